Background: an optimization exercise with open tools, aiming at small area, a short achievable clock period and few clock cycles per item. Do not read the settings as production practice.
Where RTL was checked, it was by simulation tests only, not by an equivalence proof against the original.
The runs stand in the order in which they began. Some may have run side by side, so a run need not build on the results above it, and the first need not be the original design.
Not every run is shown, and edits may drop behaviour that the tests do not exercise.
No functional check of the RTL was part of runs 2 to 6, 11, 12, 19, 20 and 25.
No activity file was given, so power comes from the tool's default toggle rates.

## design/flow/design.v

```verilog
package ooo_pkg;
    localparam int DATA_W    = 8;
    localparam int REG_COUNT = 8;
endpackage
`timescale 1ns/1ps
module ooo_core (
    input  logic       clk,
    input  logic       rst,
    input  logic       in_valid,
    input  logic [2:0] in_op,
    input  logic [2:0] in_dst,
    input  logic [2:0] in_src_a,
    input  logic [2:0] in_src_b,
    input  logic [7:0] in_imm,
    output logic       retire_valid,
    output logic [2:0] retire_dst,
    output logic [7:0] retire_value
);
    logic       s1_valid;
    logic       s1_ldi;
    logic [2:0] s1_dst;
    logic [7:0] s1_pl;
    logic [7:0] regfile [8];
    logic [1:0] op;
    logic [7:0] a;
    logic [7:0] b;
    logic [7:0] sum;
    logic [7:0] result;
    logic [7:0] wdata;
    logic [7:0] wen;
    always_ff @(posedge clk) begin
        s1_valid <= in_valid && !rst;
        s1_ldi <= in_op[2];
        s1_dst <= in_dst;
        s1_pl <= in_op[2] ? in_imm : {in_op[1:0], in_src_a, in_src_b};
    end
    assign op = s1_pl[7:6];
    assign a = regfile[s1_pl[5:3]];
    assign b = regfile[s1_pl[2:0]];
    assign sum = a + (b ^ {8{op[0]}}) + {7'd0, op[0]};
    always_comb begin
        if (s1_ldi) begin
            result = s1_pl;
        end else begin
            case (op)
                2'd2:    result = a & b;
                2'd3:    result = a ^ b;
                default: result = sum;
            endcase
        end
    end
    assign wdata = rst ? 8'd0 : result;
    for (genvar r = 0; r < 8; r++) begin : g_wen
        assign wen[r] = rst || (s1_valid && s1_dst == 3'(r));
    end
    always_ff @(posedge clk) begin
        for (int r = 0; r < 8; r++) begin
            if (wen[r]) begin
                regfile[r] <= wdata;
            end
        end
    end
    always_ff @(posedge clk) begin
        retire_valid <= s1_valid && !rst;
        retire_dst <= s1_dst;
        retire_value <= result;
    end
endmodule
```

## design/flow/run.sh

```bash
#!/bin/bash
# synth_recipe.tcl (not shown) runs the flow's synth.tcl, then flattens the netlist and writes it again
# the make line also repeats each setting of config.mk as NAME=value (left out here)
make -C /OpenROAD-flow-scripts/flow DESIGN_CONFIG=/design/flow/config.mk WORK_HOME=/design/flow/orfs CLKGATE_MAP_FILE= SYNTH_SCRIPT=/design/flow/synth_recipe.tcl finish
```

## design/flow/config.mk

```make
export PLATFORM = sky130hd
export DESIGN_NAME = ooo_core
export DESIGN_NICKNAME = ooo_core
export VERILOG_FILES = /design/flow/design.v
export SDC_FILE = /design/flow/constraint.sdc
export NUM_CORES = 4
export LEC_CHECK = 0
export CAP_MARGIN = 20
export CORE_MARGIN = 2
export CORE_UTILIZATION = 40
export PLACE_DENSITY = 0.6
export SLEW_MARGIN = 20
```

## design/flow/constraint.sdc

```tcl
create_clock -name core_clock -period 8.0 [get_ports {clk}]
set_input_delay 1.6000 -clock core_clock [delete_from_list [all_inputs] [get_ports {clk}]]
set_output_delay 1.6000 -clock core_clock [all_outputs]
set_load 0.01 [all_outputs]
```

==> impl_metrics.toml, run 1 <==
[final_layout]
layout_common_cells = "edfxtp_1, nor2_1, clkdlybuf4s50_1"
fill_cells = 988
diodes = 0
final_common_cell = "edfxtp_1"
final_cells = 562
syn2layout_area_growth_pct = 16.5
drive_above_1_share_pct = 10.2
multi_input_area_sq_mm = 0.00197
final_nets = 455
regArea_sq_mm = 0.00242

[grt]
grt_max_degree = 28
grt_pass1_vias = 3153
gr-total-overflow = 0
grt_pass1_wl_microns = 17300
track_usage_pct = 18.3
antenna_found_initial = 0

[routing]
totalWireLength_microns = 11000
vias_per_cell = 5.72
vias = 3216
wl_per_cell_microns = 19.6
dr.first_iter.drc_count = 251
dr.pass1.iters = 6
ant_nets = 0
route.detailed.drc = 0

[placed_design]
dpl_worst_slack_ns = 3.37
portBuffers = 34
place.gp.congestion = 0.947
dp_cells = 546
hpwl_microns = 7860

[worst_hold_path]
min_from = "s1_dst[2]"
hold_path_depth = 0
hold_class = "flip-flop to flip-flop"
min_to = "retire_dst[2]"

[synth]
synth_area_sq_mm = 0.00454
yosysSeqAreaShare_pct = 53.4
syn-mean-instance-area_sq_um = 11.6
syn_inst = 392
ys_types = 53
ys.flop_type = "edfxtp_1"
ys_async_sr_fraction_pct = 0
syn-num-nets = 430
synth_seq_cells = 89
synth-edff-count = 64
yosysWarnings = 2

[run]
maxCapViolations = 0

[clocking]
path_clk_slew_ns = 0.06
cts_sinks = 89
root_buffer = "clkbuf_16"
cts_max_level = 3
numCtsBuffers = 9
holdBufCountCts = 0
cts_tree = "built"
clock_tree.buffer_depth = 2
cts-resized-gates = 0
postCtsSetupBuffers = 0
clock_latency_ns = 0.35

[sta]
slew_violations = 0
slew_headroom_pct = 38.6
rsz0062_at_grt = "false"
fin_tns_setup_ns = 0
period_minus_slack_ns = 4.51
worstMarginPinSlew_ns = 0.919
setup_viol = 0
final.setup.worst_slack_ns = 3.49
max_freq_mhz = 222
hold-worst-slack_ns = 0.424
finalHoldViolCount = 0
finalCritPeriodShare_pct = 56.3
clock-skew-final_ns = 0.0112

[floorplanning]
start_util_pct = 41.5
ioPinCount = 35
row_count = 38
dieArea_sq_mm = 0.0122
fp.dieH_microns = 111
die_x_microns = 111
core_area_sq_mm = 0.0109

[critical_path]
crit_slowest_cell = "dfxtp_1"
crit_chain = "inv_1 -> nor2_1 -> a22o_1 -> a221oi_1 -> nor2_1 -> xor2_1 -> ha_1 -> and3_1 -> a221o_1 -> a21o_1 -> a41o_1 -> a221oi_2 -> mux2i_1 -> a21oi_1"
critPathLaunchType = "flip-flop"
r2r_end = "regfile[5][7]"
critPathMaxFanout = 23
crit_top_cell = "nor2_1"
worstPathArrival_ns = 4.56
path_delay_family = "compound AO/OA/AOI/OAI gates"
max_stage_delay_ns = 0.83
rr_worst_depth = 14
timing.rr.start = "s1_pl[1]"
worst-path-buf-inv = 1
reg2reg_slack_ns = 3.49
critical_path_required_ns = 8.06
cp-end-kind = "flip-flop"
crit_type = "flip-flop to flip-flop"

[power_and_ir_drop]
ir_drop_mv = 0.159
total_power_mw = 1.39
p_leak_nw = 2.06
powerDensity_mw_per_mm2 = 263

[status]
outcome = "timing/DRC/antenna clean"
## stage by stage
step           util, %  instance area, sq um
2_1_floorplan        -                  4540
6_report          48.4                  5290
3_3_place_gp      45.5                  4980
5_1_grt           48.4                  5290
4_1_cts           48.3                  5280
3_5_place_dp      45.5                  4980
## routing by layer
layer  GRT usage [%]  vias up  wire [microns]
li1                -     1531               -
met1            25.8     1531            5160
met2            27.2      128            4780
met3            4.39       26             758
met4            7.42        0             298
met5               0        -               0
## registers in the layout, summed over array words and instances, names as in the netlist
register,flops
regfile,64
retire_dst,3
retire_valid,1
retire_value,8
s1_dst,3
s1_ldi,1
s1_pl,8
s1_valid,1
## where the power goes
part           switching [mW]  internal, mW
Clock                   0.178         0.251
Sequential             0.0440         0.571
Combinational           0.185         0.162
## worst max-delay path by stage
stage / from / end / slack, ns / depth (start not counted)
after global routing: s1_pl[1] / regfile[0][7] / 3.14 / 14
after CTS: s1_pl[1] / regfile[1][6] / 3.34 / 16
after detailed placement: s1_pl[1] / regfile[1][6] / 3.37 / 16
after global placement: s1_pl[1] / regfile[4][6] / 3.65 / 16
after floorplan: s1_pl[0] / regfile[0][7] / 4.11 / 14
final: s1_pl[1] / regfile[5][7] / 3.49 / 14
## kinds of logic after synthesis
logic type	count (synthesis)	share of synthesized area, %
compound gates	100	15.6
simple gates	95	10.3
flops	89	53.4
mux	42	10.4
buf+inv	38	3.42
fa+ha+maj	15	4.30
xor+xnor	13	2.51
## synth_stat cells, drive strengths merged (2+ instances only)
master | n | share of area, %
a22o | 8 | 1.5
a31oi | 3 | 0.41
inv | 15 | 1.2
and3 | 3 | 0.41
nand2 | 14 | 1.2
mux4 | 3 | 1.5
dfxtp | 25 | 11
nand2b | 5 | 0.69
a21oi | 25 | 2.8
a21o | 3 | 0.50
a211oi | 2 | 0.44
o21ai | 17 | 1.9
mux2 | 13 | 3.2
nor3 | 4 | 0.44
nor3b | 2 | 0.33
ha | 14 | 3.9
o211ai | 2 | 0.33
a221oi | 6 | 1.3
a22oi | 9 | 1.5
a41o | 4 | 0.88
buf | 11 | 1.2
xor2 | 10 | 1.9
nor2b | 17 | 2.3
a221o | 2 | 0.44
clkbuf | 12 | 0.99
edfxtp | 64 | 42
nand3b | 2 | 0.33
nor2 | 37 | 3.1
o221ai | 2 | 0.39
o22ai | 4 | 0.55
mux2i | 26 | 5.7
nand3 | 4 | 0.44
or3 | 2 | 0.28
a31o | 4 | 0.77
o32a | 2 | 0.44
xnor2 | 3 | 0.58
## layout make-up
cell class	count	share of cell area [%]
clock buffer	10	4.52
clock inverter	6	1.25
inverter	15	1.06
multi-input combinational	265	37.2
sequential	89	45.8
tap	140	3.31
timing repair buffer	37	6.86
Testbench counts, summed over its fixed seeds: cycles 4,816, items 4,800.
==> inputs of run 2 (changes only) <==
--- a/design/flow/design.v
+++ b/design/flow/design.v
@@ -29,5 +29,7 @@
     logic [7:0] wdata;
     logic [7:0] wen;
+    logic       rst_q;
     always_ff @(posedge clk) begin
+        rst_q <= rst;
         s1_valid <= in_valid && !rst;
         s1_ldi <= in_op[2];
@@ -50,7 +52,7 @@
         end
     end
-    assign wdata = rst ? 8'd0 : result;
+    assign wdata = rst_q ? 8'd0 : result;
     for (genvar r = 0; r < 8; r++) begin : g_wen
-        assign wen[r] = rst || (s1_valid && s1_dst == 3'(r));
+        assign wen[r] = rst_q || (s1_valid && s1_dst == 3'(r));
     end
     always_ff @(posedge clk) begin
--- a/design/flow/config.mk
+++ b/design/flow/config.mk
@@ -10,3 +10,5 @@
 export CORE_UTILIZATION = 40
 export PLACE_DENSITY = 0.6
+export SETUP_SLACK_MARGIN = 5
 export SLEW_MARGIN = 20
+export TNS_END_PERCENT = 10
==> run 2 against run 1 <==
Net effect: still clean; core utilization rose by 3.3 points; sequential cell count rose by 1; sequential power rose by 1%; routed wire length rose by 8.8%; die area rose by 2.6%; worst setup slack improved by 1.1 ns; synthesized cell count rose by 2.3%; power rose by 14%; critical path type unchanged; highest routed layer unchanged.
==> impl_metrics.toml, run 2 <==
[grt]
grt_max_degree = 28
antenna_found_initial = 0
grt_pass1_wl_microns = 19000
gr-total-overflow = 0
grt_pass1_vias = 3409
track_usage_pct = 19.9

[synth]
syn-mean-instance-area_sq_um = 11.6
yosysSeqAreaShare_pct = 52.4
synth.area.top_cells = "edfxtp_1, dfxtp_1, mux2_2, mux4_2, ha_1"
synth_top_area_share_pct = 41.2
synth-edff-count = 64
syn_inst = 401
synth_area_sq_mm = 0.00466
yosysTopAreaCell = "edfxtp_1"
yosysWarnings = 2
synth.most_common_cell = "edfxtp_1"
ys_async_sr_fraction_pct = 0
ys_types = 52
synth_seq_cells = 90
ys.flop_type = "edfxtp_1"
yosys-top-cells-count = "edfxtp_1, nor2_1, a21oi_1"
syn-num-nets = 439

[final_layout]
multi_input_area_sq_mm = 0.00230
layout_common_cells = "edfxtp_1, clkdlybuf4s50_1, nor2_1"
final_nets = 492
regMostFlops = "regfile"
regArea_sq_mm = 0.00245
diodes = 0
largest_reg_flops = 64
syn2layout_area_growth_pct = 26.6
final_common_cell = "edfxtp_1"
fill_cells = 983
drive_above_1_share_pct = 28.1
final_area_sq_mm = 0.00590
reg_top3 = "regfile (64), retire_value (8), s1_pl (8)"
final_cells = 602

[routing]
dr.first_iter.drc_count = 318
ant_nets = 0
wl_met1_microns = 5330
route.detailed.drc = 0
dr_wl_met3_microns = 716
dr.pass1.iters = 6
totalWireLength_microns = 12000
met2RoutedLength_microns = 5670
top_layer_used = "met4"
wl_per_cell_microns = 19.9
vias = 3425
vias_per_cell = 5.69

[sta]
slew_violations = 0
setup_viol = 0
slew_headroom_pct = 25.3
period_minus_slack_ns = 3.44
clock-skew-final_ns = 0.00767
max_freq_mhz = 291
hold-worst-slack_ns = 0.423
rsz0062_at_grt = "true"
finalHoldViolCount = 0
fin_tns_setup_ns = 0
finalCritPeriodShare_pct = 43.0
worstMarginPinSlew_ns = 1.12

[floorplanning]
fp.dieH_microns = 112
start_util_pct = 40.8
ioPinCount = 35
core_area_sq_mm = 0.0114
die_x_microns = 112
row_count = 39
dieArea_sq_mm = 0.0125

[clocking]
cts_max_level = 3
clock_tree.buffer_depth = 2
holdBufCountCts = 0
root_buffer = "clkbuf_16"
clock_latency_ns = 0.35
numCtsBuffers = 9
path_clk_slew_ns = 0.07
cts_tree = "built"
cts_sinks = 90

[status]
outcome = "timing/DRC/antenna clean"

[placed_design]
dp_cells = 558
place.gp.congestion = 0.910
portBuffers = 34
dpl-instance-area_sq_mm = 0.00512
hpwl_microns = 7500

[run]
maxCapViolations = 0

[power_and_ir_drop]
ir_drop_mv = 0.125
p_leak_nw = 2.25
powerDensity_mw_per_mm2 = 268
total_power_mw = 1.58

[critical_path]
rr_worst_depth = 12
critical_path_required_ns = 8.07
crit_type = "flip-flop to flip-flop"
cp-end-kind = "flip-flop"
worstPathArrival_ns = 3.51
critPathLaunchType = "flip-flop"
critPathMaxFanout = 8

[worst_hold_path]
hold_class = "flip-flop to flip-flop"
hold_path_depth = 0
## run 2: critical path, stage by stage, from the launching register on
cell and delay (ns):
dfxtp_4 0.42, buf_6 0.12, mux4_2 0.48, mux2_4 0.31, xor2_2 0.16, ha_4 0.35, a211oi_2 0.09, o211ai_1 0.24
nor2_1 0.08, a21oi_2 0.22, o31ai_4 0.10, nor2b_1 0.15, a221o_2 0.44
## run 2: layout make-up
cell class / instances / share of cell area [%]
Clock buffer: 10 / 4.24
Clock inverter: 6 / 0.848
Inverter: 15 / 1.08
Multi-Input combinational cell: 273 / 38.9
Sequential cell: 90 / 41.6
Tap cell: 143 / 3.03
Timing Repair Buffer: 65 / 10.3
## run 2: cell families (layout without fill, tap and decap cells)
| family | Yosys count | in the layout | share of synthesized area (%) |
|---|---|---|---|
| simple gates | 100 | 100 | 10.1 |
| compound gates | 98 | 98 | 14.0 |
| flops | 90 | 90 | 52.4 |
| mux | 45 | 45 | 12.7 |
| buf+inv | 38 | 96 | 3.51 |
| fa+ha+maj | 15 | 15 | 4.19 |
| xor+xnor | 15 | 15 | 3.14 |
## run 2: final timing paths
kind              slack (ns)             to      start
setup / recovery        4.56  regfile[4][7]   s1_pl[0]
hold / removal          0.42  retire_dst[2]  s1_dst[2]
setup reg to reg        4.56  regfile[4][7]   s1_pl[0]
hold reg to reg         0.42  retire_dst[2]  s1_dst[2]
## run 2: what timing repair did
action,in CTS,in global routing
endpoints found under the hold margin,0,0
pin swaps,12,20
setup buffers,22,6
endpoints found under the setup margin,71,70
cloned,0,0
resized for setup,43,24
## run 2: where the power goes
part | total, mW | internal (mW) | switching [mW] | leakage (nW)
Combinational | 0.541 | 0.276 | 0.265 | 1.23
Sequential | 0.623 | 0.579 | 0.0441 | 0.876
Clock | 0.420 | 0.232 | 0.188 | 0.151
Total | 1.58 | 1.09 | 0.497 | 2.25
## run 2: layer usage
layer | vias up | GRT usage (%)
met5 | - | 0
met4 | 0 | 6.75
met3 | 21 | 5.55
met2 | 123 | 31.0
met1 | 1685 | 26.9
li1 | 1596 | -
## run 2: stage by stage
step,setup WS (ns),util (%)
2_1_floorplan,4.73,-
3_3_place_gp,3.89,44.9
3_5_place_dp,3.77,44.9
4_1_cts,4.64,50.4
5_1_grt,4.41,51.7
6_report,4.56,51.7
==> inputs of run 3 (changes only) <==
==> design/flow/design.v (replaced) <==
package ooo_pkg;
    localparam int DATA_W    = 8;
    localparam int REG_COUNT = 8;
endpackage
`timescale 1ns/1ps
module ooo_core (
    input  logic       clk,
    input  logic       rst,
    input  logic       in_valid,
    input  logic [2:0] in_op,
    input  logic [2:0] in_dst,
    input  logic [2:0] in_src_a,
    input  logic [2:0] in_src_b,
    input  logic [7:0] in_imm,
    output logic       retire_valid,
    output logic [2:0] retire_dst,
    output logic [7:0] retire_value
);
    logic       x_valid;
    logic [2:0] x_dst;
    logic [1:0] x_op;
    logic [7:0] x_a;
    logic [7:0] x_b;
    logic       x_fwd_a;
    logic       x_fwd_b;
    logic [7:0] regfile [8];
    logic       ldi;
    logic [7:0] a;
    logic [7:0] b;
    logic [7:0] sum;
    logic [7:0] result;
    logic [7:0] wdata;
    logic [7:0] wen;
    assign ldi = in_op[2];
    always_ff @(posedge clk) begin
        x_valid <= in_valid && !rst;
        x_dst <= in_dst;
        x_op <= ldi ? 2'd0 : in_op[1:0];
        x_a <= ldi ? in_imm : regfile[in_src_a];
        x_b <= ldi ? 8'd0 : regfile[in_src_b];
        x_fwd_a <= !ldi && x_valid && in_src_a == x_dst;
        x_fwd_b <= !ldi && x_valid && in_src_b == x_dst;
    end
    assign a = x_fwd_a ? retire_value : x_a;
    assign b = x_fwd_b ? retire_value : x_b;
    assign sum = a + (b ^ {8{x_op[0]}}) + {7'd0, x_op[0]};
    always_comb begin
        case (x_op)
            2'd2:    result = a & b;
            2'd3:    result = a ^ b;
            default: result = sum;
        endcase
    end
    assign wdata = rst ? 8'd0 : result;
    for (genvar r = 0; r < 8; r++) begin : g_wen
        assign wen[r] = rst || (x_valid && x_dst == 3'(r));
    end
    always_ff @(posedge clk) begin
        for (int r = 0; r < 8; r++) begin
            if (wen[r]) begin
                regfile[r] <= wdata;
            end
        end
    end
    always_ff @(posedge clk) begin
        retire_valid <= x_valid && !rst;
        retire_dst <= x_dst;
        retire_value <= result;
    end
endmodule
==> run 3 against run 2 <==
Net effect: die area increased by 11%; first-iteration DRC count shrank 21%; clock skew grew 0.0027 ns; critical path depth fell by 7; non-clock buffer count decreased by 25; cell count up 5.8%; worst setup slack improved by 0.37 ns; synthesized cell count up 10%; worst hold slack better by 0.059 ns; power decreased by 4.4%; highest routed layer unchanged.
==> impl_metrics.toml, run 3 <==
[status]
outcome = "timing/DRC/antenna clean"

[critical_path]
crit_slowest_cell = "mux4_2"
critical_path_required_ns = 8.22
timing.rr.start = "x_fwd_b"
startpoint = "in_src_b[0]"
worstPathArrival_ns = 3.29
crit_type = "primary input to flip-flop"
critPathLaunchType = "primary input"
cp-end-kind = "flip-flop"
crit_chain = "clkdlybuf4s50_1 -> buf_6 -> mux4_2 -> a21oi_1 -> nor3_1"
critPathMaxFanout = 27
rr_worst_depth = 8
path_delay_family = "buffers and inverters"
max_stage_delay_ns = 0.55
worst-path-buf-inv = 2
reg2reg_slack_ns = 4.95
r2r_end = "regfile[4][6]"

[synth]
synth.most_common_cell = "edfxtp_1"
synth_seq_cells = 100
yosysSeqAreaShare_pct = 50.8
synth.area.top_cells = "edfxtp_1, dfxtp_1, mux2i_1, mux4_2, mux2_2"
ys_types = 57
syn-num-nets = 479
synth_top_area_share_pct = 36.9
yosysWarnings = 2
yosys-top-cells-count = "edfxtp_1, dfxtp_1, mux2i_1"
syn-mean-instance-area_sq_um = 11.8
yosysTopAreaCell = "edfxtp_1"
ys.flop_type = "edfxtp_1"
synth-edff-count = 64
syn_inst = 441
synth_area_sq_mm = 0.00520
ys_async_sr_fraction_pct = 0

[final_layout]
drive_above_1_share_pct = 15.7
final_cells = 637
largest_reg_flops = 64
final_nets = 498
fill_cells = 1141
final_area_sq_mm = 0.00604
regMostFlops = "regfile"
layout_common_cells = "edfxtp_1, dfxtp_1, mux2i_1, clkdlybuf4s50_1, nor2_1"
multi_input_area_sq_mm = 0.00243
final_common_cell = "edfxtp_1"
syn2layout_area_growth_pct = 16.2
diodes = 0
regArea_sq_mm = 0.00265

[grt]
gr-total-overflow = 0
antenna_found_initial = 0
track_usage_pct = 18.6
grt_max_degree = 28
grt_pass1_vias = 3564
grt_pass1_wl_microns = 19800

[placed_design]
place.gp.congestion = 0.875
dp_cells = 620
hpwl_microns = 8330
dpl-instance-area_sq_mm = 0.00565
portBuffers = 34

[clocking]
cts_max_level = 3
root_buffer = "clkbuf_16"
numCtsBuffers = 9
clock_tree.buffer_depth = 2
cts_tree = "built"
path_clk_slew_ns = 0.07
clock_latency_ns = 0.34
cts_sinks = 100

[routing]
totalWireLength_microns = 12400
route.detailed.drc = 0
vias_per_cell = 5.48
dr.pass1.iters = 5
ant_nets = 0
vias = 3490
dr.first_iter.drc_count = 251
wl_per_cell_microns = 19.5

[power_and_ir_drop]
powerDensity_mw_per_mm2 = 251
ir_drop_mv = 0.180
power_frac_seq_pct = 46.2
swShare_pct = 28.1
p_leak_nw = 2.26
internal-power_mw = 1.09
pwr-share-clk_pct = 31.3
total_power_mw = 1.51
p_comb_share_pct = 22.6
power_switching_mw = 0.426

[floorplanning]
ioPinCount = 35
dieArea_sq_mm = 0.0139
start_util_pct = 41.0
die_x_microns = 118
core_area_sq_mm = 0.0127
row_count = 41
fp.dieH_microns = 118

[sta]
rsz0062_at_grt = "true"
clock-skew-final_ns = 0.0104
period_minus_slack_ns = 3.07
finalHoldViolCount = 0
worstMarginPinSlew_ns = 0.952
slew_headroom_pct = 36.5
max_freq_mhz = 326
finalCritPeriodShare_pct = 38.4
slew_violations = 0
fin_tns_setup_ns = 0
setup_viol = 0

[worst_hold_path]
min_from = "x_dst[2]"
hold_class = "flip-flop to flip-flop"
min_to = "retire_dst[2]"
hold_path_depth = 0

[run]
maxCapViolations = 0
==> run 3: cell types whose count changed in the layout (fill, tap and decap cells not counted), sizes merged, moves of 7 or more <==
cell    change
buf        -25
mux2i      +18
a21oi      -16
nor2       -11
dfxtp      +10
nor3       +10
xnor2       +9
a211oi      +7
o21ai       -7
==> run 3: routing by layer <==
layer	wire length [microns]	GRT usage (%)	vias up
met5	0	0	-
met2	6100	31.1	76
li1	-	-	1691
met3	574	3.20	11
met1	5630	25.1	1712
met4	128	4.37	0
==> run 3: layout make-up <==
class                   instances  area share, %
clock buffers                  10           3.79
clock inverters                 6           1.59
inverters                      13          0.807
multi-input cells             296           40.3
flip-flops and latches        100           43.8
well taps                     172           3.56
repair buffers                 40           6.23
==> run 3: worst register-to-register path: cells and delay by family (launching register included) <==
family | cells | cell delay (ns)
compound gates | 3 | 0.62
xor+xnor | 1 | 0.13
fa+ha+maj | 1 | 0.37
flops | 1 | 0.57
mux | 1 | 0.42
simple gates | 2 | 0.72
==> run 3: logic make-up after synthesis <==
kind of cell	after synthesis	synth area share [%]
buffers and inverters	45	3.68
AO/OA/AOI/OAI	85	11.2
multiplexers	65	15.9
adder cells (fa/ha/maj)	15	3.75
AND/OR/NAND/NOR	110	11.1
XOR/XNOR	21	3.54
flip-flops	100	50.8
==> run 3: power by group through the flow <==
stage / combinational [mW] / sequential, mW / clock, mW
global route: 0.376 / 0.708 / 0.501
detailed placement: 0.328 / 0.709 / 0
floorplan: 0.218 / 0.697 / 0
finish: 0.342 / 0.699 / 0.474
global placement: 0.323 / 0.704 / 0
CTS: 0.338 / 0.698 / 0.483
==> run 3: timing repair <==
| item | CTS | global route |
|---|---|---|
| setup endpoints to repair | 129 | 77 |
| resized for setup | 15 | 10 |
| setup buffers | 0 | 1 |
| pin swaps | 0 | 1 |
| hold buffers | 0 | 0 |
==> run 3: per-stage QoR <==
stage | hold WS (ns) | util, % | setup WS (ns)
CTS | 0.489 | 47.6 | 4.73
global route | 0.507 | 47.7 | 4.82
global placement | 0.470 | 44.6 | 4.07
floorplan | 0.329 | - | 5.11
detailed placement | 0.475 | 44.6 | 4.05
finish | 0.482 | 47.7 | 4.93
==> run 3: worst max-delay path by stage <==
stage	slack, ns	depth (start not counted)	to
3_5_place_dp	4.05	6	x_b[1]
3_3_place_gp	4.07	6	x_b[1]
6_report	4.93	5	x_b[1]
5_1_grt	4.82	8	regfile[5][7]
4_1_cts	4.73	6	x_b[1]
2_1_floorplan	5.11	9	regfile[0][7]
==> inputs of run 4 (changes only) <==
==> design/flow/flow/run.sh (new file) <==
#!/bin/bash
# Standard layout, with timing repair aimed below the standard settings' limit.
set -euo pipefail
bash standard.sh SETUP_SLACK_MARGIN=5.7 finish > standard_flow.log 2>&1
==> design/flow/standard.sh (new file) <==
#!/bin/bash
# synth_recipe.tcl (not shown) runs the flow's synth.tcl, then flattens the netlist and writes it again
# the make line also repeats each setting of config.mk as NAME=value (left out here)
make -C /OpenROAD-flow-scripts/flow DESIGN_CONFIG=/design/flow/config.mk WORK_HOME=/design/flow/orfs CLKGATE_MAP_FILE= SYNTH_SCRIPT=/design/flow/synth_recipe.tcl "${@:-finish}"
--- a/design/flow/config.mk
+++ b/design/flow/config.mk
@@ -6,4 +6,5 @@
 export NUM_CORES = 4
 export LEC_CHECK = 0
+export ABC_AREA = 1
 export CAP_MARGIN = 20
 export CORE_MARGIN = 2
removed: design/flow/run.sh
==> run 4 against run 3 <==
Net effect: global-route usage rose by 3.7 points; die area fell by 5.9%; clock power decreased by 3%; sequential power is 3.9% lower; power down 1.1%; highest routed layer unchanged; critical path type unchanged; synthesized area shrank 6.1%; design area grew 6.9%; core utilization grew 6.3 points; critical endpoint is now x_a[2]; largest cell class unchanged; worst setup slack better by 0.62 ns; via count is 16% higher.
==> impl_metrics.toml, run 4 <==
[final_layout]
final_cells = 752
largest_reg_flops = 64
regMostFlops = "regfile"
diodes = 0
syn2layout_area_growth_pct = 32.2
drive_above_1_share_pct = 30.1
layout_common_cells = "inv_1, nand2_1, edfxtp_1"
final_nets = 638
final_common_cell = "inv_1"

[clocking]
cts_sinks = 100
numCtsBuffers = 9
cts_max_level = 3
clock_tree.buffer_depth = 2
clock_latency_ns = 0.35
cts_tree = "built"
holdBufCountCts = 0
path_clk_slew_ns = 0.06
root_buffer = "clkbuf_16"

[synth]
ys_async_sr_fraction_pct = 0
synth_seq_cells = 100
ys.flop_type = "edfxtp_1"
synth.most_common_cell = "nand2_1"
ys_types = 41
yosys-top-cells-count = "nand2_1, inv_1, edfxtp_1"
syn-mean-instance-area_sq_um = 9.25
synth.area.top_cells = "edfxtp_1, dfxtp_1, nand2_1, inv_1, o22ai_1"
synth_top_area_share_pct = 39.3
yosysSeqAreaShare_pct = 54.1
synth-edff-count = 64
syn_inst = 528
syn-num-nets = 566
synth_area_sq_mm = 0.00489
yosysTopAreaCell = "edfxtp_1"
yosysWarnings = 2

[worst_hold_path]
min_from = "x_dst[0]"
hold_path_depth = 0
hold_class = "flip-flop to flip-flop"
min_to = "retire_dst[0]"

[routing]
vias = 4040
ant_nets = 0
totalWireLength_microns = 13700
dr.pass1.iters = 5
dr.first_iter.drc_count = 336
vias_per_cell = 5.37
wl_per_cell_microns = 18.2
route.detailed.drc = 0

[grt]
gr-total-overflow = 0
met1_usage_pct = 29.6
top_usage_layer = "met2"
grtUsageMet2_pct = 35.6
grt_pass1_wl_microns = 22000
grt_use_met3_pct = 3.86
antenna_found_initial = 0
grt_pass1_vias = 4106
grt_max_degree = 17
track_usage_pct = 22.2

[critical_path]
critPathMaxFanout = 9
worst-path-buf-inv = 2
crit_type = "primary input to flip-flop"
reg2reg_slack_ns = 5.60
crit_slowest_cell = "nor4_2"
crit_chain = "buf_4 -> inv_4 -> nand3_2 -> o22ai_1 -> nor4_2 -> a21o_1 -> nand2_1"
critPathLaunchType = "primary input"
critical_path_required_ns = 8.24
worstPathArrival_ns = 2.69
rr_worst_depth = 10
timing.rr.start = "x_fwd_a"
cp-end-kind = "flip-flop"
max_stage_delay_ns = 0.31
path_delay_family = "simple AND/OR/NAND/NOR gates"
r2r_end = "regfile[0][2]"

[placed_design]
dp_cells = 706
dpl_worst_slack_ns = 4.35
portBuffers = 34
place.gp.congestion = 0.905
hpwl_microns = 9670

[floorplanning]
row_count = 40
ioPinCount = 35
dieArea_sq_mm = 0.0131
fp.dieH_microns = 115
start_util_pct = 40.8
die_x_microns = 115
core_area_sq_mm = 0.0120

[sta]
fin_tns_setup_ns = 0
max_freq_mhz = 408
rsz0062_at_grt = "true"
finalHoldViolCount = 0
period_minus_slack_ns = 2.45
clock-skew-final_ns = 0.00738
setup_viol = 0
finalCritPeriodShare_pct = 30.6
final.setup.worst_slack_ns = 5.55
slew_headroom_pct = 62.7
worstMarginPinSlew_ns = 0.560
slew_violations = 0

[power_and_ir_drop]
ir_drop_mv = 0.127
p_leak_nw = 2.74
powerDensity_mw_per_mm2 = 232

[run]
maxCapViolations = 0

[status]
outcome = "timing/DRC/antenna clean"
-- run 4: timing repair --
item,in CTS,in global routing
setup buffers,18,11
endpoints found under the setup margin,165,144
pin swaps,19,25
cloned,1,0
resized for setup,162,39
-- run 4: report_power, final --
| group | switching [mW] | leakage [nW] | total (mW) | internal (mW) |
|---|---|---|---|---|
| sequential | 0.0333 | 0.960 | 0.672 | 0.639 |
| combinational | 0.210 | 1.63 | 0.364 | 0.154 |
| clock | 0.187 | 0.155 | 0.462 | 0.275 |
-- run 4: worst max path at each step --
stage	endpoint	cells past startpoint	start	slack, ns
final	x_a[2]	7	in_src_a[0]	5.55
after global routing	regfile[6][7]	14	x_fwd_b	5.46
after CTS	regfile[0][6]	16	x_fwd_b	5.54
after detailed placement	x_b[2]	6	in_src_b[1]	4.35
after global placement	x_b[2]	6	in_src_b[1]	4.35
after floorplan	x_a[7]	9	in_src_a[2]	5.50
-- run 4: final cells by class --
cell class / count / area [sq um]
clock buffer: 10 / 229
tap: 147 / 184
inverter: 98 / 390
sequential: 100 / 2660
fill: 1057 / 5500
clock inverter: 6 / 86.3
multi-input combinational: 319 / 2290
timing repair buffer: 72 / 618
-- run 4: through the flow --
stage | power, mW | cell area, sq um | hold slack (ns) | utilization [%]
finish | 1.50 | 6460 | 0.409 | 54.0
global route | 1.57 | 6460 | 0.437 | 54.0
CTS | 1.46 | 6190 | 0.418 | 51.7
detailed placement | 0.958 | 5540 | 0.409 | 46.3
global placement | 0.954 | 5540 | 0.402 | 46.3
floorplan | 0.851 | 5080 | 0.373 | -
-- run 4: worst register-to-register path, stage by stage (launching register included) --
cell and delay (ns):
dfxtp_4 0.39, inv_4 0.08, or2_2 0.29, o21ai_2 0.11, fa_2 0.25, inv_2 0.05
buf_4 0.12, buf_4 0.12, buf_4 0.12, o21ai_0 0.41, a21oi_4 0.19
-- run 4: per-layer routing --
| metal | wire [microns] | part of all wire [%] |
|---|---|---|
| met1 | 6120 | 45 |
| met2 | 6470 | 47 |
| met3 | 656 | 4.8 |
| met4 | 405 | 3.0 |
| met5 | 0 | 0 |
-- run 4: logic make-up (layout without fill, tap and decap cells) --
| logic type | count (synthesis) | after routing | synth area share, % |
|---|---|---|---|
| adder cells (fa/ha/maj) | 15 | 15 | 3.99 |
| AO/OA/AOI/OAI | 114 | 114 | 14.8 |
| XOR/XNOR | 8 | 8 | 1.43 |
| buffers and inverters | 109 | 186 | 9.01 |
| AND/OR/NAND/NOR | 182 | 182 | 16.7 |
| flip-flops | 100 | 100 | 54.1 |
==> inputs of run 5 (changes only) <==
==> design/flow/run.sh (new file) <==
#!/bin/bash
# synth_recipe.tcl (not shown) runs the flow's synth.tcl, then flattens the netlist and writes it again
# the make line also repeats each setting of config.mk as NAME=value (left out here)
make -C /OpenROAD-flow-scripts/flow DESIGN_CONFIG=/design/flow/config.mk WORK_HOME=/design/flow/orfs CLKGATE_MAP_FILE= SYNTH_SCRIPT=/design/flow/synth_recipe.tcl finish
removed: design/flow/flow/run.sh
removed: design/flow/standard.sh
==> run 5 against run 4 <==
Net effect: design area is 10% lower; largest power group unchanged; still clean on timing, DRC and antenna; routed wire length is 2.9% lower; critical path type unchanged; register-to-register slack lost 0.41 ns; synthesized cell count is the same; combinational power fell by 23%.
==> impl_metrics.toml, run 5 <==
[critical_path]
max_stage_delay_ns = 0.45
crit_chain = "clkdlybuf4s15_1 -> inv_1 -> nand3_2 -> inv_1 -> nand2_1 -> o221ai_1 -> nor3_1 -> a21oi_1 -> a21o_1"
critPathLaunchType = "primary input"
critical_path_required_ns = 8.24
worst-path-buf-inv = 3
cp-end-kind = "flip-flop"
worstPathArrival_ns = 3.45
critPathMaxFanout = 9
crit_slowest_cell = "clkdlybuf4s15_1"
crit_top_cell = "inv_1"
path_delay_family = "buffers and inverters"
crit_type = "primary input to flip-flop"

[synth]
yosysSeqAreaShare_pct = 54.1
syn-mean-instance-area_sq_um = 9.25
yosysWarnings = 2
syn-num-nets = 566
synth-edff-count = 64
synth.area.top_cells = "edfxtp_1, dfxtp_1, nand2_1, inv_1, o22ai_1"
ys_async_sr_fraction_pct = 0
ys.flop_type = "edfxtp_1"
synth_top_area_share_pct = 39.3
synth_area_sq_mm = 0.00489
ys_types = 41
yosys-top-cells-count = "nand2_1, inv_1, edfxtp_1"
syn_inst = 528
yosysTopAreaCell = "edfxtp_1"
synth.most_common_cell = "nand2_1"
synth_seq_cells = 100

[clocking]
postCtsSetupBuffers = 0
clock_tree.buffer_depth = 2
cts_max_level = 3
root_buffer = "clkbuf_16"
clock_latency_ns = 0.34
path_clk_slew_ns = 0.06
cts_sinks = 100
numCtsBuffers = 9
cts_tree = "built"

[placed_design]
dpl-instance-area_sq_mm = 0.00537
portBuffers = 34
place.gp.congestion = 0.930
dp_cells = 700
hpwl_microns = 10100

[sta]
slew_violations = 0
worstMarginPinSlew_ns = 0.815
rsz0062_at_grt = "true"
clock-skew-final_ns = 0.00994
setup_viol = 0
finalCritPeriodShare_pct = 40.2
slew_headroom_pct = 45.2
period_minus_slack_ns = 3.22
max_freq_mhz = 311
finalHoldViolCount = 0
fin_tns_setup_ns = 0

[routing]
met2RoutedLength_microns = 6320
route.detailed.drc = 0
top_layer_used = "met4"
dr_wl_met3_microns = 722
wl_per_cell_microns = 18.5
wl_met1_microns = 5900
vias = 3883
dr.pass1.iters = 6
ant_nets = 0
totalWireLength_microns = 13300
dr.first_iter.drc_count = 379
vias_per_cell = 5.42

[final_layout]
regMostFlops = "regfile"
drive_above_1_share_pct = 10.7
diodes = 0
layout_common_cells = "nand2_1, inv_1, edfxtp_1"
fill_cells = 1130
final_cells = 716
syn2layout_area_growth_pct = 18.8
final_area_sq_mm = 0.00581
largest_reg_flops = 64
final_nets = 602
final_common_cell = "nand2_1"

[grt]
antenna_found_initial = 0
grt_pass1_wl_microns = 20500
grt_max_degree = 24
grt_pass1_vias = 3675
track_usage_pct = 21.0
gr-total-overflow = 0

[status]
outcome = "timing/DRC/antenna clean"

[floorplanning]
row_count = 40
core_area_sq_mm = 0.0120
ioPinCount = 35
dieArea_sq_mm = 0.0131
fp.dieH_microns = 115
start_util_pct = 40.8
die_x_microns = 115

[power_and_ir_drop]
p_leak_nw = 2.50
ir_drop_mv = 0.140
powerDensity_mw_per_mm2 = 242

[worst_hold_path]
hold_class = "flip-flop to flip-flop"

[run]
maxCapViolations = 0
==> run 5: cell counts after synthesis <==
Identical to the previous run, type by type.
==> run 5: worst reg2reg max path, stage by stage (launching register included) <==
cell      delay (ns)
dfxtp_2         0.48
inv_4           0.11
or2_2           0.28
o21ai_0         0.20
inv_1           0.09
ha_1            0.28
nand2_1         0.05
nand3b_1        0.15
nand2_1         0.15
nand4_1         0.14
nand3_1         0.11
nand3_2         0.10
a21oi_2         0.42
==> run 5: area by class of cell <==
class | instances | area [sq um] | share of cell area [%]
multi-input combinational | 319 | 1920 | 33.1
clock inverter | 7 | 91.3 | 1.57
inverter | 98 | 375 | 6.46
sequential | 100 | 2650 | 45.6
timing repair buffer | 36 | 360 | 6.21
clock buffer | 9 | 225 | 3.88
tap | 147 | 184 | 3.17
==> run 5: kinds of logic after synthesis <==
kind of cell    share of synthesized area [%]
xor+xnor                                 1.43
simple gates                             16.7
buf+inv                                  9.01
flops                                    54.1
compound gates                           14.8
fa+ha+maj                                3.99
==> run 5: metrics by stage <==
stage	utilization, %	setup WS [ns]	power, mW	hold slack, ns
2_1_floorplan	-	5.31	0.839	0.373
3_3_place_gp	44.8	4.24	0.950	0.418
3_5_place_dp	44.9	4.27	0.954	0.413
4_1_cts	47.9	4.68	1.41	0.421
5_1_grt	48.5	4.73	1.48	0.430
6_report	48.5	4.78	1.41	0.422
==> run 5: routing by layer <==
| layer | GRT usage, % | vias to the layer above |
|---|---|---|
| li1 | - | 1890 |
| met1 | 28.7 | 1822 |
| met2 | 33.8 | 148 |
| met3 | 3.55 | 23 |
| met4 | 7.32 | 0 |
| met5 | 0 | - |
==> run 5: power by group <==
group	internal, mW	total [mW]	switching, mW	leakage (nW)
clock	0.272	0.455	0.182	0.147
combinational	0.105	0.281	0.176	1.40
sequential	0.637	0.672	0.0347	0.958
total	1.01	1.41	0.394	2.50
==> run 5: timing repair <==
| item | in CTS | in global routing |
|---|---|---|
| hold buffers | 0 | 0 |
| endpoints found under the setup margin | 104 | 136 |
| gates resized for setup | 13 | 23 |
| pin swaps | 0 | 1 |
==> run 5: final timing paths <==
path                    start            end  slack (ns)  depth (start not counted)
setup / recovery  in_src_a[0]         x_a[7]        4.78                          9
hold / removal       x_dst[0]  retire_dst[0]        0.42                          0
setup reg to reg      x_fwd_a  regfile[5][7]        5.19                         12
hold reg to reg      x_dst[0]  retire_dst[0]        0.42                          0
==> inputs of run 6 (changes only) <==
==> design/flow/flow/run.sh (new file) <==
#!/bin/bash
set -euo pipefail
here=$(pwd)
export MY_ABC_SCRIPT=$here/flow/area.abc
bash standard.sh SYNTH_SCRIPT=$here/flow/synth.tcl ADDER_MAP_FILE= SETUP_SLACK_MARGIN=${MARGIN:-5.7} finish > standard_flow.log 2>&1
==> design/flow/flow/area.abc (new file) <==
strash
ifraig
scorr
dc2
strash
&get -n
&dch -f
&nf
&put
topo
stime -c
==> design/flow/flow/synth.tcl (new file) <==
proc synth {args} { yosys synth -nofsm -noshare {*}$args }
# Map logic with the area-oriented ABC script given in MY_ABC_SCRIPT instead of ORFS's
proc abc {args} {
  set i [lsearch -exact $args -script]
  if {$i >= 0} { set args [lreplace $args $i [expr {$i + 1}] -script $::env(MY_ABC_SCRIPT)] }
  yosys abc {*}$args
}
source $::env(SCRIPTS_DIR)/synth.tcl
# left out here: clear keep_hierarchy, flatten, clean up, hide names made inside functions, write 1_2_yosys.v
==> design/flow/standard.sh (new file) <==
#!/bin/bash
# synth_recipe.tcl (not shown) runs the flow's synth.tcl, then flattens the netlist and writes it again
# the make line also repeats each setting of config.mk as NAME=value (left out here)
make -C /OpenROAD-flow-scripts/flow DESIGN_CONFIG=/design/flow/config.mk WORK_HOME=/design/flow/orfs CLKGATE_MAP_FILE= SYNTH_SCRIPT=/design/flow/synth_recipe.tcl "${@:-finish}"
removed: design/flow/run.sh
==> run 6 against run 5 <==
Net effect: still clean on timing, DRC and antenna; maximum frequency is 8.3% higher; clock power shrank 21%; core utilization increased by 3.2 points; synthesized area decreased by 13%; routed wire length down 12%; critical path depth grew 1; worst hold slack improved by 0.047 ns; largest power group unchanged; critical path type is now flip-flop to flip-flop; clock-buffer cell count is the same.
==> impl_metrics.toml, run 6 <==
[critical_path]
worstPathArrival_ns = 3.03
critPathMaxFanout = 8
rr_worst_depth = 10
reg2reg_slack_ns = 5.03
critical_path_required_ns = 8.07
timing.rr.start = "x_fwd_b"
startpoint = "x_fwd_b"
cp-end-kind = "flip-flop"
crit_type = "flip-flop to flip-flop"
r2r_end = "regfile[2][7]"
critPathLaunchType = "flip-flop"

[routing]
ant_nets = 0
wl_per_cell_microns = 22.0
vias = 3291
vias_per_cell = 6.17
dr.pass1.iters = 9
totalWireLength_microns = 11700
route.detailed.drc = 0
dr.first_iter.drc_count = 591

[worst_hold_path]
min_to = "retire_dst[0]"
hold_path_depth = 0
hold_class = "flip-flop to flip-flop"
min_from = "x_dst[0]"

[synth]
syn_inst = 325
ys.flop_type = "edfxtp_1"
ys_types = 34
yosysWarnings = 2
yosysSeqAreaShare_pct = 62.2
yosys-top-cells-count = "edfxtp_1, dfxtp_1, a222oi_1"
synth_area_sq_mm = 0.00425
synth.area.top_cells = "edfxtp_1, dfxtp_1, a222oi_1, xnor2_1, mux2i_1"
synth-edff-count = 64
synth.most_common_cell = "edfxtp_1"
synth_top_area_share_pct = 45.2
yosysTopAreaCell = "edfxtp_1"
synth_seq_cells = 100
ys_async_sr_fraction_pct = 0
syn-mean-instance-area_sq_um = 13.1
syn-num-nets = 348

[final_layout]
regArea_sq_mm = 0.00265
largest_reg_flops = 64
fill_cells = 845
drive_above_1_share_pct = 18.1
utilization_pct = 51.8
final_common_cell = "edfxtp_1"
final_cells = 533
layout_common_cells = "edfxtp_1, dfxtp_1, a222oi_1"
regMostFlops = "regfile"
multi_input_area_sq_mm = 0.00171
syn2layout_area_growth_pct = 25.8
diodes = 0
final_nets = 415

[sta]
slew_violations = 0
slew_headroom_pct = 40.0
final.setup.worst_slack_ns = 5.03
clock-skew-final_ns = 0.00964
hold-worst-slack_ns = 0.469
worstMarginPinSlew_ns = 0.900
rsz0062_at_grt = "true"
period_minus_slack_ns = 2.97
finalHoldViolCount = 0
max_freq_mhz = 337
finalCritPeriodShare_pct = 37.1
setup_viol = 0
fin_tns_setup_ns = 0

[clocking]
clock_tree.buffer_depth = 2
cts_max_level = 3
numCtsBuffers = 9
cts_sinks = 100
holdBufCountCts = 0
cts_tree = "built"
path_clk_slew_ns = 0.10
root_buffer = "clkbuf_8"
clock_latency_ns = 0.37

[floorplanning]
start_util_pct = 41.2
fp.dieH_microns = 107
core_area_sq_mm = 0.0103
dieArea_sq_mm = 0.0115
die_x_microns = 107
row_count = 37
ioPinCount = 35

[grt]
grt_pass1_wl_microns = 18000
grt_max_degree = 28
antenna_found_initial = 0
met1_usage_pct = 27.1
grtUsageMet2_pct = 34.2
top_usage_layer = "met2"
grt_pass1_vias = 3241
track_usage_pct = 21.1
grt_use_met3_pct = 5.11
gr-total-overflow = 0

[placed_design]
portBuffers = 34
dp_cells = 500
dpl_worst_slack_ns = 4.15
place.gp.congestion = 0.872
hpwl_microns = 7630

[status]
outcome = "timing/DRC/antenna clean"

[power_and_ir_drop]
p_leak_nw = 1.86
powerDensity_mw_per_mm2 = 252
ir_drop_mv = 0.0868

[run]
maxCapViolations = 0
==> run 6: changes by cell type after synthesis, sizes merged, moves of 14 or more <==
cell,change
a222oi,+30
clkinv,+17
ha,-14
inv,-98
mux2i,+14
nand2,-95
nand3,-26
nor2,-17
nor2b,+16
o22ai,-37
xnor2,+18
==> run 6: stage by stage <==
step / total power [mW] / instance area [sq um]
3_3_place_gp: 0.963 / 4850
4_1_cts: 1.34 / 5330
2_1_floorplan: 0.852 / 4300
3_5_place_dp: 0.967 / 4860
6_report: 1.35 / 5350
5_1_grt: 1.40 / 5350
==> run 6: worst max path at each step <==
stage                                to  slack [ns]
after floorplan           regfile[0][7]        5.14
after CTS                 regfile[2][7]        5.00
after global routing      regfile[2][7]        4.93
after global placement           x_a[1]        4.01
after detailed placement         x_b[1]        4.15
final                     regfile[2][7]        5.03
==> run 6: kinds of logic after synthesis <==
group	synth area share, %
DFF	62.2
muxes	3.83
and+or+nand+nor	8.54
AOI/OAI and AO/OA	18.9
adders and majority gates	0.707
xor gates and xnor gates	4.33
buffers and inverters	1.50
==> run 6: power by group <==
group / internal, mW / switching (mW) / leakage [nW]
Sequential: 0.655 / 0.0564 / 0.959
Combinational: 0.135 / 0.141 / 0.783
Clock: 0.179 / 0.182 / 0.114
==> run 6: final cells by class <==
class / instances / area share (%)
flip-flops and latches: 100 / 49.6
multi-input cells: 208 / 31.9
repair buffers: 56 / 9.76
well taps: 136 / 3.18
clock buffers: 9 / 2.32
clock inverters: 7 / 1.83
inverters: 17 / 1.38
==> run 6: critical path: stages, from the launching register on <==
cell and delay (ns):
dfxtp_4 0.40, mux2i_4 0.26, mux2_4 0.33, maj3_2 0.32
maj3_2 0.33, o21ai_2 0.14, maj3_2 0.24, a211oi_2 0.09
or3_1 0.34, nand3_2 0.10, a21oi_4 0.10
==> run 6: repair_timing <==
action | in CTS | in global routing
pin swaps | 16 | 2
resized for setup | 52 | 3
setup buffers | 16 | 1
endpoints found under the setup margin | 164 | 161
==> run 6: layer usage <==
| layer | share of wire (%) | vias up |
|---|---|---|
| li1 | - | 1471 |
| met1 | 40 | 1587 |
| met2 | 48 | 197 |
| met3 | 9.5 | 36 |
| met4 | 2.7 | 0 |
| met5 | 0 | - |
==> inputs of run 7 (changes only) <==
--- a/design/flow/design.v
+++ b/design/flow/design.v
@@ -32,11 +32,27 @@
     logic [7:0] wdata;
     logic [7:0] wen;
+    logic       rst_q;
+    logic [7:0] sel_a;
+    logic [7:0] sel_b;
+    logic [7:0] rd_a;
+    logic [7:0] rd_b;
     assign ldi = in_op[2];
+    always_comb begin
+        rd_a = '0;
+        rd_b = '0;
+        for (int r = 0; r < 8; r++) begin
+            sel_a[r] = !rst_q && in_src_a == 3'(r);
+            sel_b[r] = !rst_q && !ldi && in_src_b == 3'(r);
+            rd_a = rd_a | (regfile[r] & {8{sel_a[r]}});
+            rd_b = rd_b | (regfile[r] & {8{sel_b[r]}});
+        end
+    end
     always_ff @(posedge clk) begin
+        rst_q <= rst;
         x_valid <= in_valid && !rst;
         x_dst <= in_dst;
         x_op <= ldi ? 2'd0 : in_op[1:0];
-        x_a <= ldi ? in_imm : regfile[in_src_a];
-        x_b <= ldi ? 8'd0 : regfile[in_src_b];
+        x_a <= ldi ? in_imm : rd_a;
+        x_b <= rd_b;
         x_fwd_a <= !ldi && x_valid && in_src_a == x_dst;
         x_fwd_b <= !ldi && x_valid && in_src_b == x_dst;
@@ -52,7 +68,7 @@
         endcase
     end
-    assign wdata = rst ? 8'd0 : result;
+    assign wdata = rst_q ? 8'd0 : result;
     for (genvar r = 0; r < 8; r++) begin : g_wen
-        assign wen[r] = rst || (x_valid && x_dst == 3'(r));
+        assign wen[r] = rst_q || (x_valid && x_dst == 3'(r));
     end
     always_ff @(posedge clk) begin
==> run 7 against run 6 <==
Net effect: power fell by 7.6%; sequential cell count increased by 1; synthesized area up 0.29%; routed wire length increased by 0.95%; worst hold slack got worse by 0.014 ns; clock power barely moved; global-route usage is essentially flat; register-to-register slack gained 0.27 ns; critical path depth increased by 2; synthesized cell count is 3.1% higher; maximum frequency grew 9.9%; critical endpoint is now regfile[1][6]; highest routed layer unchanged.
==> impl_metrics.toml, run 7 <==
[status]
outcome = "timing/DRC/antenna clean"

[grt]
grtUsageMet2_pct = 33.1
top_usage_layer = "met2"
met1_usage_pct = 28.6
grt_pass1_vias = 3215
antenna_found_initial = 0
grt_pass1_wl_microns = 18000
track_usage_pct = 21.1
gr-total-overflow = 0
grt_use_met3_pct = 4.92
grt_max_degree = 24

[sta]
worstMarginPinSlew_ns = 0.666
finalCritPeriodShare_pct = 33.8
slew_violations = 0
clock-skew-final_ns = 0.0100
rsz0062_at_grt = "true"
hold-worst-slack_ns = 0.455
period_minus_slack_ns = 2.70
finalHoldViolCount = 0
fin_tns_setup_ns = 0
max_freq_mhz = 370
final.setup.worst_slack_ns = 5.30
slew_headroom_pct = 55.6
setup_viol = 0

[routing]
dr.pass1.iters = 9
dr.first_iter.drc_count = 555
vias = 3273
vias_per_cell = 6.01
wl_per_cell_microns = 21.7
ant_nets = 0
route.detailed.drc = 0
totalWireLength_microns = 11800

[power_and_ir_drop]
powerDensity_mw_per_mm2 = 221
p_leak_nw = 2.01
internal-power_mw = 0.907
ir_drop_mv = 0.102
p_comb_share_pct = 16.1
power_frac_seq_pct = 54.8
pwr-share-clk_pct = 29.1
power_switching_mw = 0.339
swShare_pct = 27.2

[run]
maxCapViolations = 0

[worst_hold_path]
hold_class = "flip-flop to flip-flop"
min_from = "x_dst[0]"

[floorplanning]
die_x_microns = 107
core_area_sq_mm = 0.0103
dieArea_sq_mm = 0.0115
fp.dieH_microns = 107
row_count = 37
start_util_pct = 41.3
ioPinCount = 35

[synth]
ys_types = 36
syn-num-nets = 358
syn_inst = 335
synth_top_area_share_pct = 45.1
synth-edff-count = 64
yosysTopAreaCell = "edfxtp_1"
yosysWarnings = 2
ys.flop_type = "edfxtp_1"
synth_seq_cells = 101
syn-mean-instance-area_sq_um = 12.7
synth_area_sq_mm = 0.00426
yosysSeqAreaShare_pct = 62.5
synth.area.top_cells = "edfxtp_1, dfxtp_1, a222oi_1, mux2i_1, a21oi_1"
yosys-top-cells-count = "edfxtp_1, dfxtp_1, a222oi_1"
ys_async_sr_fraction_pct = 0
synth.most_common_cell = "edfxtp_1"

[clocking]
cts_max_level = 3
cts_tree = "built"
clock_tree.buffer_depth = 2
root_buffer = "clkbuf_8"
numCtsBuffers = 9
clock_latency_ns = 0.36
path_clk_slew_ns = 0.10
holdBufCountCts = 0
cts_sinks = 101

[critical_path]
critPathMaxFanout = 8
worstPathArrival_ns = 2.81
cp-end-kind = "flip-flop"
timing.rr.start = "x_fwd_a"
critical_path_required_ns = 8.11
critPathLaunchType = "flip-flop"
startpoint = "x_fwd_a"
crit_type = "flip-flop to flip-flop"

[final_layout]
largest_reg_flops = 64
syn2layout_area_growth_pct = 32.1
regMostFlops = "regfile"
final_nets = 427
utilization_pct = 54.6
drive_above_1_share_pct = 24.7
layout_common_cells = "edfxtp_1, dfxtp_1, a222oi_1"
final_common_cell = "edfxtp_1"
diodes = 0
final_cells = 545

[placed_design]
place.gp.congestion = 0.877
dp_cells = 505
hpwl_microns = 7860
portBuffers = 34
dpl_worst_slack_ns = 4.15
[run 7: cell count changes after synthesis, sizes merged, moves of 3 or more]
cell and change:
a31oi -7, o21ai -5, nor3 +5, maj3 -3, nand3 +10, a22oi +4
nand2b +6, mux2i +3, nor2 +11, xnor2 -8, nor3b -6
[run 7: metrics by stage]
stage	total power, mW	area (sq um)
6_report	1.25	5630
3_5_place_dp	0.866	4930
4_1_cts	1.23	5550
5_1_grt	1.29	5630
3_3_place_gp	0.865	4930
2_1_floorplan	0.779	4420
[run 7: path summary, 6_finish.rpt]
path / endpoint / slack (ns) / depth (start not counted)
setup / recovery: regfile[1][6] / 5.30 / 12
hold reg to reg: retire_dst[0] / 0.45 / 0
hold / removal: retire_dst[0] / 0.45 / 0
setup reg to reg: regfile[1][6] / 5.30 / 12
[run 7: what timing repair did]
action / in CTS / in global routing
cloned: 1 / 0
gates resized for setup: 106 / 10
setup endpoints to repair: 91 / 87
setup buffers: 18 / 5
pin swaps: 26 / 7
[run 7: final cells by class]
type / count / area (sq um)
Fill cell: 820 / 4690
Sequential cell: 101 / 2680
Multi-Input combinational cell: 218 / 1880
Timing Repair Buffer: 58 / 607
Tap cell: 136 / 170
Clock buffer: 9 / 124
Clock inverter: 7 / 103
Inverter: 16 / 70.1
[run 7: worst max-delay path, stage by stage, from the launching register on]
cell and delay (ns):
dfxtp_4 0.39, mux2i_4 0.26, xnor3_1 0.35, a21o_1 0.21, a21oi_4 0.15, o21ai_2 0.08, a21o_1 0.20, a21oi_2 0.18
o21a_1 0.16, nor2_1 0.06, nor2_2 0.16, a211oi_4 0.06, buf_4 0.19
[run 7: kinds of logic (layout without fill, tap and decap cells)]
family / Yosys count / after routing / share of synthesized area, %
flip-flops: 101 / 101 / 62.5
buffers and inverters: 16 / 90 / 1.41
AND/OR/NAND/NOR: 93 / 93 / 11.3
AO/OA/AOI/OAI: 92 / 92 / 17.2
XOR/XNOR: 16 / 16 / 3.61
multiplexers: 17 / 17 / 3.99
[run 7: power by group through the flow]
stage / Sequential, mW / Clock (mW) / Combinational, mW
3_3_place_gp: 0.692 / 0 / 0.173
3_5_place_dp: 0.691 / 0 / 0.175
2_1_floorplan: 0.678 / 0 / 0.101
4_1_cts: 0.680 / 0.366 / 0.188
6_report: 0.683 / 0.362 / 0.201
5_1_grt: 0.688 / 0.385 / 0.218
[run 7: routing by layer]
layer | vias up | routed length [microns]
li1 | 1489 | -
met4 | 0 | 177
met1 | 1578 | 5100
met2 | 189 | 5530
met5 | - | 0
met3 | 17 | 1040
Testbench counts for the RTL of run 7, summed over its fixed seeds: cycles 4,816, items 4,800.
==> inputs of run 8 (changes only) <==
==> design/flow/flow/run.sh (replaced) <==
#!/bin/bash
set -euo pipefail
here=$(pwd)
export MY_ABC_SCRIPT=$here/flow/area.abc
bash standard.sh SYNTH_SCRIPT=$here/flow/synth.tcl ADDER_MAP_FILE= SETUP_SLACK_MARGIN=${MARGIN:-6.0} finish > standard_flow.log 2>&1
==> run 8 against run 7 <==
Net effect: clock skew decreased by 0.00089 ns; first-iteration DRC count increased by 6.7%; clock power about the same; critical endpoint is now regfile[6][7].
==> impl_metrics.toml, run 8 <==
[status]
outcome = "timing/DRC/antenna clean"

[synth]
synth.area.top_cells = "edfxtp_1, dfxtp_1, a222oi_1, mux2i_1, a21oi_1"
synth_top_area_share_pct = 45.1
synth_area_sq_mm = 0.00426
yosysTopAreaCell = "edfxtp_1"
ys.flop_type = "edfxtp_1"
synth_seq_cells = 101
syn-mean-instance-area_sq_um = 12.7
synth.most_common_cell = "edfxtp_1"
syn-num-nets = 358
yosysWarnings = 2
syn_inst = 335
ys_types = 36
synth-edff-count = 64
yosys-top-cells-count = "edfxtp_1, dfxtp_1, a222oi_1"
ys_async_sr_fraction_pct = 0
yosysSeqAreaShare_pct = 62.5

[clocking]
root_buffer = "clkbuf_8"
path_clk_slew_ns = 0.10
cts_tree = "built"
numCtsBuffers = 9
clock_latency_ns = 0.36
cts_max_level = 3
cts_sinks = 101
clock_tree.buffer_depth = 2

[sta]
hold-worst-slack_ns = 0.450
rsz0062_at_grt = "true"
setup_viol = 0
period_minus_slack_ns = 2.67
fin_tns_setup_ns = 0
clock-skew-final_ns = 0.00915
max_freq_mhz = 374
worstMarginPinSlew_ns = 0.672
finalCritPeriodShare_pct = 33.4
slew_headroom_pct = 55.2
finalHoldViolCount = 0
slew_violations = 0

[routing]
dr.pass1.iters = 13
vias = 3277
ant_nets = 0
dr.first_iter.drc_count = 592
vias_per_cell = 5.99
route.detailed.drc = 0
totalWireLength_microns = 11800
wl_per_cell_microns = 21.6

[critical_path]
crit_type = "flip-flop to flip-flop"
crit_slowest_cell = "dfxtp_4"
cp-end-kind = "flip-flop"
critical_path_required_ns = 8.07
worst-path-buf-inv = 1
critPathLaunchType = "flip-flop"
crit_chain = "buf_4 -> mux2i_2 -> xor2_2 -> a21oi_4 -> o21ai_2 -> a21o_1 -> a21oi_2 -> o21a_1 -> or3_1 -> nand3_2 -> a21oi_4"
path_delay_family = "compound AO/OA/AOI/OAI gates"
crit_top_cell = "a21oi_4"
max_stage_delay_ns = 0.39
worstPathArrival_ns = 2.74
critPathMaxFanout = 8

[final_layout]
drive_above_1_share_pct = 25.1
regMostFlops = "regfile"
layout_common_cells = "edfxtp_1, dfxtp_1, a222oi_1"
final_nets = 429
largest_reg_flops = 64
fill_cells = 807
final_common_cell = "edfxtp_1"
syn2layout_area_growth_pct = 33.0
diodes = 0

[power_and_ir_drop]
ir_drop_mv = 0.102
power_switching_mw = 0.339
total_power_mw = 1.25
internal-power_mw = 0.909
pwr-share-clk_pct = 29.0
p_leak_nw = 2.03
p_comb_share_pct = 16.3
powerDensity_mw_per_mm2 = 220
power_frac_seq_pct = 54.8
swShare_pct = 27.2

[grt]
grt_pass1_vias = 3230
grt_max_degree = 24
gr-total-overflow = 0
track_usage_pct = 21.2
grt_pass1_wl_microns = 18100
antenna_found_initial = 0

[floorplanning]
fp.dieH_microns = 107
ioPinCount = 35
row_count = 37
start_util_pct = 41.3
core_area_sq_mm = 0.0103
die_x_microns = 107
dieArea_sq_mm = 0.0115

[worst_hold_path]
hold_class = "flip-flop to flip-flop"

[placed_design]
hpwl_microns = 7860
place.gp.congestion = 0.877
portBuffers = 34

[run]
maxCapViolations = 0
## run 8: cell types whose count changed in the layout (fill, tap and decap cells not counted)
cell	before	now
buf_6	3	4
buf_8	2	1
buf_12	4	6
## run 8: kinds of logic (layout without fill, tap and decap cells)
logic type	after synthesis	count (layout)	synth area share, %
DFF	101	101	62.5
and+or+nand+nor	93	93	11.3
AOI/OAI and AO/OA	92	92	17.2
muxes	17	17	3.99
xor gates and xnor gates	16	16	3.61
buffers and inverters	16	92	1.41
## run 8: worst paths after layout
check                               from       endpoint  slack (ns)  cells after the start
worst min-delay path            x_dst[0]  retire_dst[0]        0.45                      0
worst max-delay path             x_fwd_a  regfile[6][7]        5.33                     11
worst max register to register   x_fwd_a  regfile[6][7]        5.33                     11
worst min register to register  x_dst[0]  retire_dst[0]        0.45                      0
## run 8: metrics by stage
step           worst slack, ns  instance area [sq um]  util, %  instances
2_1_floorplan             5.42                   4420        -        335
3_3_place_gp              4.16                   4930     47.7        505
3_5_place_dp              4.15                   4930     47.7        505
4_1_cts                   5.29                   5580     54.1        542
5_1_grt                   5.19                   5670     54.9        547
6_report                  5.33                   5670     54.9        547
## run 8: worst reg2reg max path: stages (launching register included)
cell and delay (ns):
dfxtp_4 0.39, buf_4 0.18, mux2i_2 0.31, xor2_2 0.22, a21oi_4 0.05, o21ai_2 0.16
a21o_1 0.20, a21oi_2 0.09, o21a_1 0.19, or3_1 0.37, nand3_2 0.12, a21oi_4 0.10
## run 8: power groups by stage
stage / Sequential, mW / Clock, mW / Combinational [mW]
floorplan: 0.678 / 0 / 0.101
global placement: 0.692 / 0 / 0.173
detailed placement: 0.691 / 0 / 0.175
CTS: 0.680 / 0.366 / 0.190
global route: 0.688 / 0.385 / 0.221
finish: 0.683 / 0.361 / 0.203
## run 8: layout make-up
class                           count  area, sq um  share of cell area [%]
Clock buffer                        9          124                    2.18
Clock inverter                      7          103                    1.81
Inverter                           16         70.1                    1.24
Multi-Input combinational cell    218         1880                    33.2
Sequential cell                   101         2680                    47.2
Tap cell                          136          170                    3.00
Timing Repair Buffer               60          643                    11.3
## run 8: layer usage
layer	wire length (microns)	share of wire [%]	vias up	global-route usage (%)
met5	0	0	-	0
met4	255	2.2	0	7.70
met3	933	7.9	22	4.92
met2	5460	46	180	33.3
met1	5190	44	1583	28.7
li1	-	-	1492	-
## run 8: repair_timing
| item | CTS | global route |
|---|---|---|
| setup endpoints to repair | 100 | 97 |
| setup buffers | 20 | 5 |
| pin swaps | 29 | 8 |
| gates cloned | 1 | 0 |
| hold buffers | 0 | 0 |
| resized for setup | 110 | 11 |
==> inputs of run 9 (changes only) <==
--- a/design/flow/config.mk
+++ b/design/flow/config.mk
@@ -13,3 +13,3 @@
 export SETUP_SLACK_MARGIN = 5
 export SLEW_MARGIN = 20
-export TNS_END_PERCENT = 10
+export TNS_END_PERCENT = 100
==> run 9 against run 8 <==
Net effect: critical path depth up 1; core utilization up 3.4 points; via count up 5.5%; critical endpoint is now regfile[2][7]; largest power group unchanged.
==> impl_metrics.toml, run 9 <==
[status]
outcome = "timing/DRC/antenna clean"

[synth]
synthMuxAreaShare_pct = 3.99
syn-mean-instance-area_sq_um = 12.7
synth.most_common_cell = "edfxtp_1"
yosysTopAreaCell = "edfxtp_1"
synth_seq_cells = 101
yosysWarnings = 2
synth-compound-area-share_pct = 17.2
synth-edff-count = 64
synth_top_area_share_pct = 45.1
synth_area_sq_mm = 0.00426
synth-simple-area-share_pct = 11.3
synth.area.top_cells = "edfxtp_1, dfxtp_1, a222oi_1, mux2i_1, a21oi_1"
synth_fa_ha_area_share_pct = 0
ys_types = 36
syn_inst = 335
syn-num-nets = 358
yosysSeqAreaShare_pct = 62.5
ys_async_sr_fraction_pct = 0
yosys-top-cells-count = "edfxtp_1, dfxtp_1, a222oi_1"
synth_comb_area_leader = "compound AO/OA/AOI/OAI gates"
synthXorXnorAreaFrac_pct = 3.61
ys.flop_type = "edfxtp_1"

[grt]
track_usage_pct = 22.3
grt_max_degree = 24
gr-total-overflow = 0
antenna_found_initial = 0
grt_pass1_vias = 3337
grt_pass1_wl_microns = 18900

[run]
maxCapViolations = 0

[critical_path]
worstPathArrival_ns = 2.75
cp-end-kind = "flip-flop"
critPathMaxFanout = 8
critical_path_required_ns = 8.11
critPathLaunchType = "flip-flop"
crit_type = "flip-flop to flip-flop"

[final_layout]
final_cells = 566
multi_input_area_sq_mm = 0.00199
drive_above_1_share_pct = 35.8
largest_reg_flops = 64
layout_common_cells = "edfxtp_1, a222oi_1, buf_4"
fill_cells = 788
final_nets = 448
syn2layout_area_growth_pct = 41.2
final_common_cell = "edfxtp_1"
regMostFlops = "regfile"
regArea_sq_mm = 0.00269
diodes = 0

[sta]
finalHoldViolCount = 0
worstMarginPinSlew_ns = 0.628
clock-skew-final_ns = 0.0123
final.setup.worst_slack_ns = 5.36
setup_viol = 0
slew_headroom_pct = 58.1
slew_violations = 0
fin_tns_setup_ns = 0
max_freq_mhz = 379
finalCritPeriodShare_pct = 33.0
rsz0062_at_grt = "true"
period_minus_slack_ns = 2.64

[floorplanning]
die_x_microns = 107
dieArea_sq_mm = 0.0115
ioPinCount = 35
row_count = 37
fp.dieH_microns = 107
start_util_pct = 41.3
core_area_sq_mm = 0.0103

[clocking]
clock_latency_ns = 0.37
clock_tree.buffer_depth = 2
root_buffer = "clkbuf_8"
path_clk_slew_ns = 0.10
cts_tree = "built"
numCtsBuffers = 9
cts_max_level = 3
cts_sinks = 101

[routing]
totalWireLength_microns = 12600
dr.pass1.iters = 10
route.detailed.drc = 0
wl_per_cell_microns = 22.3
ant_nets = 0
vias = 3456
vias_per_cell = 6.11
dr.first_iter.drc_count = 529

[power_and_ir_drop]
ir_drop_mv = 0.0979
p_leak_nw = 2.17
total_power_mw = 1.32
powerDensity_mw_per_mm2 = 219

[worst_hold_path]
hold_class = "flip-flop to flip-flop"

[placed_design]
place.gp.congestion = 0.881
hpwl_microns = 7930
dp_cells = 506
dpl_worst_slack_ns = 4.07
portBuffers = 34
==> run 9: cell count changes in the layout (fill, tap and decap cells not counted), moves of 4 or more <==
cell	before	now
buf_4	19	30
buf_6	4	16
dfxtp_2	2	7
buf_12	6	10
nor2b_4	0	5
dlygate4sd2_1	12	0
nor2b_1	13	9
dfxtp_1	32	25
==> run 9: final timing paths <==
| path | from | to | slack [ns] | cells after the start |
|---|---|---|---|---|
| max | x_fwd_b | regfile[2][7] | 5.36 | 12 |
| min | x_dst[0] | retire_dst[0] | 0.45 | 0 |
| max reg2reg | x_fwd_b | regfile[2][7] | 5.36 | 12 |
| min reg2reg | x_dst[0] | retire_dst[0] | 0.45 | 0 |
==> run 9: per-stage QoR <==
stage          area [sq um]  util [%]  hold WS, ns
3_3_place_gp           5020      48.6        0.433
4_1_cts                5810      56.3        0.451
2_1_floorplan          4500         -        0.404
6_report               6020      58.3        0.451
3_5_place_dp           5020      48.6        0.438
5_1_grt                6020      58.3        0.471
==> run 9: critical path, cell delays in order, from the launching register on <==
cell	delay [ns]
dfxtp_4	0.40
buf_4	0.12
mux2i_2	0.23
xnor2_1	0.18
xor2_1	0.25
a21oi_2	0.07
o21ai_2	0.14
a21o_1	0.17
a21oi_2	0.08
o21a_1	0.20
or3_1	0.32
nand3_2	0.11
a21oi_4	0.10
==> run 9: power breakdown <==
part | internal (mW) | switching [mW]
clock network | 0.181 | 0.183
registers | 0.636 | 0.0481
logic | 0.141 | 0.129
==> run 9: area by class of cell <==
cell class                 count  share of cell area [%]
sequential                   101                    44.7
multi-input combinational    218                    33.1
timing repair buffer          79                    14.4
tap                          136                    2.83
clock buffer                   9                    2.06
clock inverter                 7                    1.77
inverter                      16                    1.16
==> run 9: cell families after synthesis <==
group | Yosys count
buffers and inverters | 16
DFF | 101
xor gates and xnor gates | 16
muxes | 17
AOI/OAI and AO/OA | 92
and+or+nand+nor | 93
==> run 9: what timing repair did <==
action                     CTS  global route
cloned                       1             0
setup endpoints to repair  100            99
hold buffers                 0             0
resized for setup          152            28
pin swaps                   44            33
setup buffers               34             9
==> run 9: per-layer routing <==
layer | GRT usage, % | up-vias | routed length, microns
li1 | - | 1545 | -
met1 | 29.1 | 1656 | 5070
met2 | 36.0 | 215 | 5990
met3 | 4.26 | 40 | 1160
met4 | 10.4 | 0 | 418
met5 | 0 | - | 0
==> inputs of run 10 (changes only) <==
==> design/flow/flow/run.sh (replaced) <==
#!/bin/bash
set -euo pipefail
here=$(pwd)
export MY_ABC_SCRIPT=$here/flow/area.abc
bash standard.sh SYNTH_SCRIPT=$here/flow/synth.tcl ADDER_MAP_FILE= SETUP_SLACK_MARGIN=${MARGIN:-6.0} "BUFFER_PORTS_ARGS=-buffer_cell sky130_fd_sc_hd__buf_2" finish > standard_flow.log 2>&1
--- a/design/flow/config.mk
+++ b/design/flow/config.mk
@@ -13,3 +13,3 @@
 export SETUP_SLACK_MARGIN = 5
 export SLEW_MARGIN = 20
-export TNS_END_PERCENT = 100
+export TNS_END_PERCENT = 10
==> run 10 against run 9 <==
Net effect: clock power is 1% lower; largest cell class unchanged; design area down 14%; combinational power decreased by 32%; via count decreased by 6.4%; maximum frequency is 5.9% lower; highest routed layer unchanged; sequential cell count unchanged; sequential share of layout area rose by 7.1 points; register-to-register slack lost 0.06 ns; first-iteration DRC count is 36% higher; worst hold slack got worse by 0.012 ns; critical endpoint is now x_a[2].
==> impl_metrics.toml, run 10 <==
[status]
outcome = "timing/DRC/antenna clean"

[final_layout]
regMostFlops = "regfile"
multi_input_area_sq_mm = 0.00176
syn2layout_area_growth_pct = 21.1
final_nets = 414
fill_cells = 915
diodes = 0
layout_common_cells = "edfxtp_1, buf_2, dfxtp_1"
drive_above_1_share_pct = 24.5
final_common_cell = "edfxtp_1"
regArea_sq_mm = 0.00268
largest_reg_flops = 64
final_area_sq_mm = 0.00516

[grt]
grt_pass1_wl_microns = 17000
grt_pass1_vias = 3143
grt_max_degree = 24
gr-total-overflow = 0
track_usage_pct = 19.9
antenna_found_initial = 0

[synth]
ys_types = 36
syn-mean-instance-area_sq_um = 12.7
yosysWarnings = 2
syn_inst = 335
synth_seq_cells = 101
synth.area.top_cells = "edfxtp_1, dfxtp_1, a222oi_1, mux2i_1, a21oi_1"
yosysTopAreaCell = "edfxtp_1"
yosys-top-cells-count = "edfxtp_1, dfxtp_1, a222oi_1"
syn-num-nets = 358
synth.most_common_cell = "edfxtp_1"
synth-edff-count = 64
yosysSeqAreaShare_pct = 62.5
ys_async_sr_fraction_pct = 0
ys.flop_type = "edfxtp_1"
synth_top_area_share_pct = 45.1
synth_area_sq_mm = 0.00426

[critical_path]
reg2reg_slack_ns = 5.30
worstPathArrival_ns = 3.11
r2r_end = "regfile[1][6]"
rr_worst_depth = 11
critical_path_required_ns = 8.31
cp-end-kind = "flip-flop"
critPathMaxFanout = 8
critPathLaunchType = "primary input"
crit_type = "primary input to flip-flop"
timing.rr.start = "x_fwd_a"

[floorplanning]
die_x_microns = 107
core_area_sq_mm = 0.0103
ioPinCount = 35
fp.dieH_microns = 107
dieArea_sq_mm = 0.0115
row_count = 37
start_util_pct = 41.3

[routing]
vias = 3234
wl_per_cell_microns = 20.5
dr.pass1.iters = 9
totalWireLength_microns = 10900
ant_nets = 0
dr.first_iter.drc_count = 719
route.detailed.drc = 0
vias_per_cell = 6.08

[clocking]
clock_tree.buffer_depth = 2
cts_tree = "built"
clock_latency_ns = 0.37
cts_sinks = 101
holdBufCountCts = 0
path_clk_slew_ns = 0.10
root_buffer = "clkbuf_8"
cts_max_level = 3
numCtsBuffers = 9

[power_and_ir_drop]
ir_drop_mv = 0.0946
p_leak_nw = 1.81
powerDensity_mw_per_mm2 = 237

[placed_design]
dpl-instance-area_sq_mm = 0.00476
portBuffers = 34
place.gp.congestion = 0.922
hpwl_microns = 7650

[worst_hold_path]
min_from = "x_dst[0]"
min_to = "retire_dst[0]"
hold_path_depth = 0
hold_class = "flip-flop to flip-flop"

[sta]
setup_viol = 0
slew_violations = 0
period_minus_slack_ns = 2.80
hold-worst-slack_ns = 0.440
finalCritPeriodShare_pct = 35.1
max_freq_mhz = 357
finalHoldViolCount = 0
rsz0062_at_grt = "true"
worstMarginPinSlew_ns = 0.760
clock-skew-final_ns = 0.0101
slew_headroom_pct = 49.2
fin_tns_setup_ns = 0

[run]
maxCapViolations = 0
## run 10: kinds of logic after synthesis
logic type             Yosys count  share of synthesized area, %
AO/OA/AOI/OAI                   92                          17.2
flip-flops                     101                          62.5
AND/OR/NAND/NOR                 93                          11.3
buffers and inverters           16                          1.41
XOR/XNOR                        16                          3.61
multiplexers                    17                          3.99
## run 10: cell type report
cell class,count,area share (%)
flip-flops and latches,101,51.8
well taps,136,3.30
inverters,16,1.26
multi-input cells,218,34.0
repair buffers,45,5.21
clock buffers,9,2.40
clock inverters,7,2.01
## run 10: timing repair
action	4_1_cts	5_1_grt
gates resized for setup	13	6
setup buffers	7	4
endpoints found under the setup margin	98	99
pin swaps	9	9
## run 10: where the power goes
| group | switching (mW) | total [mW] | internal, mW |
|---|---|---|---|
| Combinational | 0.103 | 0.182 | 0.0785 |
| Clock | 0.180 | 0.360 | 0.180 |
| Sequential | 0.0488 | 0.681 | 0.632 |
| Total | 0.332 | 1.22 | 0.891 |
## run 10: per-stage QoR
step,std cells,util [%],setup WS (ns),power [mW]
finish,532,50.0,5.20,1.22
detailed placement,505,46.1,4.87,0.848
global placement,505,46.1,4.83,0.846
global route,532,50.0,5.11,1.27
CTS,528,49.5,5.25,1.22
floorplan,335,-,5.42,0.779
## run 10: critical path: stages
cell      delay, ns
buf_2          0.19
nand2b_1       0.15
nor2_1         0.62
a222oi_1       0.20
and3_1         0.25
a21oi_1        0.10
## run 10: metal layers
layer | routed length, microns | vias up | GRT usage [%]
li1 | - | 1468 | -
met1 | 4640 | 1530 | 27.4
met2 | 4970 | 205 | 30.1
met3 | 985 | 31 | 3.04
met4 | 284 | 0 | 10.9
met5 | 0 | - | 0
## run 10: worst max-delay path by stage
stage	startpoint	end	slack, ns	depth (start not counted)
3_5_place_dp	in_op[2]	x_b[2]	4.87	5
6_report	in_src_a[2]	x_a[2]	5.20	6
3_3_place_gp	in_op[2]	x_b[1]	4.83	5
4_1_cts	in_op[2]	x_b[5]	5.25	5
2_1_floorplan	in_src_b[2]	x_b[2]	5.42	4
5_1_grt	x_fwd_a	regfile[1][6]	5.11	11
==> inputs of run 11 (changes only) <==
--- a/design/flow/design.v
+++ b/design/flow/design.v
@@ -37,4 +37,6 @@
     logic [7:0] rd_a;
     logic [7:0] rd_b;
+    logic       hit_a;
+    logic       hit_b;
     assign ldi = in_op[2];
     always_comb begin
@@ -47,4 +49,8 @@
             rd_b = rd_b | (regfile[r] & {8{sel_b[r]}});
         end
+        hit_a = retire_valid && in_src_a == retire_dst;
+        hit_b = retire_valid && !ldi && in_src_b == retire_dst;
+        if (hit_a) rd_a = retire_value;
+        if (hit_b) rd_b = retire_value;
     end
     always_ff @(posedge clk) begin
@@ -60,5 +66,28 @@
     assign a = x_fwd_a ? retire_value : x_a;
     assign b = x_fwd_b ? retire_value : x_b;
-    assign sum = a + (b ^ {8{x_op[0]}}) + {7'd0, x_op[0]};
+    logic [7:0] bx;
+    logic [7:0] pg_p [4];
+    logic [7:0] pg_g [4];
+    assign bx = b ^ {8{x_op[0]}};
+    always_comb begin
+        pg_p[0] = a ^ bx;
+        pg_g[0] = a & bx;
+        pg_g[0][0] = (a[0] & bx[0]) | (pg_p[0][0] & x_op[0]);
+        for (int l = 0; l < 3; l++) begin
+            for (int i = 0; i < 8; i++) begin
+                if (i >= (1 << l)) begin
+                    pg_g[l+1][i] = pg_g[l][i] | (pg_p[l][i] & pg_g[l][i-(1<<l)]);
+                    pg_p[l+1][i] = pg_p[l][i] & pg_p[l][i-(1<<l)];
+                end else begin
+                    pg_g[l+1][i] = pg_g[l][i];
+                    pg_p[l+1][i] = pg_p[l][i];
+                end
+            end
+        end
+        sum[0] = pg_p[0][0] ^ x_op[0];
+        for (int i = 1; i < 8; i++) begin
+            sum[i] = pg_p[0][i] ^ pg_g[3][i-1];
+        end
+    end
     always_comb begin
         case (x_op)
@@ -68,7 +97,7 @@
         endcase
     end
-    assign wdata = rst_q ? 8'd0 : result;
+    assign wdata = rst_q ? 8'd0 : retire_value;
     for (genvar r = 0; r < 8; r++) begin : g_wen
-        assign wen[r] = rst_q || (x_valid && x_dst == 3'(r));
+        assign wen[r] = rst_q || (retire_valid && retire_dst == 3'(r));
     end
     always_ff @(posedge clk) begin
==> run 11 against run 10 <==
Net effect: still clean on timing, DRC and antenna; register-to-register slack gained 0.08 ns; clock skew increased by 0.00067 ns; worst setup slack gained 0.11 ns; synthesized area grew 4.4%; critical path depth up 3; cell count increased by 15%; sequential share of layout area shrank 5.7 points; clock power fell by 8.1%; largest cell class unchanged.
==> impl_metrics.toml, run 11 <==
[status]
outcome = "timing/DRC/antenna clean"

[power_and_ir_drop]
p_comb_share_pct = 14.8
total_power_mw = 1.20
powerDensity_mw_per_mm2 = 205
pwr-share-clk_pct = 27.7
swShare_pct = 28.3
p_leak_nw = 2.14
power_frac_seq_pct = 57.5
power_switching_mw = 0.338
ir_drop_mv = 0.118
internal-power_mw = 0.857

[clocking]
cts_max_level = 3
holdBufCountCts = 0
clock_latency_ns = 0.36
clock_tree.buffer_depth = 2
cts_sinks = 101
numCtsBuffers = 9
path_clk_slew_ns = 0.09
cts_tree = "built"
root_buffer = "clkbuf_8"

[run]
maxCapViolations = 0

[final_layout]
final_common_cell = "edfxtp_1"
largest_reg_flops = 64
final_area_sq_mm = 0.00583
utilization_pct = 53.7
layout_common_cells = "edfxtp_1, nand2_1, buf_4"
final_nets = 489
diodes = 0
drive_above_1_share_pct = 32.5
syn2layout_area_growth_pct = 30.9
final_cells = 611
regMostFlops = "regfile"

[sta]
hold-worst-slack_ns = 0.359
max_freq_mhz = 370
rsz0062_at_grt = "true"
finalHoldViolCount = 0
slew_violations = 0
finalCritPeriodShare_pct = 33.7
clock-skew-final_ns = 0.0107
period_minus_slack_ns = 2.70
final.setup.worst_slack_ns = 5.30
slew_headroom_pct = 55.8
setup_viol = 0
fin_tns_setup_ns = 0
worstMarginPinSlew_ns = 0.663

[grt]
grt_pass1_wl_microns = 19500
grt_max_degree = 24
grt_pass1_vias = 3626
antenna_found_initial = 0
gr-total-overflow = 0
track_usage_pct = 21.9

[routing]
dr.pass1.iters = 9
vias = 3740
ant_nets = 0
vias_per_cell = 6.12
totalWireLength_microns = 12900
dr.first_iter.drc_count = 900
route.detailed.drc = 0
wl_per_cell_microns = 21.1

[placed_design]
place.gp.congestion = 0.936
dpl_worst_slack_ns = 4.53
dp_cells = 553
hpwl_microns = 8090
portBuffers = 34
dpl-instance-area_sq_mm = 0.00486

[synth]
ys_async_sr_fraction_pct = 0
ys.flop_type = "edfxtp_1"
yosysWarnings = 4
ys_types = 40
synth_top_area_share_pct = 43.2
yosysSeqAreaShare_pct = 59.8
yosys-top-cells-count = "edfxtp_1, nand2_1, dfxtp_1"
synth.most_common_cell = "edfxtp_1"
syn_inst = 379
syn-mean-instance-area_sq_um = 11.7
synth_seq_cells = 101
syn-num-nets = 402
yosysTopAreaCell = "edfxtp_1"
synth-edff-count = 64
synth_area_sq_mm = 0.00445
synth.area.top_cells = "edfxtp_1, dfxtp_1, a222oi_1, nand2_1, mux2i_1"

[critical_path]
max_stage_delay_ns = 0.24
crit_chain = "buf_16 -> nor2_2 -> nand2_2 -> buf_4 -> buf_4 -> nor2_4 -> a222oi_1 -> and4_1 -> a21oi_2"
worstPathArrival_ns = 2.99
critPathMaxFanout = 7
crit_slowest_cell = "nor2_4"
critical_path_required_ns = 8.29
crit_top_cell = "buf_4"
cp-end-kind = "flip-flop"
reg2reg_slack_ns = 5.38
crit_type = "primary input to flip-flop"
critPathLaunchType = "primary input"

[worst_hold_path]
hold_class = "flip-flop to flip-flop"

[floorplanning]
dieArea_sq_mm = 0.0120
ioPinCount = 35
fp.dieH_microns = 109
core_area_sq_mm = 0.0108
start_util_pct = 41.0
row_count = 38
die_x_microns = 109
[run 11: cell types whose count changed after synthesis, sizes merged, moves of 3 or more]
cell    previous run  this run
nor2              20        24
mux2               0         3
xnor2             10        13
nand4              2        11
nand2b             8        12
a21oi             19        14
o21ai              6        20
a222oi            30        26
clkinv            16         7
a22oi             10         7
nand2             11        47
and3               9         1
[run 11: area by class of cell]
type | count | area, sq um
Sequential cell | 101 | 2690
Clock buffer | 9 | 124
Timing Repair Buffer | 76 | 649
Clock inverter | 7 | 82.6
Inverter | 7 | 31.3
Tap cell | 140 | 175
Fill cell | 869 | 5010
Multi-Input combinational cell | 271 | 2070
[run 11: routing by layer]
| layer | share of wire, % | GRT usage [%] | vias up |
|---|---|---|---|
| met3 | 8.6 | 4.80 | 38 |
| met2 | 47 | 35.2 | 254 |
| met5 | 0 | 0 | - |
| met1 | 42 | 29.5 | 1762 |
| met4 | 2.3 | 7.14 | 0 |
| li1 | - | - | 1686 |
[run 11: worst max-delay path, delay by kind of cell]
kind	cells	cell delay [ns]
and+or+nand+nor	4	0.69
AOI/OAI and AO/OA	2	0.30
buffers and inverters	3	0.41
[run 11: cells by family after synthesis]
kind of cell	share of synthesized area [%]
AO/OA/AOI/OAI	17.4
XOR/XNOR	3.35
adder cells (fa/ha/maj)	0.225
buffers and inverters	0.591
flip-flops	59.8
multiplexers	4.36
AND/OR/NAND/NOR	14.3
[run 11: worst paths after layout]
| check | from | to | depth (start not counted) |
|---|---|---|---|
| min | x_dst[0] | retire_dst[0] | 0 |
| max | in_op[2] | x_b[0] | 9 |
| max reg2reg | x_fwd_b | retire_value[6] | 10 |
| min reg2reg | x_dst[0] | retire_dst[0] | 0 |
[run 11: what timing repair did]
item                       4_1_cts  5_1_grt
setup endpoints to repair       36       35
gates resized for setup         75       12
pin swaps                       24       12
gates cloned                     1        0
setup buffers                   30       11
[run 11: power by group through the flow]
stage / Combinational, mW / Sequential (mW) / Clock [mW]
2_1_floorplan: 0.0917 / 0.673 / 0
3_3_place_gp: 0.139 / 0.690 / 0
3_5_place_dp: 0.142 / 0.688 / 0
4_1_cts: 0.170 / 0.681 / 0.337
5_1_grt: 0.194 / 0.693 / 0.360
6_report: 0.177 / 0.687 / 0.331
==> inputs of run 12 (changes only) <==
--- a/design/flow/design.v
+++ b/design/flow/design.v
@@ -69,9 +69,13 @@
     logic [7:0] pg_p [4];
     logic [7:0] pg_g [4];
-    assign bx = b ^ {8{x_op[0]}};
+    logic       sub;
+    logic [7:0] gen;
+    assign sub = x_op[0] && !x_op[1];
+    assign bx = b ^ {8{sub}};
+    assign gen = a & bx;
     always_comb begin
         pg_p[0] = a ^ bx;
-        pg_g[0] = a & bx;
-        pg_g[0][0] = (a[0] & bx[0]) | (pg_p[0][0] & x_op[0]);
+        pg_g[0] = gen;
+        pg_g[0][0] = gen[0] | (pg_p[0][0] & sub);
         for (int l = 0; l < 3; l++) begin
             for (int i = 0; i < 8; i++) begin
@@ -85,5 +89,5 @@
             end
         end
-        sum[0] = pg_p[0][0] ^ x_op[0];
+        sum[0] = pg_p[0][0] ^ sub;
         for (int i = 1; i < 8; i++) begin
             sum[i] = pg_p[0][i] ^ pg_g[3][i-1];
@@ -92,6 +96,6 @@
     always_comb begin
         case (x_op)
-            2'd2:    result = a & b;
-            2'd3:    result = a ^ b;
+            2'd2:    result = gen;
+            2'd3:    result = pg_p[0];
             default: result = sum;
         endcase
--- a/design/flow/config.mk
+++ b/design/flow/config.mk
@@ -8,7 +8,8 @@
 export ABC_AREA = 1
 export CAP_MARGIN = 20
+export CELL_PAD_IN_SITES_DETAIL_PLACEMENT = 1
 export CORE_MARGIN = 2
 export CORE_UTILIZATION = 40
-export PLACE_DENSITY = 0.6
+export PLACE_DENSITY = 0.5
 export SETUP_SLACK_MARGIN = 5
 export SLEW_MARGIN = 20
==> run 12 against run 11 <==
Net effect: routed wire length is 15% higher; sequential power is 3.9% higher; combinational power is 11% higher; die area is 0.48% lower; worst hold slack worse by 0.0029 ns; clock power is 6% lower; cell count is 2.1% lower; clock skew hardly changed; register-to-register slack better by 0.13 ns; sequential share of layout area is 0.80 points higher; non-clock buffer count is 6 lower; global-route usage is 4.8 points higher.
==> impl_metrics.toml, run 12 <==
[routing]
dr.first_iter.drc_count = 351
vias_per_cell = 6.18
totalWireLength_microns = 14800
dr.pass1.iters = 9
wl_per_cell_microns = 24.7
vias = 3696
route.detailed.drc = 0
ant_nets = 0

[clocking]
holdBufCountCts = 0
root_buffer = "clkbuf_8"
clock_tree.buffer_depth = 2
cts_max_level = 3
cts_tree = "built"
cts_sinks = 101
path_clk_slew_ns = 0.10
clock_latency_ns = 0.38
numCtsBuffers = 9

[synth]
synthMuxAreaShare_pct = 4.15
synth-edff-count = 64
syn-mean-instance-area_sq_um = 11.9
synth_area_sq_mm = 0.00443
yosysWarnings = 4
synth.area.top_cells = "edfxtp_1, dfxtp_1, a222oi_1, nand2_1, mux2i_1"
synth-simple-area-share_pct = 13.7
synthXorXnorAreaFrac_pct = 4.55
synth_comb_area_leader = "compound AO/OA/AOI/OAI gates"
yosysSeqAreaShare_pct = 60.1
yosys-top-cells-count = "edfxtp_1, nand2_1, dfxtp_1"
synth-compound-area-share_pct = 16.9
ys.flop_type = "edfxtp_1"
ys_types = 39
ys_async_sr_fraction_pct = 0
yosysTopAreaCell = "edfxtp_1"
synth.most_common_cell = "edfxtp_1"
syn-num-nets = 395
synth_fa_ha_area_share_pct = 0
synth_seq_cells = 101
syn_inst = 372
synth_top_area_share_pct = 43.4

[sta]
worstMarginPinSlew_ns = 0.682
rsz0062_at_grt = "true"
clock-skew-final_ns = 0.0107
slew_headroom_pct = 54.5
fin_tns_setup_ns = 0
slew_violations = 0
setup_viol = 0
finalHoldViolCount = 0
finalCritPeriodShare_pct = 32.8
max_freq_mhz = 381
period_minus_slack_ns = 2.62

[worst_hold_path]
hold_class = "flip-flop to flip-flop"

[grt]
gr-total-overflow = 0
grt_pass1_vias = 3860
grt_pass1_wl_microns = 22800
track_usage_pct = 26.7
grt_max_degree = 24
grt_use_met3_pct = 5.38
top_usage_layer = "met2"
met1_usage_pct = 33.2
antenna_found_initial = 0
grtUsageMet2_pct = 43.8

[final_layout]
layout_common_cells = "edfxtp_1, nand2_1, buf_2, buf_4, a222oi_1"
largest_reg_flops = 64
diodes = 0
utilization_pct = 52.9
syn2layout_area_growth_pct = 29.4
final_nets = 476
final_common_cell = "edfxtp_1"
final_cells = 598
drive_above_1_share_pct = 30.8
regMostFlops = "regfile"

[placed_design]
portBuffers = 34
hpwl_microns = 9080
dp_cells = 549
place.gp.congestion = 0.867

[critical_path]
critPathLaunchType = "primary input"
critPathMaxFanout = 5
cp-end-kind = "flip-flop"
critical_path_required_ns = 8.32
worstPathArrival_ns = 2.94
crit_type = "primary input to flip-flop"

[floorplanning]
ioPinCount = 35
row_count = 38
die_x_microns = 109
start_util_pct = 40.8
fp.dieH_microns = 109
dieArea_sq_mm = 0.0119
core_area_sq_mm = 0.0108

[power_and_ir_drop]
total_power_mw = 1.22
p_leak_nw = 2.09
ir_drop_mv = 0.123
powerDensity_mw_per_mm2 = 213

[run]
maxCapViolations = 0

[status]
outcome = "timing/DRC/antenna clean"
-- run 12: cell types whose count changed after synthesis, moves of 4 or more --
cell,before,now
nand2b_1,12,7
nor3_1,6,10
nand3_1,10,4
xor2_1,4,10
nand2_1,47,43
-- run 12: area by class of cell --
type                            instances  area (sq um)
Fill cell                            1131          5110
Sequential cell                       101          2690
Multi-Input combinational cell        265          2060
Timing Repair Buffer                   70           604
Tap cell                              140           175
Clock buffer                           10           128
Clock inverter                          6          53.8
Inverter                                6          22.5
-- run 12: worst max-delay path, stage by stage --
cell and delay [ns]:
buf_6 0.11, or3_4 0.41, buf_12 0.15, nor2_4 0.15, buf_4 0.17, nand2_1 0.05
nand4_1 0.09, a221oi_2 0.05, a21oi_1 0.15
-- run 12: routing by layer --
layer  vias up  routed length, microns
li1       1645                       -
met1      1841                    5850
met2       162                    7190
met3        48                    1100
met4         0                     642
met5         -                       0
-- run 12: kinds of logic (layout without fill, tap and decap cells) --
family                 after synthesis  count (layout)
AO/OA/AOI/OAI                       97              97
XOR/XNOR                            23              23
buffers and inverters                6              92
flip-flops                         101             101
multiplexers                        18              18
AND/OR/NAND/NOR                    127             127
-- run 12: what timing repair did --
item | CTS | global route
gates resized for setup | 96 | 10
setup endpoints to repair | 67 | 35
cloned | 1 | 0
setup buffers | 27 | 5
pin swaps | 26 | 12
-- run 12: stage by stage --
stage / hold WS (ns) / worst slack (ns) / cell area, sq um
2_1_floorplan: 0.338 / 5.23 / 4480
3_3_place_gp: 0.346 / 4.33 / 4840
3_5_place_dp: 0.351 / 4.47 / 4850
4_1_cts: 0.357 / 5.41 / 5640
5_1_grt: 0.366 / 5.30 / 5730
6_report: 0.356 / 5.38 / 5730
-- run 12: final timing paths --
| check | start | end | slack, ns | cells past startpoint |
|---|---|---|---|---|
| setup / recovery | in_src_b[2] | x_b[0] | 5.38 | 9 |
| hold / removal | x_dst[0] | retire_dst[0] | 0.36 | 0 |
| setup reg to reg | x_fwd_b | retire_value[6] | 5.51 | 8 |
| hold reg to reg | x_dst[0] | retire_dst[0] | 0.36 | 0 |
-- run 12: where the power goes --
part	total (mW)	switching (mW)	internal [mW]
Clock	0.312	0.192	0.120
Sequential	0.714	0.0691	0.644
Combinational	0.196	0.114	0.0824
Total	1.22	0.374	0.847
==> inputs of run 13 (changes only) <==
--- a/design/flow/design.v
+++ b/design/flow/design.v
@@ -37,6 +37,4 @@
     logic [7:0] rd_a;
     logic [7:0] rd_b;
-    logic       hit_a;
-    logic       hit_b;
     assign ldi = in_op[2];
     always_comb begin
@@ -49,8 +47,4 @@
             rd_b = rd_b | (regfile[r] & {8{sel_b[r]}});
         end
-        hit_a = retire_valid && in_src_a == retire_dst;
-        hit_b = retire_valid && !ldi && in_src_b == retire_dst;
-        if (hit_a) rd_a = retire_value;
-        if (hit_b) rd_b = retire_value;
     end
     always_ff @(posedge clk) begin
@@ -101,7 +95,7 @@
         endcase
     end
-    assign wdata = rst_q ? 8'd0 : retire_value;
+    assign wdata = rst_q ? 8'd0 : result;
     for (genvar r = 0; r < 8; r++) begin : g_wen
-        assign wen[r] = rst_q || (retire_valid && retire_dst == 3'(r));
+        assign wen[r] = rst_q || (x_valid && x_dst == 3'(r));
     end
     always_ff @(posedge clk) begin
--- a/design/flow/config.mk
+++ b/design/flow/config.mk
@@ -8,8 +8,7 @@
 export ABC_AREA = 1
 export CAP_MARGIN = 20
-export CELL_PAD_IN_SITES_DETAIL_PLACEMENT = 1
 export CORE_MARGIN = 2
 export CORE_UTILIZATION = 40
-export PLACE_DENSITY = 0.5
+export PLACE_DENSITY = 0.6
 export SETUP_SLACK_MARGIN = 5
 export SLEW_MARGIN = 20
==> run 13 against run 12 <==
Net effect: highest routed layer unchanged; maximum frequency fell by 5.9%; synthesized area fell by 5.0%; non-clock buffer count fell by 20; cell count fell by 13%; sequential share of layout area rose by 5.3 points; still clean on timing, DRC and antenna; global-route usage fell by 6.0 points; largest cell class unchanged; critical path depth fell by 3.
==> impl_metrics.toml, run 13 <==
[status]
outcome = "timing/DRC/antenna clean"

[synth]
yosysTopAreaCell = "edfxtp_1"
yosysSeqAreaShare_pct = 63.3
synth-edff-count = 64
ys.flop_type = "edfxtp_1"
synth.area.top_cells = "edfxtp_1, dfxtp_1, a222oi_1, mux2i_1, nor2_1"
syn-num-nets = 345
synth_area_sq_mm = 0.00420
ys_types = 32
synth_top_area_share_pct = 45.7
syn-mean-instance-area_sq_um = 13.1
synth.most_common_cell = "edfxtp_1"
yosys-top-cells-count = "edfxtp_1, dfxtp_1, a222oi_1"
synth_seq_cells = 101
ys_async_sr_fraction_pct = 0
yosysWarnings = 4
syn_inst = 322

[clocking]
path_clk_slew_ns = 0.08
cts_max_level = 3
holdBufCountCts = 0
cts_tree = "built"
numCtsBuffers = 9
root_buffer = "clkbuf_8"
clock_tree.buffer_depth = 2
cts_sinks = 101
clock_latency_ns = 0.37

[sta]
finalHoldViolCount = 0
hold-worst-slack_ns = 0.454
clock-skew-final_ns = 0.0110
slew_violations = 0
setup_viol = 0
worstMarginPinSlew_ns = 0.715
period_minus_slack_ns = 2.79
fin_tns_setup_ns = 0
max_freq_mhz = 359
finalCritPeriodShare_pct = 34.8
rsz0062_at_grt = "true"
final.setup.worst_slack_ns = 5.21
slew_headroom_pct = 52.1

[final_layout]
regArea_sq_mm = 0.00268
syn2layout_area_growth_pct = 21.7
final_cells = 523
fill_cells = 874
multi_input_area_sq_mm = 0.00175
drive_above_1_share_pct = 28.2
final_nets = 406
diodes = 0
largest_reg_flops = 64
layout_common_cells = "edfxtp_1, buf_2, a222oi_1, dfxtp_1, nor2_1"
final_common_cell = "edfxtp_1"
regMostFlops = "regfile"

[floorplanning]
core_area_sq_mm = 0.0103
fp.dieH_microns = 107
row_count = 37
start_util_pct = 40.9
dieArea_sq_mm = 0.0113
ioPinCount = 35
die_x_microns = 107

[placed_design]
dpl_worst_slack_ns = 4.64
dp_cells = 494
place.gp.congestion = 0.801
portBuffers = 34
hpwl_microns = 7670

[power_and_ir_drop]
p_leak_nw = 1.81
powerDensity_mw_per_mm2 = 226
ir_drop_mv = 0.0813

[routing]
dr.pass1.iters = 7
dr.first_iter.drc_count = 634
totalWireLength_microns = 11400
vias_per_cell = 6.16
wl_per_cell_microns = 21.8
vias = 3224
route.detailed.drc = 0
ant_nets = 0

[critical_path]
cp-end-kind = "flip-flop"
critPathMaxFanout = 21
critPathLaunchType = "primary input"
worstPathArrival_ns = 3.09
crit_slowest_cell = "nor2_1"
crit_type = "primary input to flip-flop"
worst-path-buf-inv = 1
crit_top_cell = "nor2_1"
path_delay_family = "simple AND/OR/NAND/NOR gates"
max_stage_delay_ns = 0.58
critical_path_required_ns = 8.31
crit_chain = "buf_2 -> nor2_1 -> nand2_1 -> nor2_1 -> a222oi_1 -> nand3_1"

[grt]
track_usage_pct = 20.7
grt_max_degree = 24
grt_pass1_wl_microns = 17300
gr-total-overflow = 0
grt_pass1_vias = 3133
antenna_found_initial = 0

[worst_hold_path]
hold_class = "flip-flop to flip-flop"

[run]
maxCapViolations = 0
## run 13: changes by cell type after synthesis, moves of 3 or more
cell      change
a222oi_1      +8
a22o_1        -3
a22oi_1       +3
and3_1        +8
clkinv_1      +7
mux2_1        -3
nand2_1      -38
nand3_1       +4
nand4_1      -13
nor2b_1       -4
o21ai_0      -15
xnor2_1       -3
## run 13: kinds of logic (layout without fill, tap and decap cells)
| family | after synthesis | after routing | share of synthesized area, % |
|---|---|---|---|
| AO/OA/AOI/OAI | 86 | 86 | 17.1 |
| flip-flops | 101 | 101 | 63.3 |
| adder cells (fa/ha/maj) | 1 | 1 | 0.238 |
| XOR/XNOR | 19 | 19 | 3.96 |
| AND/OR/NAND/NOR | 85 | 85 | 10.2 |
| buffers and inverters | 13 | 78 | 1.16 |
| multiplexers | 17 | 17 | 4.05 |
## run 13: path summary, 6_finish.rpt
check	startpoint	endpoint	slack [ns]	depth (start not counted)
max reg2reg	x_fwd_a	regfile[5][7]	5.26	10
min reg2reg	x_dst[0]	retire_dst[0]	0.45	0
min	x_dst[0]	retire_dst[0]	0.45	0
max	in_op[2]	x_b[6]	5.21	6
## run 13: through the flow
step                utilization, %  total power [mW]  cell area (sq um)
global route                  49.8              1.20               5120
CTS                           48.5              1.15               4980
finish                        49.8              1.16               5120
floorplan                        -             0.790               4320
detailed placement            45.4             0.865               4670
global placement              45.4             0.862               4670
## run 13: worst register-to-register path: stages (launching register included)
cell     delay, ns
dfxtp_4       0.42
mux2i_4       0.26
mux2i_2       0.11
maj3_2        0.34
a21oi_4       0.15
nor2_2        0.05
o311a_1       0.35
o21a_1        0.24
o21a_1        0.19
o21ai_2       0.16
nor2b_4       0.28
## run 13: cell type report
cell class                 count  share of cell area (%)
sequential                   101                    52.3
multi-input combinational    208                    34.2
timing repair buffer          50                    6.16
tap                          136                    3.33
clock buffer                  11                    2.57
inverter                      13                   0.978
clock inverter                 4                   0.489
## run 13: repair_timing
item / in CTS / in global routing
endpoints found under the setup margin: 88 / 90
pin swaps: 3 / 4
setup buffers: 9 / 5
gates resized for setup: 20 / 17
## run 13: metal layers
layer  up-vias  track usage, %  wire length, microns
met5         -               0                     0
met2       222            32.1                  5260
li1       1441               -                     -
met1      1523            26.2                  4630
met4         0            12.7                   419
met3        38            4.78                  1110
## run 13: power by group
group	total (mW)	internal, mW	leakage (nW)	switching (mW)
sequential	0.693	0.640	0.966	0.0530
combinational	0.190	0.0796	0.763	0.111
clock	0.273	0.111	0.0772	0.162
Testbench counts for the RTL of run 13, summed over its fixed seeds: cycles 4,816, items 4,800.
==> inputs of run 14 (changes only) <==
--- a/design/flow/config.mk
+++ b/design/flow/config.mk
@@ -13,3 +13,3 @@
 export SETUP_SLACK_MARGIN = 5
 export SLEW_MARGIN = 20
-export TNS_END_PERCENT = 10
+export TNS_END_PERCENT = 30
==> run 14 against run 13 <==
Net effect: largest power group unchanged; routed wire length down 4.6%; still clean; register-to-register slack better by 0.06 ns; cell count up 2.5%.
==> impl_metrics.toml, run 14 <==
[synth]
synth-edff-count = 64
synthXorXnorAreaFrac_pct = 3.96
synth_top_area_share_pct = 45.7
yosysSeqAreaShare_pct = 63.3
yosysTopAreaCell = "edfxtp_1"
yosysWarnings = 4
syn-mean-instance-area_sq_um = 13.1
synth_area_sq_mm = 0.00420
synth-compound-area-share_pct = 17.1
ys_types = 32
ys.flop_type = "edfxtp_1"
synth.most_common_cell = "edfxtp_1"
ys_async_sr_fraction_pct = 0
syn_inst = 322
yosys-top-cells-count = "edfxtp_1, dfxtp_1, a222oi_1"
synthMuxAreaShare_pct = 4.05
synth-simple-area-share_pct = 10.2
synth_comb_area_leader = "compound AO/OA/AOI/OAI gates"
synth_fa_ha_area_share_pct = 0.238
synth.area.top_cells = "edfxtp_1, dfxtp_1, a222oi_1, mux2i_1, nor2_1"
synth_seq_cells = 101
syn-num-nets = 345

[final_layout]
regMostFlops = "regfile"
largest_reg_flops = 64
final_common_cell = "edfxtp_1"
diodes = 0
drive_above_1_share_pct = 31.8
final_cells = 536
final_nets = 418
syn2layout_area_growth_pct = 29.8
utilization_pct = 53.1
layout_common_cells = "edfxtp_1, dfxtp_1, a222oi_1"

[grt]
antenna_found_initial = 0
track_usage_pct = 19.5
grt_pass1_vias = 3108
gr-total-overflow = 0
grt_pass1_wl_microns = 16900
grt_max_degree = 24

[sta]
setup_viol = 0
period_minus_slack_ns = 2.68
final.setup.worst_slack_ns = 5.32
rsz0062_at_grt = "true"
hold-worst-slack_ns = 0.446
max_freq_mhz = 373
slew_headroom_pct = 62.7
finalHoldViolCount = 0
fin_tns_setup_ns = 0
slew_violations = 0
worstMarginPinSlew_ns = 0.558
finalCritPeriodShare_pct = 33.5
clock-skew-final_ns = 0.0244

[critical_path]
critPathMaxFanout = 8
crit_type = "flip-flop to flip-flop"
critPathLaunchType = "flip-flop"
cp-end-kind = "flip-flop"
worstPathArrival_ns = 2.87
critical_path_required_ns = 8.19

[routing]
ant_nets = 0
wl_per_cell_microns = 20.3
dr.first_iter.drc_count = 591
route.detailed.drc = 0
dr.pass1.iters = 11
totalWireLength_microns = 10900
vias_per_cell = 6.11
vias = 3277

[clocking]
cts_sinks = 101
numCtsBuffers = 9
path_clk_slew_ns = 0.11
root_buffer = "clkbuf_8"
cts_max_level = 3
cts_tree = "built"
clock_tree.buffer_depth = 2
clock_latency_ns = 0.37
holdBufCountCts = 0

[floorplanning]
core_area_sq_mm = 0.0103
row_count = 37
start_util_pct = 40.9
die_x_microns = 107
fp.dieH_microns = 107
ioPinCount = 35
dieArea_sq_mm = 0.0113

[run]
maxCapViolations = 0

[placed_design]
place.gp.congestion = 0.957
hpwl_microns = 7340
dp_cells = 495
portBuffers = 34
dpl_worst_slack_ns = 4.76

[status]
outcome = "timing/DRC/antenna clean"

[power_and_ir_drop]
ir_drop_mv = 0.114
powerDensity_mw_per_mm2 = 223
p_leak_nw = 1.98

[worst_hold_path]
hold_class = "flip-flop to flip-flop"
==> run 14: changes by cell type in the layout (fill, tap and decap cells not counted), sizes merged <==
cell	delta
buf	+11
bufbuf	+1
clkbuf	-2
clkinvlp	-1
inv	+4
==> run 14: worst max-delay path, stage by stage, from the launching register on <==
cell and delay [ns]:
dfxtp_4 0.42, mux2i_4 0.27, mux2i_2 0.10, maj3_2 0.34, a21oi_4 0.16, nor2_2 0.06, o311a_1 0.33, o21a_1 0.22
nor3_1 0.18, a221o_1 0.17, nor2b_4 0.25
==> run 14: what timing repair did <==
item / 4_1_cts / 5_1_grt
setup buffers: 11 / 13
pin swaps: 17 / 11
gates cloned: 1 / 0
setup endpoints to repair: 80 / 89
resized for setup: 32 / 24
==> run 14: routing by layer <==
metal	global-route usage, %	part of all wire (%)
met1	26.5	42
met2	30.3	46
met3	4.54	9.4
met4	7.70	3.4
met5	0	0
==> run 14: final cells by class <==
type                            count  area, sq um
Clock buffer                        9          124
Clock inverter                      7         81.3
Fill cell                         856         4820
Inverter                           13         48.8
Multi-Input combinational cell    208         1800
Sequential cell                   101         2680
Tap cell                          136          170
Timing Repair Buffer               62          556
==> run 14: per-stage QoR <==
step           area [sq um]  power [mW]
4_1_cts                5200        1.20
3_5_place_dp           4740       0.866
6_report               5460        1.22
3_3_place_gp           4740       0.865
5_1_grt                5460        1.27
2_1_floorplan          4380       0.793
==> run 14: worst paths after layout <==
kind	from	to	slack (ns)	cells past startpoint
setup / recovery	x_fwd_b	regfile[6][6]	5.32	10
setup reg to reg	x_fwd_b	regfile[6][6]	5.32	10
hold / removal	x_dst[0]	retire_dst[0]	0.45	0
hold reg to reg	x_dst[0]	retire_dst[0]	0.45	0
==> run 14: kinds of logic (layout without fill, tap and decap cells) <==
family                     after synthesis  in the layout
AOI/OAI and AO/OA                       86             86
xor gates and xnor gates                19             19
adders and majority gates                1              1
buffers and inverters                   13             91
DFF                                    101            101
muxes                                   17             17
and+or+nand+nor                         85             85
==> run 14: power by group <==
group	leakage (nW)	switching, mW	internal (mW)
clock	0.104	0.194	0.126
sequential	0.966	0.0504	0.640
combinational	0.910	0.113	0.0921
==> inputs of run 15 (changes only) <==
--- a/design/flow/config.mk
+++ b/design/flow/config.mk
@@ -13,3 +13,3 @@
 export SETUP_SLACK_MARGIN = 5
 export SLEW_MARGIN = 20
-export TNS_END_PERCENT = 30
+export TNS_END_PERCENT = 60
==> run 15 against run 14 <==
Net effect: still clean on timing, DRC and antenna; non-clock buffer count up 6; die area unchanged; first-iteration DRC count down 12%; power up 1.3%; synthesized cell count unchanged; synthesized area unchanged; global-route usage up 0.82 points; critical endpoint is now regfile[6][7]; largest power group unchanged.
==> impl_metrics.toml, run 15 <==
[synth]
ys_async_sr_fraction_pct = 0
yosysWarnings = 4
syn-num-nets = 345
yosys-top-cells-count = "edfxtp_1, dfxtp_1, a222oi_1"
ys.flop_type = "edfxtp_1"
yosysTopAreaCell = "edfxtp_1"
synth_top_area_share_pct = 45.7
yosysSeqAreaShare_pct = 63.3
synth-edff-count = 64
synth.most_common_cell = "edfxtp_1"
ys_types = 32
synth.area.top_cells = "edfxtp_1, dfxtp_1, a222oi_1, mux2i_1, nor2_1"
synth_seq_cells = 101
synth_area_sq_mm = 0.00420
syn_inst = 322
syn-mean-instance-area_sq_um = 13.1

[sta]
max_freq_mhz = 377
finalCritPeriodShare_pct = 33.2
slew_violations = 0
fin_tns_setup_ns = 0
rsz0062_at_grt = "true"
worstMarginPinSlew_ns = 0.549
final.setup.worst_slack_ns = 5.35
finalHoldViolCount = 0
clock-skew-final_ns = 0.0107
period_minus_slack_ns = 2.65
setup_viol = 0
slew_headroom_pct = 63.3

[final_layout]
layout_common_cells = "edfxtp_1, a222oi_1, buf_4"
final_common_cell = "edfxtp_1"
diodes = 0
regArea_sq_mm = 0.00269
fill_cells = 817
multi_input_area_sq_mm = 0.00186
largest_reg_flops = 64
regMostFlops = "regfile"
syn2layout_area_growth_pct = 33.7
drive_above_1_share_pct = 36.2
final_nets = 424

[status]
outcome = "timing/DRC/antenna clean"

[critical_path]
critPathMaxFanout = 8
crit_chain = "mux2i_4 -> mux2i_2 -> maj3_2 -> a21oi_4 -> nor2_2 -> o311a_4 -> o21a_1 -> o21a_1 -> o21ai_2 -> nor2b_4"
path_delay_family = "compound AO/OA/AOI/OAI gates"
cp-end-kind = "flip-flop"
worstPathArrival_ns = 2.85
reg2reg_slack_ns = 5.35
rr_worst_depth = 10
r2r_end = "regfile[6][7]"
timing.rr.start = "x_fwd_a"
critPathLaunchType = "flip-flop"
crit_top_cell = "o21a_1"
critical_path_required_ns = 8.19
crit_type = "flip-flop to flip-flop"
worst-path-buf-inv = 0
crit_slowest_cell = "dfxtp_4"
max_stage_delay_ns = 0.41

[clocking]
numCtsBuffers = 9
cts_sinks = 101
cts_tree = "built"
clock_tree.buffer_depth = 2
root_buffer = "clkbuf_8"
cts_max_level = 3
path_clk_slew_ns = 0.09
clock_latency_ns = 0.36

[routing]
route.detailed.drc = 0
vias_per_cell = 5.91
ant_nets = 0
vias = 3202
dr.pass1.iters = 8
dr.first_iter.drc_count = 519
wl_per_cell_microns = 20.3
totalWireLength_microns = 11000

[worst_hold_path]
min_to = "retire_dst[0]"
min_from = "x_dst[0]"
hold_class = "flip-flop to flip-flop"
hold_path_depth = 0

[grt]
grt_use_met3_pct = 3.37
grt_pass1_vias = 3252
track_usage_pct = 20.3
grt_max_degree = 24
antenna_found_initial = 0
gr-total-overflow = 0
grtUsageMet2_pct = 32.2
met1_usage_pct = 26.8
grt_pass1_wl_microns = 17500
top_usage_layer = "met2"

[placed_design]
portBuffers = 34
dpl_worst_slack_ns = 4.96
place.gp.congestion = 0.995
hpwl_microns = 7420

[floorplanning]
row_count = 37
fp.dieH_microns = 107
dieArea_sq_mm = 0.0113
ioPinCount = 35
core_area_sq_mm = 0.0103
die_x_microns = 107
start_util_pct = 40.9

[run]
maxCapViolations = 0

[power_and_ir_drop]
powerDensity_mw_per_mm2 = 219
p_leak_nw = 2.04
ir_drop_mv = 0.0913
## run 15: cell counts after synthesis
Identical to the previous run, type by type.
## run 15: timing repair
item,CTS,global route
setup buffers,23,7
gates resized for setup,54,27
pin swaps,31,5
endpoints found under the setup margin,80,97
cloned,1,0
hold buffers,0,0
## run 15: metrics by stage
step	std cells	utilization (%)	hold WS [ns]	total power, mW	cell area, sq um
finish	542	54.7	0.444	1.23	5620
global route	542	54.7	0.455	1.29	5620
CTS	535	53.1	0.449	1.20	5460
detailed placement	495	46.3	0.432	0.870	4760
global placement	495	46.3	0.419	0.867	4760
floorplan	322	-	0.403	0.797	4400
## run 15: final cells by class
type	count	share of cell area [%]
flip-flops and latches	101	47.9
clock buffers	10	2.27
multi-input cells	208	33.1
clock inverters	6	0.913
repair buffers	68	11.9
inverters	13	0.868
well taps	136	3.03
## run 15: routing by layer
layer / share of wire [%] / wire [microns]
met3: 7.5 / 823
met5: 0 / 0
met2: 47 / 5190
met4: 3.1 / 346
met1: 42 / 4650
## run 15: logic make-up (layout without fill, tap and decap cells)
| family | Yosys count | count (layout) | share of synthesized area (%) |
|---|---|---|---|
| DFF | 101 | 101 | 63.3 |
| AOI/OAI and AO/OA | 86 | 86 | 17.1 |
| and+or+nand+nor | 85 | 85 | 10.2 |
| xor gates and xnor gates | 19 | 19 | 3.96 |
| muxes | 17 | 17 | 4.05 |
| buffers and inverters | 13 | 97 | 1.16 |
| adders and majority gates | 1 | 1 | 0.238 |
## run 15: worst max-delay path by stage
| stage | slack (ns) | cells past startpoint | end | start |
|---|---|---|---|---|
| final | 5.35 | 10 | regfile[6][7] | x_fwd_a |
| after global routing | 5.21 | 10 | regfile[5][6] | x_fwd_a |
| after CTS | 5.33 | 10 | regfile[3][6] | x_fwd_a |
| after detailed placement | 4.96 | 5 | x_b[4] | in_op[2] |
| after global placement | 4.99 | 6 | x_b[3] | in_op[2] |
| after floorplan | 5.44 | 4 | x_b[4] | in_op[2] |
## run 15: power by group
| group | total, mW | internal [mW] | leakage, nW | switching (mW) |
|---|---|---|---|---|
| Sequential | 0.699 | 0.644 | 0.967 | 0.0546 |
| Combinational | 0.239 | 0.120 | 0.980 | 0.119 |
| Clock | 0.294 | 0.119 | 0.0936 | 0.175 |
| Total | 1.23 | 0.883 | 2.04 | 0.349 |
==> inputs of run 16 (changes only) <==
==> design/flow/flow/run.sh (replaced) <==
#!/bin/bash
set -euo pipefail
here=$(pwd)
export MY_ABC_SCRIPT=$here/flow/area.abc
bash standard.sh SYNTH_SCRIPT=$here/flow/synth.tcl ADDER_MAP_FILE= SETUP_SLACK_MARGIN=${MARGIN:-5.0} "BUFFER_PORTS_ARGS=-buffer_cell sky130_fd_sc_hd__buf_2" finish > standard_flow.log 2>&1
--- a/design/flow/config.mk
+++ b/design/flow/config.mk
@@ -13,3 +13,3 @@
 export SETUP_SLACK_MARGIN = 5
 export SLEW_MARGIN = 20
-export TNS_END_PERCENT = 60
+export TNS_END_PERCENT = 10
==> run 16 against run 15 <==
Net effect: synthesized area is the same; clock power shrank 6%; register-to-register slack lost 0.24 ns; critical endpoint is now x_b[4].
==> impl_metrics.toml, run 16 <==
[grt]
grt_max_degree = 24
grt_pass1_vias = 3071
gr-total-overflow = 0
antenna_found_initial = 0
grt_pass1_wl_microns = 17200
track_usage_pct = 20.8

[synth]
syn_inst = 322
syn-num-nets = 345
synth_seq_cells = 101
yosysWarnings = 4
synth-edff-count = 64
synth.most_common_cell = "edfxtp_1"
synth_top_area_share_pct = 45.7
ys_async_sr_fraction_pct = 0
syn-mean-instance-area_sq_um = 13.1
synth.area.top_cells = "edfxtp_1, dfxtp_1, a222oi_1, mux2i_1, nor2_1"
yosysTopAreaCell = "edfxtp_1"
synth_area_sq_mm = 0.00420
yosysSeqAreaShare_pct = 63.3
ys_types = 32
ys.flop_type = "edfxtp_1"
yosys-top-cells-count = "edfxtp_1, dfxtp_1, a222oi_1"

[critical_path]
crit_slowest_cell = "nor2_1"
path_delay_family = "simple AND/OR/NAND/NOR gates"
critical_path_required_ns = 8.31
timing.rr.start = "x_op[1]"
r2r_end = "regfile[5][6]"
rr_worst_depth = 10
cp-end-kind = "flip-flop"
crit_type = "primary input to flip-flop"
crit_chain = "buf_2 -> or3_1 -> nor2_1 -> a222oi_1 -> nand3_1"
max_stage_delay_ns = 0.69
worst-path-buf-inv = 1
worstPathArrival_ns = 3.39
reg2reg_slack_ns = 5.11
critPathMaxFanout = 21
critPathLaunchType = "primary input"

[placed_design]
hpwl_microns = 7610
dp_cells = 498
place.gp.congestion = 0.785
portBuffers = 34
dpl-instance-area_sq_mm = 0.00459

[power_and_ir_drop]
total_power_mw = 1.13
internal-power_mw = 0.822
power_switching_mw = 0.313
p_leak_nw = 1.76
swShare_pct = 27.5
power_frac_seq_pct = 60.6
powerDensity_mw_per_mm2 = 232
pwr-share-clk_pct = 24.3
p_comb_share_pct = 15.1
ir_drop_mv = 0.0990

[routing]
wl_per_cell_microns = 22.2
totalWireLength_microns = 11700
route.detailed.drc = 0
dr.first_iter.drc_count = 574
ant_nets = 0
dr.pass1.iters = 9
vias = 3205
vias_per_cell = 6.12

[worst_hold_path]
min_from = "x_dst[0]"
min_to = "retire_dst[0]"
hold_path_depth = 0
hold_class = "flip-flop to flip-flop"

[sta]
slew_headroom_pct = 27.4
fin_tns_setup_ns = 0
clock-skew-final_ns = 0.0168
slew_violations = 0
setup_viol = 0
max_freq_mhz = 324
finalHoldViolCount = 0
rsz0062_at_grt = "true"
finalCritPeriodShare_pct = 38.6
period_minus_slack_ns = 3.09
worstMarginPinSlew_ns = 1.08

[run]
maxCapViolations = 0

[clocking]
cts_tree = "built"
root_buffer = "clkbuf_8"
cts_max_level = 3
numCtsBuffers = 9
holdBufCountCts = 0
cts_sinks = 101
clock_latency_ns = 0.36
path_clk_slew_ns = 0.09
clock_tree.buffer_depth = 2

[floorplanning]
start_util_pct = 40.9
die_x_microns = 107
ioPinCount = 35
core_area_sq_mm = 0.0103
dieArea_sq_mm = 0.0113
row_count = 37
fp.dieH_microns = 107

[final_layout]
utilization_pct = 47.7
diodes = 0
final_cells = 524
largest_reg_flops = 64
final_nets = 406
regMostFlops = "regfile"
final_area_sq_mm = 0.00490
syn2layout_area_growth_pct = 16.6
layout_common_cells = "edfxtp_1, buf_2, dfxtp_1"
drive_above_1_share_pct = 20.1
final_common_cell = "edfxtp_1"

[status]
outcome = "timing/DRC/antenna clean"
## run 16: cell count changes in the layout (fill, tap and decap cells not counted), moves of 5 or more
cell | before | now
dfxtp_2 | 8 | 1
nor2_4 | 7 | 0
buf_12 | 9 | 0
nor3_4 | 6 | 0
buf_4 | 29 | 14
nand2b_4 | 6 | 1
clkbuf_1 | 1 | 6
buf_6 | 10 | 0
nand2b_1 | 1 | 6
nor2_1 | 16 | 26
dfxtp_1 | 24 | 33
buf_2 | 17 | 36
## run 16: power by group through the flow
stage | sequential [mW] | combinational [mW] | clock (mW)
after floorplan | 0.688 | 0.0950 | 0
after global placement | 0.696 | 0.157 | 0
after detailed placement | 0.698 | 0.160 | 0
after CTS | 0.686 | 0.164 | 0.281
after global routing | 0.696 | 0.188 | 0.304
final | 0.688 | 0.171 | 0.275
## run 16: timing repair
action / in CTS / in global routing
setup buffers: 0 / 10
setup endpoints to repair: 54 / 42
gates resized for setup: 14 / 10
## run 16: cell families after synthesis
group,synth area share [%]
flops,63.3
compound gates,17.1
simple gates,10.2
xor+xnor,3.96
mux,4.05
buf+inv,1.16
fa+ha+maj,0.238
## run 16: final cells by class
| type | count | area [sq um] |
|---|---|---|
| clock buffer | 15 | 146 |
| tap | 136 | 170 |
| clock inverter | 1 | 5.00 |
| inverter | 13 | 48.8 |
| multi-input combinational | 208 | 1570 |
| fill | 928 | 5380 |
| sequential | 101 | 2680 |
| timing repair buffer | 50 | 285 |
## run 16: metal layers
layer / GRT usage (%) / up-vias / wire length, microns
li1: - / 1437 / -
met3: 4.60 / 36 / 1010
met2: 32.4 / 200 / 5400
met1: 27.2 / 1532 / 4790
met5: 0 / - / 0
met4: 10.9 / 0 / 452
## run 16: through the flow
stage	hold WS, ns	setup slack (ns)
2_1_floorplan	0.403	5.03
3_3_place_gp	0.419	4.32
3_5_place_dp	0.424	4.37
4_1_cts	0.420	4.95
5_1_grt	0.446	4.95
6_report	0.417	4.91
## run 16: how the worst max path moves through the flow
stage | endpoint | start | depth (start not counted) | slack, ns
after global placement | x_b[6] | in_op[2] | 5 | 4.32
after detailed placement | regfile[4][7] | x_op[1] | 10 | 4.37
after CTS | regfile[1][6] | x_fwd_b | 10 | 4.95
after floorplan | regfile[0][7] | x_fwd_b | 10 | 5.03
after global routing | x_b[4] | in_op[2] | 5 | 4.95
final | x_b[4] | in_op[2] | 5 | 4.91
==> inputs of run 17 (changes only) <==
==> design/flow/flow/run.sh (replaced) <==
#!/bin/bash
set -euo pipefail
here=$(pwd)
export MY_ABC_SCRIPT=$here/flow/area.abc
bash standard.sh SYNTH_SCRIPT=$here/flow/synth.tcl ADDER_MAP_FILE= SETUP_SLACK_MARGIN=${MARGIN:-5.4} "BUFFER_PORTS_ARGS=-buffer_cell sky130_fd_sc_hd__buf_2" finish > standard_flow.log 2>&1
--- a/design/flow/config.mk
+++ b/design/flow/config.mk
@@ -13,3 +13,3 @@
 export SETUP_SLACK_MARGIN = 5
 export SLEW_MARGIN = 20
-export TNS_END_PERCENT = 10
+export TNS_END_PERCENT = 100
==> run 17 against run 16 <==
Net effect: clock-buffer cell count is 5 lower; sequential share of layout area decreased by 2.8 points; critical path type unchanged; synthesized area did not move; via count shrank 0.94%.
==> impl_metrics.toml, run 17 <==
[floorplanning]
fp.dieH_microns = 107
core_area_sq_mm = 0.0103
ioPinCount = 35
dieArea_sq_mm = 0.0113
start_util_pct = 40.9
die_x_microns = 107
row_count = 37

[critical_path]
startpoint = "in_src_a[0]"
critPathMaxFanout = 8
timing.rr.start = "x_fwd_a"
cp-end-kind = "flip-flop"
critical_path_required_ns = 8.27
reg2reg_slack_ns = 5.32
crit_type = "primary input to flip-flop"
critPathLaunchType = "primary input"
worstPathArrival_ns = 2.99

[synth]
yosysSeqAreaShare_pct = 63.3
ys_async_sr_fraction_pct = 0
synth_area_sq_mm = 0.00420
synth_seq_cells = 101
syn-mean-instance-area_sq_um = 13.1
yosysTopAreaCell = "edfxtp_1"
synth.area.top_cells = "edfxtp_1, dfxtp_1, a222oi_1, mux2i_1, nor2_1"
ys_types = 32
synth-edff-count = 64
ys.flop_type = "edfxtp_1"
yosysWarnings = 4
yosys-top-cells-count = "edfxtp_1, dfxtp_1, a222oi_1"
synth_top_area_share_pct = 45.7
syn-num-nets = 345
synth.most_common_cell = "edfxtp_1"
syn_inst = 322

[placed_design]
hpwl_microns = 7500
dpl_worst_slack_ns = 4.73
place.gp.congestion = 0.968
portBuffers = 34

[sta]
clock-skew-final_ns = 0.0208
period_minus_slack_ns = 2.71
final.setup.worst_slack_ns = 5.29
fin_tns_setup_ns = 0
slew_violations = 0
finalHoldViolCount = 0
slew_headroom_pct = 51.7
worstMarginPinSlew_ns = 0.724
setup_viol = 0
rsz0062_at_grt = "true"
finalCritPeriodShare_pct = 33.9
max_freq_mhz = 369

[grt]
top_usage_layer = "met2"
grt_max_degree = 24
grtUsageMet2_pct = 29.9
grt_use_met3_pct = 4.78
grt_pass1_vias = 3083
antenna_found_initial = 0
met1_usage_pct = 26.4
grt_pass1_wl_microns = 16900
track_usage_pct = 19.4
gr-total-overflow = 0

[routing]
vias_per_cell = 6.02
totalWireLength_microns = 10800
dr.first_iter.drc_count = 485
wl_per_cell_microns = 20.6
vias = 3175
dr.pass1.iters = 9
route.detailed.drc = 0
ant_nets = 0

[clocking]
numCtsBuffers = 9
cts_tree = "built"
cts_max_level = 3
path_clk_slew_ns = 0.09
clock_tree.buffer_depth = 2
cts_sinks = 101
holdBufCountCts = 0
clock_latency_ns = 0.36
root_buffer = "clkbuf_8"

[power_and_ir_drop]
ir_drop_mv = 0.0854
powerDensity_mw_per_mm2 = 235
p_leak_nw = 1.84

[worst_hold_path]
min_from = "x_dst[0]"
hold_class = "flip-flop to flip-flop"

[run]
maxCapViolations = 0

[final_layout]
largest_reg_flops = 64
layout_common_cells = "edfxtp_1, buf_2, a222oi_1, dfxtp_1, buf_4"
syn2layout_area_growth_pct = 22.9
drive_above_1_share_pct = 28.9
regMostFlops = "regfile"
final_common_cell = "edfxtp_1"
diodes = 0
final_nets = 409

[status]
outcome = "timing/DRC/antenna clean"
[run 17: cell counts after synthesis]
Identical to the previous run, type by type.
[run 17: path summary, 6_finish.rpt]
kind | endpoint | cells past startpoint
setup reg to reg | regfile[7][5] | 9
hold reg to reg | retire_dst[0] | 0
setup / recovery | x_a[4] | 6
hold / removal | retire_dst[0] | 0
[run 17: cell families after synthesis]
logic type               Yosys count  share of synthesized area [%]
adder cells (fa/ha/maj)            1                          0.238
AND/OR/NAND/NOR                   85                           10.2
flip-flops                       101                           63.3
XOR/XNOR                          19                           3.96
buffers and inverters             13                           1.16
AO/OA/AOI/OAI                     86                           17.1
multiplexers                      17                           4.05
[run 17: area by class of cell]
cell class	count	area [sq um]
multi-input combinational	208	1740
tap	136	170
inverter	13	50.0
fill	896	5110
clock inverter	6	71.3
clock buffer	10	128
sequential	101	2670
timing repair buffer	53	332
[run 17: worst max-delay path: stages]
cell and delay, ns:
buf_2 0.16, nand2b_1 0.19, nor3_2 0.50, a221oi_1 0.18
and3_1 0.25, a21oi_1 0.11
[run 17: report_power, final]
part / internal, mW / switching (mW) / leakage [nW] / total [mW]
sequential: 0.641 / 0.0549 / 0.966 / 0.696
clock: 0.148 / 0.174 / 0.0988 / 0.322
combinational: 0.0868 / 0.110 / 0.775 / 0.196
total: 0.876 / 0.338 / 1.84 / 1.21
[run 17: layer usage]
| metal | vias up | wire, microns |
|---|---|---|
| met5 | - | 0 |
| met4 | 0 | 206 |
| li1 | 1444 | - |
| met3 | 28 | 846 |
| met2 | 193 | 5060 |
| met1 | 1510 | 4720 |
[run 17: through the flow]
stage	power [mW]	cell area, sq um	hold slack, ns	utilization, %	std cells
floorplan	0.787	4290	0.403	-	322
detailed placement	0.861	4640	0.432	45.2	494
global placement	0.857	4640	0.429	45.2	494
finish	1.21	5170	0.446	50.3	527
global route	1.27	5170	0.468	50.3	527
CTS	1.20	5030	0.446	49.0	521
[run 17: what timing repair did]
action                                  CTS  global route
endpoints found under the setup margin   48            57
resized for setup                        23            19
pin swaps                                 5             3
setup buffers                            11             6
==> inputs of run 18 (changes only) <==
==> design/flow/flow/run.sh (replaced) <==
#!/bin/bash
set -euo pipefail
here=$(pwd)
export MY_ABC_SCRIPT=$here/flow/area.abc
bash standard.sh SYNTH_SCRIPT=$here/flow/synth.tcl ADDER_MAP_FILE= SETUP_SLACK_MARGIN=${MARGIN:-5.55} "BUFFER_PORTS_ARGS=-buffer_cell sky130_fd_sc_hd__buf_2" finish > standard_flow.log 2>&1
==> run 18 against run 17 <==
Net effect: power is 3.5% higher; critical path type is now flip-flop to flip-flop; critical endpoint is now regfile[5][6]; first-iteration DRC count is 36% higher; critical path depth is 4 higher; core utilization is 2.8 points higher; sequential share of layout area is 2.4 points lower; synthesized area stayed put; clock-buffer cell count is 1 lower; worst hold slack better by 0.013 ns; still clean on timing, DRC and antenna.
==> impl_metrics.toml, run 18 <==
[worst_hold_path]
min_from = "x_dst[0]"
min_to = "retire_dst[0]"
hold_class = "flip-flop to flip-flop"
hold_path_depth = 0

[synth]
synth.area.top_cells = "edfxtp_1, dfxtp_1, a222oi_1, mux2i_1, nor2_1"
syn_inst = 322
ys_async_sr_fraction_pct = 0
yosysTopAreaCell = "edfxtp_1"
synth_area_sq_mm = 0.00420
syn-num-nets = 345
syn-mean-instance-area_sq_um = 13.1
yosysSeqAreaShare_pct = 63.3
synth-edff-count = 64
ys_types = 32
ys.flop_type = "edfxtp_1"
yosys-top-cells-count = "edfxtp_1, dfxtp_1, a222oi_1"
synth.most_common_cell = "edfxtp_1"
synth_top_area_share_pct = 45.7
synth_seq_cells = 101
yosysWarnings = 4

[sta]
clock-skew-final_ns = 0.0103
setup_viol = 0
period_minus_slack_ns = 2.72
finalHoldViolCount = 0
hold-worst-slack_ns = 0.459
rsz0062_at_grt = "true"
worstMarginPinSlew_ns = 0.559
slew_headroom_pct = 62.6
final.setup.worst_slack_ns = 5.28
slew_violations = 0
fin_tns_setup_ns = 0
finalCritPeriodShare_pct = 34.0
max_freq_mhz = 368

[power_and_ir_drop]
powerDensity_mw_per_mm2 = 230
p_leak_nw = 1.96
ir_drop_mv = 0.101
total_power_mw = 1.26

[final_layout]
final_nets = 421
utilization_pct = 53.1
regMostFlops = "regfile"
diodes = 0
regArea_sq_mm = 0.00269
drive_above_1_share_pct = 32.8
final_common_cell = "edfxtp_1"
largest_reg_flops = 64
fill_cells = 836
layout_common_cells = "edfxtp_1, a222oi_1, buf_4"
multi_input_area_sq_mm = 0.00177
syn2layout_area_growth_pct = 29.8
final_area_sq_mm = 0.00546
final_cells = 539

[placed_design]
hpwl_microns = 7570
place.gp.congestion = 0.871
dpl-instance-area_sq_mm = 0.00473
portBuffers = 34
dpl_worst_slack_ns = 4.80
dp_cells = 495

[critical_path]
r2r_end = "regfile[5][6]"
crit_type = "flip-flop to flip-flop"
rr_worst_depth = 10
critPathMaxFanout = 8
worstPathArrival_ns = 2.92
timing.rr.start = "x_fwd_a"
critical_path_required_ns = 8.20
reg2reg_slack_ns = 5.28
critPathLaunchType = "flip-flop"
cp-end-kind = "flip-flop"

[status]
outcome = "timing/DRC/antenna clean"

[routing]
route.detailed.drc = 0
ant_nets = 0
wl_per_cell_microns = 22.1
dr.first_iter.drc_count = 659
totalWireLength_microns = 11900
vias = 3227
dr.pass1.iters = 6
vias_per_cell = 5.99

[clocking]
cts_sinks = 101
holdBufCountCts = 0
path_clk_slew_ns = 0.10
clock_latency_ns = 0.38
cts_max_level = 3
cts_tree = "built"
clock_tree.buffer_depth = 2
numCtsBuffers = 9
root_buffer = "clkbuf_8"

[floorplanning]
core_area_sq_mm = 0.0103
die_x_microns = 107
row_count = 37
dieArea_sq_mm = 0.0113
start_util_pct = 40.9
ioPinCount = 35
fp.dieH_microns = 107

[grt]
grt_max_degree = 24
track_usage_pct = 21.3
grt_pass1_vias = 3280
antenna_found_initial = 0
gr-total-overflow = 0
grt_pass1_wl_microns = 18000

[run]
maxCapViolations = 0
==> run 18: cell counts after synthesis <==
No cell type changed its count.
==> run 18: timing repair <==
item,CTS,global route
resized for setup,46,15
setup buffers,22,5
cloned,0,1
setup endpoints to repair,71,75
pin swaps,7,21
==> run 18: worst max-delay path by stage <==
| stage | end | startpoint | cells after the start | slack, ns |
|---|---|---|---|---|
| finish | regfile[5][6] | x_fwd_a | 10 | 5.28 |
| global route | regfile[5][6] | x_fwd_a | 10 | 5.17 |
| CTS | regfile[6][6] | x_fwd_a | 10 | 5.32 |
| detailed placement | x_b[7] | in_op[2] | 6 | 4.80 |
| global placement | x_b[7] | in_op[2] | 6 | 4.84 |
| floorplan | x_b[4] | in_op[2] | 4 | 5.44 |
==> run 18: per-layer routing <==
| metal | wire length [microns] | share of wire (%) | up-vias | GRT usage [%] |
|---|---|---|---|---|
| met4 | 289 | 2.4 | 0 | 9.09 |
| li1 | - | - | 1482 | - |
| met5 | 0 | 0 | - | 0 |
| met1 | 4930 | 41 | 1535 | 27.7 |
| met3 | 1000 | 8.4 | 26 | 6.25 |
| met2 | 5690 | 48 | 184 | 33.4 |
==> run 18: critical path: stages (launching register included) <==
cell and delay (ns):
dfxtp_4 0.42, mux2i_4 0.28, clkinv_2 0.09, maj3_2 0.33, a21oi_2 0.17, nor2_2 0.06, o311a_1 0.33, o21a_1 0.23
nor3_1 0.18, a221o_1 0.17, nor2b_4 0.27
==> run 18: where the power goes <==
group          switching, mW  internal, mW  leakage, nW
clock network          0.183         0.149        0.102
logic                  0.121         0.111        0.893
registers             0.0483         0.644        0.968
total                  0.353         0.904         1.96
==> run 18: kinds of logic after synthesis <==
group,count (synthesis),share of synthesized area (%)
buffers and inverters,13,1.16
muxes,17,4.05
and+or+nand+nor,85,10.2
adders and majority gates,1,0.238
AOI/OAI and AO/OA,86,17.1
xor gates and xnor gates,19,3.96
DFF,101,63.3
==> run 18: layout make-up <==
cell class,count,area share (%)
clock buffer,9,2.27
clock inverter,7,1.54
inverter,13,0.917
multi-input combinational,208,32.5
sequential,101,49.3
tap,136,3.12
timing repair buffer,65,10.3
==> inputs of run 19 (changes only) <==
--- a/design/flow/design.v
+++ b/design/flow/design.v
@@ -42,6 +42,6 @@
         rd_b = '0;
         for (int r = 0; r < 8; r++) begin
-            sel_a[r] = !rst_q && in_src_a == 3'(r);
-            sel_b[r] = !rst_q && !ldi && in_src_b == 3'(r);
+            sel_a[r] = !rst && !rst_q && in_src_a == 3'(r);
+            sel_b[r] = !rst && !rst_q && !ldi && in_src_b == 3'(r);
             rd_a = rd_a | (regfile[r] & {8{sel_a[r]}});
             rd_b = rd_b | (regfile[r] & {8{sel_b[r]}});
@@ -53,8 +53,8 @@
         x_dst <= in_dst;
         x_op <= ldi ? 2'd0 : in_op[1:0];
-        x_a <= ldi ? in_imm : rd_a;
+        x_a <= (ldi && !rst) ? in_imm : rd_a;
         x_b <= rd_b;
-        x_fwd_a <= !ldi && x_valid && in_src_a == x_dst;
-        x_fwd_b <= !ldi && x_valid && in_src_b == x_dst;
+        x_fwd_a <= !rst && !ldi && x_valid && in_src_a == x_dst;
+        x_fwd_b <= !rst && !ldi && x_valid && in_src_b == x_dst;
     end
     assign a = x_fwd_a ? retire_value : x_a;
@@ -95,5 +95,5 @@
         endcase
     end
-    assign wdata = rst_q ? 8'd0 : result;
+    assign wdata = result;
     for (genvar r = 0; r < 8; r++) begin : g_wen
         assign wen[r] = rst_q || (x_valid && x_dst == 3'(r));
==> design/flow/flow/run.sh (replaced) <==
#!/bin/bash
set -euo pipefail
here=$(pwd)
export MY_ABC_SCRIPT=$here/flow/area.abc
bash standard.sh SYNTH_SCRIPT=$here/flow/synth.tcl ADDER_MAP_FILE= SETUP_SLACK_MARGIN=${MARGIN:-5.4} "BUFFER_PORTS_ARGS=-buffer_cell sky130_fd_sc_hd__buf_2" finish > standard_flow.log 2>&1
==> run 19 against run 18 <==
Net effect: synthesized cell count down 2.8%; sequential power increased by 4.3%; largest cell class unchanged; design area hardly changed; routed wire length grew 6.9%; clock skew fell by 0.0039 ns; largest power group unchanged; first-iteration DRC count down 21%; highest routed layer unchanged; synthesized area decreased by 0.95%; combinational power down 7%; cell count decreased by 0.74%; clock power down 18%; critical path depth decreased by 2.
==> impl_metrics.toml, run 19 <==
[synth]
synth_seq_cells = 101
synth_top_area_share_pct = 46.2
yosysTopAreaCell = "edfxtp_1"
ys_async_sr_fraction_pct = 0
syn-num-nets = 336
yosys-top-cells-count = "edfxtp_1, dfxtp_1, a222oi_1"
syn-mean-instance-area_sq_um = 13.3
ys_types = 33
synth_area_sq_mm = 0.00416
synth.area.top_cells = "edfxtp_1, dfxtp_1, a222oi_1, mux2i_1, xor2_1"
syn_inst = 313
yosysSeqAreaShare_pct = 63.9
synth.most_common_cell = "edfxtp_1"
yosysWarnings = 4
synth-edff-count = 64
ys.flop_type = "edfxtp_1"

[grt]
track_usage_pct = 22.0
grt_pass1_wl_microns = 17900
gr-total-overflow = 0
antenna_found_initial = 0
grt_pass1_vias = 3157
grt_max_degree = 16

[floorplanning]
die_x_microns = 106
core_area_sq_mm = 0.0102
fp.dieH_microns = 106
row_count = 37
dieArea_sq_mm = 0.0112
start_util_pct = 40.7
ioPinCount = 35

[critical_path]
critPathLaunchType = "primary input"
timing.rr.start = "x_fwd_b"
path_depth = 8
crit_path_end = "x_b[2]"
critPathMaxFanout = 8
startpoint = "in_op[2]"
rr_worst_depth = 10
crit_chain = "buf_2 -> nor3_4 -> nand2_2 -> buf_12 -> nor2_4 -> a22o_1 -> a221oi_1 -> nand3_1"
critical_path_required_ns = 8.30
reg2reg_slack_ns = 5.40
r2r_end = "regfile[4][7]"
worst-path-buf-inv = 2
cp-end-kind = "flip-flop"
path_delay_family = "simple AND/OR/NAND/NOR gates"
crit_type = "primary input to flip-flop"
worstPathArrival_ns = 2.96
max_stage_delay_ns = 0.27
crit_slowest_cell = "nor2_4"

[final_layout]
drive_above_1_share_pct = 33.8
final_common_cell = "edfxtp_1"
syn2layout_area_growth_pct = 30.9
final_nets = 417
layout_common_cells = "edfxtp_1, dfxtp_1, buf_2"
largest_reg_flops = 64
regMostFlops = "regfile"
diodes = 0

[sta]
slew_violations = 0
max_freq_mhz = 375
setup_viol = 0
rsz0062_at_grt = "true"
period_minus_slack_ns = 2.67
fin_tns_setup_ns = 0
slew_headroom_pct = 41.4
finalCritPeriodShare_pct = 33.4
final.setup.worst_slack_ns = 5.33
finalHoldViolCount = 0
clock-skew-final_ns = 0.00640
worstMarginPinSlew_ns = 0.855

[clocking]
root_buffer = "clkbuf_8"
holdBufCountCts = 0
clock_latency_ns = 0.36
clock_tree.buffer_depth = 2
numCtsBuffers = 9
cts_tree = "built"
path_clk_slew_ns = 0.09
cts_max_level = 3
cts_sinks = 101

[run]
maxCapViolations = 0

[power_and_ir_drop]
p_leak_nw = 1.96
power_switching_mw = 0.340
power_frac_seq_pct = 59.8
swShare_pct = 28.2
p_comb_share_pct = 17.8
internal-power_mw = 0.868
powerDensity_mw_per_mm2 = 222
ir_drop_mv = 0.100
pwr-share-clk_pct = 22.5

[placed_design]
dpl_worst_slack_ns = 4.69
hpwl_microns = 7510
place.gp.congestion = 0.802
portBuffers = 34

[routing]
vias = 3299
wl_per_cell_microns = 23.8
totalWireLength_microns = 12700
vias_per_cell = 6.17
dr.pass1.iters = 7
route.detailed.drc = 0
ant_nets = 0
dr.first_iter.drc_count = 520

[worst_hold_path]
hold_class = "flip-flop to flip-flop"

[status]
outcome = "timing/DRC/antenna clean"
[run 19: cells by family (layout without fill, tap and decap cells)]
kind of cell | after synthesis | in the layout | synth area share (%)
buf+inv | 3 | 88 | 0.270
simple gates | 86 | 86 | 9.92
flops | 101 | 101 | 63.9
compound gates | 83 | 84 | 16.8
xor+xnor | 22 | 22 | 4.63
mux | 18 | 18 | 4.42
[run 19: metal layers]
metal  GRT usage (%)  wire length, microns  vias up
li1                -                     -     1439
met1            27.7                  5120     1636
met2            37.3                  6230      189
met3            4.54                  1020       35
met4            8.36                   355        0
met5               0                     0        -
[run 19: cell type report]
cell class / count / area (sq um)
clock buffers: 13 / 139
clock inverters: 3 / 15.0
fillers: 844 / 4780
inverters: 3 / 11.3
multi-input cells: 210 / 1860
flip-flops and latches: 101 / 2680
well taps: 136 / 170
repair buffers: 69 / 579
[run 19: worst min-delay path by stage]
stage | start | end | slack, ns | cells past startpoint
4_1_cts | x_dst[2] | retire_dst[2] | 0.50 | 0
2_1_floorplan | x_dst[2] | retire_dst[2] | 0.43 | 0
5_1_grt | x_dst[2] | retire_dst[2] | 0.51 | 0
3_3_place_gp | x_dst[2] | retire_dst[2] | 0.48 | 0
3_5_place_dp | regfile[6][0] | x_b[0] | 0.49 | 2
6_report | x_dst[2] | retire_dst[2] | 0.50 | 0
[run 19: power by group through the flow]
stage               clock (mW)  sequential, mW  combinational (mW)
floorplan                    0           0.718              0.0857
global placement             0           0.727               0.147
detailed placement           0           0.728               0.149
CTS                      0.279           0.717               0.187
global route             0.300           0.731               0.229
finish                   0.272           0.722               0.215
[run 19: per-stage QoR]
stage / cell area (sq um) / power, mW / utilization, % / hold slack (ns) / std cells
CTS: 5160 / 1.18 / 50.5 / 0.500 / 519
global route: 5450 / 1.26 / 53.3 / 0.512 / 535
global placement: 4590 / 0.873 / 44.9 / 0.476 / 483
floorplan: 4250 / 0.804 / - / 0.431 / 313
detailed placement: 4590 / 0.877 / 44.9 / 0.493 / 483
finish: 5450 / 1.21 / 53.3 / 0.497 / 535
[run 19: repair_timing]
action                     in CTS  in global routing
pin swaps                      12                 23
setup endpoints to repair      52                 39
gates cloned                    1                  1
gates resized for setup        44                 30
setup buffers                  19                 15
==> inputs of run 20 (changes only) <==
--- a/design/flow/design.v
+++ b/design/flow/design.v
@@ -27,5 +27,4 @@
     logic       ldi;
     logic [7:0] a;
-    logic [7:0] b;
     logic [7:0] sum;
     logic [7:0] result;
@@ -37,5 +36,7 @@
     logic [7:0] rd_a;
     logic [7:0] rd_b;
+    logic       sub_in;
     assign ldi = in_op[2];
+    assign sub_in = !ldi && in_op[0];
     always_comb begin
         rd_a = '0;
@@ -54,10 +55,8 @@
         x_op <= ldi ? 2'd0 : in_op[1:0];
         x_a <= (ldi && !rst) ? in_imm : rd_a;
-        x_b <= rd_b;
+        x_b <= rd_b ^ {8{sub_in}};
         x_fwd_a <= !rst && !ldi && x_valid && in_src_a == x_dst;
         x_fwd_b <= !rst && !ldi && x_valid && in_src_b == x_dst;
     end
-    assign a = x_fwd_a ? retire_value : x_a;
-    assign b = x_fwd_b ? retire_value : x_b;
     logic [7:0] bx;
     logic [7:0] pg_p [4];
@@ -65,6 +64,7 @@
     logic       sub;
     logic [7:0] gen;
-    assign sub = x_op[0] && !x_op[1];
-    assign bx = b ^ {8{sub}};
+    assign sub = x_op[0];
+    assign a = x_fwd_a ? retire_value : x_a;
+    assign bx = x_fwd_b ? retire_value ^ {8{sub}} : x_b;
     assign gen = a & bx;
     always_comb begin
@@ -91,5 +91,5 @@
         case (x_op)
             2'd2:    result = gen;
-            2'd3:    result = pg_p[0];
+            2'd3:    result = ~pg_p[0];
             default: result = sum;
         endcase
==> run 20 against run 19 <==
Net effect: synthesized cell count grew 4.8%; largest power group unchanged; power is 0.58% higher; design area is 1.9% lower; via count up 2.6%; core utilization fell by 1.2 points; combinational power fell by 8%; routed wire length shrank 2.9%; global-route usage decreased by 0.64 points; clock-buffer cell count is 3 lower; first-iteration DRC count grew 0.58%; sequential cell count unchanged; clock power is 11% higher; still clean.
==> impl_metrics.toml, run 20 <==
[synth]
ys_types = 38
synth.area.top_cells = "edfxtp_1, dfxtp_1, a222oi_1, xor2_1, nor2_1"
yosys-top-cells-count = "edfxtp_1, dfxtp_1, nor2_1"
synth-edff-count = 64
yosysWarnings = 4
syn_inst = 328
synth_top_area_share_pct = 45.5
ys.flop_type = "edfxtp_1"
synth_seq_cells = 101
yosysSeqAreaShare_pct = 63.1
ys_async_sr_fraction_pct = 0
yosysTopAreaCell = "edfxtp_1"
synth.most_common_cell = "edfxtp_1"
syn-num-nets = 351
syn-mean-instance-area_sq_um = 12.9
synth_area_sq_mm = 0.00422

[critical_path]
critPathLaunchType = "primary input"
startpoint = "in_src_b[2]"
rr_worst_depth = 10
r2r_end = "regfile[7][7]"
crit_type = "primary input to flip-flop"
cp-end-kind = "flip-flop"
reg2reg_slack_ns = 5.45
critPathMaxFanout = 8
crit_path_end = "x_b[1]"
critical_path_required_ns = 8.31
worstPathArrival_ns = 3.04
timing.rr.start = "x_op[0]"

[clocking]
cts_max_level = 3
clock_latency_ns = 0.37
root_buffer = "clkbuf_8"
cts_sinks = 101
path_clk_slew_ns = 0.09
cts_tree = "built"
numCtsBuffers = 9
clock_tree.buffer_depth = 2

[routing]
dr.first_iter.drc_count = 523
ant_nets = 0
wl_met1_microns = 4990
vias_per_cell = 6.28
wl_per_cell_microns = 22.9
dr.pass1.iters = 8
met2RoutedLength_microns = 5900
totalWireLength_microns = 12400
dr_wl_met3_microns = 1040
vias = 3385
route.detailed.drc = 0
top_layer_used = "met4"

[final_layout]
diodes = 0
utilization_pct = 52.1
final_common_cell = "edfxtp_1"
layout_common_cells = "edfxtp_1, dfxtp_1, a222oi_1"
regMostFlops = "regfile"
syn2layout_area_growth_pct = 26.8
fill_cells = 851
final_nets = 421
drive_above_1_share_pct = 30.5
largest_reg_flops = 64

[worst_hold_path]
hold_class = "flip-flop to flip-flop"

[power_and_ir_drop]
p_leak_nw = 1.92
ir_drop_mv = 0.0837
total_power_mw = 1.22
powerDensity_mw_per_mm2 = 227

[status]
outcome = "timing/DRC/antenna clean"

[sta]
setup_viol = 0
final.setup.worst_slack_ns = 5.27
slew_headroom_pct = 43.6
fin_tns_setup_ns = 0
period_minus_slack_ns = 2.73
worstMarginPinSlew_ns = 0.843
finalCritPeriodShare_pct = 34.2
max_freq_mhz = 366
finalHoldViolCount = 0
clock-skew-final_ns = 0.0138
slew_violations = 0
rsz0062_at_grt = "true"

[grt]
antenna_found_initial = 0
track_usage_pct = 21.3
grt_max_degree = 18
grt_pass1_vias = 3173
grt_pass1_wl_microns = 17900
gr-total-overflow = 0

[floorplanning]
die_x_microns = 107
dieArea_sq_mm = 0.0114
ioPinCount = 35
fp.dieH_microns = 107
core_area_sq_mm = 0.0103
start_util_pct = 41.1
row_count = 37

[placed_design]
hpwl_microns = 7490
portBuffers = 34
place.gp.congestion = 0.863
dpl_worst_slack_ns = 4.36

[run]
maxCapViolations = 0
run 20: cell types whose count changed after synthesis, moves of 5 or more:
cell,change
a21oi_1,+6
nor2_1,+5
clkinv_1,+5
nor3_1,-5
nand2_1,-5
run 20: layout make-up:
cell class,instances,area (sq um),area share (%)
sequential,101,2670,50.0
multi-input combinational,220,1870,34.9
timing repair buffer,58,425,7.95
tap,136,170,3.18
clock buffer,10,138,2.57
clock inverter,6,43.8,0.819
inverter,8,31.3,0.585
run 20: repair_timing:
| action | in CTS | in global routing |
|---|---|---|
| resized for setup | 45 | 28 |
| hold buffers | 0 | 0 |
| gates cloned | 0 | 1 |
| pin swaps | 26 | 6 |
| endpoints found under the setup margin | 52 | 52 |
| setup buffers | 16 | 8 |
run 20: logic make-up (layout without fill, tap and decap cells):
kind of cell / after synthesis / after routing / share of synthesized area, %
buffers and inverters: 8 / 82 / 0.712
multiplexers: 11 / 11 / 2.61
AND/OR/NAND/NOR: 87 / 87 / 10.1
XOR/XNOR: 25 / 25 / 5.19
AO/OA/AOI/OAI: 96 / 97 / 18.3
flip-flops: 101 / 101 / 63.1
run 20: through the flow:
step / cell area [sq um] / std cells / hold slack [ns]
after floorplan: 4300 / 328 / 0.431
after CTS: 5130 / 530 / 0.482
final: 5350 / 539 / 0.482
after detailed placement: 4640 / 498 / 0.480
after global placement: 4640 / 498 / 0.478
after global routing: 5350 / 539 / 0.498
run 20: where the power goes:
group / total (mW) / switching, mW / internal (mW)
clock network: 0.301 / 0.177 / 0.123
registers: 0.717 / 0.0572 / 0.660
logic: 0.198 / 0.120 / 0.0774
run 20: worst max-delay path: stages:
cell	delay, ns
buf_6	0.09
or4_4	0.62
nor2_4	0.29
a222oi_1	0.17
nand3_1	0.12
xor2_1	0.14
run 20: layer usage:
layer,vias up,global-route usage [%]
li1,1482,-
met1,1647,28.2
met2,218,33.1
met3,38,4.38
met4,0,11.2
met5,-,0
run 20: how the worst min path moves through the flow:
stage               startpoint             to  slack [ns]  cells past startpoint
finish                x_dst[2]  retire_dst[2]        0.48                      0
global route          x_dst[2]  retire_dst[2]        0.50                      0
CTS                   x_dst[2]  retire_dst[2]        0.48                      0
detailed placement    x_dst[2]  retire_dst[2]        0.48                      0
global placement      x_dst[2]  retire_dst[2]        0.48                      0
floorplan             x_dst[2]  retire_dst[2]        0.43                      0
==> inputs of run 21 (changes only) <==
==> design/flow/design.v (replaced) <==
package ooo_pkg;
    localparam int DATA_W    = 8;
    localparam int REG_COUNT = 8;
endpackage
`timescale 1ns/1ps
module ooo_core (
    input  logic       clk,
    input  logic       rst,
    input  logic       in_valid,
    input  logic [2:0] in_op,
    input  logic [2:0] in_dst,
    input  logic [2:0] in_src_a,
    input  logic [2:0] in_src_b,
    input  logic [7:0] in_imm,
    output logic       retire_valid,
    output logic [2:0] retire_dst,
    output logic [7:0] retire_value
);
    logic       x_valid;
    logic       x_ldi;
    logic [2:0] x_dst;
    logic [1:0] x_op;
    logic [7:0] x_sel_a;
    logic [7:0] x_sel_b;
    logic       rst_q;
    logic [7:0] regfile [8];
    logic       ldi;
    logic [7:0] dec_a;
    logic [7:0] dec_b;
    logic [7:0] a;
    logic [7:0] b;
    logic [7:0] sum;
    logic [7:0] result;
    logic [7:0] wen;
    assign ldi = in_op[2];
    for (genvar r = 0; r < 8; r++) begin : g_dec
        assign dec_a[r] = in_src_a == 3'(r);
        assign dec_b[r] = in_src_b == 3'(r);
    end
    always_ff @(posedge clk) begin
        rst_q <= rst;
        x_valid <= in_valid && !rst;
        x_ldi <= ldi && !rst;
        x_dst <= in_dst;
        x_op <= in_op[1:0];
        x_sel_a <= rst ? 8'd0 : ldi ? in_imm : dec_a;
        x_sel_b <= rst ? 8'd0 : dec_b;
    end
    always_comb begin
        a = '0;
        b = '0;
        for (int r = 0; r < 8; r++) begin
            a = a | (regfile[r] & {8{x_sel_a[r]}});
            b = b | (regfile[r] & {8{x_sel_b[r]}});
        end
    end
    logic [7:0] bx;
    logic [7:0] gen;
    logic [7:0] pg_p [4];
    logic [7:0] pg_g [4];
    logic       sub;
    assign sub = x_op[0] && !x_op[1];
    assign bx = b ^ {8{sub}};
    assign gen = a & bx;
    always_comb begin
        pg_p[0] = a ^ bx;
        pg_g[0] = gen;
        pg_g[0][0] = gen[0] | (pg_p[0][0] & sub);
        for (int l = 0; l < 3; l++) begin
            for (int i = 0; i < 8; i++) begin
                if (i >= (1 << l)) begin
                    pg_g[l+1][i] = pg_g[l][i] | (pg_p[l][i] & pg_g[l][i-(1<<l)]);
                    pg_p[l+1][i] = pg_p[l][i] & pg_p[l][i-(1<<l)];
                end else begin
                    pg_g[l+1][i] = pg_g[l][i];
                    pg_p[l+1][i] = pg_p[l][i];
                end
            end
        end
        sum[0] = pg_p[0][0] ^ sub;
        for (int i = 1; i < 8; i++) begin
            sum[i] = pg_p[0][i] ^ pg_g[3][i-1];
        end
    end
    always_comb begin
        if (x_ldi) begin
            result = x_sel_a;
        end else begin
            case (x_op)
                2'd2:    result = gen;
                2'd3:    result = pg_p[0];
                default: result = sum;
            endcase
        end
    end
    for (genvar r = 0; r < 8; r++) begin : g_wen
        assign wen[r] = rst_q || (x_valid && x_dst == 3'(r));
    end
    always_ff @(posedge clk) begin
        for (int r = 0; r < 8; r++) begin
            if (wen[r]) begin
                regfile[r] <= result;
            end
        end
    end
    always_ff @(posedge clk) begin
        retire_valid <= x_valid && !rst;
        retire_dst <= x_dst;
        retire_value <= result;
    end
endmodule
==> run 21 against run 20 <==
Net effect: still clean on timing, DRC and antenna; clock power up 13%; first-iteration DRC count up 9.9%; via count down 8.4%; design area down 9.0%; global-route usage down 1.5 points; sequential share of layout area up 4.6 points; largest cell class unchanged; largest power group unchanged.
==> impl_metrics.toml, run 21 <==
[status]
outcome = "timing/DRC/antenna clean"

[synth]
ys_async_sr_fraction_pct = 0
yosysSeqAreaShare_pct = 66.3
synthXorXnorAreaFrac_pct = 2.86
yosys-top-cells-count = "edfxtp_1, dfxtp_1, a222oi_1"
synth-compound-area-share_pct = 20.7
synth_comb_area_leader = "compound AO/OA/AOI/OAI gates"
syn_inst = 292
synth_top_area_share_pct = 48.2
yosysWarnings = 4
synth_area_sq_mm = 0.00399
ys.flop_type = "edfxtp_1"
syn-mean-instance-area_sq_um = 13.6
yosysTopAreaCell = "edfxtp_1"
synth.most_common_cell = "edfxtp_1"
synth_fa_ha_area_share_pct = 0
syn-num-nets = 315
ys_types = 41
synthMuxAreaShare_pct = 0.283
synth-edff-count = 64
synth-simple-area-share_pct = 9.29
synth_seq_cells = 100
synth.area.top_cells = "edfxtp_1, dfxtp_1, a222oi_1, a22oi_1, xnor2_1"

[worst_hold_path]
min_from = "x_dst[2]"
hold_class = "flip-flop to flip-flop"
min_to = "retire_dst[2]"
hold_path_depth = 0

[sta]
setup_viol = 0
finalHoldViolCount = 0
slew_violations = 0
period_minus_slack_ns = 2.93
finalCritPeriodShare_pct = 36.7
rsz0062_at_grt = "true"
fin_tns_setup_ns = 0
slew_headroom_pct = 20.4
worstMarginPinSlew_ns = 1.19
max_freq_mhz = 341
clock-skew-final_ns = 0.0131

[routing]
vias = 3100
wl_per_cell_microns = 22.8
totalWireLength_microns = 11200
dr.first_iter.drc_count = 575
vias_per_cell = 6.34
dr.pass1.iters = 6
route.detailed.drc = 0
ant_nets = 0

[final_layout]
layout_common_cells = "edfxtp_1, buf_2, a222oi_1"
diodes = 0
largest_reg_flops = 64
drive_above_1_share_pct = 27.0
final_common_cell = "edfxtp_1"
final_nets = 374
syn2layout_area_growth_pct = 22.2
final_area_sq_mm = 0.00487
regMostFlops = "regfile"

[grt]
grt_pass1_wl_microns = 16200
grt_pass1_vias = 2799
grt_max_degree = 20
gr-total-overflow = 0
antenna_found_initial = 0
track_usage_pct = 19.8

[run]
maxCapViolations = 0

[critical_path]
critical_path_required_ns = 8.20
crit_slowest_cell = "dfxtp_1"
max_stage_delay_ns = 0.61
cp-end-kind = "flip-flop"
worstPathArrival_ns = 3.13
crit_type = "flip-flop to flip-flop"
rr_worst_depth = 9
critPathMaxFanout = 9
timing.rr.start = "x_sel_a[2]"
reg2reg_slack_ns = 5.07
critPathLaunchType = "flip-flop"
r2r_end = "regfile[5][7]"
crit_chain = "a222oi_1 -> and4_1 -> mux2_4 -> o211ai_1 -> a311oi_2 -> o31ai_2 -> a21boi_1 -> o31a_1 -> a21oi_4"

[floorplanning]
ioPinCount = 35
start_util_pct = 41.0
row_count = 36
die_x_microns = 104
core_area_sq_mm = 0.00973
fp.dieH_microns = 104
dieArea_sq_mm = 0.0108

[clocking]
numCtsBuffers = 9
path_clk_slew_ns = 0.11
clock_latency_ns = 0.37
clock_tree.buffer_depth = 2
cts_sinks = 100
root_buffer = "clkbuf_8"
cts_max_level = 3
cts_tree = "built"

[placed_design]
dpl-instance-area_sq_mm = 0.00435
portBuffers = 34
place.gp.congestion = 0.898
hpwl_microns = 7070

[power_and_ir_drop]
p_leak_nw = 1.70
powerDensity_mw_per_mm2 = 290
ir_drop_mv = 0.149
run 21: report_power, final:
| part | internal [mW] | switching (mW) | leakage [nW] |
|---|---|---|---|
| Clock | 0.152 | 0.188 | 0.109 |
| Sequential | 0.684 | 0.0733 | 0.943 |
| Combinational | 0.135 | 0.178 | 0.643 |
| Total | 0.971 | 0.440 | 1.70 |
run 21: cells by family (layout without fill, tap and decap cells):
family                    Yosys count  in the layout
AOI/OAI and AO/OA                 101            105
xor gates and xnor gates           13             13
buffers and inverters               6             66
DFF                               100            100
muxes                               1              1
and+or+nand+nor                    71             71
run 21: area by class of cell:
type	instances	area, sq um
Clock inverter	7	90.1
Fill cell	865	4860
Inverter	6	22.5
Tap cell	133	166
Clock buffer	9	124
Multi-Input combinational cell	190	1560
Timing Repair Buffer	44	245
Sequential cell	100	2660
run 21: worst max-delay path, delay by kind of cell, from the launching register on:
family / cells / cell delay (ns)
AND/OR/NAND/NOR: 1 / 0.27
AO/OA/AOI/OAI: 7 / 1.60
flip-flops: 1 / 0.61
multiplexers: 1 / 0.29
run 21: stage by stage:
stage	std cells	utilization (%)	setup WS [ns]	hold slack [ns]	total power [mW]
CTS	482	48.2	5.13	0.439	1.36
global route	489	50.0	4.94	0.456	1.47
detailed placement	459	44.7	4.75	0.418	0.990
floorplan	292	-	5.29	0.388	0.894
finish	489	50.0	5.07	0.436	1.41
global placement	459	44.7	4.81	0.408	0.991
run 21: what timing repair did:
action                     4_1_cts  5_1_grt
hold buffers                     0        0
gates cloned                     1        3
resized for setup               17       25
setup buffers                    6        4
pin swaps                        8       10
setup endpoints to repair       63       62
run 21: worst max-delay path by stage:
stage,endpoint,from
5_1_grt,regfile[3][7],regfile[4][0]
3_5_place_dp,regfile[5][3],x_sel_b[3]
4_1_cts,regfile[7][7],regfile[2][0]
6_report,regfile[5][7],x_sel_a[2]
3_3_place_gp,regfile[0][3],x_sel_b[3]
2_1_floorplan,regfile[0][7],regfile[1][0]
run 21: layer usage:
layer | routed length (microns) | part of all wire [%] | track usage, %
met1 | 4720 | 42 | 28.2
met5 | 0 | 0 | 0
met4 | 253 | 2.3 | 8.20
met3 | 1240 | 11 | 5.73
met2 | 4960 | 44 | 28.3
Testbench counts for the RTL of run 21, summed over its fixed seeds: cycles 4,816, items 4,800.
==> inputs of run 22 (changes only) <==
==> design/flow/flow/run.sh (replaced) <==
#!/bin/bash
set -euo pipefail
here=$(pwd)
export MY_ABC_SCRIPT=$here/flow/area.abc
bash standard.sh SYNTH_SCRIPT=$here/flow/synth.tcl ADDER_MAP_FILE= SETUP_SLACK_MARGIN=${MARGIN:-6.0} "BUFFER_PORTS_ARGS=-buffer_cell sky130_fd_sc_hd__buf_2" finish > standard_flow.log 2>&1
--- a/design/flow/config.mk
+++ b/design/flow/config.mk
@@ -13,3 +13,3 @@
 export SETUP_SLACK_MARGIN = 5
 export SLEW_MARGIN = 20
-export TNS_END_PERCENT = 100
+export TNS_END_PERCENT = 10
==> run 22 against run 21 <==
Net effect: core utilization decreased by 2.2 points; critical path depth is 2 higher; die area is the same; sequential power about the same; maximum frequency down 2.9%; worst hold slack lost 0.0081 ns; synthesized cell count stayed put; worst setup slack worse by 0.086 ns; synthesized area stayed put; design area decreased by 4.4%; clock power fell by 9.7%; routed wire length decreased by 5.0%; critical path type unchanged; critical endpoint is now regfile[6][6].
==> impl_metrics.toml, run 22 <==
[floorplanning]
row_count = 36
start_util_pct = 41.0
ioPinCount = 35
fp.dieH_microns = 104
die_x_microns = 104
dieArea_sq_mm = 0.0108
core_area_sq_mm = 0.00973

[power_and_ir_drop]
powerDensity_mw_per_mm2 = 286
total_power_mw = 1.33
ir_drop_mv = 0.120
p_leak_nw = 1.64

[synth]
synth.most_common_cell = "edfxtp_1"
synth_top_area_share_pct = 48.2
ys_async_sr_fraction_pct = 0
yosysWarnings = 4
synth.area.top_cells = "edfxtp_1, dfxtp_1, a222oi_1, a22oi_1, xnor2_1"
ys.flop_type = "edfxtp_1"
yosysSeqAreaShare_pct = 66.3
synth_area_sq_mm = 0.00399
syn-mean-instance-area_sq_um = 13.6
yosys-top-cells-count = "edfxtp_1, dfxtp_1, a222oi_1"
syn-num-nets = 315
yosysTopAreaCell = "edfxtp_1"
synth_seq_cells = 100
synth-edff-count = 64
ys_types = 41
syn_inst = 292

[grt]
grt_pass1_wl_microns = 16200
gr-total-overflow = 0
grt_max_degree = 17
grt_pass1_vias = 2827
track_usage_pct = 19.9
antenna_found_initial = 0

[clocking]
clock_latency_ns = 0.35
root_buffer = "clkbuf_8"
clock_tree.buffer_depth = 2
path_clk_slew_ns = 0.09
cts_max_level = 3
holdBufCountCts = 0
cts_tree = "built"
cts_sinks = 100
numCtsBuffers = 9

[placed_design]
dpl_worst_slack_ns = 4.76
place.gp.congestion = 0.915
portBuffers = 34
hpwl_microns = 7000

[critical_path]
crit_type = "flip-flop to flip-flop"
max_stage_delay_ns = 0.45
r2r_end = "regfile[6][6]"
critical_path_required_ns = 8.11
crit_path_end = "regfile[6][6]"
critPathMaxFanout = 8
timing.rr.start = "x_sel_b[6]"
worstPathArrival_ns = 3.13
crit_slowest_cell = "dfxtp_1"
rr_worst_depth = 11
critPathLaunchType = "flip-flop"
reg2reg_slack_ns = 4.98
crit_chain = "a222oi_1 -> and3_1 -> mux2_4 -> o211ai_1 -> a311oi_2 -> o31ai_2 -> buf_4 -> xnor2_2 -> nor2_1 -> a2bb2oi_2 -> buf_2"
cp-end-kind = "flip-flop"
startpoint = "x_sel_b[6]"

[routing]
dr.first_iter.drc_count = 402
wl_per_cell_microns = 22.0
vias_per_cell = 6.18
ant_nets = 0
vias = 2986
dr.pass1.iters = 8
totalWireLength_microns = 10600
route.detailed.drc = 0

[final_layout]
utilization_pct = 47.9
final_common_cell = "edfxtp_1"
syn2layout_area_growth_pct = 16.8
regMostFlops = "regfile"
diodes = 0
layout_common_cells = "edfxtp_1, buf_2, dfxtp_1"
fill_cells = 876
largest_reg_flops = 64
final_nets = 369
drive_above_1_share_pct = 21.1

[worst_hold_path]
hold_path_depth = 0
hold_class = "flip-flop to flip-flop"

[sta]
period_minus_slack_ns = 3.02
setup_viol = 0
finalCritPeriodShare_pct = 37.7
worstMarginPinSlew_ns = 0.970
max_freq_mhz = 331
slew_headroom_pct = 34.6
clock-skew-final_ns = 0.0124
hold-worst-slack_ns = 0.427
fin_tns_setup_ns = 0
slew_violations = 0
finalHoldViolCount = 0
final.setup.worst_slack_ns = 4.98
rsz0062_at_grt = "true"

[status]
outcome = "timing/DRC/antenna clean"

[run]
maxCapViolations = 0
## run 22: cell count changes in the layout (fill, tap and decap cells not counted), sizes merged
cell     before  now
buf          44   42
clkinv        8    9
inv           4    2
a21oi        11    9
a2bb2oi       2    1
## run 22: cell families after synthesis
group / after synthesis / share of synthesized area, %
AO/OA/AOI/OAI: 101 / 20.7
XOR/XNOR: 13 / 2.86
buffers and inverters: 6 / 0.565
flip-flops: 100 / 66.3
multiplexers: 1 / 0.283
AND/OR/NAND/NOR: 71 / 9.29
## run 22: repair_timing
action	4_1_cts	5_1_grt
gates resized for setup	12	3
setup buffers	7	0
hold endpoints to repair	0	0
gates cloned	1	1
pin swaps	8	1
setup endpoints to repair	84	92
## run 22: where the power goes
part | switching (mW) | internal, mW
clock network | 0.164 | 0.144
registers | 0.0724 | 0.684
logic | 0.154 | 0.115
## run 22: final cells by class
cell class / instances / area (sq um) / area share (%)
flip-flops and latches: 100 / 2650 / 56.9
clock buffers: 9 / 124 / 2.66
well taps: 133 / 166 / 3.57
clock inverters: 6 / 63.8 / 1.37
multi-input cells: 187 / 1400 / 30.0
repair buffers: 42 / 231 / 4.97
inverters: 6 / 22.5 / 0.484
## run 22: worst min-delay path by stage
stage,slack (ns),start,to
after floorplan,0.39,x_dst[2],retire_dst[2]
after global placement,0.41,x_dst[2],retire_dst[2]
after detailed placement,0.40,x_dst[2],retire_dst[2]
after CTS,0.42,x_dst[2],retire_dst[2]
after global routing,0.45,x_dst[2],retire_dst[2]
final,0.43,x_dst[2],retire_dst[2]
## run 22: metal layers
metal  global-route usage [%]  up-vias  part of all wire, %
met5                        0        -                    0
met3                     5.03       21                   11
met4                     8.69        0                  2.0
met1                     29.2     1422                   44
met2                     27.7      202                   43
li1                         -     1341                    -
## run 22: worst max-delay path, delay by kind of cell (launching register included)
kind / cells / cell delay, ns
flip-flops: 1 / 0.45
multiplexers: 1 / 0.33
buffers and inverters: 2 / 0.35
AO/OA/AOI/OAI: 5 / 1.21
AND/OR/NAND/NOR: 2 / 0.35
XOR/XNOR: 1 / 0.10
## run 22: stage by stage
| step | instance area, sq um | instances |
|---|---|---|
| 3_5_place_dp | 4340 | 459 |
| 4_1_cts | 4630 | 482 |
| 3_3_place_gp | 4340 | 459 |
| 5_1_grt | 4660 | 483 |
| 6_report | 4660 | 483 |
| 2_1_floorplan | 4010 | 292 |
==> inputs of run 23 (changes only) <==
==> design/flow/design.v: back to that of run 13 <==
==> design/flow/flow/run.sh (replaced) <==
#!/bin/bash
set -euo pipefail
here=$(pwd)
export MY_ABC_SCRIPT=$here/flow/area.abc
bash standard.sh SYNTH_SCRIPT=$here/flow/synth.tcl ADDER_MAP_FILE= SETUP_SLACK_MARGIN=${MARGIN:-5.3} "BUFFER_PORTS_ARGS=-buffer_cell sky130_fd_sc_hd__buf_2" finish > standard_flow.log 2>&1
--- a/design/flow/config.mk
+++ b/design/flow/config.mk
@@ -13,3 +13,3 @@
 export SETUP_SLACK_MARGIN = 5
 export SLEW_MARGIN = 20
-export TNS_END_PERCENT = 10
+export TNS_END_PERCENT = 100
==> run 23 against run 22 <==
Net effect: synthesized cell count grew 10%; critical path type unchanged; largest power group unchanged; worst hold slack gained 0.016 ns; still clean; clock-buffer cell count is the same; cell count grew 10%; critical endpoint is now regfile[2][7].
==> impl_metrics.toml, run 23 <==
[status]
outcome = "timing/DRC/antenna clean"

[final_layout]
drive_above_1_share_pct = 29.0
regArea_sq_mm = 0.00268
fill_cells = 887
diodes = 0
syn2layout_area_growth_pct = 24.6
final_cells = 532
final_common_cell = "edfxtp_1"
multi_input_area_sq_mm = 0.00176
final_nets = 414
regMostFlops = "regfile"
utilization_pct = 51.0
largest_reg_flops = 64
layout_common_cells = "edfxtp_1, buf_2, dfxtp_1"

[critical_path]
critPathLaunchType = "flip-flop"
crit_type = "flip-flop to flip-flop"
crit_path_end = "regfile[2][7]"
critPathMaxFanout = 8
worstPathArrival_ns = 2.82
timing.rr.start = "x_fwd_b"
critical_path_required_ns = 8.06
r2r_end = "regfile[2][7]"
rr_worst_depth = 10
reg2reg_slack_ns = 5.24
cp-end-kind = "flip-flop"
startpoint = "x_fwd_b"

[worst_hold_path]
hold_class = "flip-flop to flip-flop"

[clocking]
root_buffer = "clkbuf_8"
path_clk_slew_ns = 0.11
clock_tree.buffer_depth = 2
cts_sinks = 101
cts_max_level = 3
clock_latency_ns = 0.37
cts_tree = "built"
numCtsBuffers = 9

[sta]
worstMarginPinSlew_ns = 1.15
slew_headroom_pct = 23.0
period_minus_slack_ns = 2.76
rsz0062_at_grt = "true"
finalHoldViolCount = 0
fin_tns_setup_ns = 0
clock-skew-final_ns = 0.0133
slew_violations = 0
setup_viol = 0
max_freq_mhz = 363
finalCritPeriodShare_pct = 34.4

[synth]
synth.most_common_cell = "edfxtp_1"
yosysTopAreaCell = "edfxtp_1"
synth.area.top_cells = "edfxtp_1, dfxtp_1, a222oi_1, mux2i_1, nor2_1"
synth-edff-count = 64
syn_inst = 322
synth_seq_cells = 101
yosys-top-cells-count = "edfxtp_1, dfxtp_1, a222oi_1"
ys.flop_type = "edfxtp_1"
yosysSeqAreaShare_pct = 63.3
syn-mean-instance-area_sq_um = 13.1
ys_types = 32
yosysWarnings = 4
synth_top_area_share_pct = 45.7
syn-num-nets = 345
synth_area_sq_mm = 0.00420
ys_async_sr_fraction_pct = 0

[floorplanning]
fp.dieH_microns = 107
start_util_pct = 40.9
core_area_sq_mm = 0.0103
dieArea_sq_mm = 0.0113
die_x_microns = 107
row_count = 37
ioPinCount = 35

[routing]
vias = 3281
totalWireLength_microns = 12300
wl_per_cell_microns = 23.0
route.detailed.drc = 0
vias_per_cell = 6.17
dr.pass1.iters = 12
ant_nets = 0
dr.first_iter.drc_count = 503

[placed_design]
hpwl_microns = 7510
dp_cells = 495
portBuffers = 34
place.gp.congestion = 0.794

[grt]
gr-total-overflow = 0
grt_pass1_wl_microns = 17700
grt_max_degree = 24
track_usage_pct = 21.2
antenna_found_initial = 0
grt_pass1_vias = 3247

[power_and_ir_drop]
total_power_mw = 1.19
powerDensity_mw_per_mm2 = 227
p_leak_nw = 1.85
ir_drop_mv = 0.0793

[run]
maxCapViolations = 0
run 23: cell count changes after synthesis, moves of 8 or more:
cell	delta
a22oi_1	-12
a22o_1	-8
mux2i_1	+17
nor2_1	+17
run 23: worst min-delay path by stage:
stage               startpoint       endpoint  slack [ns]  cells after the start
detailed placement    x_dst[0]  retire_dst[0]        0.43                      0
floorplan             x_dst[2]  retire_dst[2]        0.40                      0
CTS                   x_dst[0]  retire_dst[0]        0.45                      0
global placement      x_dst[0]  retire_dst[0]        0.42                      0
finish                x_dst[0]  retire_dst[0]        0.44                      0
global route          x_dst[2]  retire_dst[2]        0.46                      0
run 23: critical path, stage by stage (launching register included):
cell     delay [ns]
dfxtp_4        0.42
mux2i_4        0.27
mux2i_2        0.11
maj3_2         0.36
a21oi_4        0.18
nor2_2         0.06
o311a_4        0.35
o21a_4         0.23
o31ai_4        0.23
o21ai_2        0.08
nor2b_4        0.16
run 23: cell families after synthesis:
| logic type | Yosys count | synth area share (%) |
|---|---|---|
| AOI/OAI and AO/OA | 86 | 17.1 |
| and+or+nand+nor | 85 | 10.2 |
| DFF | 101 | 63.3 |
| buffers and inverters | 13 | 1.16 |
| xor gates and xnor gates | 19 | 3.96 |
| muxes | 17 | 4.05 |
| adders and majority gates | 1 | 0.238 |
run 23: timing repair:
action                                  4_1_cts  5_1_grt
endpoints found under the setup margin       49       49
setup buffers                                14        7
gates resized for setup                      32       22
hold buffers                                  0        0
pin swaps                                     7       12
run 23: metal layers:
layer	track usage, %	share of wire, %	wire (microns)
met5	0	0	0
met1	27.2	41	5020
met4	10.3	2.9	353
met3	3.00	7.5	922
met2	35.4	49	5960
run 23: layout make-up:
cell class / count / area share [%]
multi-input combinational: 208 / 33.7
clock buffer: 9 / 2.36
inverter: 13 / 0.931
tap: 136 / 3.25
clock inverter: 7 / 1.12
sequential: 101 / 51.1
timing repair buffer: 58 / 7.59
run 23: report_power, final:
group	total, mW	switching, mW	leakage (nW)	internal, mW
registers	0.688	0.0476	0.966	0.640
logic	0.202	0.119	0.797	0.0832
clock network	0.300	0.183	0.0869	0.117
run 23: stage by stage:
step	hold WS [ns]	setup WS (ns)	area, sq um
final	0.444	5.24	5240
after global routing	0.463	5.13	5240
after CTS	0.447	5.21	5040
after detailed placement	0.433	4.62	4630
after global placement	0.420	4.38	4610
after floorplan	0.403	5.28	4250
Testbench counts for the RTL of run 23, summed over its fixed seeds: cycles 4,816, items 4,800.
==> inputs of run 24 (changes only) <==
==> design/flow/flow/run.sh (replaced) <==
#!/bin/bash
set -euo pipefail
here=$(pwd)
export MY_ABC_SCRIPT=$here/flow/area.abc
bash standard.sh SYNTH_SCRIPT=$here/flow/synth.tcl ADDER_MAP_FILE= SETUP_SLACK_MARGIN=${MARGIN:-5.4} "BUFFER_PORTS_ARGS=-buffer_cell sky130_fd_sc_hd__buf_2" finish > standard_flow.log 2>&1
--- a/design/flow/config.mk
+++ b/design/flow/config.mk
@@ -9,6 +9,6 @@
 export CAP_MARGIN = 20
 export CORE_MARGIN = 2
-export CORE_UTILIZATION = 40
-export PLACE_DENSITY = 0.6
+export CORE_UTILIZATION = 55
+export PLACE_DENSITY = 0.75
 export SETUP_SLACK_MARGIN = 5
 export SLEW_MARGIN = 20
==> run 24 against run 23 <==
Net effect: non-clock buffer count grew 3; clock power is 6% lower; clock skew is 0.0021 ns lower; routed wire length down 7.1%; critical endpoint is now regfile[6][7]; combinational power fell by 5%; critical path depth unchanged; synthesized cell count unchanged.
==> impl_metrics.toml, run 24 <==
[sta]
worstMarginPinSlew_ns = 0.739
rsz0062_at_grt = "true"
period_minus_slack_ns = 2.69
hold-worst-slack_ns = 0.444
finalHoldViolCount = 0
fin_tns_setup_ns = 0
setup_viol = 0
slew_violations = 0
clock-skew-final_ns = 0.0112
finalCritPeriodShare_pct = 33.7
slew_headroom_pct = 50.3
max_freq_mhz = 371

[synth]
yosysWarnings = 4
ys_async_sr_fraction_pct = 0
yosysTopAreaCell = "edfxtp_1"
synth_area_sq_mm = 0.00420
synth_top_area_share_pct = 45.7
syn_inst = 322
yosys-top-cells-count = "edfxtp_1, dfxtp_1, a222oi_1"
ys.flop_type = "edfxtp_1"
synth.area.top_cells = "edfxtp_1, dfxtp_1, a222oi_1, mux2i_1, nor2_1"
synth.most_common_cell = "edfxtp_1"
synth_seq_cells = 101
syn-mean-instance-area_sq_um = 13.1
yosysSeqAreaShare_pct = 63.3
synth-edff-count = 64
ys_types = 32
syn-num-nets = 345

[critical_path]
critPathMaxFanout = 8
crit_type = "flip-flop to flip-flop"
cp-end-kind = "flip-flop"
worstPathArrival_ns = 2.87
critical_path_required_ns = 8.17
critPathLaunchType = "flip-flop"

[clocking]
cts_tree = "built"
cts_max_level = 3
clock_latency_ns = 0.36
root_buffer = "clkbuf_8"
numCtsBuffers = 9
path_clk_slew_ns = 0.09
cts_sinks = 101
clock_tree.buffer_depth = 2

[power_and_ir_drop]
internal-power_mw = 0.836
total_power_mw = 1.16
swShare_pct = 28.3
power_switching_mw = 0.329
p_leak_nw = 1.87
ir_drop_mv = 0.170
power_frac_seq_pct = 59.4
powerDensity_mw_per_mm2 = 224
pwr-share-clk_pct = 24.2
p_comb_share_pct = 16.4

[final_layout]
final_nets = 417
final_cells = 498
largest_reg_flops = 64
diodes = 0
regMostFlops = "regfile"
multi_input_area_sq_mm = 0.00175
regArea_sq_mm = 0.00268
fill_cells = 494
layout_common_cells = "edfxtp_1, buf_2, a222oi_1"
final_common_cell = "edfxtp_1"
utilization_pct = 70.8
syn2layout_area_growth_pct = 23.4
drive_above_1_share_pct = 30.1

[placed_design]
place.gp.congestion = 0.855
hpwl_microns = 7240
dp_cells = 456
portBuffers = 34

[floorplanning]
row_count = 31
die_x_microns = 91.4
core_area_sq_mm = 0.00733
ioPinCount = 35
fp.dieH_microns = 91.4
dieArea_sq_mm = 0.00836
start_util_pct = 57.3

[status]
outcome = "timing/DRC/antenna clean"

[grt]
grt_pass1_vias = 3204
gr-total-overflow = 0
grt_max_degree = 24
antenna_found_initial = 0
track_usage_pct = 27.8
grt_pass1_wl_microns = 17500

[routing]
totalWireLength_microns = 11400
dr.first_iter.drc_count = 466
route.detailed.drc = 0
ant_nets = 0
vias = 3316
wl_per_cell_microns = 22.9
vias_per_cell = 6.66
dr.pass1.iters = 8

[worst_hold_path]
hold_class = "flip-flop to flip-flop"

[run]
maxCapViolations = 0
[run 24: final cells by class]
type | count | area share [%]
inverters | 13 | 0.940
clock buffers | 11 | 2.53
flip-flops and latches | 101 | 51.6
repair buffers | 61 | 8.10
multi-input cells | 208 | 33.8
clock inverters | 5 | 0.675
well taps | 99 | 2.39
[run 24: path summary, 6_finish.rpt]
path / start / to / slack [ns] / cells past startpoint
worst max-delay path: x_fwd_b / regfile[6][7] / 5.31 / 10
worst min-delay path: x_dst[0] / retire_dst[0] / 0.44 / 0
worst max register to register: x_fwd_b / regfile[6][7] / 5.31 / 10
worst min register to register: x_dst[0] / retire_dst[0] / 0.44 / 0
[run 24: power groups by stage]
stage | registers (mW) | logic (mW) | clock network, mW
detailed placement | 0.699 | 0.160 | 0
global placement | 0.695 | 0.156 | 0
floorplan | 0.689 | 0.0986 | 0
CTS | 0.689 | 0.179 | 0.287
global route | 0.697 | 0.207 | 0.308
finish | 0.692 | 0.191 | 0.282
[run 24: cells by family (layout without fill, tap and decap cells)]
logic type               Yosys count  after routing  share of synthesized area [%]
AND/OR/NAND/NOR                   85             85                           10.2
buffers and inverters             13             90                           1.16
XOR/XNOR                          19             19                           3.96
flip-flops                       101            101                           63.3
AO/OA/AOI/OAI                     86             86                           17.1
multiplexers                      17             17                           4.05
adder cells (fa/ha/maj)            1              1                          0.238
[run 24: critical path, stage by stage, from the launching register on]
cell	delay, ns
dfxtp_4	0.42
mux2i_4	0.28
mux2i_2	0.10
maj3_2	0.33
a21oi_2	0.18
nor2_1	0.07
o311a_1	0.33
o21a_1	0.22
o21a_1	0.18
o21ai_2	0.12
nor2b_4	0.28
[run 24: routing by layer]
| metal | up-vias | track usage [%] | wire length, microns |
|---|---|---|---|
| li1 | 1458 | - | - |
| met5 | - | 0 | 0 |
| met3 | 39 | 5.06 | 1190 |
| met1 | 1586 | 36.4 | 4290 |
| met4 | 0 | 13.5 | 357 |
| met2 | 233 | 44.7 | 5550 |
[run 24: what timing repair did]
| item | CTS | global route |
|---|---|---|
| setup buffers | 18 | 8 |
| hold buffers | 0 | 0 |
| gates resized for setup | 37 | 10 |
| pin swaps | 9 | 7 |
| setup endpoints to repair | 56 | 57 |
[run 24: stage by stage]
step | worst slack (ns) | cell area, sq um
finish | 5.31 | 5190
CTS | 5.31 | 5070
global route | 5.23 | 5190
floorplan | 5.38 | 4290
detailed placement | 4.64 | 4590
global placement | 4.68 | 4590
==> inputs of run 25 (changes only) <==
==> design/flow/design.v (replaced) <==
package ooo_pkg;
    localparam int DATA_W    = 8;
    localparam int REG_COUNT = 8;
endpackage
`timescale 1ns/1ps
module ooo_core (
    input  logic       clk,
    input  logic       rst,
    input  logic       in_valid,
    input  logic [2:0] in_op,
    input  logic [2:0] in_dst,
    input  logic [2:0] in_src_a,
    input  logic [2:0] in_src_b,
    input  logic [7:0] in_imm,
    output logic       retire_valid,
    output logic [2:0] retire_dst,
    output logic [7:0] retire_value
);
    logic       x_valid;
    logic       x_ldi;
    logic [2:0] x_dst;
    logic [1:0] x_op;
    logic [7:0] x_sel_a;
    logic [7:0] x_sel_b;
    logic       rst_q;
    logic [7:0] regfile [8];
    logic       ldi;
    logic [7:0] dec_a;
    logic [7:0] dec_b;
    logic [7:0] a;
    logic [7:0] b;
    logic [7:0] result;
    logic [7:0] wen;
    assign ldi = in_op[2];
    for (genvar r = 0; r < 8; r++) begin : g_dec
        assign dec_a[r] = in_src_a == 3'(r);
        assign dec_b[r] = in_src_b == 3'(r);
    end
    always_ff @(posedge clk) begin
        rst_q <= rst;
        x_valid <= in_valid && !rst;
        x_ldi <= ldi && !rst;
        x_dst <= in_dst;
        x_op <= in_op[1:0];
        x_sel_a <= rst ? 8'd0 : ldi ? in_imm : dec_a;
        x_sel_b <= rst ? 8'd0 : dec_b;
    end
    always_comb begin
        a = '0;
        b = '0;
        for (int r = 0; r < 8; r++) begin
            a = a | (regfile[r] & {8{x_sel_a[r]}});
            b = b | (regfile[r] & {8{x_sel_b[r]}});
        end
    end
    function automatic logic [7:0] prefix_add(input logic [7:0] x, input logic [7:0] y,
                                              input logic cin);
        logic [3:0][7:0] p;
        logic [3:0][7:0] g;
        logic [7:0] s;
        p[0] = x ^ y;
        g[0] = x & y;
        g[0][0] = g[0][0] | (p[0][0] & cin);
        for (int l = 0; l < 3; l++) begin
            for (int i = 0; i < 8; i++) begin
                if (i >= (1 << l)) begin
                    g[l+1][i] = g[l][i] | (p[l][i] & g[l][i-(1<<l)]);
                    p[l+1][i] = p[l][i] & p[l][i-(1<<l)];
                end else begin
                    g[l+1][i] = g[l][i];
                    p[l+1][i] = p[l][i];
                end
            end
        end
        s[0] = p[0][0] ^ cin;
        for (int i = 1; i < 8; i++) begin
            s[i] = p[0][i] ^ g[3][i-1];
        end
        prefix_add = s;
    endfunction
    logic [7:0] sum_add;
    logic [7:0] sum_sub;
    assign sum_add = prefix_add(a, b, 1'b0);
    assign sum_sub = prefix_add(a, ~b, 1'b1);
    always_comb begin
        if (x_ldi) begin
            result = x_sel_a;
        end else begin
            case (x_op)
                2'd0:    result = sum_add;
                2'd1:    result = sum_sub;
                2'd2:    result = a & b;
                default: result = a ^ b;
            endcase
        end
    end
    for (genvar r = 0; r < 8; r++) begin : g_wen
        assign wen[r] = rst_q || (x_valid && x_dst == 3'(r));
    end
    always_ff @(posedge clk) begin
        for (int r = 0; r < 8; r++) begin
            if (wen[r]) begin
                regfile[r] <= result;
            end
        end
    end
    always_ff @(posedge clk) begin
        retire_valid <= x_valid && !rst;
        retire_dst <= x_dst;
        retire_value <= result;
    end
endmodule
==> design/flow/flow/run.sh (replaced) <==
#!/bin/bash
set -euo pipefail
here=$(pwd)
export MY_ABC_SCRIPT=$here/flow/area.abc
bash standard.sh SYNTH_SCRIPT=$here/flow/synth.tcl ADDER_MAP_FILE= SETUP_SLACK_MARGIN=${MARGIN:-6.0} "BUFFER_PORTS_ARGS=-buffer_cell sky130_fd_sc_hd__buf_2" finish > standard_flow.log 2>&1
--- a/design/flow/config.mk
+++ b/design/flow/config.mk
@@ -13,3 +13,3 @@
 export SETUP_SLACK_MARGIN = 5
 export SLEW_MARGIN = 20
-export TNS_END_PERCENT = 100
+export TNS_END_PERCENT = 10
==> run 25 against run 24 <==
Net effect: still clean; synthesized area is 3.2% lower; design area shrank 5.6%; cell count down 1.8%; via count decreased by 0.12%; first-iteration DRC count is 47% higher; clock-buffer cell count is 1 lower; critical endpoint is now regfile[2][7]; largest power group unchanged; highest routed layer unchanged.
==> impl_metrics.toml, run 25 <==
[grt]
antenna_found_initial = 0
grt_pass1_wl_microns = 17200
grt_pass1_vias = 3249
gr-total-overflow = 0
track_usage_pct = 27.8
grt_max_degree = 19

[sta]
slew_violations = 0
slew_headroom_pct = 30.6
fin_tns_setup_ns = 0
clock-skew-final_ns = 0.00978
finalHoldViolCount = 0
hold-worst-slack_ns = 0.431
period_minus_slack_ns = 2.94
max_freq_mhz = 340
rsz0062_at_grt = "true"
setup_viol = 0
worstMarginPinSlew_ns = 1.03
final.setup.worst_slack_ns = 5.06
finalCritPeriodShare_pct = 36.8

[floorplanning]
start_util_pct = 56.4
ioPinCount = 35
core_area_sq_mm = 0.00721
fp.dieH_microns = 90
row_count = 31
dieArea_sq_mm = 0.00810
die_x_microns = 90

[power_and_ir_drop]
ir_drop_mv = 0.156
p_leak_nw = 1.78
powerDensity_mw_per_mm2 = 269
total_power_mw = 1.32

[critical_path]
crit_top_cell = "a21oi_2"
max_stage_delay_ns = 0.45
worstPathArrival_ns = 3.06
crit_chain = "a222oi_1 -> nand3_1 -> xor2_2 -> buf_4 -> a21boi_4 -> o21ai_2 -> a21oi_2 -> o21ai_2 -> a21oi_2 -> o21ai_1 -> xnor2_1 -> a21oi_2 -> a21oi_2"
critPathLaunchType = "flip-flop"
critical_path_required_ns = 8.11
worst-path-buf-inv = 1
critPathMaxFanout = 8
crit_slowest_cell = "dfxtp_1"
rr_worst_depth = 13
reg2reg_slack_ns = 5.06
path_delay_family = "compound AO/OA/AOI/OAI gates"
crit_type = "flip-flop to flip-flop"
timing.rr.start = "x_sel_b[3]"
r2r_end = "regfile[2][7]"
cp-end-kind = "flip-flop"

[clocking]
cts_max_level = 3
numCtsBuffers = 9
cts_sinks = 100
clock_latency_ns = 0.37
holdBufCountCts = 0
clock_tree.buffer_depth = 2
path_clk_slew_ns = 0.10
root_buffer = "clkbuf_8"
cts_tree = "built"

[final_layout]
final_area_sq_mm = 0.00490
utilization_pct = 67.9
diodes = 0
largest_reg_flops = 64
final_common_cell = "edfxtp_1"
drive_above_1_share_pct = 25.4
final_nets = 408
syn2layout_area_growth_pct = 20.4
layout_common_cells = "edfxtp_1, buf_2, dfxtp_1"
regMostFlops = "regfile"
final_cells = 489

[worst_hold_path]
hold_path_depth = 0
min_from = "x_dst[2]"
hold_class = "flip-flop to flip-flop"
min_to = "retire_dst[2]"

[synth]
synth_top_area_share_pct = 47.2
synth.area.top_cells = "edfxtp_1, dfxtp_1, a222oi_1, a22oi_1, nand3_1"
syn-num-nets = 343
synthXorXnorAreaFrac_pct = 1.94
yosys-top-cells-count = "edfxtp_1, dfxtp_1, a222oi_1"
yosysWarnings = 2
synth_fa_ha_area_share_pct = 0
syn_inst = 320
ys_async_sr_fraction_pct = 0
synth-compound-area-share_pct = 19.7
ys_types = 35
synth_comb_area_leader = "compound AO/OA/AOI/OAI gates"
synth-edff-count = 64
syn-mean-instance-area_sq_um = 12.7
synth_area_sq_mm = 0.00407
synth-simple-area-share_pct = 12.6
yosysTopAreaCell = "edfxtp_1"
yosysSeqAreaShare_pct = 65.0
synth.most_common_cell = "edfxtp_1"
synthMuxAreaShare_pct = 0
ys.flop_type = "edfxtp_1"
synth_seq_cells = 100

[run]
maxCapViolations = 0

[routing]
vias = 3312
dr.pass1.iters = 10
ant_nets = 0
vias_per_cell = 6.77
wl_per_cell_microns = 22.9
route.detailed.drc = 0
dr.first_iter.drc_count = 687
totalWireLength_microns = 11200

[placed_design]
portBuffers = 34
dp_cells = 453
place.gp.congestion = 0.915
hpwl_microns = 6860
dpl_worst_slack_ns = 4.77
dpl-instance-area_sq_mm = 0.00439

[status]
outcome = "timing/DRC/antenna clean"
-- run 25: cell families after synthesis --
family,Yosys count
xor+xnor,9
compound gates,103
simple gates,100
flops,100
buf+inv,8
-- run 25: layout make-up --
cell class | instances | area (sq um)
inverters | 8 | 30.0
flip-flops and latches | 100 | 2650
fillers | 560 | 2320
well taps | 99 | 124
clock buffers | 10 | 138
repair buffers | 51 | 298
clock inverters | 6 | 56.3
multi-input cells | 215 | 1600
-- run 25: metal layers --
metal / vias up / GRT usage (%) / part of all wire, %
met2: 249 / 42.6 / 46
met5: - / 0 / 0
met3: 36 / 8.97 / 12
li1: 1451 / - / -
met1: 1576 / 36.5 / 39
met4: 0 / 12.2 / 3.0
-- run 25: what timing repair did --
action / CTS / global route
pin swaps: 15 / 12
setup buffers: 11 / 6
gates cloned: 2 / 1
endpoints found under the setup margin: 92 / 93
resized for setup: 22 / 9
-- run 25: worst max-delay path by stage --
stage / startpoint / to / cells past startpoint
finish: x_sel_b[3] / regfile[2][7] / 13
global route: regfile[1][1] / retire_value[7] / 13
CTS: regfile[1][1] / regfile[4][7] / 12
global placement: x_sel_b[4] / regfile[5][5] / 11
floorplan: regfile[1][1] / regfile[0][7] / 12
detailed placement: x_sel_b[4] / regfile[7][5] / 11
-- run 25: worst reg2reg max path, delay by kind of cell (launching register included) --
| kind | cells | cell delay [ns] |
|---|---|---|
| AOI/OAI and AO/OA | 9 | 1.50 |
| DFF | 1 | 0.45 |
| xor gates and xnor gates | 2 | 0.36 |
| and+or+nand+nor | 1 | 0.21 |
| buffers and inverters | 1 | 0.16 |
-- run 25: report_power, final --
| group | switching [mW] | internal (mW) | leakage, nW |
|---|---|---|---|
| sequential | 0.0552 | 0.649 | 0.944 |
| combinational | 0.176 | 0.133 | 0.740 |
| clock | 0.177 | 0.128 | 0.0969 |
==> inputs of run 26 (changes only) <==
--- a/design/flow/design.v
+++ b/design/flow/design.v
@@ -30,4 +30,5 @@
     logic [7:0] a;
     logic [7:0] b;
+    logic [7:0] sum;
     logic [7:0] result;
     logic [7:0] wen;
@@ -54,33 +55,32 @@
         end
     end
-    function automatic logic [7:0] prefix_add(input logic [7:0] x, input logic [7:0] y,
-                                              input logic cin);
-        logic [3:0][7:0] p;
-        logic [3:0][7:0] g;
-        logic [7:0] s;
-        p[0] = x ^ y;
-        g[0] = x & y;
-        g[0][0] = g[0][0] | (p[0][0] & cin);
+    logic [7:0] bx;
+    logic [7:0] gen;
+    logic [7:0] pg_p [4];
+    logic [7:0] pg_g [4];
+    logic       sub;
+    assign sub = x_op[0] && !x_op[1];
+    assign bx = b ^ {8{sub}};
+    assign gen = a & bx;
+    always_comb begin
+        pg_p[0] = a ^ bx;
+        pg_g[0] = gen;
+        pg_g[0][0] = gen[0] | (pg_p[0][0] & sub);
         for (int l = 0; l < 3; l++) begin
             for (int i = 0; i < 8; i++) begin
                 if (i >= (1 << l)) begin
-                    g[l+1][i] = g[l][i] | (p[l][i] & g[l][i-(1<<l)]);
-                    p[l+1][i] = p[l][i] & p[l][i-(1<<l)];
+                    pg_g[l+1][i] = pg_g[l][i] | (pg_p[l][i] & pg_g[l][i-(1<<l)]);
+                    pg_p[l+1][i] = pg_p[l][i] & pg_p[l][i-(1<<l)];
                 end else begin
-                    g[l+1][i] = g[l][i];
-                    p[l+1][i] = p[l][i];
+                    pg_g[l+1][i] = pg_g[l][i];
+                    pg_p[l+1][i] = pg_p[l][i];
                 end
             end
         end
-        s[0] = p[0][0] ^ cin;
+        sum[0] = pg_p[0][0] ^ sub;
         for (int i = 1; i < 8; i++) begin
-            s[i] = p[0][i] ^ g[3][i-1];
+            sum[i] = pg_p[0][i] ^ pg_g[3][i-1];
         end
-        prefix_add = s;
-    endfunction
-    logic [7:0] sum_add;
-    logic [7:0] sum_sub;
-    assign sum_add = prefix_add(a, b, 1'b0);
-    assign sum_sub = prefix_add(a, ~b, 1'b1);
+    end
     always_comb begin
         if (x_ldi) begin
@@ -88,8 +88,7 @@
         end else begin
             case (x_op)
-                2'd0:    result = sum_add;
-                2'd1:    result = sum_sub;
-                2'd2:    result = a & b;
-                default: result = a ^ b;
+                2'd2:    result = gen;
+                2'd3:    result = pg_p[0];
+                default: result = sum;
             endcase
         end
==> run 26 against run 25 <==
Net effect: synthesized cell count down 8.8%; critical path depth down 4; via count down 9.3%; global-route usage down 0.95 points; sequential power up 7.4%; worst hold slack worse by 0.0042 ns; core utilization down 2.3 points; worst setup slack better by 0.014 ns; critical endpoint is now regfile[7][7].
==> impl_metrics.toml, run 26 <==
[critical_path]
crit_slowest_cell = "dfxtp_1"
max_stage_delay_ns = 0.64
critPathLaunchType = "flip-flop"
path_delay_family = "compound AO/OA/AOI/OAI gates"
critical_path_required_ns = 8.20
critPathMaxFanout = 9
crit_type = "flip-flop to flip-flop"
crit_chain = "a222oi_1 -> and4_1 -> mux2_4 -> o211ai_1 -> a311oi_2 -> o31ai_2 -> a21boi_1 -> o31a_1 -> a21oi_2"
worstPathArrival_ns = 3.12
cp-end-kind = "flip-flop"
worst-path-buf-inv = 0

[sta]
setup_viol = 0
hold-worst-slack_ns = 0.427
finalHoldViolCount = 0
fin_tns_setup_ns = 0
slew_headroom_pct = 38.8
period_minus_slack_ns = 2.93
worstMarginPinSlew_ns = 0.916
finalCritPeriodShare_pct = 36.6
max_freq_mhz = 341
rsz0062_at_grt = "true"
slew_violations = 0
clock-skew-final_ns = 0.0113

[final_layout]
final_nets = 369
layout_common_cells = "edfxtp_1, buf_2, a222oi_1"
utilization_pct = 65.6
fill_cells = 549
drive_above_1_share_pct = 24.5
syn2layout_area_growth_pct = 17.5
largest_reg_flops = 64
final_common_cell = "edfxtp_1"
regMostFlops = "regfile"
final_area_sq_mm = 0.00468
diodes = 0

[routing]
ant_nets = 0
dr.first_iter.drc_count = 517
totalWireLength_microns = 10100
vias_per_cell = 6.68
route.detailed.drc = 0
vias = 3004
wl_per_cell_microns = 22.5
dr.pass1.iters = 10

[clocking]
clock_latency_ns = 0.37
numCtsBuffers = 9
clock_tree.buffer_depth = 2
cts_tree = "built"
path_clk_slew_ns = 0.10
cts_sinks = 100
cts_max_level = 3
root_buffer = "clkbuf_8"
holdBufCountCts = 0

[floorplanning]
start_util_pct = 55.8
die_x_microns = 89.1
row_count = 31
core_area_sq_mm = 0.00714
dieArea_sq_mm = 0.00794
fp.dieH_microns = 89.1
ioPinCount = 35

[run]
maxCapViolations = 0

[synth]
yosys-top-cells-count = "edfxtp_1, dfxtp_1, a222oi_1"
yosysWarnings = 4
ys.flop_type = "edfxtp_1"
synth_area_sq_mm = 0.00399
ys_types = 41
synth_seq_cells = 100
syn_inst = 292
synth.area.top_cells = "edfxtp_1, dfxtp_1, a222oi_1, a22oi_1, xnor2_1"
synth-edff-count = 64
syn-mean-instance-area_sq_um = 13.6
syn-num-nets = 315
synth.most_common_cell = "edfxtp_1"
synth_top_area_share_pct = 48.2
yosysSeqAreaShare_pct = 66.3
ys_async_sr_fraction_pct = 0
yosysTopAreaCell = "edfxtp_1"

[grt]
grt_pass1_vias = 2803
gr-total-overflow = 0
grt_max_degree = 19
antenna_found_initial = 0
track_usage_pct = 26.9
grt_pass1_wl_microns = 15200

[worst_hold_path]
hold_class = "flip-flop to flip-flop"

[power_and_ir_drop]
powerDensity_mw_per_mm2 = 291
p_leak_nw = 1.66
ir_drop_mv = 0.185
total_power_mw = 1.36

[status]
outcome = "timing/DRC/antenna clean"

[placed_design]
hpwl_microns = 6540
place.gp.congestion = 0.964
portBuffers = 34
dpl-instance-area_sq_mm = 0.00430
run 26: cell count changes after synthesis, moves of 3 or more:
| cell | before | now |
|---|---|---|
| nand2_1 | 15 | 12 |
| nand3_1 | 23 | 12 |
| o21ai_0 | 12 | 8 |
| xnor2_1 | 5 | 11 |
| a21oi_1 | 14 | 8 |
| nand3b_1 | 3 | 0 |
| nor2b_1 | 15 | 12 |
| nor2_1 | 18 | 10 |
run 26: cells by family (layout without fill, tap and decap cells):
family	after synthesis	count (layout)	share of synthesized area [%]
mux	1	1	0.283
xor+xnor	13	13	2.86
buf+inv	6	62	0.565
flops	100	100	66.3
simple gates	71	71	9.29
compound gates	101	104	20.7
run 26: where the power goes:
group / switching [mW] / total (mW) / leakage, nW / internal [mW]
Sequential: 0.0724 / 0.756 / 0.944 / 0.684
Combinational: 0.154 / 0.268 / 0.606 / 0.113
Clock: 0.177 / 0.337 / 0.111 / 0.159
run 26: layout make-up:
class	count	area, sq um	area share (%)
well taps	99	124	2.64
inverters	6	22.5	0.481
repair buffers	40	219	4.68
multi-input cells	189	1440	30.8
clock inverters	6	76.3	1.63
clock buffers	10	138	2.94
flip-flops and latches	100	2660	56.8
run 26: what timing repair did:
item                                    in CTS  in global routing
endpoints found under the setup margin      84                 84
pin swaps                                    9                  6
resized for setup                           22                  8
gates cloned                                 2                  1
setup buffers                                5                  1
run 26: layer usage:
layer	vias up	share of wire [%]	global-route usage, %
li1	1348	-	-
met5	-	0	0
met2	223	46	39.4
met1	1408	41	38.1
met3	25	11	7.57
met4	0	2.0	10.7
run 26: stage by stage:
stage / setup WS (ns) / instances
3_5_place_dp: 4.90 / 425
5_1_grt: 4.85 / 450
2_1_floorplan: 5.29 / 292
3_3_place_gp: 4.97 / 425
4_1_cts: 5.14 / 448
6_report: 5.07 / 450
run 26: worst paths after layout:
| kind | cells past startpoint | from | slack (ns) | end |
|---|---|---|---|---|
| worst min register to register | 0 | x_dst[2] | 0.43 | retire_dst[2] |
| worst max-delay path | 9 | x_sel_a[0] | 5.07 | regfile[7][7] |
| worst max register to register | 9 | x_sel_a[0] | 5.07 | regfile[7][7] |
| worst min-delay path | 0 | x_dst[2] | 0.43 | retire_dst[2] |
Testbench counts for the RTL of run 26, summed over its fixed seeds: cycles 4,816, items 4,800.
==> inputs of run 27 (changes only) <==
--- a/design/flow/config.mk
+++ b/design/flow/config.mk
@@ -9,6 +9,6 @@
 export CAP_MARGIN = 20
 export CORE_MARGIN = 2
-export CORE_UTILIZATION = 55
-export PLACE_DENSITY = 0.75
+export CORE_UTILIZATION = 65
+export PLACE_DENSITY = 0.85
 export SETUP_SLACK_MARGIN = 5
 export SLEW_MARGIN = 20
==> run 27 against run 26 <==
Net effect: design area shrank 2.0%; core utilization grew 12 points; first-iteration DRC count grew 88%; maximum frequency shrank 2.3%; clock-buffer cell count shrank 1; clock power shrank 13%; sequential share of layout area grew 0.87 points; clock skew is essentially flat; combinational power grew 3%; sequential power is essentially flat; largest power group unchanged; worst setup slack lost 0.069 ns; non-clock buffer count shrank 2.
==> impl_metrics.toml, run 27 <==
[floorplanning]
fp.dieH_microns = 82.3
die_x_microns = 82.3
ioPinCount = 35
dieArea_sq_mm = 0.00677
core_area_sq_mm = 0.00592
start_util_pct = 67.3
row_count = 28

[synth]
syn_inst = 292
synth_seq_cells = 100
syn-num-nets = 315
ys_types = 41
synth_fa_ha_area_share_pct = 0
yosysSeqAreaShare_pct = 66.3
synth.most_common_cell = "edfxtp_1"
synthMuxAreaShare_pct = 0.283
yosys-top-cells-count = "edfxtp_1, dfxtp_1, a222oi_1"
ys.flop_type = "edfxtp_1"
synth-edff-count = 64
synth-simple-area-share_pct = 9.29
yosysWarnings = 4
yosysTopAreaCell = "edfxtp_1"
synth-compound-area-share_pct = 20.7
synthXorXnorAreaFrac_pct = 2.86
synth_comb_area_leader = "compound AO/OA/AOI/OAI gates"
synth_area_sq_mm = 0.00399
syn-mean-instance-area_sq_um = 13.6
synth_top_area_share_pct = 48.2
ys_async_sr_fraction_pct = 0
synth.area.top_cells = "edfxtp_1, dfxtp_1, a222oi_1, a22oi_1, xnor2_1"

[grt]
grt_max_degree = 19
met1_usage_pct = 44.4
grt_use_met3_pct = 10.8
antenna_found_initial = 0
grt_pass1_vias = 2975
grt_pass1_wl_microns = 15600
top_usage_layer = "met2"
track_usage_pct = 32.9
gr-total-overflow = 0
grtUsageMet2_pct = 47.9

[critical_path]
r2r_end = "regfile[2][7]"
cp-end-kind = "flip-flop"
critical_path_required_ns = 8.19
worstPathArrival_ns = 3.19
reg2reg_slack_ns = 5.00
crit_path_end = "regfile[2][7]"
rr_worst_depth = 9
critPathLaunchType = "flip-flop"
critPathMaxFanout = 4
crit_type = "flip-flop to flip-flop"
startpoint = "regfile[1][0]"
timing.rr.start = "regfile[1][0]"

[final_layout]
final_cells = 424
fill_cells = 357
drive_above_1_share_pct = 21.2
regArea_sq_mm = 0.00265
layout_common_cells = "edfxtp_1, buf_2, dfxtp_1"
syn2layout_area_growth_pct = 15.2
final_nets = 367
final_common_cell = "edfxtp_1"
diodes = 0
multi_input_area_sq_mm = 0.00145
largest_reg_flops = 64
regMostFlops = "regfile"

[sta]
final.setup.worst_slack_ns = 5.00
fin_tns_setup_ns = 0
finalCritPeriodShare_pct = 37.5
slew_headroom_pct = 33.5
worstMarginPinSlew_ns = 0.997
clock-skew-final_ns = 0.0112
finalHoldViolCount = 0
slew_violations = 0
setup_viol = 0
max_freq_mhz = 334
rsz0062_at_grt = "true"
period_minus_slack_ns = 3.00

[routing]
route.detailed.drc = 0
vias_per_cell = 7.52
totalWireLength_microns = 10500
vias = 3187
ant_nets = 0
wl_per_cell_microns = 24.8
dr.first_iter.drc_count = 971
dr.pass1.iters = 11

[power_and_ir_drop]
p_leak_nw = 1.62
powerDensity_mw_per_mm2 = 289
ir_drop_mv = 0.205

[placed_design]
dpl_worst_slack_ns = 4.80
dp_cells = 401
hpwl_microns = 6660
portBuffers = 34
place.gp.congestion = 0.959

[clocking]
cts_max_level = 3
path_clk_slew_ns = 0.10
clock_latency_ns = 0.37
numCtsBuffers = 9
cts_tree = "built"
cts_sinks = 100
root_buffer = "clkbuf_8"
clock_tree.buffer_depth = 2

[status]
outcome = "timing/DRC/antenna clean"

[worst_hold_path]
hold_class = "flip-flop to flip-flop"

[run]
maxCapViolations = 0
[run 27: area by class of cell]
| type | instances | area share, % |
|---|---|---|
| flip-flops and latches | 100 | 57.7 |
| clock inverters | 7 | 1.23 |
| inverters | 6 | 0.491 |
| multi-input cells | 189 | 31.5 |
| repair buffers | 38 | 4.36 |
| well taps | 75 | 2.04 |
| clock buffers | 9 | 2.70 |
[run 27: logic make-up (layout without fill, tap and decap cells)]
kind of cell / count (synthesis) / count (layout)
AOI/OAI and AO/OA: 101 / 104
DFF: 100 / 100
and+or+nand+nor: 71 / 71
xor gates and xnor gates: 13 / 13
buffers and inverters: 6 / 60
muxes: 1 / 1
[run 27: what timing repair did]
item / CTS / global route
hold buffers: 0 / 0
gates cloned: 2 / 1
setup buffers: 4 / 0
endpoints found under the setup margin: 84 / 84
pin swaps: 9 / 1
gates resized for setup: 10 / 8
[run 27: worst min path at each step]
stage,from,slack [ns],cells after the start,end
final,x_dst[0],0.44,0,retire_dst[0]
after global routing,x_dst[2],0.46,0,retire_dst[2]
after CTS,x_dst[2],0.44,0,retire_dst[2]
after detailed placement,x_dst[2],0.42,0,retire_dst[2]
after global placement,x_dst[2],0.42,0,retire_dst[2]
after floorplan,x_dst[2],0.39,0,retire_dst[2]
[run 27: per-stage QoR]
| stage | instance area, sq um | utilization (%) | hold WS (ns) | total power, mW |
|---|---|---|---|---|
| global placement | 4270 | 72.1 | 0.420 | 0.976 |
| floorplan | 4010 | - | 0.388 | 0.892 |
| detailed placement | 4270 | 72.1 | 0.420 | 0.985 |
| finish | 4590 | 77.5 | 0.441 | 1.33 |
| global route | 4590 | 77.5 | 0.457 | 1.38 |
| CTS | 4550 | 76.8 | 0.437 | 1.30 |
[run 27: critical path, cell delays in order, from the launching register on]
cell	delay (ns)
edfxtp_1	0.40
a222oi_1	0.39
and3_1	0.27
mux2_4	0.33
o211ai_1	0.28
a311oi_2	0.18
o31ai_2	0.27
a21boi_1	0.13
o31a_1	0.32
a21oi_2	0.25
[run 27: routing by layer]
metal | vias to the layer above | wire length [microns] | part of all wire (%)
met5 | - | 0 | 0
met4 | 0 | 505 | 4.8
met3 | 67 | 1420 | 13
met2 | 298 | 4760 | 45
met1 | 1467 | 3850 | 37
li1 | 1355 | - | -
[run 27: power by group]
part	switching (mW)	internal [mW]
Combinational	0.164	0.112
Sequential	0.0745	0.684
Clock	0.175	0.117
==> inputs of run 28 (changes only) <==
--- a/design/flow/config.mk
+++ b/design/flow/config.mk
@@ -9,7 +9,7 @@
 export CAP_MARGIN = 20
 export CORE_MARGIN = 2
-export CORE_UTILIZATION = 65
-export PLACE_DENSITY = 0.85
+export CORE_UTILIZATION = 55
+export PLACE_DENSITY = 0.75
 export SETUP_SLACK_MARGIN = 5
 export SLEW_MARGIN = 20
-export TNS_END_PERCENT = 10
+export TNS_END_PERCENT = 25
==> run 28 against run 27 <==
Net effect: critical path depth increased by 1; largest power group unchanged; design area rose by 3.2%; worst hold slack got worse by 0.010 ns; core utilization is 11 points lower; sequential power barely moved; first-iteration DRC count shrank 26%; via count is 1.3% lower; highest routed layer unchanged; maximum frequency grew 2.2%; global-route usage down 5.1 points; still clean on timing, DRC and antenna; register-to-register slack better by 0.06 ns; largest cell class unchanged.
==> impl_metrics.toml, run 28 <==
[placed_design]
place.gp.congestion = 0.862
dpl-instance-area_sq_mm = 0.00431
hpwl_microns = 6860
portBuffers = 34

[critical_path]
startpoint = "x_sel_a[1]"
crit_type = "flip-flop to flip-flop"
reg2reg_slack_ns = 5.07
crit_top_cell = "o211ai_1"
path_delay_family = "compound AO/OA/AOI/OAI gates"
crit_slowest_cell = "dfxtp_1"
critPathLaunchType = "flip-flop"
max_stage_delay_ns = 0.67
critical_path_required_ns = 8.10
worst-path-buf-inv = 1
cp-end-kind = "flip-flop"
critPathMaxFanout = 9
crit_chain = "a22oi_1 -> and4_1 -> mux2_4 -> o211ai_1 -> a311oi_2 -> o31ai_2 -> a21boi_2 -> o211ai_1 -> buf_4 -> a21oi_4"
worstPathArrival_ns = 3.03
timing.rr.start = "x_sel_a[1]"

[synth]
synthXorXnorAreaFrac_pct = 2.86
synth_fa_ha_area_share_pct = 0
ys.flop_type = "edfxtp_1"
syn_inst = 292
synth-simple-area-share_pct = 9.29
yosysTopAreaCell = "edfxtp_1"
synth.area.top_cells = "edfxtp_1, dfxtp_1, a222oi_1, a22oi_1, xnor2_1"
synth-edff-count = 64
syn-num-nets = 315
syn-mean-instance-area_sq_um = 13.6
synth-compound-area-share_pct = 20.7
yosysSeqAreaShare_pct = 66.3
yosys-top-cells-count = "edfxtp_1, dfxtp_1, a222oi_1"
ys_types = 41
ys_async_sr_fraction_pct = 0
synth_seq_cells = 100
synthMuxAreaShare_pct = 0.283
yosysWarnings = 4
synth_top_area_share_pct = 48.2
synth.most_common_cell = "edfxtp_1"
synth_comb_area_leader = "compound AO/OA/AOI/OAI gates"
synth_area_sq_mm = 0.00399

[sta]
clock-skew-final_ns = 0.0138
fin_tns_setup_ns = 0
slew_headroom_pct = 34.1
period_minus_slack_ns = 2.93
finalHoldViolCount = 0
max_freq_mhz = 341
setup_viol = 0
finalCritPeriodShare_pct = 36.7
worstMarginPinSlew_ns = 0.988
rsz0062_at_grt = "true"
slew_violations = 0

[final_layout]
layout_common_cells = "edfxtp_1, buf_2, a222oi_1"
final_nets = 375
final_common_cell = "edfxtp_1"
regMostFlops = "regfile"
syn2layout_area_growth_pct = 18.9
multi_input_area_sq_mm = 0.00148
largest_reg_flops = 64
drive_above_1_share_pct = 24.4
final_area_sq_mm = 0.00474
regArea_sq_mm = 0.00266
diodes = 0
fill_cells = 548

[grt]
grt_pass1_wl_microns = 16000
gr-total-overflow = 0
grt_pass1_vias = 3023
antenna_found_initial = 0
track_usage_pct = 27.8
grt_max_degree = 18

[clocking]
root_buffer = "clkbuf_8"
clock_tree.buffer_depth = 2
clock_latency_ns = 0.36
cts_sinks = 100
numCtsBuffers = 9
path_clk_slew_ns = 0.09
cts_tree = "built"
cts_max_level = 3
holdBufCountCts = 0

[routing]
dr.pass1.iters = 6
vias_per_cell = 6.90
route.detailed.drc = 0
vias = 3146
ant_nets = 0
dr.first_iter.drc_count = 714
wl_per_cell_microns = 23.6
totalWireLength_microns = 10800

[power_and_ir_drop]
ir_drop_mv = 0.158
powerDensity_mw_per_mm2 = 287
p_leak_nw = 1.68

[floorplanning]
fp.dieH_microns = 89.1
dieArea_sq_mm = 0.00794
ioPinCount = 35
row_count = 31
die_x_microns = 89.1
core_area_sq_mm = 0.00714
start_util_pct = 55.8

[status]
outcome = "timing/DRC/antenna clean"

[run]
maxCapViolations = 0

[worst_hold_path]
hold_class = "flip-flop to flip-flop"
min_from = "x_dst[2]"
[run 28: worst reg2reg max path, cell delays in order (launching register included)]
cell	delay (ns)
dfxtp_1	0.67
a22oi_1	0.17
and4_1	0.21
mux2_4	0.28
o211ai_1	0.29
a311oi_2	0.18
o31ai_2	0.29
a21boi_2	0.11
o211ai_1	0.25
buf_4	0.16
a21oi_4	0.06
[run 28: final timing paths]
check / depth (start not counted) / end
worst max-delay path: 10 / regfile[5][7]
worst min-delay path: 0 / retire_dst[2]
worst max register to register: 10 / regfile[5][7]
worst min register to register: 0 / retire_dst[2]
[run 28: per-layer routing]
metal	routed length [microns]	vias up	GRT usage [%]
met5	0	-	0
met4	432	0	11.8
met3	1250	53	7.85
met2	5000	251	42.5
met1	4080	1485	37.6
li1	-	1357	-
[run 28: cells by family after synthesis]
family | Yosys count
buf+inv | 6
mux | 1
compound gates | 101
xor+xnor | 13
simple gates | 71
flops | 100
[run 28: timing repair]
item | 4_1_cts | 5_1_grt
setup buffers | 11 | 2
setup endpoints to repair | 84 | 85
resized for setup | 24 | 5
cloned | 2 | 0
pin swaps | 11 | 2
[run 28: stage by stage]
step           power [mW]  hold WS (ns)  setup slack (ns)  std cells  utilization (%)
2_1_floorplan       0.894         0.388              5.29        292                -
3_5_place_dp        0.989         0.411              4.90        425             60.3
5_1_grt              1.41         0.435              4.87        456             66.4
6_report             1.36         0.431              5.07        456             66.4
4_1_cts              1.34         0.428              5.19        454             65.7
3_3_place_gp        0.977         0.406              5.03        425             60.3
[run 28: where the power goes]
part	switching, mW	internal [mW]
registers	0.0750	0.684
clock network	0.169	0.134
logic	0.167	0.128
total	0.412	0.947
[run 28: area by class of cell]
type                            instances  share of cell area, %
Inverter                                6                  0.475
Clock buffer                           12                   3.30
Multi-Input combinational cell        188                   31.3
Clock inverter                          4                  0.607
Sequential cell                       100                   56.1
Timing Repair Buffer                   47                   5.65
Tap cell                               99                   2.61

-- re-timing with driven ports --
The flow's constraints put no driver on any port. The routed layouts listed below were extracted and timed again, unchanged, in two steps.
Step 1 assumes that a clkbuf_16 drives the clock port and a buf_2 every other input.
Step 2 also shifts input and output timing later by t, the mid clock arrival at the registers, as if the neighbouring blocks saw the same clock.
Slacks: ideal / step 1 / step 2; pairs: ideal / step 1.
| run | shift t [ns] | slack for setup (ns) | worst hold slack (ns) | worst setup path after step 2 | pins driven straight from the clock port |
|---|---|---|---|---|---|
| run 1 | 0.382 | 3.493 / 3.493 / 3.493 | 0.424 / 0.424 / 0.424 | register to register | 1 |
| run 2 | 0.383 | 4.558 / 4.558 / 4.558 | 0.423 / 0.423 / 0.423 | register to register | 1 |
| run 3 | 0.382 | 4.928 / 4.944 / 4.562 | 0.482 / 0.482 / 0.482 | input to register | 1 |
| run 4 | 0.380 | 5.549 / 5.553 / 5.176 | 0.409 / 0.409 / 0.409 | input to register | 1 |
| run 5 | 0.376 | 4.784 / 4.797 / 4.421 | 0.422 / 0.422 / 0.422 | input to register | 1 |
| run 6 | 0.398 | 5.032 / 5.031 / 4.659 | 0.469 / 0.469 / 0.469 | input to register | 1 |
| run 7 | 0.385 | 5.298 / 5.298 / 5.114 | 0.455 / 0.455 / 0.455 | input to register | 1 |
| run 8 | 0.385 | 5.329 / 5.329 / 5.150 | 0.450 / 0.450 / 0.450 | input to register | 1 |
| run 9 | 0.398 | 5.361 / 5.361 / 5.138 | 0.451 / 0.451 / 0.451 | input to register | 1 |
| run 10 | 0.405 | 5.195 / 5.211 / 4.806 | 0.440 / 0.440 / 0.440 | input to register | 1 |
| run 11 | 0.391 | 5.300 / 5.223 / 4.833 | 0.359 / 0.359 / 0.359 | input to register | 1 |
| run 12 | 0.414 | 5.378 / 5.284 / 4.869 | 0.356 / 0.356 / 0.356 | input to register | 1 |
| run 13 | 0.405 | 5.215 / 5.233 / 4.828 | 0.454 / 0.454 / 0.454 | input to register | 1 |
| run 14 | 0.395 | 5.320 / 5.320 / 5.064 | 0.446 / 0.446 / 0.446 | input to register | 1 |
| run 15 | 0.393 | 5.347 / 5.347 / 5.152 | 0.444 / 0.444 / 0.444 | input to register | 1 |
| run 16 | 0.387 | 4.914 / 4.928 / 4.542 | 0.417 / 0.417 / 0.417 | input to register | 1 |
| run 17 | 0.381 | 5.288 / 5.305 / 4.924 | 0.446 / 0.446 / 0.446 | input to register | 1 |
| run 18 | 0.408 | 5.282 / 5.282 / 5.037 | 0.459 / 0.459 / 0.459 | input to register | 1 |
| run 19 | 0.392 | 5.332 / 5.339 / 4.947 | 0.497 / 0.497 / 0.497 | input to register | 1 |
| run 20 | 0.399 | 5.267 / 5.259 / 4.860 | 0.482 / 0.482 / 0.482 | input to register | 1 |
| run 21 | 0.393 | 5.067 / 5.067 / 5.067 | 0.436 / 0.436 / 0.436 | register to register | 1 |
| run 22 | 0.381 | 4.981 / 4.981 / 4.981 | 0.427 / 0.427 / 0.427 | register to register | 1 |
| run 23 | 0.393 | 5.244 / 5.244 / 4.972 | 0.444 / 0.444 / 0.444 | input to register | 1 |
| run 24 | 0.387 | 5.306 / 5.306 / 4.969 | 0.444 / 0.444 / 0.444 | input to register | 1 |
| run 25 | 0.397 | 5.057 / 5.057 / 5.057 | 0.431 / 0.431 / 0.431 | register to register | 1 |
| run 26 | 0.393 | 5.071 / 5.071 / 5.071 | 0.427 / 0.427 / 0.427 | register to register | 1 |
| run 27 | 0.394 | 5.002 / 5.002 / 5.002 | 0.441 / 0.441 / 0.441 | register to register | 1 |
| run 28 | 0.385 | 5.065 / 5.065 / 5.065 | 0.431 / 0.431 / 0.431 | register to register | 1 |
After both steps setup and hold are still met in every run listed. The setup slack of run 12, which loses most, moves by -0.094 ns with the drivers and by -0.509 ns with both steps.
